From an optimization exercise on the open Yosys and OpenROAD flow, aimed at small area; shortcuts taken in it are not production practice. Only simulation tests tie the RTL to the original design; equivalence was not proved. The runs stand in the order in which they began. Some may have run side by side, so a run need not build on the results above it, and the first need not be the original design. Some runs may be left out. An edit can pass the tests and still lose a function that they never use. Power and IR drop assume default switching activity.

===== design/flow/run.sh =====
#!/bin/bash
# synth_recipe.tcl (not shown) runs the flow's synth.tcl, then flattens the netlist and writes it again
# the make line also repeats each setting of config.mk as NAME=value (left out here)
make -C /OpenROAD-flow-scripts/flow DESIGN_CONFIG=/design/flow/config.mk WORK_HOME=/design/flow/orfs CLKGATE_MAP_FILE= SYNTH_SCRIPT=/design/flow/synth_recipe.tcl finish

===== design/flow/constraint.sdc =====
create_clock -name core_clock -period 8.0 [get_ports {clk}]
set_input_delay 1.6000 -clock core_clock [delete_from_list [all_inputs] [get_ports {clk}]]
set_output_delay 1.6000 -clock core_clock [all_outputs]
set_load 0.01 [all_outputs]

===== design/flow/config.mk =====
export PLATFORM = sky130hd
export DESIGN_NAME = edge_notify_backoff_logger
export DESIGN_NICKNAME = edge_notify_backoff_logger
export VERILOG_FILES = /design/flow/design.v
export SDC_FILE = /design/flow/constraint.sdc
export NUM_CORES = 4
export LEC_CHECK = 0
export CAP_MARGIN = 20
export CORE_MARGIN = 2
export CORE_UTILIZATION = 40
export PLACE_DENSITY = 0.6
export SLEW_MARGIN = 20

===== design/flow/design.v =====
package enbl_pkg;
	localparam int TIME_W      = 32;
	localparam int CNT_W       = 16;
	localparam int SECS_W      = 16;
	localparam int CFG_IDX_W   = 2;
	localparam int CFG_DATA_W  = 16;
	localparam int DRAIN_W     = 3;
	localparam int LOG_DEPTH_DEF = 8;
	localparam logic [SECS_W-1:0]  MIN_BACKOFF_S = 16'd30;
	localparam logic [TIME_W-1:0]  MS_PER_S      = 32'd1000;
	localparam logic [TIME_W-1:0]  DEBOUNCE_MS   = 32'd1000;
	localparam logic [TIME_W-1:0]  WRAP_LIMIT    = 32'd65536000;
	localparam logic [DRAIN_W-1:0] MAX_DRAIN     = 3'd7;
	localparam logic [CNT_W-1:0]   CNT_MAX       = 16'hFFFF;
	localparam logic [CFG_IDX_W-1:0] CFG_ENABLED         = 2'd0;
	localparam logic [CFG_IDX_W-1:0] CFG_RISING_EDGE     = 2'd1;
	localparam logic [CFG_IDX_W-1:0] CFG_BACKOFF_SECONDS = 2'd2;
	localparam logic RPT_STATUS = 1'b0;
	localparam logic RPT_ENTRY  = 1'b1;
	localparam logic [3:0] S_IDLE = 4'b0001;
	localparam logic [3:0] S_EVAL = 4'b0010;
	localparam logic [3:0] S_READ = 4'b0100;
	localparam logic [3:0] S_WAIT = 4'b1000;
endpackage
import enbl_pkg::*;
module edge_notify_backoff_logger #(
	parameter int LOG_DEPTH = LOG_DEPTH_DEF
) (
	input  logic                  clk,
	input  logic                  arst_n,
	input  logic                  tick_valid,
	output logic                  tick_ready,
	input  logic [TIME_W-1:0]     tick_time_ms,
	input  logic                  tick_pin_level,
	output logic                  report_valid,
	input  logic                  report_ready,
	output logic                  report_type,
	output logic                  report_push_request,
	output logic                  report_led_state,
	output logic                  report_backoff_ended,
	output logic [CNT_W-1:0]      report_suppressed_count,
	output logic [CNT_W-1:0]      report_overrun_total,
	output logic [TIME_W-1:0]     report_log_time,
	output logic                  report_last,
	input  logic                  cfg_we,
	input  logic [CFG_IDX_W-1:0]  cfg_index,
	input  logic [CFG_DATA_W-1:0] cfg_data
);
	localparam int IW = $clog2(LOG_DEPTH);
	localparam int CW = IW + 1;
	localparam int XW = (CW > DRAIN_W) ? CW : DRAIN_W;
	function automatic logic [TIME_W-1:0] window_ms(input logic [SECS_W-1:0] secs);
		window_ms = TIME_W'((secs < MIN_BACKOFF_S) ? MIN_BACKOFF_S : secs) * MS_PER_S;
	endfunction
	function automatic logic [CNT_W-1:0] sat_inc(input logic [CNT_W-1:0] v);
		sat_inc = (v == CNT_MAX) ? v : v + 1'b1;
	endfunction
	function automatic logic [IW-1:0] idx_inc(input logic [IW-1:0] x);
		idx_inc = (x == IW'(LOG_DEPTH - 1)) ? '0 : x + 1'b1;
	endfunction
	logic              en_q;
	logic              rise_q;
	logic [TIME_W-1:0] win_q;
	logic              prev_q, primed_q, active_q, wp_q;
	logic [TIME_W-1:0] wet_q, last_edge_q;
	logic [CNT_W-1:0]  supp_q, ovr_q;
	logic [IW-1:0]     wr_q, rd_q;
	logic [3:0]         state_q;
	logic [TIME_W-1:0]  t_q;
	logic               pin_q;
	logic [IW-1:0]      drain_ptr_q;
	logic [DRAIN_W-1:0] drain_left_q;
	logic [TIME_W-1:0] log_mem [LOG_DEPTH];
	logic [TIME_W-1:0] rd_data_q;
	logic              rep_valid_q;
	logic              rep_type_q, rep_push_q, rep_led_q, rep_ended_q, rep_last_q;
	logic [CNT_W-1:0]  rep_supp_q, rep_ovr_q;
	logic [TIME_W-1:0] rep_time_q;
	logic              slot_free, eval_go;
	logic              edge_hit, open_win, supp_hit, wrap_fix, log_we, full;
	logic [TIME_W:0]   end_sum;
	logic [TIME_W-1:0] deb_lim, wet1;
	logic              wp1, wp2, act_or, ended, act_n;
	logic [CNT_W-1:0]  supp_n, ovr1;
	logic [IW-1:0]     wr_inc, wr1, rd1;
	logic [CW-1:0]     cnt;
	logic [XW-1:0]     cnt_x;
	logic [DRAIN_W-1:0] drain_n;
	assign slot_free = !rep_valid_q || report_ready;
	assign eval_go   = (state_q == S_EVAL) && slot_free;
	assign tick_ready = (state_q == S_IDLE);
	always_comb begin
		edge_hit = en_q && primed_q &&
			(rise_q ? (pin_q && !prev_q) : (!pin_q && prev_q));
		open_win = edge_hit && !active_q;
		end_sum  = {1'b0, t_q} + {1'b0, win_q};
		deb_lim  = last_edge_q + DEBOUNCE_MS;
		supp_hit = edge_hit && active_q && (t_q > deb_lim);
		wrap_fix = en_q && primed_q && !edge_hit && (t_q < win_q) && (wet_q > WRAP_LIMIT);
		log_we   = open_win || supp_hit;
		wp1    = wp_q || (open_win && end_sum[TIME_W]);
		wp2    = wp1 && !(t_q <= win_q);
		wet1   = open_win ? end_sum[TIME_W-1:0] : (wrap_fix ? '0 : wet_q);
		act_or = active_q || open_win;
		ended  = act_or && !wp2 && (t_q >= wet1);
		act_n  = act_or && !ended;
		if (open_win) begin
			supp_n = '0;
		end else if (supp_hit) begin
			supp_n = sat_inc(supp_q);
		end else begin
			supp_n = supp_q;
		end
	end
	always_comb begin
		wr_inc = idx_inc(wr_q);
		full   = log_we && (wr_inc == rd_q);
		wr1    = log_we ? wr_inc : wr_q;
		rd1    = full ? idx_inc(rd_q) : rd_q;
		ovr1   = full ? sat_inc(ovr_q) : ovr_q;
		cnt    = {1'b0, wr1} - {1'b0, rd1} + ((wr1 < rd1) ? CW'(LOG_DEPTH) : '0);
		cnt_x  = XW'(cnt);
		drain_n = (cnt_x > XW'(MAX_DRAIN)) ? MAX_DRAIN : DRAIN_W'(cnt_x);
	end
	always_ff @(posedge clk or negedge arst_n) begin
		if (!arst_n) begin
			en_q         <= 1'b0;
			rise_q       <= 1'b1;
			win_q        <= window_ms(MIN_BACKOFF_S);
			prev_q       <= 1'b0;
			primed_q     <= 1'b0;
			active_q     <= 1'b0;
			wp_q         <= 1'b0;
			wet_q        <= '0;
			last_edge_q  <= '0;
			supp_q       <= '0;
			ovr_q        <= '0;
			wr_q         <= '0;
			rd_q         <= '0;
			state_q      <= S_IDLE;
			drain_ptr_q  <= '0;
			drain_left_q <= '0;
		end else begin
			case (state_q)
				S_IDLE: begin
					if (tick_valid) begin
						state_q <= S_EVAL;
					end
				end
				S_EVAL: begin
					if (slot_free) begin
						if (en_q) begin
							primed_q <= 1'b1;
							prev_q   <= pin_q;
						end
						if (edge_hit) begin
							last_edge_q <= t_q;
						end
						wp_q     <= wp2;
						wet_q    <= wet1;
						active_q <= act_n;
						supp_q   <= supp_n;
						if (ended) begin
							wr_q  <= '0;
							rd_q  <= '0;
							ovr_q <= '0;
						end else begin
							wr_q  <= wr1;
							rd_q  <= rd1;
							ovr_q <= ovr1;
						end
						if (ended && (drain_n != '0)) begin
							drain_left_q <= drain_n;
							drain_ptr_q  <= rd1;
							state_q      <= S_READ;
						end else begin
							state_q <= S_IDLE;
						end
					end
				end
				S_READ: begin
					drain_ptr_q <= idx_inc(drain_ptr_q);
					state_q     <= S_WAIT;
				end
				S_WAIT: begin
					if (slot_free) begin
						drain_left_q <= drain_left_q - 1'b1;
						state_q      <= (drain_left_q == DRAIN_W'(1)) ? S_IDLE : S_READ;
					end
				end
				default: begin
					state_q <= S_IDLE;
				end
			endcase
			if (cfg_we) begin
				case (cfg_index)
					CFG_ENABLED: begin
						en_q     <= cfg_data[0];
						active_q <= 1'b0;
						wp_q     <= 1'b0;
						primed_q <= 1'b0;
					end
					CFG_RISING_EDGE: begin
						rise_q <= cfg_data[0];
					end
					CFG_BACKOFF_SECONDS: begin
						win_q <= window_ms(SECS_W'(cfg_data));
					end
					default: begin
					end
				endcase
			end
		end
	end
	always_ff @(posedge clk) begin
		if (tick_valid && tick_ready) begin
			t_q   <= tick_time_ms;
			pin_q <= tick_pin_level;
		end
	end
	always_ff @(posedge clk) begin
		if (eval_go && log_we) begin
			log_mem[wr_q] <= t_q;
		end
	end
	always_ff @(posedge clk) begin
		if (state_q == S_READ) begin
			rd_data_q <= log_mem[drain_ptr_q];
		end
	end
	always_ff @(posedge clk or negedge arst_n) begin
		if (!arst_n) begin
			rep_valid_q <= 1'b0;
		end else if (eval_go || ((state_q == S_WAIT) && slot_free)) begin
			rep_valid_q <= 1'b1;
		end else if (report_ready) begin
			rep_valid_q <= 1'b0;
		end
	end
	always_ff @(posedge clk) begin
		if (eval_go) begin
			rep_type_q  <= RPT_STATUS;
			rep_push_q  <= open_win;
			rep_led_q   <= act_n;
			rep_ended_q <= ended;
			rep_supp_q  <= supp_n;
			rep_ovr_q   <= ovr1;
			rep_time_q  <= '0;
			rep_last_q  <= !(ended && (drain_n != '0));
		end else if ((state_q == S_WAIT) && slot_free) begin
			rep_type_q <= RPT_ENTRY;
			rep_push_q <= 1'b0;
			rep_time_q <= rd_data_q;
			rep_last_q <= (drain_left_q == DRAIN_W'(1));
		end
	end
	assign report_valid            = rep_valid_q;
	assign report_type             = rep_type_q;
	assign report_push_request     = rep_push_q;
	assign report_led_state        = rep_led_q;
	assign report_backoff_ended    = rep_ended_q;
	assign report_suppressed_count = rep_supp_q;
	assign report_overrun_total    = rep_ovr_q;
	assign report_log_time         = rep_time_q;
	assign report_last             = rep_last_q;
endmodule

==> results of run 1 <==
## per-stage QoR
stage	hold slack, ps	area (um2)	std cells	total power, uW
floorplan	453.8	27200	2084	5399
global placement	440.6	29740	3062	6075
detailed placement	446.5	29740	3062	6158
CTS	455.1	31730	3170	8928
global route	469.4	31730	3170	9397
finish	451.6	31730	3171	8842
## cells in the mapped netlist (9+ instances only)
| cell type | instances |
|---|---|
| a21o_1 | 29 |
| a21oi_1 | 124 |
| a22o_1 | 30 |
| a22oi_1 | 9 |
| and2_1 | 12 |
| and3_1 | 17 |
| buf_1 | 15 |
| clkbuf_1 | 61 |
| dfrtp_1 | 133 |
| dfstp_2 | 9 |
| dfxtp_1 | 33 |
| edfxtp_1 | 357 |
| fa_1 | 56 |
| ha_1 | 176 |
| inv_1 | 102 |
| mux2_2 | 71 |
| mux4_2 | 64 |
| nand2_1 | 197 |
| nand2b_1 | 15 |
| nand3_1 | 31 |
| nand4_1 | 33 |
| nor2_1 | 106 |
| nor2b_1 | 14 |
| nor3_1 | 21 |
| nor3b_1 | 9 |
| nor4_1 | 9 |
| o211ai_1 | 11 |
| o21ai_0 | 77 |
| o21bai_1 | 15 |
| o31ai_1 | 23 |
| or3_1 | 9 |
| xnor2_1 | 61 |
| xor2_1 | 34 |
## cell families (layout without fill, tap and decap cells)
| group | Yosys count | after routing | share of synthesized area |
|---|---|---|---|
| flip-flops | 532 | 532 | 0.5495 |
| adder cells (fa/ha/maj) | 232 | 232 | 0.1222 |
| buffers and inverters | 183 | 396 | 0.02540 |
| AND/OR/NAND/NOR | 501 | 501 | 0.08838 |
| other | 0 | 1 | 0 |
| multiplexers | 146 | 146 | 0.08700 |
| AO/OA/AOI/OAI | 394 | 394 | 0.09606 |
| XOR/XNOR | 96 | 96 | 0.03142 |
## sequential cells by signal, indices dropped and copies added, names as in the netlist, 3 cells and up
name and count:
drain_ptr_q 3, ovr_q 16, state_q 4, win_q 23, supp_q 16, rep_supp_q 16
rep_time_q 32, last_edge_q 32, t_q 32, wr_q 3, log_mem 256, wet_q 32
drain_left_q 3, rd_data_q 32, rep_ovr_q 16, rd_q 3
## critical path, delay by kind of cell
family,cells,cell delay (ps)
compound gates,8,1770
fa+ha+maj,6,2150
buf+inv,6,1040
mux,1,180
simple gates,3,780
## layout make-up
type | instances | area share
diodes | 1 | 0.00007886
clock buffers | 66 | 0.04665
clock inverters | 42 | 0.01617
inverters | 104 | 0.01238
multi-input cells | 1369 | 0.3656
flip-flops and latches | 532 | 0.4712
well taps | 873 | 0.03442
repair buffers | 184 | 0.05351
## report_power, final
group	internal (uW)	total, uW	leakage [uW]	switching [uW]
Combinational	1150	2640	0.00562	1490
Sequential	3240	3460	0.00540	229
Clock	1600	2730	0.000963	1130
## per-layer routing
layer  global-route usage  up-vias
met1               0.2380     8648
met3              0.02582       81
met2               0.3056      352
met5                    0        -
met4              0.04291        0
li1                     -     8065
## worst paths after layout
kind | endpoint | depth (start not counted) | startpoint
worst max-delay path | win_q[23] | 24 | cfg_data[14]
worst min-delay path | rep_time_q[28] | 2 | rep_time_q[28]
worst max register to register | ovr_q[7] | 22 | t_q[10]
worst min register to register | rep_time_q[28] | 2 | rep_time_q[28]
max in group asynchronous | wet_q[24] | 2 | arst_n
min in group asynchronous | rep_valid_q | 1 | arst_n
==> results.yml, run 1 <==
run_status:
  status: "timing/DRC/antenna clean"
yosys:
  synth.avg_cell_area_um2: 13.05
  syn_nets: 2372
  ys_ff_latch: 532
  async_reset_ff_frac: 0.2669
  synth_top_area_frac: 0.3942
  yosysSeqAreaShare: 0.5495
  synth_area_um2: 27200
  ys_warn_count: 1
  synth-edff-count: 357
  synth.area.top_cells: "edfxtp_1 (39%), dfrtp_1 (12%), ha_1 (8.1%), mux4_2 (5.3%), fa_1 (4.1%)"
  synth_ff_type: "edfxtp_1"
  synth_top_area_cell: "edfxtp_1"
  synth.distinct_cells: 83
  syn_inst: 2084
critical_path:
  slowest_delay_ps: 520
  cp_max_fo: 7
  reg2reg_setup_slack_ps: 1020
  crit_slowest_cell: "clkdlybuf4s50_1"
  path_class: "input port to flip-flop"
  cp-start-kind: "input port"
  worstPathCellList: "clkdlybuf4s50_1 -> inv_1 -> ha_1 -> nor4b_1 -> nand4_1 -> nor2b_1 -> inv_1 -> ha_1 -> ha_1 -> inv_1 -> fa_1 -> fa_1 -> inv_1 -> ha_1 -> a21o_1 -> a2111oi_0 -> buf_4 -> o31ai_1 -> a21boi_1 -> o21ai_0 -> a211oi_1 -> o21bai_1 -> mux2i_1 -> o211ai_1"
  critical_path_arrival_ps: 7560
  cp.required_ps: 8480
  end_kind: "flip-flop"
global_routing:
  grt_pass1_vias: 17747
  antenna_found_initial: 0
  grt_max_degree: 72
  grt_use_total: 0.1778
  grt_pass1_wl_mm: 98.11
  grt-ovfl-total: 0
cts:
  cts-buffers-inserted: 57
  root_buffer: "clkbuf_16"
  cts_sinks: 532
  cts_resized: 0
  clk_latency_ps: 640
  clockBufferDepth: 3
  post-cts-setup-buffer-count: 0
  postCtsHoldBufs: 0
  path_clk_slew_ps: 60
  htreeDepth: 2
  cts_tree: "built"
placed_design:
  place.detailed.hpwl_mm: 41.53
  place.gp.congestion: 0.8296
  dp_slack_ps: 215.1
  portBuffers: 126
detailed_routing:
  dr_total_vias: 17146
  dr_wl_met2_mm: 30.01
  drc: 0
  drtPass1Iterations: 5
  drtIter0Drc: 985
  highest_layer: "met4"
  wl_met1_mm: 27.99
  finalWirelength_mm: 61.70
  vias_per_cell: 5.407
  wl_met3_mm: 2.448
  wl_per_cell_um: 19.46
  drt.antenna.violating_nets: 0
timing:
  tightest_slew_ps: 1075
  setup-violations-final: 0
  fin_crit_sh: 0.8850
  tns_ps: 0
  setup_ws_ps: 919.9
  post-route-min-period_ps: 7080
  finalHoldViolCount: 0
  maxSlewViolCount: 0
  grt_setup_unrepaired: "no"
  timing.slew.headroom: 0.2823
  worst_clock_skew_ps: 34.08
  timing.fmax_mhz: 141.2
cells_and_area:
  seqCellArea_um2: 14950
  multi_input_area_um2: 11600
  fillers: 5919
  layout_commonest_cell: "edfxtp_1"
  syn_to_final_growth_pct: 16.68
  fin_util: 0.4717
  finalNetCount: 2536
  layout-drive-gt1-share: 0.1467
  final_cell_mix: "edfxtp_1 (357), nand2_1 (197), ha_1 (176), dfrtp_1 (131), clkdlybuf4s50_1 (125)"
floorplan:
  io_pins: 127
  rows: 95
  core-area_um2: 67280
  die_height_um: 264.8
  die_area_um2: 70090
  start_util: 0.4042
  die_x_um: 264.8
pwr:
  cellLeakagePower_uw: 0.01198
  vdd_ir_drop_max_uv: 200.5
  p_per_area_nw_per_um2: 278.6
run:
  max-cap-violations: 0
worst_hold_path:
  worst_hold_path_type: "flip-flop to flip-flop"
==> inputs of run 2 (changes only) <==
==> design/flow/design.v (replaced) <==
package enbl_pkg;
	localparam int TIME_W      = 32;
	localparam int CNT_W       = 16;
	localparam int SECS_W      = 16;
	localparam int CFG_IDX_W   = 2;
	localparam int CFG_DATA_W  = 16;
	localparam logic [SECS_W-1:0]  MIN_BACKOFF_S = 16'd30;
	localparam logic [TIME_W-1:0]  DEBOUNCE_MS   = 32'd1000;
	localparam logic [TIME_W-1:0]  WRAP_LIMIT    = 32'd65536000;
	localparam logic [CNT_W-1:0]   CNT_MAX       = 16'hFFFF;
	localparam logic [CFG_IDX_W-1:0] CFG_ENABLED         = 2'd0;
	localparam logic [CFG_IDX_W-1:0] CFG_RISING_EDGE     = 2'd1;
	localparam logic [CFG_IDX_W-1:0] CFG_BACKOFF_SECONDS = 2'd2;
	localparam logic [2:0] S_IDLE = 3'd0;
	localparam logic [2:0] S_EVA  = 3'd1;
	localparam logic [2:0] S_EVB  = 3'd2;
	localparam logic [2:0] S_PAD  = 3'd3;
	localparam logic [2:0] S_ACC  = 3'd4;
	localparam logic [2:0] S_BEAT = 3'd5;
	localparam logic [2:0] S_DRW  = 3'd6;
endpackage
import enbl_pkg::*;
module edge_notify_backoff_logger (
	input  logic                  clk,
	input  logic                  arst_n,
	input  logic                  tick_valid,
	output logic                  tick_ready,
	input  logic [TIME_W-1:0]     tick_time_ms,
	input  logic                  tick_pin_level,
	output logic                  report_valid,
	input  logic                  report_ready,
	output logic                  report_type,
	output logic                  report_push_request,
	output logic                  report_led_state,
	output logic                  report_backoff_ended,
	output logic [CNT_W-1:0]      report_suppressed_count,
	output logic [CNT_W-1:0]      report_overrun_total,
	output logic [TIME_W-1:0]     report_log_time,
	output logic                  report_last,
	input  logic                  cfg_we,
	input  logic [CFG_IDX_W-1:0]  cfg_index,
	input  logic [CFG_DATA_W-1:0] cfg_data
);
	logic [1:0] ph_q;
	logic       ph0, ph3;
	logic              en_q, rise_q;
	logic [SECS_W-1:0] secs_q;
	logic              prev_q, primed_q, active_q, wp_q;
	logic [CNT_W-1:0]  supp_q, ovr_q;
	logic [2:0]        n_q, pc_q;
	logic [2:0]        st_q;
	logic              pp_q, logw_q, wfix_q, opened_q, ended_q;
	logic              rv_q, rtype_q;
	logic [TIME_W-1:0] wet_q, le_q;
	logic [TIME_W-1:0] s0_q, s1_q, s2_q, s3_q, s4_q, s5_q;
	logic [TIME_W-1:0] out_q;
	logic              c_sum_q, c_deb_q, gt_q, lt_q, lew_q, gl_q, ge_q;
	logic [22:0]       w125;
	logic [TIME_W-1:0] win;
	logic [7:0]        t_d, w_d, k_d, l_d, x_d, sum_d, deb_d;
	logic              c_sum, c_deb, gt_n, lt_n, lew_n, gl_n, ge_n;
	logic              hit, open_win, supp_hit, wrap_fix, log_we, full;
	logic              wp2, act_or, ended, act_n;
	logic [CNT_W-1:0]  supp_n, ovr_n;
	logic [2:0]        n1;
	logic              push, acc_beat, acc_entry_more, pp_next;
	assign ph0 = (ph_q == 2'd0);
	assign ph3 = (ph_q == 2'd3);
	assign w125 = {secs_q, 7'b0} - {6'b0, secs_q, 1'b0} - {7'b0, secs_q};
	assign win  = {6'b0, w125, 3'b0};
	always_comb begin
		case (ph_q)
			2'd0: begin t_d = tick_time_ms[7:0];   w_d = win[7:0];   end
			2'd1: begin t_d = tick_time_ms[15:8];  w_d = win[15:8];  end
			2'd2: begin t_d = tick_time_ms[23:16]; w_d = win[23:16]; end
			default: begin t_d = tick_time_ms[31:24]; w_d = win[31:24]; end
		endcase
		k_d = (ph_q == 2'd0) ? DEBOUNCE_MS[7:0] : ((ph_q == 2'd1) ? DEBOUNCE_MS[15:8] : 8'd0);
		l_d = (ph_q == 2'd2) ? WRAP_LIMIT[23:16] : ((ph_q == 2'd3) ? WRAP_LIMIT[31:24] : 8'd0);
	end
	always_comb begin
		hit      = en_q && primed_q &&
			(rise_q ? (tick_pin_level && !prev_q) : (!tick_pin_level && prev_q));
		open_win = hit && !active_q;
		{c_sum, sum_d} = {1'b0, t_d} + {1'b0, w_d} + {8'd0, !ph0 && c_sum_q};
		{c_deb, deb_d} = {1'b0, le_q[7:0]} + {1'b0, k_d} + {8'd0, !ph0 && c_deb_q};
		x_d  = open_win ? sum_d : wet_q[7:0];
		gt_n = (t_d > deb_d) || ((t_d == deb_d) && !ph0 && gt_q);
		lt_n = (t_d < w_d) || ((t_d == w_d) && !ph0 && lt_q);
		lew_n = (t_d < w_d) || ((t_d == w_d) && (ph0 || lew_q));
		gl_n = (wet_q[7:0] > l_d) || ((wet_q[7:0] == l_d) && !ph0 && gl_q);
		ge_n = (t_d > x_d) || ((t_d == x_d) && (ph0 || ge_q));
		supp_hit = hit && active_q && gt_n;
		wrap_fix = en_q && primed_q && !hit && active_q && lt_n && gl_n;
		log_we   = open_win || supp_hit;
		wp2      = (wp_q || (open_win && c_sum)) && !lew_n;
		act_or   = active_q || open_win;
		ended    = act_or && !wp2 && (wrap_fix || ge_n);
		act_n    = act_or && !ended;
		if (open_win)
			supp_n = '0;
		else if (supp_hit && (supp_q != CNT_MAX))
			supp_n = supp_q + 1'b1;
		else
			supp_n = supp_q;
		full  = log_we && (n_q == 3'd7);
		n1    = (log_we && !full) ? n_q + 1'b1 : n_q;
		ovr_n = (full && (ovr_q != CNT_MAX)) ? ovr_q + 1'b1 : ovr_q;
	end
	assign tick_ready     = (st_q == S_ACC);
	assign acc_beat       = rv_q && report_ready;
	assign acc_entry_more = acc_beat && rtype_q && (n_q != 3'd1);
	assign push           = pp_q;
	always_comb begin
		case (st_q)
			S_EVA:   pp_next = log_we || (!wrap_fix && ended && (n1 != 3'd0) && (n1 != 3'd7));
			S_EVB:   pp_next = ended_q && (n_q != 3'd0) && (n_q != 3'd7);
			S_PAD:   pp_next = (pc_q != 3'd6);
			S_DRW:   pp_next = 1'b1;
			S_BEAT:  pp_next = acc_entry_more;
			default: pp_next = 1'b0;
		endcase
	end
	always_ff @(posedge clk or negedge arst_n) begin
		if (!arst_n) begin
			ph_q     <= 2'd0;
			en_q     <= 1'b0;
			rise_q   <= 1'b1;
			secs_q   <= MIN_BACKOFF_S;
			prev_q   <= 1'b0;
			primed_q <= 1'b0;
			active_q <= 1'b0;
			wp_q     <= 1'b0;
			supp_q   <= '0;
			ovr_q    <= '0;
			n_q      <= '0;
			st_q     <= S_IDLE;
			pp_q     <= 1'b0;
			rv_q     <= 1'b0;
		end else begin
			ph_q <= ph_q + 1'b1;
			if (ph3)
				pp_q <= pp_next;
			case (st_q)
				S_IDLE: begin
					if (tick_valid && ph3)
						st_q <= S_EVA;
				end
				S_EVA: begin
					if (ph3) begin
						if (en_q) begin
							primed_q <= 1'b1;
							prev_q   <= tick_pin_level;
						end
						active_q <= act_n;
						wp_q     <= wp2;
						supp_q   <= supp_n;
						ovr_q    <= ovr_n;
						n_q      <= n1;
						if (log_we || wrap_fix)
							st_q <= S_EVB;
						else if (ended && (n1 != 3'd0) && (n1 != 3'd7))
							st_q <= S_PAD;
						else
							st_q <= S_ACC;
					end
				end
				S_EVB: begin
					if (ph3) begin
						if (ended_q && (n_q != 3'd0) && (n_q != 3'd7))
							st_q <= S_PAD;
						else
							st_q <= S_ACC;
					end
				end
				S_PAD: begin
					if (ph3 && (pc_q == 3'd6))
						st_q <= S_ACC;
				end
				S_ACC: begin
					rv_q <= 1'b1;
					st_q <= S_BEAT;
				end
				S_BEAT: begin
					if (acc_beat) begin
						if (!rtype_q && ended_q && (n_q != 3'd0)) begin
						end else if (acc_entry_more) begin
							n_q  <= n_q - 1'b1;
							rv_q <= 1'b0;
							st_q <= S_DRW;
						end else begin
							if (ended_q) begin
								n_q   <= '0;
								ovr_q <= '0;
							end
							rv_q <= 1'b0;
							st_q <= S_IDLE;
						end
					end
				end
				S_DRW: begin
					if (ph0 && pp_q) begin
						rv_q <= 1'b1;
						st_q <= S_BEAT;
					end
				end
				default: begin
					st_q <= S_IDLE;
				end
			endcase
			if (cfg_we) begin
				case (cfg_index)
					CFG_ENABLED: begin
						en_q     <= cfg_data[0];
						active_q <= 1'b0;
						wp_q     <= 1'b0;
						primed_q <= 1'b0;
					end
					CFG_RISING_EDGE: begin
						rise_q <= cfg_data[0];
					end
					CFG_BACKOFF_SECONDS: begin
						secs_q <= (cfg_data < MIN_BACKOFF_S) ? MIN_BACKOFF_S : cfg_data;
					end
					default: begin
					end
				endcase
			end
		end
	end
	always_ff @(posedge clk) begin
		if ((st_q == S_EVA) && ph3) begin
			logw_q   <= log_we;
			wfix_q   <= wrap_fix;
			opened_q <= open_win;
			ended_q  <= ended;
		end
		if ((st_q == S_EVB) && ph3)
			pc_q <= n_q;
		else if ((st_q == S_EVA) && ph3)
			pc_q <= n1;
		else if ((st_q == S_PAD) && ph3)
			pc_q <= pc_q + 1'b1;
		if (st_q == S_ACC)
			rtype_q <= 1'b0;
		else if ((st_q == S_BEAT) && acc_beat && !rtype_q)
			rtype_q <= 1'b1;
	end
	always_ff @(posedge clk) begin
		c_sum_q <= c_sum;
		c_deb_q <= c_deb;
		gt_q    <= gt_n;
		lt_q    <= lt_n;
		lew_q   <= lew_n;
		gl_q    <= gl_n;
		ge_q    <= ge_n;
	end
	always_ff @(posedge clk) begin
		wet_q <= {((st_q == S_EVA) && open_win) ? sum_d :
			(((st_q == S_EVB) && wfix_q) ? 8'd0 : wet_q[7:0]), wet_q[31:8]};
		le_q  <= {((st_q == S_EVA) && hit) ? t_d : le_q[7:0], le_q[31:8]};
		s0_q  <= {push ? t_d        : s0_q[7:0], s0_q[31:8]};
		s1_q  <= {push ? s0_q[7:0]  : s1_q[7:0], s1_q[31:8]};
		s2_q  <= {push ? s1_q[7:0]  : s2_q[7:0], s2_q[31:8]};
		s3_q  <= {push ? s2_q[7:0]  : s3_q[7:0], s3_q[31:8]};
		s4_q  <= {push ? s3_q[7:0]  : s4_q[7:0], s4_q[31:8]};
		s5_q  <= {push ? s4_q[7:0]  : s5_q[7:0], s5_q[31:8]};
		if (push && ph0)
			out_q <= s5_q;
	end
	assign report_valid            = rv_q;
	assign report_type             = rtype_q;
	assign report_push_request     = opened_q;
	assign report_led_state        = active_q;
	assign report_backoff_ended    = ended_q;
	assign report_suppressed_count = supp_q;
	assign report_overrun_total    = ovr_q;
	assign report_log_time         = rtype_q ? out_q : '0;
	assign report_last             = rtype_q ? (n_q == 3'd1) : !(ended_q && (n_q != 3'd0));
endmodule
==> results.yml, run 2 <==
detailed_routing:
  dr_total_vias: 9365
  wl_per_cell_um: 15.23
  vias_per_cell: 5.008
  drtPass1Iterations: 5
  wl_met1_mm: 13.56
  drc: 0
  highest_layer: "met4"
  dr_wl_met2_mm: 13.05
  drt.antenna.violating_nets: 0
  drtIter0Drc: 456
  wl_met3_mm: 1.337
  finalWirelength_mm: 28.48
cts:
  cts_tree: "built"
  clockBufferDepth: 3
  path_clk_slew_ps: 60
  htreeDepth: 2
  root_buffer: "clkbuf_16"
  cts_sinks: 366
  clk_latency_ps: 530
  cts-buffers-inserted: 37
  cts_resized: 0
  postCtsHoldBufs: 0
  post-cts-setup-buffer-count: 0
yosys:
  synth_top_area_cell: "dfxtp_1"
  yosysSeqAreaShare: 0.5677
  yosys-top-cells-count: "dfxtp_1 (264), nand2_1 (95), ha_1 (86)"
  ys_warn_count: 1
  synth.area.top_cells: "dfxtp_1 (37%), dfrtp_1 (10%), edfxtp_1 (8.1%), ha_1 (7.6%), mux2_2 (4.7%)"
  synth.avg_cell_area_um2: 11.35
  synth_most_common_cell: "dfxtp_1"
  synth.distinct_cells: 74
  ys_ff_latch: 366
  synth_area_um2: 14150
  async_reset_ff_frac: 0.1749
  synth_top_area_frac: 0.3735
  syn_nets: 1402
  synth-edff-count: 38
  synth_ff_type: "dfxtp_1"
  syn_inst: 1247
worst_hold_path:
  worst_hold_path_type: "flip-flop to flip-flop"
  hold_path_startpoint: "s1_q[24]"
floorplan:
  rows: 68
  io_pins: 127
  start_util: 0.4077
  die_height_um: 192.1
  die_x_um: 192.1
  die_area_um2: 36900
  core-area_um2: 34710
timing:
  maxSlewViolCount: 0
  timing.fmax_mhz: 151.5
  worst_clock_skew_ps: 15.04
  fin_crit_sh: 0.8251
  post-route-min-period_ps: 6601
  tightest_slew_ps: 1111
  grt_setup_unrepaired: "no"
  tns_ps: 0
  finalHoldViolCount: 0
  setup-violations-final: 0
  timing.slew.headroom: 0.2593
  setup_ws_ps: 1399
placed_design:
  place_area_um2: 15890
  place.gp.congestion: 0.8539
  dp_slack_ps: 1568
  portBuffers: 126
  place.detailed.hpwl_mm: 20.09
cells_and_area:
  n_antenna_cell: 0
  layout_commonest_cell: "dfxtp_1"
  layout-drive-gt1-share: 0.1011
  syn_to_final_growth_pct: 20.79
  finalNetCount: 1542
  fillers: 3138
  final_cell_area_um2: 17090
  final_cell_mix: "dfxtp_1 (264), clkdlybuf4s50_1 (125), nand2_1 (95), ha_1 (86), nor2_1 (75)"
global_routing:
  antenna_found_initial: 0
  grt-ovfl-total: 0
  grt_pass1_vias: 9288
  grt_max_degree: 65
  grt_pass1_wl_mm: 46.55
  grt_use_total: 0.1567
critical_path:
  path_class: "flip-flop to flip-flop"
  end_kind: "flip-flop"
  crit_slowest_cell: "fa_1"
  cp_max_fo: 6
  slowest_delay_ps: 540
  critical_path_arrival_ps: 7020
  cpMostUsedCell: "a21oi_1"
  cp.required_ps: 8420
  cp-start-kind: "flip-flop"
  r2r-start: "secs_q[0]"
  setup.worst_path.start: "secs_q[0]"
run_status:
  status: "timing/DRC/antenna clean"
pwr:
  vdd_ir_drop_max_uv: 143.8
  p_per_area_nw_per_um2: 318.1
  p_total_uw: 5437
  cellLeakagePower_uw: 0.007112
run:
  max-cap-violations: 0
-- run 2: worst max-delay path: cells and delay by family, from the launching register on --
kind	cells	cell delay (ps)
DFF	1	450
AOI/OAI and AO/OA	13	2310
buffers and inverters	3	230
adders and majority gates	5	1760
xor gates and xnor gates	1	150
and+or+nand+nor	6	1580
-- run 2: final timing paths --
path                             end  slack, ps  depth (start not counted)
max                         active_q       1400                         28
min                         s1_q[16]        320                          0
max reg2reg                 active_q       1400                         28
min reg2reg                 s1_q[16]        320                          0
max in group asynchronous       pp_q       6090                          2
min in group asynchronous  ovr_q[13]       1270                          2
-- run 2: final cells by class --
class,instances,area [um2],share of cell area
inverter,60,225.2,0.01318
clock buffer,56,1082,0.06332
sequential,366,8035,0.4701
tap,455,569.3,0.03331
multi-input combinational,787,5747,0.3362
clock inverter,11,110.1,0.006442
timing repair buffer,135,1324,0.07745
-- run 2: power breakdown --
| part | internal [uW] | total [uW] | switching [uW] |
|---|---|---|---|
| clock | 950 | 1650 | 702 |
| combinational | 698 | 1570 | 870 |
| sequential | 2090 | 2220 | 129 |
| total | 3740 | 5440 | 1700 |
-- run 2: cell families (layout without fill, tap and decap cells) --
| kind of cell | after synthesis | in the layout | synth area share |
|---|---|---|---|
| adders and majority gates | 99 | 99 | 0.09443 |
| muxes | 66 | 66 | 0.05190 |
| DFF | 366 | 366 | 0.5677 |
| AOI/OAI and AO/OA | 246 | 246 | 0.1154 |
| buffers and inverters | 94 | 262 | 0.02617 |
| and+or+nand+nor | 331 | 331 | 0.1165 |
| xor gates and xnor gates | 45 | 45 | 0.02785 |
-- run 2: through the flow --
stage | std cells | hold slack [ps] | util
2_1_floorplan | 1247 | 309.6 | -
3_3_place_gp | 1802 | 309.6 | 0.4578
3_5_place_dp | 1802 | 312.1 | 0.4578
4_1_cts | 1869 | 313.6 | 0.4922
5_1_grt | 1870 | 324.7 | 0.4924
6_report | 1870 | 317.5 | 0.4924
-- run 2: metal layers --
layer,GRT usage,vias up
met1,0.2106,4439
met2,0.2580,210
met3,0.02777,46
met4,0.04727,0
li1,-,4670
met5,0,-
==> inputs of run 3 (changes only) <==
--- a/design/flow/design.v
+++ b/design/flow/design.v
@@ -55,25 +55,29 @@
 	logic [TIME_W-1:0] s0_q, s1_q, s2_q, s3_q, s4_q, s5_q;
 	logic [TIME_W-1:0] out_q;
 	logic              c_sum_q, c_deb_q, gt_q, lt_q, lew_q, gl_q, ge_q;
-	logic [22:0]       w125;
-	logic [TIME_W-1:0] win;
-	logic [7:0]        t_d, w_d, k_d, l_d, x_d, sum_d, deb_d;
+	logic [TIME_W-1:0] wx, wy, wz;
+	logic [7:0]        x_d, y_d, z_d, u_d;
+	logic              b_u, b_w, b_u_q, b_w_q;
+	logic [7:0]        t_d, w_d, k_d, l_d, sum_d, deb_d;
 	logic              c_sum, c_deb, gt_n, lt_n, lew_n, gl_n, ge_n;
 	logic              hit, open_win, supp_hit, wrap_fix, log_we, full;
 	logic              wp2, act_or, ended, act_n;
 	logic [CNT_W-1:0]  supp_n, ovr_n;
 	logic [2:0]        n1;
+	logic [CNT_W-1:0]  sc, oc;
+	logic              cu, cw, cs, cd, g1, g2, g3, g4, g5;
 	logic              push, acc_beat, acc_entry_more, pp_next;
 	assign ph0 = (ph_q == 2'd0);
 	assign ph3 = (ph_q == 2'd3);
-	assign w125 = {secs_q, 7'b0} - {6'b0, secs_q, 1'b0} - {7'b0, secs_q};
-	assign win  = {6'b0, w125, 3'b0};
+	assign wx = {6'b0, secs_q, 10'b0};
+	assign wy = {12'b0, secs_q, 4'b0};
+	assign wz = {13'b0, secs_q, 3'b0};
 	always_comb begin
 		case (ph_q)
-			2'd0: begin t_d = tick_time_ms[7:0];   w_d = win[7:0];   end
-			2'd1: begin t_d = tick_time_ms[15:8];  w_d = win[15:8];  end
-			2'd2: begin t_d = tick_time_ms[23:16]; w_d = win[23:16]; end
-			default: begin t_d = tick_time_ms[31:24]; w_d = win[31:24]; end
+			2'd0: begin t_d = tick_time_ms[7:0];   x_d = wx[7:0];   y_d = wy[7:0];   z_d = wz[7:0];   end
+			2'd1: begin t_d = tick_time_ms[15:8];  x_d = wx[15:8];  y_d = wy[15:8];  z_d = wz[15:8];  end
+			2'd2: begin t_d = tick_time_ms[23:16]; x_d = wx[23:16]; y_d = wy[23:16]; z_d = wz[23:16]; end
+			default: begin t_d = tick_time_ms[31:24]; x_d = wx[31:24]; y_d = wy[31:24]; z_d = wz[31:24]; end
 		endcase
 		k_d = (ph_q == 2'd0) ? DEBOUNCE_MS[7:0] : ((ph_q == 2'd1) ? DEBOUNCE_MS[15:8] : 8'd0);
 		l_d = (ph_q == 2'd2) ? WRAP_LIMIT[23:16] : ((ph_q == 2'd3) ? WRAP_LIMIT[31:24] : 8'd0);
@@ -82,30 +86,56 @@
 		hit      = en_q && primed_q &&
 			(rise_q ? (tick_pin_level && !prev_q) : (!tick_pin_level && prev_q));
 		open_win = hit && !active_q;
-		{c_sum, sum_d} = {1'b0, t_d} + {1'b0, w_d} + {8'd0, !ph0 && c_sum_q};
-		{c_deb, deb_d} = {1'b0, le_q[7:0]} + {1'b0, k_d} + {8'd0, !ph0 && c_deb_q};
-		x_d  = open_win ? sum_d : wet_q[7:0];
-		gt_n = (t_d > deb_d) || ((t_d == deb_d) && !ph0 && gt_q);
-		lt_n = (t_d < w_d) || ((t_d == w_d) && !ph0 && lt_q);
-		lew_n = (t_d < w_d) || ((t_d == w_d) && (ph0 || lew_q));
-		gl_n = (wet_q[7:0] > l_d) || ((wet_q[7:0] == l_d) && !ph0 && gl_q);
-		ge_n = (t_d > x_d) || ((t_d == x_d) && (ph0 || ge_q));
+		cu = !ph0 && b_u_q;
+		cw = !ph0 && b_w_q;
+		cs = !ph0 && c_sum_q;
+		cd = !ph0 && c_deb_q;
+		g1 = !ph0 && gt_q;
+		g2 = !ph0 && lt_q;
+		g3 = ph0 || lew_q;
+		g4 = !ph0 && gl_q;
+		g5 = ph0 || ge_q;
+		for (int i = 0; i < 8; i++) begin
+			u_d[i] = x_d[i] ^ y_d[i] ^ cu;
+			cu     = (!x_d[i] && y_d[i]) || (!(x_d[i] ^ y_d[i]) && cu);
+			w_d[i] = u_d[i] ^ z_d[i] ^ cw;
+			cw     = (!u_d[i] && z_d[i]) || (!(u_d[i] ^ z_d[i]) && cw);
+			sum_d[i] = t_d[i] ^ w_d[i] ^ cs;
+			cs       = (t_d[i] && w_d[i]) || ((t_d[i] ^ w_d[i]) && cs);
+			deb_d[i] = le_q[i] ^ k_d[i] ^ cd;
+			cd       = (le_q[i] && k_d[i]) || ((le_q[i] ^ k_d[i]) && cd);
+			g1 = (t_d[i] && !deb_d[i]) || (t_d[i] && g1) || (!deb_d[i] && g1);
+			g2 = (!t_d[i] && w_d[i]) || (!t_d[i] && g2) || (w_d[i] && g2);
+			g3 = (!t_d[i] && w_d[i]) || (!t_d[i] && g3) || (w_d[i] && g3);
+			g4 = (wet_q[i] && !l_d[i]) || (wet_q[i] && g4) || (!l_d[i] && g4);
+			g5 = (t_d[i] && !wet_q[i]) || (t_d[i] && g5) || (!wet_q[i] && g5);
+		end
+		b_u   = cu;
+		b_w   = cw;
+		c_sum = cs;
+		c_deb = cd;
+		gt_n  = g1;
+		lt_n  = g2;
+		lew_n = g3;
+		gl_n  = g4;
+		ge_n  = g5;
 		supp_hit = hit && active_q && gt_n;
 		wrap_fix = en_q && primed_q && !hit && active_q && lt_n && gl_n;
 		log_we   = open_win || supp_hit;
 		wp2      = (wp_q || (open_win && c_sum)) && !lew_n;
 		act_or   = active_q || open_win;
-		ended    = act_or && !wp2 && (wrap_fix || ge_n);
+		ended    = active_q && !wp2 && (wrap_fix || ge_n);
 		act_n    = act_or && !ended;
-		if (open_win)
-			supp_n = '0;
-		else if (supp_hit && (supp_q != CNT_MAX))
-			supp_n = supp_q + 1'b1;
-		else
-			supp_n = supp_q;
 		full  = log_we && (n_q == 3'd7);
-		n1    = (log_we && !full) ? n_q + 1'b1 : n_q;
-		ovr_n = (full && (ovr_q != CNT_MAX)) ? ovr_q + 1'b1 : ovr_q;
+		sc[0] = supp_hit && !(&supp_q);
+		oc[0] = full && !(&ovr_q);
+		for (int i = 1; i < CNT_W; i++) begin
+			sc[i] = sc[i-1] && supp_q[i-1];
+			oc[i] = oc[i-1] && ovr_q[i-1];
+		end
+		supp_n = (supp_q ^ sc) & {CNT_W{!open_win}};
+		ovr_n  = ovr_q ^ oc;
+		n1     = n_q ^ {n_q[1] && n_q[0] && log_we && !full, n_q[0] && log_we && !full, log_we && !full};
 	end
 	assign tick_ready     = (st_q == S_ACC);
 	assign acc_beat       = rv_q && report_ready;
@@ -138,7 +168,7 @@
 			pp_q     <= 1'b0;
 			rv_q     <= 1'b0;
 		end else begin
-			ph_q <= ph_q + 1'b1;
+			ph_q <= {ph_q[1] ^ ph_q[0], !ph_q[0]};
 			if (ph3)
 				pp_q <= pp_next;
 			case (st_q)
@@ -185,7 +215,7 @@
 					if (acc_beat) begin
 						if (!rtype_q && ended_q && (n_q != 3'd0)) begin
 						end else if (acc_entry_more) begin
-							n_q  <= n_q - 1'b1;
+							n_q  <= n_q ^ {!n_q[1] && !n_q[0], !n_q[0], 1'b1};
 							rv_q <= 1'b0;
 							st_q <= S_DRW;
 						end else begin
@@ -220,7 +250,7 @@
 						rise_q <= cfg_data[0];
 					end
 					CFG_BACKOFF_SECONDS: begin
-						secs_q <= (cfg_data < MIN_BACKOFF_S) ? MIN_BACKOFF_S : cfg_data;
+						secs_q <= ((cfg_data[15:5] == 11'd0) && !(&cfg_data[4:1])) ? MIN_BACKOFF_S : cfg_data;
 					end
 					default: begin
 					end
@@ -240,13 +270,15 @@
 		else if ((st_q == S_EVA) && ph3)
 			pc_q <= n1;
 		else if ((st_q == S_PAD) && ph3)
-			pc_q <= pc_q + 1'b1;
+			pc_q <= pc_q ^ {pc_q[1] && pc_q[0], pc_q[0], 1'b1};
 		if (st_q == S_ACC)
 			rtype_q <= 1'b0;
 		else if ((st_q == S_BEAT) && acc_beat && !rtype_q)
 			rtype_q <= 1'b1;
 	end
 	always_ff @(posedge clk) begin
+		b_u_q   <= b_u;
+		b_w_q   <= b_w;
 		c_sum_q <= c_sum;
 		c_deb_q <= c_deb;
 		gt_q    <= gt_n;
==> results.yml, run 3 <==
timing:
  timing.fmax_mhz: 134.4
  post-route-min-period_ps: 7441
  worst_clock_skew_ps: 21.42
  setup-violations-final: 0
  maxSlewViolCount: 0
  grt_setup_unrepaired: "no"
  timing.slew.headroom: 0.3907
  fin_crit_sh: 0.9302
  finalHoldViolCount: 0
  tns_ps: 0
  tightest_slew_ps: 909.1
critical_path:
  cp-start-kind: "flip-flop"
  cp_max_fo: 4
  end_kind: "flip-flop"
  path_class: "flip-flop to flip-flop"
  cpMostUsedCell: "ha_1"
  crit_slowest_cell: "a222oi_1"
  cp.required_ps: 8440
  critical_path_arrival_ps: 7880
  slowest_delay_ps: 410
global_routing:
  grt_max_degree: 65
  antenna_found_initial: 0
  grt_use_total: 0.1489
  grt_pass1_vias: 7981
  grt_pass1_wl_mm: 40.79
  grt-ovfl-total: 0
cts:
  root_buffer: "clkbuf_16"
  htreeDepth: 2
  cts_tree: "built"
  post-cts-setup-buffer-count: 0
  cts_sinks: 368
  cts-buffers-inserted: 38
  cts_resized: 0
  path_clk_slew_ps: 60
  postCtsHoldBufs: 0
  clk_latency_ps: 540
  clockBufferDepth: 3
placed_design:
  place.gp.congestion: 0.8745
  place.detailed.hpwl_mm: 17.00
  portBuffers: 126
cells_and_area:
  seqCellArea_um2: 8075
  multi_input_area_um2: 4529
  fin_util: 0.4984
  syn_to_final_growth_pct: 23.75
  layout-drive-gt1-share: 0.1397
  fillers: 2865
  layout_commonest_cell: "dfxtp_1"
  final_cell_mix: "dfxtp_1 (266), clkdlybuf4s50_1 (125), nand2_1 (87), inv_1 (70), mux2_2 (67)"
  finalNetCount: 1326
worst_hold_path:
  worst_hold_path_type: "flip-flop to flip-flop"
floorplan:
  die_height_um: 184.3
  io_pins: 127
  rows: 66
  die_x_um: 184.3
  core-area_um2: 32290
  start_util: 0.4027
  die_area_um2: 33970
yosys:
  synth_top_area_frac: 0.4095
  syn_nets: 1182
  synth_top_area_cell: "dfxtp_1"
  ys_warn_count: 1
  synth_ff_type: "dfxtp_1"
  synth-edff-count: 38
  syn_inst: 1045
  synth_most_common_cell: "dfxtp_1"
  synth.avg_cell_area_um2: 12.44
  async_reset_ff_frac: 0.1739
  yosys-top-cells-count: "dfxtp_1 (266), nand2_1 (87), inv_1 (70)"
  yosysSeqAreaShare: 0.6209
  synth.area.top_cells: "dfxtp_1 (41%), dfrtp_1 (11%), edfxtp_1 (8.8%), mux2_2 (5.8%), ha_1 (4.9%)"
  ys_ff_latch: 368
  synth_area_um2: 13000
  synth.distinct_cells: 74
detailed_routing:
  drtPass1Iterations: 5
  vias_per_cell: 4.781
  drc: 0
  finalWirelength_mm: 24.40
  drt.antenna.violating_nets: 0
  drtIter0Drc: 493
  wl_per_cell_um: 14.70
  dr_total_vias: 7936
pwr:
  p_switching_uw: 1524
  power_frac_comb: 0.221
  vdd_ir_drop_max_uv: 154.1
  p_per_area_nw_per_um2: 334.9
  internal_power_uw: 3866
  cellLeakagePower_uw: 0.006754
  switching_share: 0.2827
  pwr-share-seq: 0.451
  power_frac_clock: 0.328
run:
  max-cap-violations: 0
run_status:
  status: "timing/DRC/antenna clean"
run 3: critical path, delay by kind of cell (launching register included):
| kind | cells | cell delay, ps |
|---|---|---|
| AO/OA/AOI/OAI | 4 | 820 |
| adder cells (fa/ha/maj) | 24 | 5150 |
| buffers and inverters | 8 | 550 |
| flip-flops | 1 | 400 |
| AND/OR/NAND/NOR | 4 | 420 |
run 3: cells by family after synthesis:
kind of cell,count (synthesis),share of synthesized area
fa+ha+maj,86,0.09911
simple gates,234,0.08929
mux,70,0.06129
compound gates,176,0.09574
flops,368,0.6209
buf+inv,109,0.03233
xor+xnor,2,0.001347
run 3: metrics by stage:
| stage | hold WS (ps) | power [uW] | instances | setup WS, ps | cell area, um2 |
|---|---|---|---|---|---|
| 6_report | 311.5 | 5390 | 1660 | 558.7 | 16090 |
| 5_1_grt | 320.0 | 5726 | 1659 | 38.86 | 16090 |
| 4_1_cts | 321.8 | 5458 | 1659 | 525.9 | 16080 |
| 3_5_place_dp | 312.1 | 3664 | 1591 | 563.4 | 14790 |
| 3_3_place_gp | 309.9 | 3647 | 1591 | 716.2 | 14790 |
| 2_1_floorplan | 309.6 | 3207 | 1045 | 540.2 | 13000 |
run 3: worst paths after layout:
check,start,to,slack (ps),cells past startpoint
worst max-delay path,ph_q[0],supp_q[15],560,40
worst min-delay path,s0_q[27],s0_q[19],310,0
worst max register to register,ph_q[0],supp_q[15],560,40
worst min register to register,s0_q[27],s0_q[19],310,0
max in group asynchronous,arst_n,pp_q,6150,2
min in group asynchronous,arst_n,ovr_q[10],1260,2
run 3: power groups by stage:
stage	combinational, uW	clock [uW]	sequential, uW
finish	1190	1770	2430
global route	1360	1900	2480
CTS	1200	1820	2440
detailed placement	1190	0	2470
global placement	1190	0	2460
floorplan	813	0	2390
run 3: cell type report:
type                    count  area share
clock buffers              56     0.06959
flip-flops and latches    368      0.5018
well taps                 442     0.03437
diodes                      1   0.0001555
multi-input cells         568      0.2815
clock inverters            12     0.01050
inverters                  71     0.01656
repair buffers            142     0.08553
run 3: routing by layer:
| layer | vias to the layer above | track usage | part of all wire |
|---|---|---|---|
| li1 | 3908 | - | - |
| met1 | 3799 | 0.1967 | 0.47 |
| met2 | 185 | 0.2450 | 0.46 |
| met3 | 44 | 0.03201 | 0.051 |
| met4 | 0 | 0.04640 | 0.021 |
| met5 | - | 0 | 0 |
==> inputs of run 4 (changes only) <==
--- a/design/flow/config.mk
+++ b/design/flow/config.mk
@@ -8,5 +8,8 @@
 export CAP_MARGIN = 20
 export CORE_MARGIN = 2
 export CORE_UTILIZATION = 40
+export CTS_BUF_LIST = sky130_fd_sc_hd__clkbuf_8 sky130_fd_sc_hd__clkbuf_16
+export CTS_CLUSTER_DIAMETER = 60
+export CTS_CLUSTER_SIZE = 20
 export PLACE_DENSITY = 0.6
 export SLEW_MARGIN = 20
==> results.yml, run 4 <==
detailed_routing:
  drc: 0
  highest_layer: "met4"
  drtIter0Drc: 430
  dr_total_vias: 7922
  dr_wl_met2_mm: 10.92
  wl_met3_mm: 1.179
  wl_met1_mm: 11.48
  drt.antenna.violating_nets: 0
  finalWirelength_mm: 24.17
  vias_per_cell: 4.828
  drtPass1Iterations: 5
  wl_per_cell_um: 14.73
critical_path:
  slowest_delay_ps: 430
  reg2reg_depth: 40
  crit_slowest_cell: "a222oi_1"
  path_class: "flip-flop to flip-flop"
  cp-start-kind: "flip-flop"
  cpMostUsedCell: "ha_1"
  reg2reg_setup_slack_ps: 540
  end_kind: "flip-flop"
  rr_endpoint: "supp_q[15]"
  cp.required_ps: 8470
  r2r-start: "ph_q[0]"
  cp_max_fo: 4
  critical_path_arrival_ps: 7930
pwr:
  vdd_ir_drop_max_uv: 173.4
  pwr-share-seq: 0.484
  cellLeakagePower_uw: 0.006598
  internal_power_uw: 3547
  p_per_area_nw_per_um2: 318.8
  switching_share: 0.2930
  p_switching_uw: 1470
  power_frac_comb: 0.237
  power_frac_clock: 0.279
cts:
  path_clk_slew_ps: 70
  cts_sinks: 368
  cts-buffers-inserted: 28
  htreeDepth: 1
  clockBufferDepth: 3
  root_buffer: "clkbuf_16"
  cts_tree: "built"
  clk_latency_ps: 560
  cts_resized: 0
  postCtsHoldBufs: 0
  post-cts-setup-buffer-count: 0
cells_and_area:
  syn_to_final_growth_pct: 21.01
  layout-drive-gt1-share: 0.1284
  n_antenna_cell: 0
  fin_util: 0.4874
  final_cell_area_um2: 15740
  finalNetCount: 1316
  layout_commonest_cell: "dfxtp_1"
  fin_cells: 1641
  fillers: 2901
  final_cell_mix: "dfxtp_1 (266), clkdlybuf4s50_1 (125), nand2_1 (87), inv_1 (76), mux2_2 (67)"
run:
  max-cap-violations: 0
timing:
  tns_ps: 0
  setup_ws_ps: 542.0
  timing.slew.headroom: 0.3884
  tightest_slew_ps: 912.4
  grt_setup_unrepaired: "no"
  fin_crit_sh: 0.9322
  maxSlewViolCount: 0
  timing.fmax_mhz: 134.1
  setup-violations-final: 0
  worst_clock_skew_ps: 13.60
  post-route-min-period_ps: 7458
  finalHoldViolCount: 0
floorplan:
  rows: 66
  start_util: 0.4027
  die_area_um2: 33970
  die_x_um: 184.3
  io_pins: 127
  core-area_um2: 32290
  die_height_um: 184.3
placed_design:
  place_area_um2: 14790
  dp_slack_ps: 563.4
  place.detailed.hpwl_mm: 17.00
  place.gp.congestion: 0.8745
  place_inst: 1591
  portBuffers: 126
yosys:
  synth_ff_type: "dfxtp_1"
  yosys-top-cells-count: "dfxtp_1 (266), nand2_1 (87), inv_1 (70)"
  async_reset_ff_frac: 0.1739
  syn_inst: 1045
  synth_most_common_cell: "dfxtp_1"
  ys_warn_count: 1
  synth.distinct_cells: 74
  yosysSeqAreaShare: 0.6209
  synth.avg_cell_area_um2: 12.44
  synth_area_um2: 13000
  synth_top_area_frac: 0.4095
  synth_top_area_cell: "dfxtp_1"
  syn_nets: 1182
  ys_ff_latch: 368
  synth-edff-count: 38
  synth.area.top_cells: "dfxtp_1 (41%), dfrtp_1 (11%), edfxtp_1 (8.8%), mux2_2 (5.8%), ha_1 (4.9%)"
global_routing:
  grt-ovfl-total: 0
  grt_pass1_wl_mm: 40.25
  grt_use_total: 0.1456
  grt_max_degree: 65
  antenna_found_initial: 0
  grt_pass1_vias: 7824
run_status:
  status: "timing/DRC/antenna clean"
worst_hold_path:
  hold_path_startpoint: "s0_q[28]"
  hold_end: "s0_q[20]"
  worst_hold_path_type: "flip-flop to flip-flop"
  whs_path_depth: 0
-- run 4: cell families after synthesis --
| group | share of synthesized area |
|---|---|
| AOI/OAI and AO/OA | 0.09574 |
| buffers and inverters | 0.03233 |
| muxes | 0.06129 |
| and+or+nand+nor | 0.08929 |
| adders and majority gates | 0.09911 |
| DFF | 0.6209 |
| xor gates and xnor gates | 0.001347 |
-- run 4: area by class of cell --
class,instances,area (um2),area share
clock buffer,30,728.2,0.04628
clock inverter,20,207.7,0.01320
inverter,71,266.5,0.01694
multi-input combinational,568,4529,0.2878
sequential,368,8075,0.5132
tap,442,553.0,0.03514
timing repair buffer,142,1376,0.08746
-- run 4: how the worst max path moves through the flow --
stage,startpoint,endpoint,slack (ps),cells after the start
floorplan,ph_q[0],st_q[2],540,24
global placement,ph_q[0],ovr_q[14],720,38
detailed placement,ph_q[0],supp_q[15],560,40
CTS,ph_q[0],supp_q[15],550,40
global route,ph_q[0],supp_q[15],70,40
finish,ph_q[0],supp_q[15],540,40
-- run 4: power by group through the flow --
stage | combinational, uW | clock [uW] | sequential, uW
after global placement | 1190 | 0 | 2460
after global routing | 1360 | 1510 | 2470
after detailed placement | 1190 | 0 | 2470
final | 1190 | 1400 | 2430
after floorplan | 813 | 0 | 2390
after CTS | 1200 | 1440 | 2430
-- run 4: worst max-delay path: cells and delay by family, from the launching register on --
kind	cells	cell delay, ps
AOI/OAI and AO/OA	4	840
adders and majority gates	24	5160
buffers and inverters	8	550
DFF	1	410
and+or+nand+nor	4	420
-- run 4: metrics by stage --
stage / hold slack [ps] / power, uW
2_1_floorplan: 309.6 / 3207
4_1_cts: 302.6 / 5069
6_report: 316.5 / 5016
3_3_place_gp: 309.9 / 3647
3_5_place_dp: 312.1 / 3664
5_1_grt: 301.8 / 5334
-- run 4: per-layer routing --
metal / GRT usage / vias to the layer above
li1: - / 3874
met1: 0.1952 / 3806
met2: 0.2432 / 193
met3: 0.02549 / 49
met4: 0.03936 / 0
met5: 0 / -
==> inputs of run 5 (changes only) <==
==> design/flow/flow/run.sh (new file) <==
#!/bin/bash
# Own layout flow: the standard layout (standard.sh), with two changes to how
# the layout is built:
#  - the port buffers that buffer_ports inserts use the smallest buffer, buf_1;
#  - clock tree synthesis uses clkbuf_8/clkbuf_16 with larger sink clusters and
#    inserts no dummy loads.
# Everything else (synthesis, floorplan, power grid, placement, routing) is the
# standard flow. The make output goes to flow_make.log in the work folder; the
# ORFS tool logs stay under orfs/logs.
set -euo pipefail
export BUFFER_PORTS_ARGS="-buffer_cell sky130_fd_sc_hd__buf_1"
export CTS_ARGS="-sink_clustering_enable -repair_clock_nets -dont_use_dummy_load -buf_list {sky130_fd_sc_hd__clkbuf_8 sky130_fd_sc_hd__clkbuf_16} -sink_clustering_size 20 -sink_clustering_max_diameter 60"
bash standard.sh > flow_make.log 2>&1
==> design/flow/standard.sh (new file) <==
#!/bin/bash
# synth_recipe.tcl (not shown) runs the flow's synth.tcl, then flattens the netlist and writes it again
# the make line also repeats each setting of config.mk as NAME=value (left out here)
make -C /OpenROAD-flow-scripts/flow DESIGN_CONFIG=/design/flow/config.mk WORK_HOME=/design/flow/orfs CLKGATE_MAP_FILE= SYNTH_SCRIPT=/design/flow/synth_recipe.tcl "${@:-finish}"
--- a/design/flow/config.mk
+++ b/design/flow/config.mk
@@ -8,8 +8,5 @@
 export CAP_MARGIN = 20
 export CORE_MARGIN = 2
 export CORE_UTILIZATION = 40
-export CTS_BUF_LIST = sky130_fd_sc_hd__clkbuf_8 sky130_fd_sc_hd__clkbuf_16
-export CTS_CLUSTER_DIAMETER = 60
-export CTS_CLUSTER_SIZE = 20
 export PLACE_DENSITY = 0.6
 export SLEW_MARGIN = 20
removed: design/flow/run.sh
==> results.yml, run 5 <==
critical_path:
  cp-start-kind: "flip-flop"
  cpMostUsedCell: "ha_1"
  slowest_delay_ps: 400
  end_kind: "flip-flop"
  cp.required_ps: 8430
  cp_max_fo: 4
  path_class: "flip-flop to flip-flop"
  crit_slowest_cell: "dfrtp_1"
  critical_path_arrival_ps: 7830
timing:
  tightest_slew_ps: 961.4
  maxSlewViolCount: 0
  grt_setup_unrepaired: "no"
  whs_ps: 254.4
  post-route-min-period_ps: 7395
  tns_ps: 0
  setup_ws_ps: 604.8
  timing.slew.headroom: 0.3556
  worst_clock_skew_ps: 74.88
  setup-violations-final: 0
  timing.fmax_mhz: 135.2
  finalHoldViolCount: 0
  fin_crit_sh: 0.9244
detailed_routing:
  drc: 0
  dr_total_vias: 7810
  finalWirelength_mm: 24.08
  drtIter0Drc: 407
  wl_per_cell_um: 14.86
  drtPass1Iterations: 5
  vias_per_cell: 4.821
  drt.antenna.violating_nets: 0
cts:
  path_clk_slew_ps: 80
  cts-buffers-inserted: 29
  root_buffer: "clkbuf_16"
  cts_tree: "built"
  postCtsHoldBufs: 0
  cts_resized: 0
  post-cts-setup-buffer-count: 0
  clk_latency_ps: 570
  htreeDepth: 1
  clockBufferDepth: 3
  cts_sinks: 368
yosys:
  synth.area.top_cells: "dfxtp_1 (41%), dfrtp_1 (11%), edfxtp_1 (8.8%), mux2_2 (5.8%), ha_1 (4.9%)"
  synth_ff_type: "dfxtp_1"
  synth_most_common_cell: "dfxtp_1"
  ys_warn_count: 1
  syn_nets: 1182
  synth.distinct_cells: 74
  synth_area_um2: 13000
  synth_top_area_frac: 0.4095
  async_reset_ff_frac: 0.1739
  yosys-top-cells-count: "dfxtp_1 (266), nand2_1 (87), inv_1 (70)"
  synth.avg_cell_area_um2: 12.44
  yosysSeqAreaShare: 0.6209
  ys_ff_latch: 368
  syn_inst: 1045
  synth_top_area_cell: "dfxtp_1"
  synth-edff-count: 38
cells_and_area:
  layout-drive-gt1-share: 0.1181
  seqCellArea_um2: 8075
  multi_input_area_um2: 4529
  fillers: 2955
  finalNetCount: 1316
  syn_to_final_growth_pct: 13.35
  layout_commonest_cell: "dfxtp_1"
  final_cell_mix: "dfxtp_1 (266), buf_1 (125), nand2_1 (87), inv_1 (70), mux2_2 (67)"
floorplan:
  die_height_um: 184.3
  io_pins: 127
  core-area_um2: 32290
  rows: 66
  die_area_um2: 33970
  start_util: 0.4027
  die_x_um: 184.3
pwr:
  p_total_uw: 4736
  vdd_ir_drop_max_uv: 175.2
  p_per_area_nw_per_um2: 321.3
  cellLeakagePower_uw: 0.006156
placed_design:
  place.gp.congestion: 0.9018
  place.detailed.hpwl_mm: 16.96
  dp_slack_ps: 608.9
  portBuffers: 126
global_routing:
  grt_pass1_wl_mm: 39.92
  antenna_found_initial: 0
  grt-ovfl-total: 0
  grt_pass1_vias: 7742
  grt_max_degree: 65
  grt_use_total: 0.1453
run:
  max-cap-violations: 0
run_status:
  status: "timing/DRC/antenna clean"
worst_hold_path:
  worst_hold_path_type: "flip-flop to flip-flop"
run 5: through the flow:
step                utilization  cells  cell area, um2
floorplan                     -   1045           13000
global placement         0.4337   1590           14000
detailed placement       0.4339   1590           14010
CTS                      0.4564   1619           14740
global route             0.4564   1619           14740
finish                   0.4565   1620           14740
run 5: power by group:
group | leakage (uW) | switching, uW | internal [uW] | total (uW)
registers | 0.00332 | 196 | 2230 | 2430
clock network | 0.000357 | 571 | 633 | 1200
logic | 0.00248 | 627 | 475 | 1100
total | 0.00616 | 1390 | 3340 | 4740
run 5: final timing paths:
check	start	to	slack [ps]	cells past startpoint
min reg2reg	s0_q[24]	s0_q[16]	250	0
min in group asynchronous	arst_n	supp_q[13]	1280	2
max in group asynchronous	arst_n	pp_q	6120	2
max reg2reg	ph_q[0]	supp_q[15]	600	40
max	ph_q[0]	supp_q[15]	600	40
min	s0_q[24]	s0_q[16]	250	0
run 5: cells by family (layout without fill, tap and decap cells):
family,Yosys count,count (layout),synth area share
buffers and inverters,109,241,0.03233
AND/OR/NAND/NOR,234,234,0.08929
adder cells (fa/ha/maj),86,86,0.09911
XOR/XNOR,2,2,0.001347
AO/OA/AOI/OAI,176,176,0.09574
other,0,1,0
flip-flops,368,368,0.6209
multiplexers,70,70,0.06129
run 5: critical path: cells and delay by family (launching register included):
kind | cells | cell delay (ps)
DFF | 1 | 400
adders and majority gates | 24 | 5170
and+or+nand+nor | 4 | 420
buffers and inverters | 8 | 550
AOI/OAI and AO/OA | 4 | 760
run 5: layout make-up:
class | count | share of cell area
multi-input combinational | 568 | 0.3073
sequential | 368 | 0.5479
clock buffer | 29 | 0.04924
tap | 442 | 0.03752
inverter | 71 | 0.01808
antenna | 1 | 0.0001698
timing repair buffer | 141 | 0.03981
run 5: layer usage:
layer	wire length, um	vias up	global-route usage
met5	0	-	0
met4	554	0	0.03808
met3	1136	45	0.02391
met2	11120	184	0.2438
met1	11260	3727	0.1952
li1	-	3854	-
==> inputs of run 6 (changes only) <==
--- a/design/flow/flow/run.sh
+++ b/design/flow/flow/run.sh
@@ -9,5 +9,5 @@
 # ORFS tool logs stay under orfs/logs.
 set -euo pipefail
 export BUFFER_PORTS_ARGS="-buffer_cell sky130_fd_sc_hd__buf_1"
-export CTS_ARGS="-sink_clustering_enable -repair_clock_nets -dont_use_dummy_load -buf_list {sky130_fd_sc_hd__clkbuf_8 sky130_fd_sc_hd__clkbuf_16} -sink_clustering_size 20 -sink_clustering_max_diameter 60"
+export CTS_ARGS="-sink_clustering_enable -repair_clock_nets -dont_use_dummy_load -buf_list {sky130_fd_sc_hd__clkbuf_16} -sink_clustering_size 30 -sink_clustering_max_diameter 80"
 bash standard.sh > flow_make.log 2>&1
==> results.yml, run 6 <==
detailed_routing:
  dr_total_vias: 7759
  wl_per_cell_um: 14.81
  drtPass1Iterations: 5
  drc: 0
  drtIter0Drc: 430
  drt.antenna.violating_nets: 0
  vias_per_cell: 4.819
  finalWirelength_mm: 23.84
global_routing:
  grt_max_degree: 65
  grt.met2_usage: 0.2394
  antenna_found_initial: 0
  met1_usage: 0.1970
  grt_pass1_vias: 7607
  grt_use_total: 0.1437
  grt_busiest_layer: "met2"
  grt_pass1_wl_mm: 39.52
  grt_use_met3: 0.02075
  grt-ovfl-total: 0
cts:
  cts_sinks: 368
  cts_resized: 0
  cts-buffers-inserted: 19
  clockBufferDepth: 3
  postCtsHoldBufs: 0
  cts_tree: "built"
  htreeDepth: 1
  post-cts-setup-buffer-count: 0
  root_buffer: "clkbuf_16"
  clk_latency_ps: 530
  path_clk_slew_ps: 100
yosys:
  synth_comb_area_leader: "adder cells"
  synth-compound-area-share: 0.09574
  yosysSeqAreaShare: 0.6209
  synthAdderAreaFrac: 0.09911
  synth_ff_type: "dfxtp_1"
  synth_top_area_frac: 0.4095
  yosys.area_share.simple: 0.08929
  syn_inst: 1045
  synthMuxAreaShare: 0.06129
  yosys-top-cells-count: "dfxtp_1 (266), nand2_1 (87), inv_1 (70)"
  synth.avg_cell_area_um2: 12.44
  ys_ff_latch: 368
  synth_xor_area_frac: 0.001347
  ys_warn_count: 1
  synth_top_area_cell: "dfxtp_1"
  synth-edff-count: 38
  synth.distinct_cells: 74
  synth_most_common_cell: "dfxtp_1"
  syn_nets: 1182
  synth_area_um2: 13000
  synth.area.top_cells: "dfxtp_1 (41%), dfrtp_1 (11%), edfxtp_1 (8.8%), mux2_2 (5.8%), ha_1 (4.9%)"
  async_reset_ff_frac: 0.1739
timing:
  maxSlewViolCount: 0
  post-route-min-period_ps: 7375
  grt_setup_unrepaired: "no"
  tightest_slew_ps: 952.2
  setup-violations-final: 0
  fin_crit_sh: 0.9218
  timing.slew.headroom: 0.3618
  tns_ps: 0
  worst_clock_skew_ps: 49.14
  timing.fmax_mhz: 135.6
  finalHoldViolCount: 0
critical_path:
  setup.worst_path.start: "ph_q[0]"
  critical_path_arrival_ps: 7720
  worstPathCellList: "inv_1 -> ha_1 -> a22oi_1 -> or2_2 -> fa_1 -> fa_1 -> fa_1 -> inv_1 -> fa_1 -> fa_1 -> fa_1 -> fa_1 -> fa_1 -> inv_1 -> fa_1 -> ha_1 -> or3_1 -> nor3_1 -> a21oi_1 -> o21a_2 -> nor2_2 -> a41o_1 -> a2111o_1 -> o311ai_2"
  crit_slowest_cell: "fa_1"
  cpMostUsedCell: "fa_1"
  cp_max_fo: 11
  path_class: "flip-flop to flip-flop"
  end_kind: "flip-flop"
  cp_top_family: "adder cells"
  cp-start-kind: "flip-flop"
  critPathBufInv: 3
  cp.required_ps: 8340
  r2r-start: "ph_q[0]"
  slowest_delay_ps: 550
cells_and_area:
  finalNetCount: 1306
  final_cell_area_um2: 14490
  fillers: 2977
  syn_to_final_growth_pct: 11.42
  seqCellArea_um2: 8075
  layout-drive-gt1-share: 0.1105
  layout_commonest_cell: "dfxtp_1"
  multi_input_area_um2: 4529
  final_cell_mix: "dfxtp_1 (266), buf_1 (125), nand2_1 (87), inv_1 (70), mux2_2 (67)"
worst_hold_path:
  worst_hold_path_type: "flip-flop to flip-flop"
  hold_path_startpoint: "s0_q[24]"
floorplan:
  die_height_um: 184.3
  rows: 66
  io_pins: 127
  die_area_um2: 33970
  core-area_um2: 32290
  start_util: 0.4027
  die_x_um: 184.3
placed_design:
  place.detailed.hpwl_mm: 16.96
  place_area_um2: 14010
  place.gp.congestion: 0.9018
  portBuffers: 126
pwr:
  cellLeakagePower_uw: 0.006033
  switching_share: 0.3013
  pwr-share-seq: 0.541
  internal_power_uw: 3133
  vdd_ir_drop_max_uv: 147.7
  power_frac_clock: 0.214
  p_switching_uw: 1351
  p_per_area_nw_per_um2: 309.5
  power_frac_comb: 0.244
run:
  max-cap-violations: 0
run_status:
  status: "timing/DRC/antenna clean"
## run 6: cell types whose count changed in the layout (fill, tap and decap cells not counted)
cell and delta:
clkbuf_16 -10
## run 6: power by group through the flow
stage                     Clock, uW  Combinational (uW)  Sequential, uW
after global placement            0                1090            2460
after floorplan                   0                 813            2390
after global routing           1070                1260            2480
after CTS                      1000                1110            2430
after detailed placement          0                1110            2470
final                           961                1100            2430
## run 6: cell families (layout without fill, tap and decap cells)
logic type	after synthesis	after routing
flip-flops	368	368
AND/OR/NAND/NOR	234	234
AO/OA/AOI/OAI	176	176
buffers and inverters	109	231
adder cells (fa/ha/maj)	86	86
multiplexers	70	70
XOR/XNOR	2	2
other	0	1
## run 6: final timing paths
path	to	slack [ps]	cells after the start
max in group asynchronous	pp_q	6110	2
worst min register to register	s0_q[16]	280	0
worst max-delay path	st_q[0]	630	24
min in group asynchronous	ovr_q[9]	1270	2
worst max register to register	st_q[0]	630	24
worst min-delay path	s0_q[16]	280	0
## run 6: area by class of cell
| cell class | instances | area share |
|---|---|---|
| multi-input combinational | 568 | 0.3126 |
| tap | 442 | 0.03817 |
| clock buffer | 19 | 0.03282 |
| inverter | 71 | 0.01839 |
| sequential | 368 | 0.5573 |
| timing repair buffer | 141 | 0.04050 |
| antenna | 1 | 0.0001727 |
## run 6: worst register-to-register path: stages (launching register included)
cell and delay, ps:
dfrtp_1 420, inv_1 120, ha_1 440, a22oi_1 100
or2_2 340, fa_1 400, fa_1 460, fa_1 550
inv_1 60, fa_1 420, fa_1 460, fa_1 460
fa_1 460, fa_1 420, inv_1 80, fa_1 430
ha_1 230, or3_1 400, nor3_1 150, a21oi_1 70
o21a_2 230, nor2_2 140, a41o_1 110, a2111o_1 160
o311ai_2 120
## run 6: per-layer routing
| metal | part of all wire | vias to the layer above |
|---|---|---|
| li1 | - | 3836 |
| met1 | 0.47 | 3726 |
| met2 | 0.46 | 163 |
| met3 | 0.040 | 34 |
| met4 | 0.022 | 0 |
| met5 | 0 | - |
## run 6: through the flow
stage / utilization / setup WS, ps / hold WS, ps / instances / power (uW)
6_report: 0.4487 / 625.4 / 275.6 / 1610 / 4484
5_1_grt: 0.4487 / 84.67 / 262.8 / 1609 / 4806
4_1_cts: 0.4487 / 596.5 / 277.5 / 1609 / 4543
3_5_place_dp: 0.4339 / 608.9 / 312.1 / 1590 / 3576
3_3_place_gp: 0.4337 / 749.1 / 309.7 / 1590 / 3547
2_1_floorplan: - / 540.2 / 309.6 / 1045 / 3207
==> inputs of run 7 (changes only) <==
--- a/design/flow/flow/run.sh
+++ b/design/flow/flow/run.sh
@@ -9,5 +9,5 @@
 # ORFS tool logs stay under orfs/logs.
 set -euo pipefail
 export BUFFER_PORTS_ARGS="-buffer_cell sky130_fd_sc_hd__buf_1"
-export CTS_ARGS="-sink_clustering_enable -repair_clock_nets -dont_use_dummy_load -buf_list {sky130_fd_sc_hd__clkbuf_16} -sink_clustering_size 30 -sink_clustering_max_diameter 80"
+export CTS_ARGS="-sink_clustering_enable -repair_clock_nets -dont_use_dummy_load -buf_list {sky130_fd_sc_hd__clkbuf_8 sky130_fd_sc_hd__clkbuf_16} -sink_clustering_size 20 -sink_clustering_max_diameter 50 -sink_clustering_buffer sky130_fd_sc_hd__clkbuf_8"
 bash standard.sh > flow_make.log 2>&1
==> results.yml, run 7 <==
critical_path:
  cp-endpoint: "supp_q[15]"
  reg2reg_depth: 40
  end_kind: "flip-flop"
  cp-start-kind: "flip-flop"
  critical_path_arrival_ps: 7730
  cpMostUsedCell: "ha_1"
  slowest_delay_ps: 400
  cp.required_ps: 8380
  reg2reg_setup_slack_ps: 650
  path_class: "flip-flop to flip-flop"
  setup.worst_path.start: "ph_q[0]"
  cp_max_fo: 4
  r2r-start: "ph_q[0]"
  rr_endpoint: "supp_q[15]"
  crit_slowest_cell: "dfrtp_1"
floorplan:
  start_util: 0.4027
  rows: 66
  io_pins: 127
  core-area_um2: 32290
  die_x_um: 184.3
  die_area_um2: 33970
  die_height_um: 184.3
placed_design:
  place.detailed.hpwl_mm: 16.96
  place.gp.congestion: 0.9018
  portBuffers: 126
pwr:
  p_per_area_nw_per_um2: 312.0
  cellLeakagePower_uw: 0.006083
  vdd_ir_drop_max_uv: 142.4
yosys:
  synth-edff-count: 38
  yosys-top-cells-count: "dfxtp_1 (266), nand2_1 (87), inv_1 (70)"
  syn_nets: 1182
  async_reset_ff_frac: 0.1739
  synth_ff_type: "dfxtp_1"
  synth.area.top_cells: "dfxtp_1 (41%), dfrtp_1 (11%), edfxtp_1 (8.8%), mux2_2 (5.8%), ha_1 (4.9%)"
  syn_inst: 1045
  synth_top_area_frac: 0.4095
  ys_ff_latch: 368
  synth_top_area_cell: "dfxtp_1"
  synth.avg_cell_area_um2: 12.44
  synth_area_um2: 13000
  synth.distinct_cells: 74
  ys_warn_count: 1
  yosysSeqAreaShare: 0.6209
  synth_most_common_cell: "dfxtp_1"
cells_and_area:
  fin_util: 0.4511
  layout-drive-gt1-share: 0.1233
  fillers: 2970
  layout_commonest_cell: "dfxtp_1"
  syn_to_final_growth_pct: 12.01
  finalNetCount: 1323
  final_cell_mix: "dfxtp_1 (266), buf_1 (125), nand2_1 (87), inv_1 (70), mux2_2 (67)"
global_routing:
  grt_max_degree: 65
  grt-ovfl-total: 0
  grt_pass1_vias: 7745
  antenna_found_initial: 0
  grt_pass1_wl_mm: 39.92
  grt_use_total: 0.1464
worst_hold_path:
  worst_hold_path_type: "flip-flop to flip-flop"
  hold_path_startpoint: "le_q[17]"
  whs_path_depth: 0
cts:
  root_buffer: "clkbuf_16"
  htreeDepth: 2
  post-cts-setup-buffer-count: 0
  cts_tree: "built"
  path_clk_slew_ps: 100
  cts_sinks: 368
  clockBufferDepth: 3
  cts_resized: 0
  clk_latency_ps: 510
  cts-buffers-inserted: 36
  postCtsHoldBufs: 0
detailed_routing:
  dr_total_vias: 7869
  finalWirelength_mm: 24.21
  vias_per_cell: 4.837
  drc: 0
  drt.antenna.violating_nets: 0
  wl_per_cell_um: 14.88
  drtPass1Iterations: 5
  drtIter0Drc: 421
timing:
  tns_ps: 0
  worst_clock_skew_ps: 69.02
  maxSlewViolCount: 0
  tightest_slew_ps: 965.8
  timing.fmax_mhz: 136.1
  post-route-min-period_ps: 7349
  grt_setup_unrepaired: "no"
  timing.slew.headroom: 0.3527
  fin_crit_sh: 0.9186
  finalHoldViolCount: 0
  setup-violations-final: 0
run:
  max-cap-violations: 0
run_status:
  status: "timing/DRC/antenna clean"
## run 7: cell counts after synthesis
No cell type changed its count.
## run 7: stage by stage
stage | cells | setup WS, ps | instance area, um2 | total power, uW | hold slack (ps)
after global routing | 1626 | 67.62 | 14560 | 4870 | 263.7
after global placement | 1590 | 749.1 | 14000 | 3547 | 309.7
final | 1627 | 651.4 | 14570 | 4545 | 246.7
after CTS | 1626 | 581.3 | 14560 | 4610 | 245.2
after detailed placement | 1590 | 608.9 | 14010 | 3576 | 312.1
after floorplan | 1045 | 540.2 | 13000 | 3207 | 309.6
## run 7: kinds of logic (layout without fill, tap and decap cells)
group	Yosys count	after routing	synth area share
DFF	368	368	0.6209
buffers and inverters	109	248	0.03233
AOI/OAI and AO/OA	176	176	0.09574
and+or+nand+nor	234	234	0.08929
muxes	70	70	0.06129
xor gates and xnor gates	2	2	0.001347
adders and majority gates	86	86	0.09911
other	0	1	0
## run 7: power by group
part	leakage (uW)	switching (uW)	internal, uW
Clock	0.000285	558	459
Combinational	0.00248	624	475
Sequential	0.00332	195	2230
Total	0.00608	1380	3170
## run 7: critical path: cells and delay by family, from the launching register on
family	cells	cell delay [ps]
flip-flops	1	400
AND/OR/NAND/NOR	4	410
buffers and inverters	8	540
adder cells (fa/ha/maj)	24	5140
AO/OA/AOI/OAI	4	760
## run 7: worst min path at each step
stage,slack [ps],to
after detailed placement,310,wet_q[0]
after global routing,260,le_q[9]
after global placement,310,wet_q[23]
after CTS,250,le_q[9]
final,250,le_q[9]
after floorplan,310,le_q[0]
## run 7: area by class of cell
| cell class | instances | area (um2) | area share |
|---|---|---|---|
| antenna | 1 | 2.502 | 0.0001718 |
| multi-input combinational | 568 | 4529 | 0.3110 |
| sequential | 368 | 8075 | 0.5544 |
| clock buffer | 36 | 551.8 | 0.03788 |
| inverter | 71 | 266.5 | 0.01830 |
| timing repair buffer | 141 | 586.8 | 0.04029 |
| tap | 442 | 553.0 | 0.03797 |
## run 7: layer usage
metal	global-route usage	up-vias	share of wire
met2	0.2415	180	0.46
met3	0.02845	57	0.049
met1	0.1939	3771	0.47
met5	0	-	0
met4	0.04736	0	0.025
li1	-	3861	-
==> inputs of run 8 (changes only) <==
--- a/design/flow/design.v
+++ b/design/flow/design.v
@@ -66,7 +66,7 @@
 	logic [2:0]        n1;
 	logic [CNT_W-1:0]  sc, oc;
 	logic              cu, cw, cs, cd, g1, g2, g3, g4, g5;
-	logic              push, acc_beat, acc_entry_more, pp_next;
+	logic              push, acc_beat, acc_entry_more, pp_next, eva_end, purge;
 	assign ph0 = (ph_q == 2'd0);
 	assign ph3 = (ph_q == 2'd3);
 	assign wx = {6'b0, secs_q, 10'b0};
@@ -127,17 +127,19 @@
 		ended    = active_q && !wp2 && (wrap_fix || ge_n);
 		act_n    = act_or && !ended;
 		full  = log_we && (n_q == 3'd7);
-		sc[0] = supp_hit && !(&supp_q);
-		oc[0] = full && !(&ovr_q);
+		sc[0] = eva_end && supp_hit && !(&supp_q);
+		oc[0] = eva_end && full && !(&ovr_q);
 		for (int i = 1; i < CNT_W; i++) begin
 			sc[i] = sc[i-1] && supp_q[i-1];
 			oc[i] = oc[i-1] && ovr_q[i-1];
 		end
-		supp_n = (supp_q ^ sc) & {CNT_W{!open_win}};
-		ovr_n  = ovr_q ^ oc;
+		supp_n = (supp_q ^ sc) & {CNT_W{!(eva_end && open_win)}};
+		ovr_n  = (ovr_q ^ oc) & {CNT_W{!purge}};
 		n1     = n_q ^ {n_q[1] && n_q[0] && log_we && !full, n_q[0] && log_we && !full, log_we && !full};
 	end
 	assign tick_ready     = (st_q == S_ACC);
+	assign eva_end        = (st_q == S_EVA) && ph3;
+	assign purge          = (st_q == S_BEAT) && acc_beat && ended_q && !(!rtype_q && (n_q != 3'd0)) && !acc_entry_more;
 	assign acc_beat       = rv_q && report_ready;
 	assign acc_entry_more = acc_beat && rtype_q && (n_q != 3'd1);
 	assign push           = pp_q;
@@ -168,7 +170,9 @@
 			pp_q     <= 1'b0;
 			rv_q     <= 1'b0;
 		end else begin
-			ph_q <= {ph_q[1] ^ ph_q[0], !ph_q[0]};
+			ph_q   <= {ph_q[1] ^ ph_q[0], !ph_q[0]};
+			supp_q <= supp_n;
+			ovr_q  <= ovr_n;
 			if (ph3)
 				pp_q <= pp_next;
 			case (st_q)
@@ -184,8 +188,6 @@
 						end
 						active_q <= act_n;
 						wp_q     <= wp2;
-						supp_q   <= supp_n;
-						ovr_q    <= ovr_n;
 						n_q      <= n1;
 						if (log_we || wrap_fix)
 							st_q <= S_EVB;
@@ -221,7 +223,6 @@
 						end else begin
 							if (ended_q) begin
 								n_q   <= '0;
-								ovr_q <= '0;
 							end
 							rv_q <= 1'b0;
 							st_q <= S_IDLE;
==> design/flow/flow/run.sh (replaced) <==
#!/bin/bash
# Own layout flow: the standard layout (standard.sh), with two changes to how
# the layout is built:
#  - the port buffers that buffer_ports inserts use the smallest buffer, buf_1;
#  - clock tree synthesis uses clkbuf_16 with larger sink clusters (30 sinks,
#    80 um) and
#    inserts no dummy loads.
# Everything else (synthesis, floorplan, power grid, placement, routing) is the
# standard flow. The make output goes to flow_make.log in the work folder; the
# ORFS tool logs stay under orfs/logs.
set -euo pipefail
export BUFFER_PORTS_ARGS="-buffer_cell sky130_fd_sc_hd__buf_1"
export CTS_ARGS="-sink_clustering_enable -repair_clock_nets -dont_use_dummy_load -buf_list {sky130_fd_sc_hd__clkbuf_16} -sink_clustering_size 30 -sink_clustering_max_diameter 80"
bash standard.sh > flow_make.log 2>&1
==> results.yml, run 8 <==
run_status:
  status: "timing/DRC/antenna clean"
global_routing:
  grt_use_total: 0.1416
  grt_pass1_vias: 7439
  grt_pass1_wl_mm: 38.63
  grt-ovfl-total: 0
  grt_max_degree: 65
  antenna_found_initial: 0
detailed_routing:
  finalWirelength_mm: 23.50
  drc: 0
  dr_total_vias: 7668
  drt.antenna.violating_nets: 0
  drtPass1Iterations: 5
  vias_per_cell: 4.944
  drtIter0Drc: 564
  wl_per_cell_um: 15.15
yosys:
  synth_most_common_cell: "dfxtp_1"
  yosys-top-cells-count: "dfxtp_1 (266), inv_1 (71), mux2_2 (66)"
  synth_top_area_frac: 0.4108
  synth.avg_cell_area_um2: 12.63
  syn_nets: 1163
  synth_comb_area_leader: "simple AND/OR/NAND/NOR gates"
  synth-edff-count: 38
  syn_inst: 1026
  synth_area_um2: 12960
  async_reset_ff_frac: 0.1739
  synthAdderAreaFrac: 0.09633
  synth.area.top_cells: "dfxtp_1 (41%), dfrtp_1 (11%), edfxtp_1 (8.8%), mux2_2 (5.7%), ha_1 (4.9%)"
  synthMuxAreaShare: 0.06042
  synth.distinct_cells: 74
  synth_xor_area_frac: 0.002703
  ys_warn_count: 1
  synth_top_area_cell: "dfxtp_1"
  yosysSeqAreaShare: 0.6229
  synth-compound-area-share: 0.08774
  synth_ff_type: "dfxtp_1"
  ys_ff_latch: 368
  yosys.area_share.simple: 0.09768
timing:
  timing.slew.headroom: 0.3157
  timing.fmax_mhz: 137.0
  setup_ws_ps: 701.1
  tightest_slew_ps: 1026
  grt_setup_unrepaired: "no"
  worst_clock_skew_ps: 74.58
  fin_crit_sh: 0.9124
  finalHoldViolCount: 0
  tns_ps: 0
  maxSlewViolCount: 0
  post-route-min-period_ps: 7299
  setup-violations-final: 0
critical_path:
  critical_path_arrival_ps: 7650
  crit_slowest_cell: "fa_1"
  cp_max_fo: 4
  cp-start-kind: "flip-flop"
  path_class: "flip-flop to flip-flop"
  end_kind: "flip-flop"
  slowest_delay_ps: 510
  cp.required_ps: 8350
  reg2reg_setup_slack_ps: 700
  cpMostUsedCell: "ha_1"
pwr:
  cellLeakagePower_uw: 0.006161
  p_per_area_nw_per_um2: 331.0
  vdd_ir_drop_max_uv: 172.3
cts:
  htreeDepth: 1
  cts-buffers-inserted: 18
  cts_sinks: 368
  postCtsHoldBufs: 0
  cts_resized: 0
  cts_tree: "built"
  root_buffer: "clkbuf_16"
  post-cts-setup-buffer-count: 0
  clockBufferDepth: 3
  clk_latency_ps: 530
  path_clk_slew_ps: 100
cells_and_area:
  finalNetCount: 1288
  multi_input_area_um2: 4478
  fillers: 2967
  syn_to_final_growth_pct: 10.72
  layout_commonest_cell: "dfxtp_1"
  layout-drive-gt1-share: 0.1123
  final_cell_area_um2: 14350
  seqCellArea_um2: 8075
  fin_cells: 1551
  n_antenna_cell: 0
  final_cell_mix: "dfxtp_1 (266), buf_1 (125), inv_1 (71), mux2_2 (66), dfrtp_1 (58)"
  fin_util: 0.4525
run:
  max-cap-violations: 0
floorplan:
  core-area_um2: 31720
  die_x_um: 184.0
  start_util: 0.4087
  die_height_um: 184.0
  die_area_um2: 33860
  rows: 65
  io_pins: 127
placed_design:
  place_inst: 1533
  dp_slack_ps: 642.4
  place_area_um2: 13900
  portBuffers: 126
  place.gp.congestion: 0.8838
  place.detailed.hpwl_mm: 16.92
worst_hold_path:
  worst_hold_path_type: "flip-flop to flip-flop"
[run 8: cell types whose count changed after synthesis, sizes merged, moves of 5 or more]
| cell | delta |
|---|---|
| nor3b | +5 |
| nand2 | -35 |
| nor2b | +26 |
| a21oi | -10 |
| a221oi | +5 |
| clkbuf | -7 |
| nor3 | +9 |
| o21ai | -9 |
| nand3 | -6 |
| a22o | -14 |
[run 8: cell families (layout without fill, tap and decap cells)]
logic type / count (synthesis) / count (layout)
xor gates and xnor gates: 4 / 4
buffers and inverters: 107 / 230
AOI/OAI and AO/OA: 158 / 158
adders and majority gates: 82 / 82
and+or+nand+nor: 237 / 237
muxes: 70 / 70
DFF: 368 / 368
[run 8: final cells by class]
type | instances | area share
repair buffers | 139 | 0.03984
flip-flops and latches | 368 | 0.5626
inverters | 73 | 0.01909
clock buffers | 18 | 0.03138
multi-input cells | 551 | 0.3120
well taps | 402 | 0.03504
[run 8: routing by layer]
metal	up-vias	track usage	routed length, um
met2	197	0.2238	10310
met1	3676	0.2024	11380
met4	0	0.04224	660
li1	3756	-	-
met3	39	0.01961	1152
met5	-	0	0
[run 8: worst paths after layout]
kind	start	end	depth (start not counted)
worst max-delay path	ph_q[0]	ovr_q[14]	39
worst min-delay path	wet_q[25]	wet_q[17]	0
worst max register to register	ph_q[0]	ovr_q[14]	39
worst min register to register	wet_q[25]	wet_q[17]	0
max in group asynchronous	arst_n	pp_q	2
min in group asynchronous	arst_n	ovr_q[0]	2
[run 8: through the flow]
stage	power (uW)	hold slack, ps
CTS	4817	256.1
global placement	3834	309.8
detailed placement	3874	312.1
finish	4750	262.5
floorplan	3509	309.6
global route	5078	259.7
[run 8: worst max-delay path, delay by kind of cell, from the launching register on]
family | cells | cell delay (ps)
adder cells (fa/ha/maj) | 24 | 5210
buffers and inverters | 9 | 590
AO/OA/AOI/OAI | 3 | 560
flip-flops | 1 | 400
AND/OR/NAND/NOR | 3 | 380
[run 8: power breakdown]
part	switching, uW	internal (uW)
Combinational	600	494
Sequential	236	2490
Clock	529	404
==> inputs of run 9 (changes only) <==
--- a/design/flow/flow/run.sh
+++ b/design/flow/flow/run.sh
@@ -10,5 +10,5 @@
 # ORFS tool logs stay under orfs/logs.
 set -euo pipefail
 export BUFFER_PORTS_ARGS="-buffer_cell sky130_fd_sc_hd__buf_1"
-export CTS_ARGS="-sink_clustering_enable -repair_clock_nets -dont_use_dummy_load -buf_list {sky130_fd_sc_hd__clkbuf_16} -sink_clustering_size 30 -sink_clustering_max_diameter 80"
+export CTS_ARGS="-sink_clustering_enable -repair_clock_nets -dont_use_dummy_load -buf_list {sky130_fd_sc_hd__clkbuf_16} -sink_clustering_size 36 -sink_clustering_max_diameter 80"
 bash standard.sh > flow_make.log 2>&1
==> results.yml, run 9 <==
run_status:
  status: "timing/DRC/antenna clean"
critical_path:
  cp_max_fo: 4
  cp-start-kind: "flip-flop"
  critPathBufInv: 9
  crit_slowest_cell: "fa_1"
  critical_path_arrival_ps: 7630
  reg2reg_depth: 39
  cp.required_ps: 8330
  rr_endpoint: "ovr_q[14]"
  r2r-start: "ph_q[0]"
  slowest_delay_ps: 510
  cpMostUsedCell: "ha_1"
  end_kind: "flip-flop"
  cp_top_family: "adder cells"
  reg2reg_setup_slack_ps: 700
  path_class: "flip-flop to flip-flop"
cells_and_area:
  layout_commonest_cell: "dfxtp_1"
  n_antenna_cell: 0
  fin_util: 0.4517
  layout-drive-gt1-share: 0.1115
  final_cell_mix: "dfxtp_1 (266), buf_1 (125), inv_1 (71), mux2_2 (66), dfrtp_1 (58)"
  finalNetCount: 1287
  seqCellArea_um2: 8075
  fin_cells: 1550
  syn_to_final_growth_pct: 10.53
  fillers: 2972
  multi_input_area_um2: 4478
detailed_routing:
  dr_total_vias: 7666
  vias_per_cell: 4.946
  drt.antenna.violating_nets: 0
  drtPass1Iterations: 5
  finalWirelength_mm: 23.39
  drc: 0
  drtIter0Drc: 533
  wl_per_cell_um: 15.09
placed_design:
  portBuffers: 126
  place_inst: 1533
  place.gp.congestion: 0.8838
  place.detailed.hpwl_mm: 16.92
cts:
  postCtsHoldBufs: 0
  htreeDepth: 1
  post-cts-setup-buffer-count: 0
  clk_latency_ps: 510
  clockBufferDepth: 3
  path_clk_slew_ps: 110
  cts-buffers-inserted: 17
  cts_sinks: 368
  cts_resized: 0
  cts_tree: "built"
  root_buffer: "clkbuf_16"
yosys:
  synthMuxAreaShare: 0.06042
  synth.distinct_cells: 74
  synth_most_common_cell: "dfxtp_1"
  syn_nets: 1163
  synth_xor_area_frac: 0.002703
  synth_area_um2: 12960
  synth.area.top_cells: "dfxtp_1 (41%), dfrtp_1 (11%), edfxtp_1 (8.8%), mux2_2 (5.7%), ha_1 (4.9%)"
  yosys.area_share.simple: 0.09768
  synthAdderAreaFrac: 0.09633
  synth_top_area_cell: "dfxtp_1"
  synth_ff_type: "dfxtp_1"
  yosysSeqAreaShare: 0.6229
  synth-compound-area-share: 0.08774
  synth_comb_area_leader: "simple AND/OR/NAND/NOR gates"
  async_reset_ff_frac: 0.1739
  yosys-top-cells-count: "dfxtp_1 (266), inv_1 (71), mux2_2 (66)"
  synth-edff-count: 38
  synth.avg_cell_area_um2: 12.63
  ys_ff_latch: 368
  synth_top_area_frac: 0.4108
  ys_warn_count: 1
  syn_inst: 1026
timing:
  setup-violations-final: 0
  timing.slew.headroom: 0.3294
  timing.fmax_mhz: 137.0
  maxSlewViolCount: 0
  fin_crit_sh: 0.9127
  tns_ps: 0
  grt_setup_unrepaired: "no"
  finalHoldViolCount: 0
  worst_clock_skew_ps: 63.86
  tightest_slew_ps: 1006
  post-route-min-period_ps: 7301
worst_hold_path:
  whs_path_depth: 0
  hold_path_startpoint: "wet_q[25]"
  hold_end: "wet_q[17]"
  worst_hold_path_type: "flip-flop to flip-flop"
floorplan:
  die_height_um: 184.0
  die_area_um2: 33860
  io_pins: 127
  rows: 65
  core-area_um2: 31720
  die_x_um: 184.0
  start_util: 0.4087
pwr:
  p_per_area_nw_per_um2: 329.1
  cellLeakagePower_uw: 0.006149
  p_total_uw: 4715
  vdd_ir_drop_max_uv: 171.9
run:
  max-cap-violations: 0
global_routing:
  grt_use_total: 0.1419
  grt_pass1_wl_mm: 38.76
  grt_max_degree: 65
  antenna_found_initial: 0
  grt-ovfl-total: 0
  grt_pass1_vias: 7453
run 9: cells by family (layout without fill, tap and decap cells):
| family | count (synthesis) | in the layout |
|---|---|---|
| muxes | 70 | 70 |
| DFF | 368 | 368 |
| AOI/OAI and AO/OA | 158 | 158 |
| and+or+nand+nor | 237 | 237 |
| buffers and inverters | 107 | 229 |
| adders and majority gates | 82 | 82 |
| xor gates and xnor gates | 4 | 4 |
run 9: cell type report:
| type | count | area share |
|---|---|---|
| sequential | 368 | 0.5636 |
| multi-input combinational | 551 | 0.3125 |
| timing repair buffer | 139 | 0.03991 |
| tap | 402 | 0.03511 |
| clock buffer | 17 | 0.02969 |
| inverter | 73 | 0.01912 |
run 9: per-layer routing:
layer  track usage  wire length (um)  up-vias
li1              -                 -     3761
met5             0                 0        -
met3       0.02219              1264       33
met4       0.04064               583        0
met2        0.2228             10330      208
met1        0.2032             11220     3664
run 9: stage by stage:
stage	cell area, um2	hold slack (ps)	worst slack, ps
3_3_place_gp	13900	309.8	791.2
2_1_floorplan	12960	309.6	598.5
5_1_grt	14330	236.1	211.0
6_report	14330	255.3	698.6
3_5_place_dp	13900	312.1	642.4
4_1_cts	14330	242.7	665.0
run 9: worst max-delay path by stage:
| stage | startpoint | to | slack, ps | cells after the start |
|---|---|---|---|---|
| CTS | ph_q[0] | ovr_q[14] | 670 | 39 |
| finish | ph_q[0] | ovr_q[14] | 700 | 39 |
| global route | ph_q[0] | ovr_q[14] | 210 | 39 |
| detailed placement | ph_q[0] | ovr_q[14] | 640 | 39 |
| floorplan | ph_q[0] | ovr_q[14] | 600 | 41 |
| global placement | ph_q[0] | ovr_q[14] | 790 | 39 |
run 9: where the power goes:
group          internal, uW  switching (uW)
Combinational           494             598
Sequential             2490             236
Clock                   384             519
==> inputs of run 10 (changes only) <==
--- a/design/flow/flow/run.sh
+++ b/design/flow/flow/run.sh
@@ -10,5 +10,5 @@
 # ORFS tool logs stay under orfs/logs.
 set -euo pipefail
 export BUFFER_PORTS_ARGS="-buffer_cell sky130_fd_sc_hd__buf_1"
-export CTS_ARGS="-sink_clustering_enable -repair_clock_nets -dont_use_dummy_load -buf_list {sky130_fd_sc_hd__clkbuf_16} -sink_clustering_size 36 -sink_clustering_max_diameter 80"
+export CTS_ARGS="-sink_clustering_enable -repair_clock_nets -dont_use_dummy_load -buf_list {sky130_fd_sc_hd__clkbuf_16} -sink_clustering_size 30 -sink_clustering_max_diameter 80"
 bash standard.sh > flow_make.log 2>&1
--- a/design/flow/config.mk
+++ b/design/flow/config.mk
@@ -7,6 +7,6 @@
 export LEC_CHECK = 0
 export CAP_MARGIN = 20
 export CORE_MARGIN = 2
-export CORE_UTILIZATION = 40
-export PLACE_DENSITY = 0.6
+export CORE_UTILIZATION = 65
+export PLACE_DENSITY = 0.75
 export SLEW_MARGIN = 20
==> results.yml, run 10 <==
floorplan:
  core-area_um2: 19530
  die_area_um2: 21090
  die_height_um: 145.2
  start_util: 0.6638
  die_x_um: 145.2
  io_pins: 127
  rows: 51
run:
  max-cap-violations: 0
timing:
  post-route-min-period_ps: 7426
  setup-violations-final: 0
  setup_ws_ps: 574.2
  timing.slew.headroom: 0.3986
  fin_crit_sh: 0.9282
  finalHoldViolCount: 0
  timing.fmax_mhz: 134.7
  tightest_slew_ps: 898.8
  worst_clock_skew_ps: 24.80
  maxSlewViolCount: 0
  tns_ps: 0
  grt_setup_unrepaired: "no"
detailed_routing:
  drt.antenna.violating_nets: 0
  drtPass1Iterations: 8
  finalWirelength_mm: 21.98
  vias_per_cell: 5.474
  dr_total_vias: 7724
  highest_layer: "met4"
  wl_met3_mm: 1.441
  wl_met1_mm: 10.26
  drc: 0
  drtIter0Drc: 464
  dr_wl_met2_mm: 9.898
  wl_per_cell_um: 15.58
cts:
  htreeDepth: 1
  clk_latency_ps: 500
  cts_resized: 0
  clockBufferDepth: 3
  cts_sinks: 368
  post-cts-setup-buffer-count: 0
  postCtsHoldBufs: 0
  path_clk_slew_ps: 100
  cts_tree: "built"
  cts-buffers-inserted: 17
  root_buffer: "clkbuf_16"
placed_design:
  place_inst: 1394
  place.gp.congestion: 0.9154
  place_area_um2: 13710
  place.detailed.hpwl_mm: 15.67
  portBuffers: 126
  dp_slack_ps: 514.5
critical_path:
  r2r-start: "ph_q[0]"
  path_class: "flip-flop to flip-flop"
  crit_slowest_cell: "fa_1"
  cp.required_ps: 8390
  setup.worst_path.start: "ph_q[0]"
  cp-start-kind: "flip-flop"
  reg2reg_depth: 40
  cp_max_fo: 8
  rr_endpoint: "ovr_q[15]"
  cpMostUsedCell: "ha_1"
  end_kind: "flip-flop"
  reg2reg_setup_slack_ps: 570
  critical_path_arrival_ps: 7810
  slowest_delay_ps: 510
run_status:
  status: "timing/DRC/antenna clean"
worst_hold_path:
  worst_hold_path_type: "flip-flop to flip-flop"
  hold_end: "wet_q[14]"
  hold_path_startpoint: "wet_q[22]"
  whs_path_depth: 0
yosys:
  yosys-top-cells-count: "dfxtp_1 (266), inv_1 (71), mux2_2 (66)"
  synth.distinct_cells: 74
  ys_warn_count: 1
  synth_top_area_frac: 0.4108
  syn_nets: 1163
  synth-compound-area-share: 0.08774
  synth.area.top_cells: "dfxtp_1 (41%), dfrtp_1 (11%), edfxtp_1 (8.8%), mux2_2 (5.7%), ha_1 (4.9%)"
  synthMuxAreaShare: 0.06042
  yosys.area_share.simple: 0.09768
  synth_xor_area_frac: 0.002703
  yosysSeqAreaShare: 0.6229
  synth_comb_area_leader: "simple AND/OR/NAND/NOR gates"
  synth_most_common_cell: "dfxtp_1"
  ys_ff_latch: 368
  synthAdderAreaFrac: 0.09633
  synth_ff_type: "dfxtp_1"
  synth_top_area_cell: "dfxtp_1"
  synth.avg_cell_area_um2: 12.63
  syn_inst: 1026
  synth-edff-count: 38
  async_reset_ff_frac: 0.1739
  synth_area_um2: 12960
cells_and_area:
  layout_commonest_cell: "dfxtp_1"
  layout-drive-gt1-share: 0.1091
  fillers: 1417
  finalNetCount: 1285
  final_cell_area_um2: 14140
  fin_cells: 1411
  n_antenna_cell: 0
  syn_to_final_growth_pct: 9.054
  final_cell_mix: "dfxtp_1 (266), buf_1 (125), inv_1 (71), mux2_2 (66), dfrtp_1 (58)"
pwr:
  cellLeakagePower_uw: 0.006140
  vdd_ir_drop_max_uv: 274.1
  p_total_uw: 4719
  p_per_area_nw_per_um2: 333.8
global_routing:
  grt_pass1_wl_mm: 36.93
  grt_use_total: 0.2117
  antenna_found_initial: 0
  grt-ovfl-total: 0
  grt_pass1_vias: 7431
  grt_max_degree: 65
==> run 10: per-stage QoR <==
step / hold WS (ps) / utilization
2_1_floorplan: 309.6 / -
3_3_place_gp: 309.5 / 0.7020
3_5_place_dp: 312.1 / 0.7020
4_1_cts: 310.8 / 0.7238
5_1_grt: 308.0 / 0.7240
6_report: 309.2 / 0.7240
==> run 10: cells by family after synthesis <==
| logic type | after synthesis |
|---|---|
| AO/OA/AOI/OAI | 158 |
| AND/OR/NAND/NOR | 237 |
| flip-flops | 368 |
| XOR/XNOR | 4 |
| multiplexers | 70 |
| buffers and inverters | 107 |
| adder cells (fa/ha/maj) | 82 |
==> run 10: worst max path at each step <==
stage | slack (ps) | endpoint
CTS | 500 | ovr_q[15]
global route | 90 | ovr_q[15]
detailed placement | 510 | ovr_q[14]
floorplan | 600 | ovr_q[14]
global placement | 720 | ovr_q[14]
finish | 570 | ovr_q[15]
==> run 10: routing by layer <==
layer,global-route usage,vias up
met3,0.03239,26
met5,0,-
met4,0.04608,0
met1,0.3078,3672
li1,-,3754
met2,0.3410,272
==> run 10: critical path, delay by kind of cell, from the launching register on <==
family	cells	cell delay (ps)
adders and majority gates	24	5200
AOI/OAI and AO/OA	3	670
buffers and inverters	9	580
DFF	1	400
and+or+nand+nor	3	330
xor gates and xnor gates	1	160
==> run 10: report_power, final <==
| part | switching (uW) | internal [uW] | total, uW |
|---|---|---|---|
| combinational | 596 | 495 | 1090 |
| sequential | 248 | 2490 | 2740 |
| clock | 509 | 383 | 893 |
==> run 10: layout make-up <==
class / instances / area [um2] / area share
Sequential cell: 368 / 8075 / 0.5712
Multi-Input combinational cell: 551 / 4473 / 0.3164
Timing Repair Buffer: 137 / 556.8 / 0.03939
Clock buffer: 17 / 425.4 / 0.03009
Tap cell: 265 / 331.6 / 0.02346
Inverter: 73 / 274.0 / 0.01938
==> inputs of run 11 (changes only) <==
--- a/design/flow/design.v
+++ b/design/flow/design.v
@@ -90,11 +90,11 @@
 		cw = !ph0 && b_w_q;
 		cs = !ph0 && c_sum_q;
 		cd = !ph0 && c_deb_q;
-		g1 = !ph0 && gt_q;
+		g1 = ph0 || !gt_q;
 		g2 = !ph0 && lt_q;
 		g3 = ph0 || lew_q;
 		g4 = !ph0 && gl_q;
-		g5 = ph0 || ge_q;
+		g5 = !ph0 && !ge_q;
 		for (int i = 0; i < 8; i++) begin
 			u_d[i] = x_d[i] ^ y_d[i] ^ cu;
 			cu     = (!x_d[i] && y_d[i]) || (!(x_d[i] ^ y_d[i]) && cu);
@@ -104,21 +104,21 @@
 			cs       = (t_d[i] && w_d[i]) || ((t_d[i] ^ w_d[i]) && cs);
 			deb_d[i] = le_q[i] ^ k_d[i] ^ cd;
 			cd       = (le_q[i] && k_d[i]) || ((le_q[i] ^ k_d[i]) && cd);
-			g1 = (t_d[i] && !deb_d[i]) || (t_d[i] && g1) || (!deb_d[i] && g1);
+			g1 = (!t_d[i] && deb_d[i]) || (!t_d[i] && g1) || (deb_d[i] && g1);
 			g2 = (!t_d[i] && w_d[i]) || (!t_d[i] && g2) || (w_d[i] && g2);
 			g3 = (!t_d[i] && w_d[i]) || (!t_d[i] && g3) || (w_d[i] && g3);
 			g4 = (wet_q[i] && !l_d[i]) || (wet_q[i] && g4) || (!l_d[i] && g4);
-			g5 = (t_d[i] && !wet_q[i]) || (t_d[i] && g5) || (!wet_q[i] && g5);
+			g5 = (!t_d[i] && wet_q[i]) || (!t_d[i] && g5) || (wet_q[i] && g5);
 		end
 		b_u   = cu;
 		b_w   = cw;
 		c_sum = cs;
 		c_deb = cd;
-		gt_n  = g1;
+		gt_n  = !g1;
 		lt_n  = g2;
 		lew_n = g3;
 		gl_n  = g4;
-		ge_n  = g5;
+		ge_n  = !g5;
 		supp_hit = hit && active_q && gt_n;
 		wrap_fix = en_q && primed_q && !hit && active_q && lt_n && gl_n;
 		log_we   = open_win || supp_hit;
--- a/design/flow/config.mk
+++ b/design/flow/config.mk
@@ -8,5 +8,6 @@
 export CAP_MARGIN = 20
 export CORE_MARGIN = 2
 export CORE_UTILIZATION = 65
+export GPL_TIMING_DRIVEN = 0
 export PLACE_DENSITY = 0.75
 export SLEW_MARGIN = 20
==> results.yml, run 11 <==
critical_path:
  cp_max_fo: 19
  cp-start-kind: "flip-flop"
  worstPathCellList: "ha_1 -> buf_2 -> buf_4 -> clkbuf_4 -> o21ai_0 -> fa_1 -> fa_1 -> inv_1 -> fa_1 -> fa_1 -> fa_1 -> fa_1 -> fa_1 -> fa_1 -> inv_1 -> fa_1 -> ha_1 -> or4_1 -> o31ai_1 -> and4bb_2 -> o31ai_4 -> or3_1 -> a31o_1"
  r2r-start: "ph_q[0]"
  cp_top_family: "adder cells"
  end_kind: "flip-flop"
  cp.required_ps: 8450
  reg2reg_depth: 23
  crit_slowest_cell: "fa_1"
  cpMostUsedCell: "fa_1"
  critPathBufInv: 5
  path_class: "flip-flop to flip-flop"
  critical_path_arrival_ps: 8110
  path_depth: 23
  reg2reg_setup_slack_ps: 340
  slowest_delay_ps: 550
  rr_endpoint: "st_q[2]"
timing:
  maxSlewViolCount: 0
  post-route-min-period_ps: 7660
  timing.fmax_mhz: 130.5
  setup-violations-final: 0
  whs_ps: 308.8
  finalHoldViolCount: 0
  tns_ps: 0
  timing.slew.headroom: 0.4073
  worst_clock_skew_ps: 37.97
  tightest_slew_ps: 882.3
  fin_crit_sh: 0.9575
run:
  max-cap-violations: 0
detailed_routing:
  vias_per_cell: 5.336
  drtPass1Iterations: 5
  drtIter0Drc: 465
  drc: 0
  drt.antenna.violating_nets: 0
  wl_per_cell_um: 15.67
  finalWirelength_mm: 22.87
  dr_total_vias: 7790
yosys:
  yosys.area_share.simple: 0.1128
  synth_xor_area_frac: 0.002726
  synth_top_area_cell: "dfxtp_1"
  synth_area_um2: 12850
  synth_most_common_cell: "dfxtp_1"
  syn_nets: 1183
  yosysSeqAreaShare: 0.6282
  synthMuxAreaShare: 0.04624
  synth.distinct_cells: 73
  synth-compound-area-share: 0.08119
  synth_ff_type: "dfxtp_1"
  synth_comb_area_leader: "simple AND/OR/NAND/NOR gates"
  synth-edff-count: 38
  synth.avg_cell_area_um2: 12.29
  ys_warn_count: 1
  synthAdderAreaFrac: 0.09716
  async_reset_ff_frac: 0.1739
  synth_top_area_frac: 0.4143
  syn_inst: 1046
  synth.area.top_cells: "dfxtp_1 (41%), dfrtp_1 (11%), edfxtp_1 (8.9%), ha_1 (5.0%), fa_1 (4.7%)"
  ys_ff_latch: 368
  yosys-top-cells-count: "dfxtp_1 (266), nand2_1 (98), inv_1 (69)"
floorplan:
  die_area_um2: 20910
  rows: 51
  start_util: 0.6604
  die_x_um: 144.6
  core-area_um2: 19460
  die_height_um: 144.6
  io_pins: 127
placed_design:
  place_inst: 1439
  portBuffers: 126
  place.detailed.hpwl_mm: 16.93
  place.gp.congestion: 0.9231
pwr:
  p_total_uw: 4327
  cellLeakagePower_uw: 0.006176
  p_per_area_nw_per_um2: 304.8
  vdd_ir_drop_max_uv: 309.6
worst_hold_path:
  hold_path_startpoint: "wet_q[16]"
  worst_hold_path_type: "flip-flop to flip-flop"
  hold_end: "wet_q[8]"
  whs_path_depth: 0
cells_and_area:
  fin_cells: 1460
  multi_input_area_um2: 4402
  seqCellArea_um2: 8074
  layout-drive-gt1-share: 0.09874
  fin_util: 0.7296
  fillers: 1412
  syn_to_final_growth_pct: 10.49
  finalNetCount: 1334
  final_cell_mix: "dfxtp_1 (266), buf_1 (130), nand2_1 (98), inv_1 (64), dfrtp_1 (59)"
  n_antenna_cell: 0
  layout_commonest_cell: "dfxtp_1"
global_routing:
  grt_max_degree: 33
  antenna_found_initial: 0
  grt_use_total: 0.2239
  grt_pass1_wl_mm: 36.63
  grt-ovfl-total: 0
  grt_pass1_vias: 7423
run_status:
  status: "timing/DRC/antenna clean"
cts:
  path_clk_slew_ps: 110
  cts_sinks: 368
  htreeDepth: 1
  clockBufferDepth: 3
  cts-buffers-inserted: 16
  cts_tree: "built"
  clk_latency_ps: 510
  postCtsHoldBufs: 0
  root_buffer: "clkbuf_16"
run 11: cell count changes after synthesis, sizes merged, moves of 5 or more:
cell / previous run / this run
a21oi: 18 / 24
nor2: 34 / 39
nor3: 14 / 9
mux2: 66 / 51
nand2: 52 / 98
run 11: kinds of logic after synthesis:
logic type | after synthesis
compound gates | 149
simple gates | 285
buf+inv | 105
mux | 53
fa+ha+maj | 82
flops | 368
xor+xnor | 4
run 11: layout make-up:
type	count	area share
sequential	368	0.5686
clock buffer	16	0.02820
multi-input combinational	573	0.3100
buffer	30	0.01013
inverter	72	0.01930
timing repair buffer	136	0.04044
tap	265	0.02335
run 11: what timing repair did:
action / 4_1_cts / 5_1_grt
setup endpoints to repair: 12 / 8
pin swaps: 0 / 2
gates resized for setup: 2 / 17
setup buffers: 0 / 8
run 11: metrics by stage:
stage               cell area [um2]  setup WS [ps]
global placement              13660         -391.3
detailed placement            13700         -496.1
CTS                           14090          9.574
finish                        14200          340.0
global route                  14200         -1.992
floorplan                     12850          481.9
run 11: worst max-delay path by stage:
| stage | endpoint | startpoint |
|---|---|---|
| final | st_q[2] | ph_q[0] |
| after global routing | ovr_q[14] | ph_q[0] |
| after CTS | st_q[2] | ph_q[0] |
| after detailed placement | st_q[2] | ph_q[0] |
| after global placement | ovr_q[14] | ph_q[0] |
| after floorplan | st_q[2] | ph_q[0] |
run 11: worst reg2reg max path, delay by kind of cell (launching register included):
family	cells	cell delay [ps]
adder cells (fa/ha/maj)	11	4620
AO/OA/AOI/OAI	4	740
flip-flops	1	420
buffers and inverters	5	840
AND/OR/NAND/NOR	3	1010
run 11: layer usage:
metal / vias up / global-route usage / share of wire / wire [um]
li1: 3839 / - / - / -
met4: 0 / 0.06132 / 0.024 / 546
met1: 3691 / 0.3212 / 0.47 / 10810
met3: 32 / 0.02781 / 0.045 / 1019
met2: 228 / 0.3642 / 0.46 / 10500
met5: - / 0 / 0 / 0
run 11: power breakdown:
part           total (uW)  switching [uW]  internal [uW]
sequential           2440             167           2270
clock                 869             507            362
combinational        1020             576            445
==> inputs of run 12 (changes only) <==
--- a/design/flow/config.mk
+++ b/design/flow/config.mk
@@ -5,9 +5,8 @@
 export SDC_FILE = /design/flow/constraint.sdc
 export NUM_CORES = 4
 export LEC_CHECK = 0
-export CAP_MARGIN = 20
+export CAP_MARGIN = 5
 export CORE_MARGIN = 2
 export CORE_UTILIZATION = 65
-export GPL_TIMING_DRIVEN = 0
 export PLACE_DENSITY = 0.75
-export SLEW_MARGIN = 20
+export SLEW_MARGIN = 5
==> results.yml, run 12 <==
global_routing:
  antenna_found_initial: 0
  grt-ovfl-total: 0
  grt_pass1_vias: 7249
  grt_use_total: 0.2144
  grt_pass1_wl_mm: 35.77
  grt_max_degree: 65
yosys:
  yosysSeqAreaShare: 0.6282
  synth_comb_area_leader: "simple AND/OR/NAND/NOR gates"
  yosys.area_share.simple: 0.1128
  synth.area.top_cells: "dfxtp_1 (41%), dfrtp_1 (11%), edfxtp_1 (8.9%), ha_1 (5.0%), fa_1 (4.7%)"
  synth_xor_area_frac: 0.002726
  syn_nets: 1183
  synth_most_common_cell: "dfxtp_1"
  syn_inst: 1046
  synth.avg_cell_area_um2: 12.29
  synth-compound-area-share: 0.08119
  yosys-top-cells-count: "dfxtp_1 (266), nand2_1 (98), inv_1 (69)"
  synth_ff_type: "dfxtp_1"
  ys_ff_latch: 368
  synthMuxAreaShare: 0.04624
  synth.distinct_cells: 73
  synth_top_area_frac: 0.4143
  async_reset_ff_frac: 0.1739
  synth-edff-count: 38
  synth_area_um2: 12850
  ys_warn_count: 1
  synth_top_area_cell: "dfxtp_1"
  synthAdderAreaFrac: 0.09716
floorplan:
  io_pins: 127
  start_util: 0.6604
  die_height_um: 144.6
  core-area_um2: 19460
  rows: 51
  die_area_um2: 20910
  die_x_um: 144.6
detailed_routing:
  wl_per_cell_um: 15.40
  drtPass1Iterations: 7
  drtIter0Drc: 443
  dr_total_vias: 7719
  drt.antenna.violating_nets: 0
  drc: 0
  vias_per_cell: 5.398
  finalWirelength_mm: 22.03
pwr:
  vdd_ir_drop_max_uv: 273.8
  power_frac_clock: 0.207
  p_per_area_nw_per_um2: 306.7
  pwr-share-seq: 0.570
  p_switching_uw: 1223
  power_frac_comb: 0.223
  cellLeakagePower_uw: 0.006119
  switching_share: 0.2842
  internal_power_uw: 3080
cts:
  cts-buffers-inserted: 17
  cts_tree: "built"
  htreeDepth: 1
  cts_sinks: 368
  postCtsHoldBufs: 0
  post-cts-setup-buffer-count: 0
  root_buffer: "clkbuf_16"
  cts_resized: 0
  clockBufferDepth: 3
  clk_latency_ps: 500
  path_clk_slew_ps: 100
timing:
  tightest_slew_ps: 1043
  timing.fmax_mhz: 132.5
  worst_clock_skew_ps: 44.46
  maxSlewViolCount: 0
  timing.slew.headroom: 0.3008
  setup-violations-final: 0
  finalHoldViolCount: 0
  fin_crit_sh: 0.9431
  post-route-min-period_ps: 7545
  tns_ps: 0
  grt_setup_unrepaired: "no"
cells_and_area:
  finalNetCount: 1304
  layout_commonest_cell: "dfxtp_1"
  n_antenna_cell: 0
  syn_to_final_growth_pct: 9.132
  final_cell_area_um2: 14030
  layout-drive-gt1-share: 0.09099
  final_cell_mix: "dfxtp_1 (266), buf_1 (125), nand2_1 (98), inv_1 (68), dfrtp_1 (58)"
run:
  max-cap-violations: 0
placed_design:
  place.gp.congestion: 0.9194
  portBuffers: 126
  place.detailed.hpwl_mm: 15.81
  place_area_um2: 13600
critical_path:
  setup.worst_path.start: "ph_q[0]"
  cp_max_fo: 10
  path_class: "flip-flop to flip-flop"
  critical_path_arrival_ps: 7950
  cp-start-kind: "flip-flop"
  end_kind: "flip-flop"
  cp.required_ps: 8400
  r2r-start: "ph_q[0]"
run_status:
  status: "timing/DRC/antenna clean"
worst_hold_path:
  worst_hold_path_type: "flip-flop to flip-flop"
  hold_path_startpoint: "wet_q[25]"
==> run 12: cell counts after synthesis <==
No cell type changed its count.
==> run 12: layer usage <==
layer  part of all wire  GRT usage
met1               0.48     0.3110
met4              0.013    0.04497
met2               0.46     0.3525
met5                  0          0
met3              0.049    0.02550
==> run 12: final timing paths <==
kind / depth (start not counted) / end / slack [ps]
max: 23 / st_q[2] / 450
min: 0 / wet_q[17] / 300
max reg2reg: 23 / st_q[2] / 450
min reg2reg: 0 / wet_q[17] / 300
max in group asynchronous: 2 / pp_q / 6130
min in group asynchronous: 2 / secs_q[13] / 1260
==> run 12: area by class of cell <==
| class | instances | area (um2) |
|---|---|---|
| sequential | 368 | 8075 |
| fill | 1418 | 5436 |
| multi-input combinational | 573 | 4382 |
| timing repair buffer | 135 | 541.8 |
| clock buffer | 17 | 425.4 |
| tap | 265 | 331.6 |
| inverter | 72 | 270.3 |
==> run 12: stage by stage <==
step	util	hold slack [ps]	std cells	total power [uW]	setup slack (ps)
finish	0.7207	299.6	1430	4302	454.9
detailed placement	0.6988	312.1	1413	3443	354.1
global route	0.7207	291.5	1430	4561	29.37
global placement	0.6988	309.9	1413	3406	580.0
floorplan	-	309.6	1046	3141	481.9
CTS	0.7207	297.3	1430	4336	339.0
==> run 12: kinds of logic after synthesis <==
group | count (synthesis)
AOI/OAI and AO/OA | 149
xor gates and xnor gates | 4
adders and majority gates | 82
buffers and inverters | 105
DFF | 368
muxes | 53
and+or+nand+nor | 285
==> run 12: worst max-delay path: stages (launching register included) <==
cell	delay [ps]
dfrtp_1	420
inv_1	120
ha_1	150
buf_4	160
a22oi_1	70
or2_2	300
fa_1	500
inv_1	70
fa_1	420
fa_1	460
fa_1	460
fa_1	460
fa_1	460
fa_1	460
fa_1	430
inv_1	90
fa_1	460
ha_1	260
or4_1	500
o31ai_1	110
and4bb_2	310
o31ai_1	460
or3_1	210
a31o_1	150
==> run 12: power by group through the flow <==
stage	clock network (uW)	registers (uW)	logic, uW
6_report	891	2450	959
5_1_grt	986	2500	1080
4_1_cts	920	2460	959
3_5_place_dp	0	2490	951
3_3_place_gp	0	2470	933
2_1_floorplan	0	2410	733
==> inputs of run 13 (changes only) <==
--- a/design/flow/design.v
+++ b/design/flow/design.v
@@ -11,13 +11,13 @@
 	localparam logic [CFG_IDX_W-1:0] CFG_ENABLED         = 2'd0;
 	localparam logic [CFG_IDX_W-1:0] CFG_RISING_EDGE     = 2'd1;
 	localparam logic [CFG_IDX_W-1:0] CFG_BACKOFF_SECONDS = 2'd2;
-	localparam logic [2:0] S_IDLE = 3'd0;
-	localparam logic [2:0] S_EVA  = 3'd1;
-	localparam logic [2:0] S_EVB  = 3'd2;
-	localparam logic [2:0] S_PAD  = 3'd3;
-	localparam logic [2:0] S_ACC  = 3'd4;
-	localparam logic [2:0] S_BEAT = 3'd5;
-	localparam logic [2:0] S_DRW  = 3'd6;
+	localparam logic [2:0] S_IDLE = 3'd0;    
+	localparam logic [2:0] S_EVA  = 3'd1;    
+	localparam logic [2:0] S_WR   = 3'd2;    
+	localparam logic [2:0] S_ALN  = 3'd3;    
+	localparam logic [2:0] S_DRW  = 3'd5;    
+	localparam logic [2:0] S_STAT = 3'd6;    
+	localparam logic [2:0] S_ENTR = 3'd7;    
 endpackage
 import enbl_pkg::*;
 module edge_notify_backoff_logger (
@@ -41,34 +41,40 @@
 	input  logic [CFG_IDX_W-1:0]  cfg_index,
 	input  logic [CFG_DATA_W-1:0] cfg_data
 );
+	logic [2:0] sl_q, sl_nx;
 	logic [1:0] ph_q;
 	logic       ph0, ph3;
 	logic              en_q, rise_q;
 	logic [SECS_W-1:0] secs_q;
 	logic              prev_q, primed_q, active_q, wp_q;
 	logic [CNT_W-1:0]  supp_q, ovr_q;
-	logic [2:0]        n_q, pc_q;
+	logic [2:0]        n_q;      
+	logic [2:0]        rd_q;     
 	logic [2:0]        st_q;
-	logic              pp_q, logw_q, wfix_q, opened_q, ended_q;
-	logic              rv_q, rtype_q;
+	logic              opened_q, ended_q;
+	logic              rv, rtype;
 	logic [TIME_W-1:0] wet_q, le_q;
-	logic [TIME_W-1:0] s0_q, s1_q, s2_q, s3_q, s4_q, s5_q;
+	logic [191:0]      ring_q;
 	logic [TIME_W-1:0] out_q;
-	logic              c_sum_q, c_deb_q, gt_q, lt_q, lew_q, gl_q, ge_q;
+	logic              c_sum_q, c_deb_q, gt_q, lt_q, lew_q, gl_q, ge_q, b_u_q, b_w_q;
 	logic [TIME_W-1:0] wx, wy, wz;
 	logic [7:0]        x_d, y_d, z_d, u_d;
-	logic              b_u, b_w, b_u_q, b_w_q;
+	logic              b_u, b_w;
 	logic [7:0]        t_d, w_d, k_d, l_d, sum_d, deb_d;
 	logic              c_sum, c_deb, gt_n, lt_n, lew_n, gl_n, ge_n;
+	logic              cu, cw, cs, cd, g1, g2, g3, g4, g5;
 	logic              hit, open_win, supp_hit, wrap_fix, log_we, full;
 	logic              wp2, act_or, ended, act_n;
-	logic [CNT_W-1:0]  supp_n, ovr_n;
+	logic [CNT_W-1:0]  supp_n, ovr_n, sc, oc;
 	logic [2:0]        n1;
-	logic [CNT_W-1:0]  sc, oc;
-	logic              cu, cw, cs, cd, g1, g2, g3, g4, g5;
-	logic              push, acc_beat, acc_entry_more, pp_next, eva_end, purge;
+	logic [3:0]        tg_sum;
+	logic [2:0]        tg, rd_nx;
+	logic              eva_end, writing, ld_wr, ld_dr, aln_ok;
+	logic              acc_beat, last_beat, purge;
 	assign ph0 = (ph_q == 2'd0);
 	assign ph3 = (ph_q == 2'd3);
+	assign sl_nx = (sl_q == 3'd5) ? 3'd0 : {sl_q[2] ^ (sl_q[1] && sl_q[0]), sl_q[1] ^ sl_q[0], !sl_q[0]};
+	assign rd_nx = (rd_q == 3'd5) ? 3'd0 : {rd_q[2] ^ (rd_q[1] && rd_q[0]), rd_q[1] ^ rd_q[0], !rd_q[0]};
 	assign wx = {6'b0, secs_q, 10'b0};
 	assign wy = {12'b0, secs_q, 4'b0};
 	assign wz = {13'b0, secs_q, 3'b0};
@@ -137,25 +143,26 @@
 		ovr_n  = (ovr_q ^ oc) & {CNT_W{!purge}};
 		n1     = n_q ^ {n_q[1] && n_q[0] && log_we && !full, n_q[0] && log_we && !full, log_we && !full};
 	end
-	assign tick_ready     = (st_q == S_ACC);
-	assign eva_end        = (st_q == S_EVA) && ph3;
-	assign purge          = (st_q == S_BEAT) && acc_beat && ended_q && !(!rtype_q && (n_q != 3'd0)) && !acc_entry_more;
-	assign acc_beat       = rv_q && report_ready;
-	assign acc_entry_more = acc_beat && rtype_q && (n_q != 3'd1);
-	assign push           = pp_q;
 	always_comb begin
-		case (st_q)
-			S_EVA:   pp_next = log_we || (!wrap_fix && ended && (n1 != 3'd0) && (n1 != 3'd7));
-			S_EVB:   pp_next = ended_q && (n_q != 3'd0) && (n_q != 3'd7);
-			S_PAD:   pp_next = (pc_q != 3'd6);
-			S_DRW:   pp_next = 1'b1;
-			S_BEAT:  pp_next = acc_entry_more;
-			default: pp_next = 1'b0;
-		endcase
-	end
+		tg_sum  = {1'b0, rd_q} + {1'b0, n_q} - 4'd1;
+		tg      = (n_q == 3'd7) ? rd_q : ((tg_sum >= 4'd6) ? 3'(tg_sum - 4'd6) : tg_sum[2:0]);
+		eva_end = (st_q == S_EVA) && ph3;
+		writing = (st_q == S_WR) && (sl_q == tg);
+		ld_wr   = writing && ph0 && (n_q == 3'd7);
+		ld_dr   = (st_q == S_DRW) && ph0 && (sl_q == rd_q);
+		aln_ok  = !(ended_q && (n_q != 3'd0)) ||
+			((sl_nx == rd_q) && (ph_q == ((n_q == 3'd7) ? 2'd1 : 2'd2)));
+	end
+	assign tick_ready = (st_q == S_ALN) && aln_ok;
+	assign rv         = (st_q == S_STAT) || (st_q == S_ENTR);
+	assign rtype      = (st_q == S_ENTR);
+	assign acc_beat   = rv && report_ready;
+	assign last_beat  = rtype ? (n_q == 3'd1) : !(ended_q && (n_q != 3'd0));
+	assign purge      = acc_beat && last_beat && ended_q;
 	always_ff @(posedge clk or negedge arst_n) begin
 		if (!arst_n) begin
 			ph_q     <= 2'd0;
+			sl_q     <= 3'd0;
 			en_q     <= 1'b0;
 			rise_q   <= 1'b1;
 			secs_q   <= MIN_BACKOFF_S;
@@ -167,14 +174,12 @@
 			ovr_q    <= '0;
 			n_q      <= '0;
 			st_q     <= S_IDLE;
-			pp_q     <= 1'b0;
-			rv_q     <= 1'b0;
 		end else begin
 			ph_q   <= {ph_q[1] ^ ph_q[0], !ph_q[0]};
+			if (ph3)
+				sl_q <= sl_nx;
 			supp_q <= supp_n;
 			ovr_q  <= ovr_n;
-			if (ph3)
-				pp_q <= pp_next;
 			case (st_q)
 				S_IDLE: begin
 					if (tick_valid && ph3)
@@ -189,54 +194,34 @@
 						active_q <= act_n;
 						wp_q     <= wp2;
 						n_q      <= n1;
-						if (log_we || wrap_fix)
-							st_q <= S_EVB;
-						else if (ended && (n1 != 3'd0) && (n1 != 3'd7))
-							st_q <= S_PAD;
+						st_q     <= log_we ? S_WR : S_ALN;
+					end
+				end
+				S_WR: begin
+					if (writing && ph3)
+						st_q <= S_ALN;
+				end
+				S_ALN: begin
+					if (aln_ok)
+						st_q <= S_STAT;
+				end
+				S_DRW: begin
+					if (ld_dr)
+						st_q <= S_ENTR;
+				end
+				default: begin
+					if (acc_beat) begin
+						if (purge)
+							n_q <= '0;
+						else if (rtype)
+							n_q <= n_q ^ {!n_q[1] && !n_q[0], !n_q[0], 1'b1};
+						if (last_beat)
+							st_q <= S_IDLE;
+						else if (!rtype && (n_q == 3'd7))
+							st_q <= S_ENTR;
 						else
-							st_q <= S_ACC;
-					end
-				end
-				S_EVB: begin
-					if (ph3) begin
-						if (ended_q && (n_q != 3'd0) && (n_q != 3'd7))
-							st_q <= S_PAD;
-						else
-							st_q <= S_ACC;
-					end
-				end
-				S_PAD: begin
-					if (ph3 && (pc_q == 3'd6))
-						st_q <= S_ACC;
-				end
-				S_ACC: begin
-					rv_q <= 1'b1;
-					st_q <= S_BEAT;
-				end
-				S_BEAT: begin
-					if (acc_beat) begin
-						if (!rtype_q && ended_q && (n_q != 3'd0)) begin
-						end else if (acc_entry_more) begin
-							n_q  <= n_q ^ {!n_q[1] && !n_q[0], !n_q[0], 1'b1};
-							rv_q <= 1'b0;
 							st_q <= S_DRW;
-						end else begin
-							if (ended_q) begin
-								n_q   <= '0;
-							end
-							rv_q <= 1'b0;
-							st_q <= S_IDLE;
-						end
-					end
-				end
-				S_DRW: begin
-					if (ph0 && pp_q) begin
-						rv_q <= 1'b1;
-						st_q <= S_BEAT;
-					end
-				end
-				default: begin
-					st_q <= S_IDLE;
+					end
 				end
 			endcase
 			if (cfg_we) begin
@@ -260,22 +245,14 @@
 		end
 	end
 	always_ff @(posedge clk) begin
-		if ((st_q == S_EVA) && ph3) begin
-			logw_q   <= log_we;
-			wfix_q   <= wrap_fix;
+		if (eva_end) begin
 			opened_q <= open_win;
 			ended_q  <= ended;
 		end
-		if ((st_q == S_EVB) && ph3)
-			pc_q <= n_q;
-		else if ((st_q == S_EVA) && ph3)
-			pc_q <= n1;
-		else if ((st_q == S_PAD) && ph3)
-			pc_q <= pc_q ^ {pc_q[1] && pc_q[0], pc_q[0], 1'b1};
-		if (st_q == S_ACC)
-			rtype_q <= 1'b0;
-		else if ((st_q == S_BEAT) && acc_beat && !rtype_q)
-			rtype_q <= 1'b1;
+		if (eva_end && log_we && (n_q == 3'd0))
+			rd_q <= sl_nx;
+		else if ((writing && ph3 && (n_q == 3'd7)) || ld_dr)
+			rd_q <= rd_nx;
 	end
 	always_ff @(posedge clk) begin
 		b_u_q   <= b_u;
@@ -289,25 +266,19 @@
 		ge_q    <= ge_n;
 	end
 	always_ff @(posedge clk) begin
-		wet_q <= {((st_q == S_EVA) && open_win) ? sum_d :
-			(((st_q == S_EVB) && wfix_q) ? 8'd0 : wet_q[7:0]), wet_q[31:8]};
-		le_q  <= {((st_q == S_EVA) && hit) ? t_d : le_q[7:0], le_q[31:8]};
-		s0_q  <= {push ? t_d        : s0_q[7:0], s0_q[31:8]};
-		s1_q  <= {push ? s0_q[7:0]  : s1_q[7:0], s1_q[31:8]};
-		s2_q  <= {push ? s1_q[7:0]  : s2_q[7:0], s2_q[31:8]};
-		s3_q  <= {push ? s2_q[7:0]  : s3_q[7:0], s3_q[31:8]};
-		s4_q  <= {push ? s3_q[7:0]  : s4_q[7:0], s4_q[31:8]};
-		s5_q  <= {push ? s4_q[7:0]  : s5_q[7:0], s5_q[31:8]};
-		if (push && ph0)
-			out_q <= s5_q;
-	end
-	assign report_valid            = rv_q;
-	assign report_type             = rtype_q;
+		wet_q  <= {((st_q == S_EVA) && open_win) ? sum_d : wet_q[7:0], wet_q[31:8]};
+		le_q   <= {((st_q == S_EVA) && hit) ? t_d : le_q[7:0], le_q[31:8]};
+		ring_q <= {writing ? t_d : ring_q[7:0], ring_q[191:8]};
+		if (ld_wr || ld_dr)
+			out_q <= ring_q[31:0];
+	end
+	assign report_valid            = rv;
+	assign report_type             = rtype;
 	assign report_push_request     = opened_q;
 	assign report_led_state        = active_q;
 	assign report_backoff_ended    = ended_q;
 	assign report_suppressed_count = supp_q;
 	assign report_overrun_total    = ovr_q;
-	assign report_log_time         = rtype_q ? out_q : '0;
-	assign report_last             = rtype_q ? (n_q == 3'd1) : !(ended_q && (n_q != 3'd0));
+	assign report_log_time         = rtype ? out_q : '0;
+	assign report_last             = last_beat;
 endmodule
==> results.yml, run 13 <==
detailed_routing:
  wl_per_cell_um: 16.46
  vias_per_cell: 5.459
  drt.antenna.violating_nets: 0
  drtPass1Iterations: 5
  drtIter0Drc: 506
  drc: 0
  finalWirelength_mm: 22.36
  dr_total_vias: 7413
timing:
  worst_clock_skew_ps: 56.86
  timing.slew.headroom: 0.2189
  maxSlewViolCount: 0
  grt_setup_unrepaired: "no"
  post-route-min-period_ps: 7514
  timing.fmax_mhz: 133.1
  tightest_slew_ps: 1167
  tns_ps: 0
  setup-violations-final: 0
  fin_crit_sh: 0.9392
  finalHoldViolCount: 0
cells_and_area:
  fillers: 1329
  final_cell_mix: "dfxtp_1 (265), buf_1 (125), nand2_1 (94), inv_1 (70), dfrtp_1 (59)"
  largest-register: "ring_q"
  finalNetCount: 1266
  syn_to_final_growth_pct: 9.570
  fin_util: 0.7260
  n_antenna_cell: 0
  layout_commonest_cell: "dfxtp_1"
  largest_reg_flops: 192
  layout-drive-gt1-share: 0.05694
floorplan:
  start_util: 0.6626
  die_height_um: 142.1
  io_pins: 127
  die_area_um2: 20190
  rows: 50
  core-area_um2: 18710
  die_x_um: 142.1
cts:
  cts-buffers-inserted: 17
  htreeDepth: 1
  root_buffer: "clkbuf_16"
  clk_latency_ps: 510
  cts_sinks: 367
  postCtsHoldBufs: 0
  path_clk_slew_ps: 100
  cts_tree: "built"
  clockBufferDepth: 3
yosys:
  synth_most_common_cell: "dfxtp_1"
  yosysSeqAreaShare: 0.6494
  synth-edff-count: 37
  yosys-top-cells-count: "dfxtp_1 (265), nand2_1 (94), inv_1 (70)"
  async_reset_ff_frac: 0.1771
  ys_ff_latch: 367
  synth_ff_type: "dfxtp_1"
  ys_warn_count: 1
  synth_top_area_cell: "dfxtp_1"
  synth_area_um2: 12390
  synth.distinct_cells: 66
  syn_nets: 1136
  synth.area.top_cells: "dfxtp_1 (43%), dfrtp_1 (12%), edfxtp_1 (9.0%), ha_1 (5.4%), fa_1 (5.0%)"
  synth_top_area_frac: 0.4280
  synth.avg_cell_area_um2: 12.44
  syn_inst: 996
pwr:
  cellLeakagePower_uw: 0.005894
  p_per_area_nw_per_um2: 301.7
  vdd_ir_drop_max_uv: 169.2
  p_total_uw: 4098
global_routing:
  antenna_found_initial: 0
  grt_pass1_vias: 7122
  grt_use_total: 0.2238
  grt_pass1_wl_mm: 35.39
  grt-ovfl-total: 0
  grt_max_degree: 66
placed_design:
  place.detailed.hpwl_mm: 15.87
  portBuffers: 126
  place.gp.congestion: 0.9140
critical_path:
  reg2reg_depth: 40
  cp-endpoint: "ovr_q[14]"
  cp-start-kind: "flip-flop"
  path_class: "flip-flop to flip-flop"
  crit_slowest_cell: "fa_1"
  critical_path_arrival_ps: 7840
  rr_endpoint: "ovr_q[14]"
  cp.required_ps: 8330
  end_kind: "flip-flop"
  setup.worst_path.start: "ph_q[1]"
  r2r-start: "ph_q[1]"
  cp_max_fo: 4
  reg2reg_setup_slack_ps: 490
  cpMostUsedCell: "ha_1"
  slowest_delay_ps: 460
worst_hold_path:
  worst_hold_path_type: "flip-flop to flip-flop"
run:
  max-cap-violations: 0
run_status:
  status: "timing/DRC/antenna clean"
## run 13: changes by cell type after synthesis, sizes merged, moves of 5 or more
| cell | before | now |
|---|---|---|
| nand4 | 11 | 16 |
| buf | 12 | 6 |
| mux2 | 51 | 8 |
| a22oi | 17 | 12 |
| mux2i | 2 | 8 |
| nand3 | 12 | 7 |
## run 13: logic make-up (layout without fill, tap and decap cells)
| family | Yosys count | after routing | share of synthesized area |
|---|---|---|---|
| adders and majority gates | 88 | 88 | 0.1070 |
| buffers and inverters | 105 | 233 | 0.03291 |
| AOI/OAI and AO/OA | 142 | 142 | 0.08006 |
| xor gates and xnor gates | 10 | 10 | 0.007067 |
| DFF | 367 | 367 | 0.6494 |
| muxes | 16 | 16 | 0.01373 |
| and+or+nand+nor | 268 | 268 | 0.1098 |
## run 13: through the flow
step	hold slack (ps)	cell area, um2	cells	setup WS [ps]
floorplan	309.6	12390	996	461.4
global placement	309.6	13120	1337	650.1
detailed placement	312.1	13120	1337	424.7
CTS	277.7	13550	1354	360.0
global route	272.7	13580	1358	5.817
finish	279.4	13580	1358	486.0
## run 13: worst min path at each step
stage / startpoint / to / slack [ps] / cells after the start
after floorplan: le_q[8] / le_q[0] / 310 / 0
after global placement: ring_q[130] / ring_q[122] / 310 / 0
after detailed placement: le_q[13] / le_q[5] / 310 / 0
after CTS: le_q[18] / le_q[10] / 280 / 0
after global routing: le_q[18] / le_q[10] / 270 / 0
final: le_q[18] / le_q[10] / 280 / 0
## run 13: timing repair
action                     4_1_cts  5_1_grt
setup buffers                    0        4
resized for setup                0        2
setup endpoints to repair        0        2
## run 13: final cells by class
| class | count | area [um2] | area share |
|---|---|---|---|
| Clock buffer | 17 | 425.4 | 0.03132 |
| Inverter | 74 | 277.8 | 0.02045 |
| Multi-Input combinational cell | 524 | 3940 | 0.2901 |
| Sequential cell | 367 | 8050 | 0.5928 |
| Tap cell | 234 | 292.8 | 0.02156 |
| Timing Repair Buffer | 142 | 594.3 | 0.04376 |
## run 13: per-layer routing
| layer | vias up | wire length [um] | GRT usage |
|---|---|---|---|
| met4 | 0 | 461 | 0.05737 |
| met5 | - | 0 | 0 |
| met2 | 211 | 10410 | 0.3720 |
| li1 | 3599 | - | - |
| met1 | 3568 | 10090 | 0.3096 |
| met3 | 35 | 1398 | 0.03769 |
## run 13: worst max-delay path: cells and delay by family, from the launching register on
kind | cells | cell delay, ps
AOI/OAI and AO/OA | 2 | 260
adders and majority gates | 24 | 5310
DFF | 1 | 410
and+or+nand+nor | 5 | 720
buffers and inverters | 9 | 640
## run 13: power breakdown
part | internal [uW] | total, uW | switching (uW) | leakage, uW
combinational | 392 | 942 | 550 | 0.00236
sequential | 2140 | 2260 | 117 | 0.00333
clock | 383 | 895 | 511 | 0.000209
==> inputs of run 14 (changes only) <==
--- a/design/flow/config.mk
+++ b/design/flow/config.mk
@@ -7,6 +7,6 @@
 export LEC_CHECK = 0
 export CAP_MARGIN = 5
 export CORE_MARGIN = 2
-export CORE_UTILIZATION = 65
-export PLACE_DENSITY = 0.75
+export CORE_UTILIZATION = 72
+export PLACE_DENSITY = 0.82
 export SLEW_MARGIN = 5
==> results.yml, run 14 <==
cells_and_area:
  finalNetCount: 1263
  syn_to_final_growth_pct: 9.146
  largest-register: "ring_q"
  fin_cells: 1341
  fillers: 996
  final_cell_mix: "dfxtp_1 (265), buf_1 (125), nand2_1 (94), inv_1 (68), dfrtp_1 (59)"
  fin_util: 0.8100
  largest_reg_flops: 192
  layout-drive-gt1-share: 0.05798
  layout_commonest_cell: "dfxtp_1"
  final_cell_area_um2: 13530
  n_antenna_cell: 0
pwr:
  power_frac_clock: 0.211
  vdd_ir_drop_max_uv: 245.7
  cellLeakagePower_uw: 0.005870
  internal_power_uw: 2901
  p_per_area_nw_per_um2: 303.5
  switching_share: 0.2935
  pwr-share-seq: 0.553
  p_switching_uw: 1205
  power_frac_comb: 0.236
worst_hold_path:
  worst_hold_path_type: "flip-flop to flip-flop"
yosys:
  synth-compound-area-share: 0.08005
  synth.avg_cell_area_um2: 12.44
  synth_most_common_cell: "dfxtp_1"
  synth-edff-count: 37
  synth_xor_area_frac: 0.007066
  yosys.area_share.simple: 0.1098
  synthAdderAreaFrac: 0.1070
  synth_area_um2: 12390
  synth_comb_area_leader: "simple AND/OR/NAND/NOR gates"
  yosysSeqAreaShare: 0.6494
  ys_ff_latch: 367
  syn_inst: 996
  async_reset_ff_frac: 0.1771
  ys_warn_count: 1
  synthMuxAreaShare: 0.01373
  synth_top_area_cell: "dfxtp_1"
  yosys-top-cells-count: "dfxtp_1 (265), nand2_1 (94), inv_1 (70)"
  synth.distinct_cells: 66
  syn_nets: 1136
  synth_top_area_frac: 0.4280
  synth.area.top_cells: "dfxtp_1 (43%), dfrtp_1 (12%), edfxtp_1 (9.0%), ha_1 (5.4%), fa_1 (5.0%)"
  synth_ff_type: "dfxtp_1"
timing:
  finalHoldViolCount: 0
  post-route-min-period_ps: 7559
  tightest_slew_ps: 1138
  fin_crit_sh: 0.9449
  timing.slew.headroom: 0.2386
  maxSlewViolCount: 0
  grt_setup_unrepaired: "no"
  worst_clock_skew_ps: 29.67
  setup-violations-final: 0
  tns_ps: 0
  timing.fmax_mhz: 132.3
run_status:
  status: "timing/DRC/antenna clean"
placed_design:
  place.detailed.hpwl_mm: 16.79
  place_inst: 1323
  place_area_um2: 13100
  portBuffers: 126
  place.gp.congestion: 0.9023
critical_path:
  reg2reg_depth: 40
  r2r-start: "ph_q[0]"
  critical_path_arrival_ps: 7900
  cpMostUsedCell: "ha_1"
  reg2reg_setup_slack_ps: 440
  cp.required_ps: 8340
  cp-endpoint: "ovr_q[14]"
  cp_max_fo: 4
  slowest_delay_ps: 460
  setup.worst_path.start: "ph_q[0]"
  rr_endpoint: "ovr_q[14]"
  path_class: "flip-flop to flip-flop"
  cp-start-kind: "flip-flop"
  end_kind: "flip-flop"
  crit_slowest_cell: "fa_1"
global_routing:
  grt_use_total: 0.2702
  grt_pass1_wl_mm: 38.29
  grt-ovfl-total: 0
  antenna_found_initial: 0
  grt_max_degree: 66
  grt_pass1_vias: 7559
detailed_routing:
  drtIter0Drc: 546
  drtPass1Iterations: 6
  wl_per_cell_um: 17.89
  drc: 0
  vias_per_cell: 5.728
  finalWirelength_mm: 23.99
  drt.antenna.violating_nets: 0
  dr_total_vias: 7681
cts:
  clockBufferDepth: 3
  root_buffer: "clkbuf_16"
  htreeDepth: 1
  cts_sinks: 367
  path_clk_slew_ps: 110
  cts-buffers-inserted: 16
  cts_tree: "built"
  clk_latency_ps: 500
floorplan:
  start_util: 0.7421
  io_pins: 127
  die_height_um: 135.2
  core-area_um2: 16700
  rows: 47
  die_x_um: 135.2
  die_area_um2: 18280
run:
  max-cap-violations: 0
run 14: cell types whose count changed in the layout (fill, tap and decap cells not counted), sizes merged:
cell,delta
buf,-2
clkbuf,-1
run 14: worst min-delay path by stage:
stage	startpoint	endpoint	slack, ps	depth (start not counted)
5_1_grt	wet_q[8]	wet_q[0]	320	0
3_5_place_dp	ring_q[124]	ring_q[116]	310	0
6_report	wet_q[8]	wet_q[0]	300	0
2_1_floorplan	le_q[8]	le_q[0]	310	0
4_1_cts	wet_q[8]	wet_q[0]	300	0
3_3_place_gp	ring_q[57]	ring_q[49]	310	0
run 14: area by class of cell:
class	instances	area [um2]	share of cell area
Clock buffer	16	400.4	0.02960
Inverter	74	277.8	0.02053
Multi-Input combinational cell	524	3945	0.2916
Sequential cell	367	8050	0.5951
Tap cell	220	275.3	0.02035
Timing Repair Buffer	140	579.3	0.04282
run 14: cells by family after synthesis:
logic type / after synthesis
AO/OA/AOI/OAI: 142
XOR/XNOR: 10
adder cells (fa/ha/maj): 88
buffers and inverters: 105
flip-flops: 367
multiplexers: 16
AND/OR/NAND/NOR: 268
run 14: per-layer routing:
metal / part of all wire / track usage / vias to the layer above
met5: 0 / 0 / -
met4: 0.026 / 0.07002 / 0
met3: 0.057 / 0.03629 / 64
met2: 0.49 / 0.4712 / 305
met1: 0.43 / 0.3624 / 3719
li1: - / - / 3593
run 14: timing repair:
| action | 4_1_cts | 5_1_grt |
|---|---|---|
| endpoints found under the hold margin | 0 | 0 |
| setup buffers | 0 | 2 |
| hold buffers | 0 | 0 |
| resized for setup | 0 | 6 |
| endpoints found under the setup margin | 0 | 3 |
run 14: worst max-delay path: cells and delay by family, from the launching register on:
kind,cells,cell delay [ps]
adders and majority gates,24,5360
DFF,1,400
and+or+nand+nor,5,740
buffers and inverters,9,650
AOI/OAI and AO/OA,2,250
run 14: per-stage QoR:
step,setup WS [ps],hold slack [ps],total power (uW)
6_report,440.7,298.3,4106
5_1_grt,38.39,317.6,4315
4_1_cts,271.4,302.2,4107
3_5_place_dp,334.7,312.1,3235
3_3_place_gp,684.9,309.6,3194
2_1_floorplan,461.4,309.6,2946
run 14: power by group through the flow:
stage	Sequential, uW	Clock, uW	Combinational (uW)
2_1_floorplan	2250	0	698
3_3_place_gp	2290	0	909
3_5_place_dp	2310	0	929
4_1_cts	2270	880	957
5_1_grt	2300	934	1090
6_report	2270	867	969
==> inputs of run 15 (changes only) <==
--- a/design/flow/flow/run.sh
+++ b/design/flow/flow/run.sh
@@ -10,5 +10,5 @@
 # ORFS tool logs stay under orfs/logs.
 set -euo pipefail
 export BUFFER_PORTS_ARGS="-buffer_cell sky130_fd_sc_hd__buf_1"
-export CTS_ARGS="-sink_clustering_enable -repair_clock_nets -dont_use_dummy_load -buf_list {sky130_fd_sc_hd__clkbuf_16} -sink_clustering_size 30 -sink_clustering_max_diameter 80"
+export CTS_ARGS="-sink_clustering_enable -repair_clock_nets -dont_use_dummy_load -buf_list {sky130_fd_sc_hd__clkbuf_8} -root_buf sky130_fd_sc_hd__clkbuf_8 -sink_clustering_buffer sky130_fd_sc_hd__clkbuf_16 -sink_clustering_size 30 -sink_clustering_max_diameter 80"
 bash standard.sh > flow_make.log 2>&1
--- a/design/flow/config.mk
+++ b/design/flow/config.mk
@@ -7,6 +7,6 @@
 export LEC_CHECK = 0
 export CAP_MARGIN = 5
 export CORE_MARGIN = 2
-export CORE_UTILIZATION = 72
-export PLACE_DENSITY = 0.82
+export CORE_UTILIZATION = 65
+export PLACE_DENSITY = 0.75
 export SLEW_MARGIN = 5
==> results.yml, run 15 <==
pwr:
  p_per_area_nw_per_um2: 299.3
  power_frac_clock: 0.210
  power_frac_comb: 0.232
  vdd_ir_drop_max_uv: 173.2
  switching_share: 0.2887
  internal_power_uw: 2884
  p_switching_uw: 1170
  cellLeakagePower_uw: 0.005876
  pwr-share-seq: 0.558
cts:
  htreeDepth: 1
  cts_tree: "built"
  clockBufferDepth: 3
  clk_latency_ps: 560
  path_clk_slew_ps: 100
  cts-buffers-inserted: 17
  cts_sinks: 367
  root_buffer: "clkbuf_8"
yosys:
  synth_top_area_frac: 0.4280
  async_reset_ff_frac: 0.1771
  synth.avg_cell_area_um2: 12.44
  synth_most_common_cell: "dfxtp_1"
  syn_inst: 996
  syn_nets: 1136
  yosys-top-cells-count: "dfxtp_1 (265), nand2_1 (94), inv_1 (70)"
  yosysSeqAreaShare: 0.6494
  synth_ff_type: "dfxtp_1"
  synth.distinct_cells: 66
  synth.area.top_cells: "dfxtp_1 (43%), dfrtp_1 (12%), edfxtp_1 (9.0%), ha_1 (5.4%), fa_1 (5.0%)"
  ys_warn_count: 1
  synth-edff-count: 37
  ys_ff_latch: 367
  synth_area_um2: 12390
  synth_top_area_cell: "dfxtp_1"
detailed_routing:
  wl_per_cell_um: 16.44
  drtPass1Iterations: 5
  dr_total_vias: 7439
  drtIter0Drc: 519
  vias_per_cell: 5.478
  drc: 0
  finalWirelength_mm: 22.32
  drt.antenna.violating_nets: 0
worst_hold_path:
  worst_hold_path_type: "flip-flop to flip-flop"
placed_design:
  place.detailed.hpwl_mm: 15.87
  portBuffers: 126
  place_inst: 1337
  place.gp.congestion: 0.9140
  dp_slack_ps: 424.7
critical_path:
  cpMostUsedCell: "ha_1"
  setup.worst_path.start: "ph_q[1]"
  critPathBufInv: 9
  path_depth: 40
  end_kind: "flip-flop"
  path_class: "flip-flop to flip-flop"
  r2r-start: "ph_q[1]"
  slowest_delay_ps: 460
  cp_max_fo: 4
  reg2reg_setup_slack_ps: 460
  cp_top_family: "adder cells"
  crit_slowest_cell: "fa_1"
  cp-endpoint: "ovr_q[14]"
  cp-start-kind: "flip-flop"
  rr_endpoint: "ovr_q[14]"
  critical_path_arrival_ps: 7910
  cp.required_ps: 8370
  reg2reg_depth: 40
floorplan:
  die_area_um2: 20190
  rows: 50
  io_pins: 127
  die_x_um: 142.1
  core-area_um2: 18710
  start_util: 0.6626
  die_height_um: 142.1
run_status:
  status: "timing/DRC/antenna clean"
global_routing:
  grt_max_degree: 66
  grt_pass1_vias: 7105
  antenna_found_initial: 0
  grt_use_total: 0.2231
  grt-ovfl-total: 0
  grt_pass1_wl_mm: 35.32
timing:
  tightest_slew_ps: 1130
  tns_ps: 0
  setup-violations-final: 0
  maxSlewViolCount: 0
  worst_clock_skew_ps: 65.65
  finalHoldViolCount: 0
  fin_crit_sh: 0.9420
  whs_ps: 271.5
  setup_ws_ps: 464.4
  timing.fmax_mhz: 132.7
  timing.slew.headroom: 0.2441
  post-route-min-period_ps: 7536
cells_and_area:
  largest_reg_flops: 192
  layout-drive-gt1-share: 0.05783
  seqCellArea_um2: 8050
  layout_commonest_cell: "dfxtp_1"
  multi_input_area_um2: 3940
  fillers: 1344
  largest-register: "ring_q"
  syn_to_final_growth_pct: 9.297
  finalNetCount: 1266
  fin_cells: 1358
  n_antenna_cell: 0
  final_cell_mix: "dfxtp_1 (265), buf_1 (125), nand2_1 (94), inv_1 (69), dfrtp_1 (59)"
run:
  max-cap-violations: 0
run 15: how the worst min path moves through the flow:
| stage | startpoint | end | depth (start not counted) |
|---|---|---|---|
| after floorplan | le_q[8] | le_q[0] | 0 |
| after global placement | ring_q[130] | ring_q[122] | 0 |
| after detailed placement | le_q[13] | le_q[5] | 0 |
| after CTS | le_q[18] | le_q[10] | 0 |
| after global routing | le_q[18] | le_q[10] | 0 |
| final | le_q[18] | le_q[10] | 0 |
run 15: worst register-to-register path: cells and delay by family (launching register included):
family | cells | cell delay (ps)
AND/OR/NAND/NOR | 5 | 720
buffers and inverters | 9 | 670
AO/OA/AOI/OAI | 2 | 260
flip-flops | 1 | 410
adder cells (fa/ha/maj) | 24 | 5330
run 15: cell type report:
| class | instances | area share |
|---|---|---|
| clock buffer | 17 | 0.02891 |
| inverter | 74 | 0.02050 |
| multi-input combinational | 524 | 0.2908 |
| sequential | 367 | 0.5943 |
| tap | 234 | 0.02161 |
| timing repair buffer | 142 | 0.04387 |
run 15: power by group through the flow:
| stage | Clock (uW) | Combinational (uW) | Sequential [uW] |
|---|---|---|---|
| floorplan | 0 | 698 | 2250 |
| global placement | 0 | 922 | 2290 |
| detailed placement | 0 | 940 | 2300 |
| CTS | 876 | 946 | 2260 |
| global route | 937 | 1080 | 2290 |
| finish | 852 | 942 | 2260 |
run 15: kinds of logic after synthesis:
kind of cell | count (synthesis) | share of synthesized area
flops | 367 | 0.6494
simple gates | 268 | 0.1098
compound gates | 142 | 0.08006
buf+inv | 105 | 0.03291
fa+ha+maj | 88 | 0.1070
mux | 16 | 0.01373
xor+xnor | 10 | 0.007067
run 15: timing repair:
item                                    4_1_cts  5_1_grt
hold buffers                                  0        0
endpoints found under the setup margin        0        2
gates resized for setup                       0        3
setup buffers                                 0        4
run 15: through the flow:
step / total power [uW] / util / instance area (um2)
after CTS: 4086 / 0.7224 / 13510
after floorplan: 2946 / - / 12390
after global placement: 3211 / 0.7015 / 13120
after global routing: 4305 / 0.7242 / 13550
after detailed placement: 3241 / 0.7015 / 13120
final: 4055 / 0.7242 / 13550
run 15: metal layers:
metal	track usage	routed length, um	part of all wire
met1	0.3115	10200	0.46
met5	0	0	0
met3	0.03398	1260	0.056
met2	0.3710	10440	0.47
met4	0.05632	416	0.019
==> inputs of run 16 (changes only) <==
--- a/design/flow/design.v
+++ b/design/flow/design.v
@@ -56,10 +56,10 @@
 	logic [TIME_W-1:0] wet_q, le_q;
 	logic [191:0]      ring_q;
 	logic [TIME_W-1:0] out_q;
-	logic              c_sum_q, c_deb_q, gt_q, lt_q, lew_q, gl_q, ge_q, b_u_q, b_w_q;
+	logic              c_sum_q, c_deb_q, gt_q, lt_q, lew_q, gl_q, ge_q, c_u_q, c_w_q;
 	logic [TIME_W-1:0] wx, wy, wz;
 	logic [7:0]        x_d, y_d, z_d, u_d;
-	logic              b_u, b_w;
+	logic              c_u, c_w;
 	logic [7:0]        t_d, w_d, k_d, l_d, sum_d, deb_d;
 	logic              c_sum, c_deb, gt_n, lt_n, lew_n, gl_n, ge_n;
 	logic              cu, cw, cs, cd, g1, g2, g3, g4, g5;
@@ -92,8 +92,8 @@
 		hit      = en_q && primed_q &&
 			(rise_q ? (tick_pin_level && !prev_q) : (!tick_pin_level && prev_q));
 		open_win = hit && !active_q;
-		cu = !ph0 && b_u_q;
-		cw = !ph0 && b_w_q;
+		cu = ph0 || c_u_q;
+		cw = ph0 || c_w_q;
 		cs = !ph0 && c_sum_q;
 		cd = !ph0 && c_deb_q;
 		g1 = ph0 || !gt_q;
@@ -102,10 +102,10 @@
 		g4 = !ph0 && gl_q;
 		g5 = !ph0 && !ge_q;
 		for (int i = 0; i < 8; i++) begin
-			u_d[i] = x_d[i] ^ y_d[i] ^ cu;
-			cu     = (!x_d[i] && y_d[i]) || (!(x_d[i] ^ y_d[i]) && cu);
-			w_d[i] = u_d[i] ^ z_d[i] ^ cw;
-			cw     = (!u_d[i] && z_d[i]) || (!(u_d[i] ^ z_d[i]) && cw);
+			u_d[i] = x_d[i] ^ !y_d[i] ^ cu;
+			cu     = (x_d[i] && !y_d[i]) || ((x_d[i] ^ !y_d[i]) && cu);
+			w_d[i] = u_d[i] ^ !z_d[i] ^ cw;
+			cw     = (u_d[i] && !z_d[i]) || ((u_d[i] ^ !z_d[i]) && cw);
 			sum_d[i] = t_d[i] ^ w_d[i] ^ cs;
 			cs       = (t_d[i] && w_d[i]) || ((t_d[i] ^ w_d[i]) && cs);
 			deb_d[i] = le_q[i] ^ k_d[i] ^ cd;
@@ -116,8 +116,8 @@
 			g4 = (wet_q[i] && !l_d[i]) || (wet_q[i] && g4) || (!l_d[i] && g4);
 			g5 = (!t_d[i] && wet_q[i]) || (!t_d[i] && g5) || (wet_q[i] && g5);
 		end
-		b_u   = cu;
-		b_w   = cw;
+		c_u   = cu;
+		c_w   = cw;
 		c_sum = cs;
 		c_deb = cd;
 		gt_n  = !g1;
@@ -255,8 +255,8 @@
 			rd_q <= rd_nx;
 	end
 	always_ff @(posedge clk) begin
-		b_u_q   <= b_u;
-		b_w_q   <= b_w;
+		c_u_q   <= c_u;
+		c_w_q   <= c_w;
 		c_sum_q <= c_sum;
 		c_deb_q <= c_deb;
 		gt_q    <= gt_n;
--- a/design/flow/flow/run.sh
+++ b/design/flow/flow/run.sh
@@ -2,9 +2,9 @@
 # Own layout flow: the standard layout (standard.sh), with two changes to how
 # the layout is built:
 #  - the port buffers that buffer_ports inserts use the smallest buffer, buf_1;
-#  - clock tree synthesis uses clkbuf_16 with larger sink clusters (30 sinks,
-#    80 um) and
-#    inserts no dummy loads.
+#  - clock tree synthesis drives sink clusters (up to 30 sinks, 80 um) with
+#    clkbuf_16, builds the tree above them from clkbuf_8 and inserts no dummy
+#    loads.
 # Everything else (synthesis, floorplan, power grid, placement, routing) is the
 # standard flow. The make output goes to flow_make.log in the work folder; the
 # ORFS tool logs stay under orfs/logs.
==> results.yml, run 16 <==
placed_design:
  place.detailed.hpwl_mm: 15.45
  dp_slack_ps: 411.1
  place_area_um2: 13050
  portBuffers: 126
  place.gp.congestion: 0.8348
critical_path:
  cp-start-kind: "flip-flop"
  critical_path_arrival_ps: 7830
  crit_slowest_cell: "fa_1"
  cp.required_ps: 8400
  cp_max_fo: 5
  slowest_delay_ps: 520
  cpMostUsedCell: "ha_1"
  path_class: "flip-flop to flip-flop"
  end_kind: "flip-flop"
global_routing:
  grt_pass1_vias: 6732
  antenna_found_initial: 0
  grt_max_degree: 66
  grt_use_total: 0.2175
  grt_pass1_wl_mm: 34.38
  grt-ovfl-total: 0
detailed_routing:
  drc: 0
  vias_per_cell: 5.353
  wl_per_cell_um: 16.35
  dr_total_vias: 7013
  drtIter0Drc: 363
  finalWirelength_mm: 21.41
  drt.antenna.violating_nets: 0
  drtPass1Iterations: 5
pwr:
  power_frac_clock: 0.214
  vdd_ir_drop_max_uv: 217.2
  p_switching_uw: 1093
  switching_share: 0.2823
  cellLeakagePower_uw: 0.005857
  pwr-share-seq: 0.566
  p_per_area_nw_per_um2: 287.8
  internal_power_uw: 2779
  power_frac_comb: 0.221
cells_and_area:
  final_cell_area_um2: 13450
  fillers: 1347
  largest_reg_flops: 192
  finalNetCount: 1218
  largest-register: "ring_q"
  final_cell_mix: "dfxtp_1 (265), buf_1 (125), nand2_1 (75), dfrtp_1 (59), inv_1 (56)"
  syn_to_final_growth_pct: 9.071
  multi_input_area_um2: 3934
  seqCellArea_um2: 8050
  fin_util: 0.7215
  layout_commonest_cell: "dfxtp_1"
  layout-drive-gt1-share: 0.07714
  n_antenna_cell: 0
yosys:
  synthAdderAreaFrac: 0.1041
  syn_inst: 949
  ys_warn_count: 1
  synth_top_area_cell: "dfxtp_1"
  synth_top_area_frac: 0.4302
  synthMuxAreaShare: 0.03074
  yosysSeqAreaShare: 0.6527
  synth_xor_area_frac: 0.008523
  synth_area_um2: 12330
  synth_most_common_cell: "dfxtp_1"
  yosys.area_share.simple: 0.1021
  synth-compound-area-share: 0.07305
  ys_ff_latch: 367
  syn_nets: 1089
  yosys-top-cells-count: "dfxtp_1 (265), nand2_1 (75), dfrtp_1 (60)"
  synth.distinct_cells: 73
  async_reset_ff_frac: 0.1771
  synth_comb_area_leader: "adder cells"
  synth.avg_cell_area_um2: 12.99
  synth-edff-count: 37
  synth.area.top_cells: "dfxtp_1 (43%), dfrtp_1 (12%), edfxtp_1 (9.0%), ha_1 (5.4%), fa_1 (5.0%)"
  synth_ff_type: "dfxtp_1"
cts:
  path_clk_slew_ps: 100
  cts_tree: "built"
  root_buffer: "clkbuf_8"
  clk_latency_ps: 550
  cts_sinks: 367
  clockBufferDepth: 3
  postCtsHoldBufs: 0
  cts-buffers-inserted: 16
  htreeDepth: 1
floorplan:
  die_height_um: 141.7
  die_area_um2: 20090
  rows: 50
  die_x_um: 141.7
  core-area_um2: 18640
  start_util: 0.6615
  io_pins: 127
timing:
  timing.fmax_mhz: 134.5
  tns_ps: 0
  setup_ws_ps: 563.3
  maxSlewViolCount: 0
  post-route-min-period_ps: 7437
  setup-violations-final: 0
  finalHoldViolCount: 0
  timing.slew.headroom: 0.4058
  tightest_slew_ps: 891.3
  fin_crit_sh: 0.9296
  worst_clock_skew_ps: 22.37
worst_hold_path:
  worst_hold_path_type: "flip-flop to flip-flop"
run:
  max-cap-violations: 0
run_status:
  status: "timing/DRC/antenna clean"
run 16: power groups by stage:
stage	Sequential (uW)	Clock (uW)	Combinational, uW
detailed placement	2230	0	861
floorplan	2180	0	658
global placement	2220	0	842
CTS	2190	852	864
global route	2220	912	980
finish	2190	827	855
run 16: timing repair:
item                       CTS  global route
setup endpoints to repair    0             4
setup buffers                0             3
gates resized for setup      0             2
run 16: critical path, delay by kind of cell (launching register included):
family,cells,cell delay [ps]
compound gates,4,1090
buf+inv,9,630
fa+ha+maj,24,4730
flops,1,410
simple gates,4,470
run 16: cell families (layout without fill, tap and decap cells):
group	Yosys count	count (layout)
adders and majority gates	84	84
buffers and inverters	90	217
and+or+nand+nor	243	243
DFF	367	367
AOI/OAI and AO/OA	119	119
muxes	34	34
xor gates and xnor gates	12	12
run 16: final timing paths:
kind                              endpoint  slack [ps]  cells after the start        start
worst max register to register   ovr_q[14]         560                     41      ph_q[1]
worst max-delay path             ovr_q[14]         560                     41      ph_q[1]
worst min-delay path            ring_q[96]         320                      0  ring_q[104]
min in group asynchronous       secs_q[15]        1220                      2       arst_n
max in group asynchronous        ovr_q[12]        6220                      2       arst_n
worst min register to register  ring_q[96]         320                      0  ring_q[104]
run 16: final cells by class:
class	instances	share of cell area
sequential	367	0.5985
multi-input combinational	492	0.2925
timing repair buffer	139	0.04251
clock buffer	16	0.02726
tap	234	0.02177
inverter	62	0.01749
run 16: through the flow:
| step | total power, uW | hold WS (ps) | instances |
|---|---|---|---|
| 3_3_place_gp | 3063 | 309.5 | 1291 |
| 5_1_grt | 4107 | 326.0 | 1310 |
| 2_1_floorplan | 2836 | 309.6 | 949 |
| 6_report | 3872 | 320.9 | 1310 |
| 4_1_cts | 3906 | 328.1 | 1307 |
| 3_5_place_dp | 3089 | 312.1 | 1291 |
run 16: per-layer routing:
metal	wire, um	track usage	vias to the layer above
met5	0	0	-
met3	762	0.02700	29
met1	10230	0.3077	3405
met2	9983	0.3643	135
li1	-	-	3444
met4	433	0.05105	0
==> inputs of run 17 (changes only) <==
--- a/design/flow/flow/run.sh
+++ b/design/flow/flow/run.sh
@@ -10,5 +10,5 @@
 # ORFS tool logs stay under orfs/logs.
 set -euo pipefail
 export BUFFER_PORTS_ARGS="-buffer_cell sky130_fd_sc_hd__buf_1"
-export CTS_ARGS="-sink_clustering_enable -repair_clock_nets -dont_use_dummy_load -buf_list {sky130_fd_sc_hd__clkbuf_8} -root_buf sky130_fd_sc_hd__clkbuf_8 -sink_clustering_buffer sky130_fd_sc_hd__clkbuf_16 -sink_clustering_size 30 -sink_clustering_max_diameter 80"
+export CTS_ARGS="-sink_clustering_enable -repair_clock_nets -dont_use_dummy_load -buf_list {sky130_fd_sc_hd__clkbuf_8} -root_buf sky130_fd_sc_hd__clkbuf_8 -sink_clustering_buffer sky130_fd_sc_hd__clkbuf_8 -sink_clustering_size 20 -sink_clustering_max_diameter 60"
 bash standard.sh > flow_make.log 2>&1
==> results.yml, run 17 <==
yosys:
  synth-edff-count: 37
  ys_warn_count: 1
  synth_most_common_cell: "dfxtp_1"
  yosys-top-cells-count: "dfxtp_1 (265), nand2_1 (75), dfrtp_1 (60)"
  syn_nets: 1089
  yosysSeqAreaShare: 0.6527
  synth.area.top_cells: "dfxtp_1 (43%), dfrtp_1 (12%), edfxtp_1 (9.0%), ha_1 (5.4%), fa_1 (5.0%)"
  synth_top_area_frac: 0.4302
  synth.distinct_cells: 73
  synth.avg_cell_area_um2: 12.99
  syn_inst: 949
  ys_ff_latch: 367
  synth_area_um2: 12330
  synth_top_area_cell: "dfxtp_1"
  async_reset_ff_frac: 0.1771
  synth_ff_type: "dfxtp_1"
cells_and_area:
  fillers: 1352
  finalNetCount: 1225
  largest-register: "ring_q"
  syn_to_final_growth_pct: 8.715
  n_antenna_cell: 0
  final_cell_mix: "dfxtp_1 (265), buf_1 (125), nand2_1 (75), dfrtp_1 (59), inv_1 (56)"
  layout_commonest_cell: "dfxtp_1"
  layout-drive-gt1-share: 0.08310
  largest_reg_flops: 192
  fin_util: 0.7191
  fin_cells: 1317
timing:
  tns_ps: 0
  setup-violations-final: 0
  timing.slew.headroom: 0.4207
  finalHoldViolCount: 0
  post-route-min-period_ps: 7468
  timing.fmax_mhz: 133.9
  fin_crit_sh: 0.9335
  tightest_slew_ps: 869.0
  maxSlewViolCount: 0
  setup_ws_ps: 531.9
  worst_clock_skew_ps: 72.40
placed_design:
  dp_slack_ps: 411.1
  place_inst: 1291
  place.detailed.hpwl_mm: 15.45
  portBuffers: 126
  place.gp.congestion: 0.8348
detailed_routing:
  dr_total_vias: 7049
  drt.antenna.violating_nets: 0
  drc: 0
  finalWirelength_mm: 21.30
  vias_per_cell: 5.352
  wl_per_cell_um: 16.17
  drtIter0Drc: 409
  drtPass1Iterations: 5
critical_path:
  path_class: "flip-flop to flip-flop"
  r2r-start: "ph_q[1]"
  end_kind: "flip-flop"
  cp-start-kind: "flip-flop"
  cpMostUsedCell: "ha_1"
  slowest_delay_ps: 520
  critical_path_arrival_ps: 7840
  reg2reg_depth: 40
  cp.required_ps: 8370
  rr_endpoint: "supp_q[14]"
  crit_slowest_cell: "fa_1"
  reg2reg_setup_slack_ps: 530
  cp_max_fo: 5
floorplan:
  core-area_um2: 18640
  io_pins: 127
  die_x_um: 141.7
  rows: 50
  start_util: 0.6615
  die_area_um2: 20090
  die_height_um: 141.7
global_routing:
  grt_pass1_wl_mm: 34.29
  grt_use_total: 0.2164
  grt-ovfl-total: 0
  antenna_found_initial: 0
  grt_max_degree: 66
  grt_pass1_vias: 6828
pwr:
  vdd_ir_drop_max_uv: 171.4
  cellLeakagePower_uw: 0.005844
  p_per_area_nw_per_um2: 284.4
run_status:
  status: "timing/DRC/antenna clean"
worst_hold_path:
  whs_path_depth: 0
  hold_end: "ring_q[154]"
  worst_hold_path_type: "flip-flop to flip-flop"
  hold_path_startpoint: "ring_q[162]"
cts:
  htreeDepth: 1
  cts_sinks: 367
  cts_tree: "built"
  clk_latency_ps: 560
  root_buffer: "clkbuf_8"
  postCtsHoldBufs: 0
  cts-buffers-inserted: 24
  clockBufferDepth: 3
  path_clk_slew_ps: 100
run:
  max-cap-violations: 0
run 17: cell counts after synthesis:
Identical to the previous run, type by type.
run 17: worst max-delay path by stage:
stage / start / to / slack [ps] / depth (start not counted)
after floorplan: ph_q[0] / ended_q / 640 / 22
after global placement: ph_q[0] / ovr_q[14] / 700 / 41
after detailed placement: ph_q[0] / ovr_q[14] / 410 / 41
after CTS: ph_q[0] / ovr_q[14] / 440 / 41
after global routing: ph_q[1] / ovr_q[15] / -20 / 42
final: ph_q[1] / supp_q[14] / 530 / 40
run 17: power breakdown:
part	internal (uW)	switching (uW)	leakage, uW	total [uW]
sequential	2080	106	0.00331	2190
clock	270	498	0.000173	768
combinational	369	487	0.00236	856
total	2720	1090	0.00584	3810
run 17: cell families (layout without fill, tap and decap cells):
| group | Yosys count | in the layout | synth area share |
|---|---|---|---|
| AOI/OAI and AO/OA | 119 | 119 | 0.07305 |
| adders and majority gates | 84 | 84 | 0.1041 |
| and+or+nand+nor | 243 | 243 | 0.1021 |
| xor gates and xnor gates | 12 | 12 | 0.008523 |
| muxes | 34 | 34 | 0.03074 |
| buffers and inverters | 90 | 224 | 0.02881 |
| DFF | 367 | 367 | 0.6527 |
run 17: layout make-up:
class                           count  area, um2  share of cell area
Multi-Input combinational cell    492       3934              0.2934
Clock buffer                       24      330.3             0.02464
Sequential cell                   367       8050              0.6005
Inverter                           62      235.2             0.01755
Tap cell                          234      292.8             0.02184
Timing Repair Buffer              138      564.3             0.04209
run 17: critical path: cells and delay by family (launching register included):
kind	cells	cell delay, ps
buffers and inverters	9	620
AND/OR/NAND/NOR	3	450
AO/OA/AOI/OAI	4	1090
adder cells (fa/ha/maj)	24	4710
flip-flops	1	420
run 17: what timing repair did:
item                       4_1_cts  5_1_grt
resized for setup                0        2
setup endpoints to repair        0        3
setup buffers                    0        2
run 17: routing by layer:
metal  track usage  up-vias  part of all wire  wire (um)
li1              -     3458                 -          -
met1        0.3046     3408              0.48      10150
met2        0.3592      146              0.46       9866
met3       0.02632       37             0.038        806
met4       0.06158        0             0.022        471
met5             0        -                 0          0
run 17: per-stage QoR:
step / cell area, um2 / hold WS (ps) / power, uW
after floorplan: 12330 / 309.6 / 2836
after global placement: 13050 / 309.5 / 3063
after detailed placement: 13050 / 312.1 / 3089
after CTS: 13380 / 288.2 / 3849
after global routing: 13410 / 290.8 / 4051
final: 13410 / 304.9 / 3813
==> inputs of run 18 (changes only) <==
--- a/design/flow/flow/run.sh
+++ b/design/flow/flow/run.sh
@@ -2,9 +2,8 @@
 # Own layout flow: the standard layout (standard.sh), with two changes to how
 # the layout is built:
 #  - the port buffers that buffer_ports inserts use the smallest buffer, buf_1;
-#  - clock tree synthesis drives sink clusters (up to 30 sinks, 80 um) with
-#    clkbuf_16, builds the tree above them from clkbuf_8 and inserts no dummy
-#    loads.
+#  - clock tree synthesis builds the whole tree from clkbuf_8, with sink
+#    clusters of up to 20 sinks within 60 um, and inserts no dummy loads.
 # Everything else (synthesis, floorplan, power grid, placement, routing) is the
 # standard flow. The make output goes to flow_make.log in the work folder; the
 # ORFS tool logs stay under orfs/logs.
==> results.yml, run 18 <==
pwr:
  internal_power_uw: 2723
  power_frac_clock: 0.201
  cellLeakagePower_uw: 0.005844
  p_per_area_nw_per_um2: 284.4
  power_frac_comb: 0.224
  vdd_ir_drop_max_uv: 171.4
  switching_share: 0.2859
  pwr-share-seq: 0.574
  p_switching_uw: 1090
placed_design:
  place.gp.congestion: 0.8348
  place.detailed.hpwl_mm: 15.45
  dp_slack_ps: 411.1
  place_area_um2: 13050
  portBuffers: 126
timing:
  maxSlewViolCount: 0
  setup-violations-final: 0
  whs_ps: 304.9
  tightest_slew_ps: 869.0
  timing.fmax_mhz: 133.9
  timing.slew.headroom: 0.4207
  post-route-min-period_ps: 7468
  setup_ws_ps: 531.9
  worst_clock_skew_ps: 72.40
  finalHoldViolCount: 0
  fin_crit_sh: 0.9335
  tns_ps: 0
global_routing:
  grt_pass1_wl_mm: 34.29
  grt_pass1_vias: 6828
  grt_use_total: 0.2164
  antenna_found_initial: 0
  grt_max_degree: 66
  grt-ovfl-total: 0
critical_path:
  path_class: "flip-flop to flip-flop"
  slowest_delay_ps: 520
  setup.worst_path.start: "ph_q[1]"
  cp-start-kind: "flip-flop"
  reg2reg_depth: 40
  cpMostUsedCell: "ha_1"
  crit_slowest_cell: "fa_1"
  cp_max_fo: 5
  critical_path_arrival_ps: 7840
  cp.required_ps: 8370
  r2r-start: "ph_q[1]"
  end_kind: "flip-flop"
yosys:
  yosysSeqAreaShare: 0.6527
  synth-edff-count: 37
  synth_area_um2: 12330
  syn_nets: 1089
  synth_top_area_frac: 0.4302
  syn_inst: 949
  synth_top_area_cell: "dfxtp_1"
  async_reset_ff_frac: 0.1771
  synth_most_common_cell: "dfxtp_1"
  synth.area.top_cells: "dfxtp_1 (43%), dfrtp_1 (12%), edfxtp_1 (9.0%), ha_1 (5.4%), fa_1 (5.0%)"
  ys_warn_count: 1
  synth_ff_type: "dfxtp_1"
  synth.distinct_cells: 73
  yosys-top-cells-count: "dfxtp_1 (265), nand2_1 (75), dfrtp_1 (60)"
  synth.avg_cell_area_um2: 12.99
  ys_ff_latch: 367
floorplan:
  io_pins: 127
  die_area_um2: 20090
  die_height_um: 141.7
  rows: 50
  die_x_um: 141.7
  core-area_um2: 18640
  start_util: 0.6615
cts:
  cts-buffers-inserted: 24
  root_buffer: "clkbuf_8"
  clockBufferDepth: 3
  cts_tree: "built"
  cts_sinks: 367
  postCtsHoldBufs: 0
  htreeDepth: 1
  path_clk_slew_ps: 100
  clk_latency_ps: 560
detailed_routing:
  vias_per_cell: 5.352
  drc: 0
  drtIter0Drc: 409
  drt.antenna.violating_nets: 0
  drtPass1Iterations: 5
  dr_total_vias: 7049
  wl_per_cell_um: 16.17
  finalWirelength_mm: 21.30
worst_hold_path:
  hold_path_startpoint: "ring_q[162]"
  worst_hold_path_type: "flip-flop to flip-flop"
  whs_path_depth: 0
cells_and_area:
  largest-register: "ring_q"
  largest_reg_flops: 192
  layout_commonest_cell: "dfxtp_1"
  finalNetCount: 1225
  final_cell_mix: "dfxtp_1 (265), buf_1 (125), nand2_1 (75), dfrtp_1 (59), inv_1 (56)"
  final_cell_area_um2: 13410
  layout-drive-gt1-share: 0.08310
  n_antenna_cell: 0
  syn_to_final_growth_pct: 8.715
run_status:
  status: "timing/DRC/antenna clean"
run:
  max-cap-violations: 0
run 18: cell type report:
class / instances / area [um2]
Timing Repair Buffer: 138 / 564.3
Inverter: 62 / 235.2
Tap cell: 234 / 292.8
Clock buffer: 24 / 330.3
Fill cell: 1352 / 5236
Multi-Input combinational cell: 492 / 3934
Sequential cell: 367 / 8050
run 18: repair_timing:
item,CTS,global route
setup buffers,0,2
resized for setup,0,2
setup endpoints to repair,0,3
run 18: cells by family after synthesis:
family                   after synthesis  synth area share
XOR/XNOR                              12          0.008523
adder cells (fa/ha/maj)               84            0.1041
AO/OA/AOI/OAI                        119           0.07305
multiplexers                          34           0.03074
AND/OR/NAND/NOR                      243            0.1021
flip-flops                           367            0.6527
buffers and inverters                 90           0.02881
run 18: worst paths after layout:
check | to | slack (ps)
min reg2reg | ring_q[154] | 300
min in group asynchronous | supp_q[15] | 1250
max reg2reg | supp_q[14] | 530
max | supp_q[14] | 530
min | ring_q[154] | 300
max in group asynchronous | ph_q[0] | 6140
run 18: per-layer routing:
layer | track usage | part of all wire
met3 | 0.02632 | 0.038
met2 | 0.3592 | 0.46
met4 | 0.06158 | 0.022
met5 | 0 | 0
met1 | 0.3046 | 0.48
run 18: power groups by stage:
stage | sequential [uW] | clock, uW | combinational [uW]
final | 2190 | 768 | 856
after global routing | 2210 | 860 | 978
after CTS | 2190 | 796 | 863
after detailed placement | 2230 | 0 | 861
after global placement | 2220 | 0 | 842
after floorplan | 2180 | 0 | 658
run 18: stage by stage:
step,utilization,std cells,power [uW]
global placement,0.7002,1291,3063
detailed placement,0.7002,1291,3089
finish,0.7191,1317,3813
floorplan,-,949,2836
CTS,0.7179,1315,3849
global route,0.7191,1317,4051
run 18: critical path: cells and delay by family (launching register included):
kind            cells  cell delay [ps]
flops               1              420
simple gates        3              450
fa+ha+maj          24             4710
compound gates      4             1090
buf+inv             9              620
==> inputs of run 19 (changes only) <==
--- a/design/flow/flow/run.sh
+++ b/design/flow/flow/run.sh
@@ -9,5 +9,5 @@
 # ORFS tool logs stay under orfs/logs.
 set -euo pipefail
 export BUFFER_PORTS_ARGS="-buffer_cell sky130_fd_sc_hd__buf_1"
-export CTS_ARGS="-sink_clustering_enable -repair_clock_nets -dont_use_dummy_load -buf_list {sky130_fd_sc_hd__clkbuf_8} -root_buf sky130_fd_sc_hd__clkbuf_8 -sink_clustering_buffer sky130_fd_sc_hd__clkbuf_8 -sink_clustering_size 20 -sink_clustering_max_diameter 60"
+export CTS_ARGS="-sink_clustering_enable -repair_clock_nets -dont_use_dummy_load -buf_list {sky130_fd_sc_hd__clkbuf_8} -root_buf sky130_fd_sc_hd__clkbuf_8 -sink_clustering_buffer sky130_fd_sc_hd__clkbuf_8 -sink_clustering_size 22 -sink_clustering_max_diameter 50"
 bash standard.sh > flow_make.log 2>&1
--- a/design/flow/config.mk
+++ b/design/flow/config.mk
@@ -7,6 +7,6 @@
 export LEC_CHECK = 0
 export CAP_MARGIN = 5
 export CORE_MARGIN = 2
-export CORE_UTILIZATION = 65
-export PLACE_DENSITY = 0.75
+export CORE_UTILIZATION = 72
+export PLACE_DENSITY = 0.82
 export SLEW_MARGIN = 5
==> results.yml, run 19 <==
run_status:
  status: "timing/DRC/antenna clean"
pwr:
  vdd_ir_drop_max_uv: 240.1
  p_per_area_nw_per_um2: 286.7
  cellLeakagePower_uw: 0.005854
detailed_routing:
  vias_per_cell: 5.512
  drc: 0
  finalWirelength_mm: 22.09
  wl_met1_mm: 9.631
  drtPass1Iterations: 7
  dr_wl_met2_mm: 10.72
  wl_per_cell_um: 16.91
  drt.antenna.violating_nets: 0
  dr_total_vias: 7199
  highest_layer: "met4"
  drtIter0Drc: 594
  wl_met3_mm: 1.137
placed_design:
  portBuffers: 126
  place_area_um2: 13030
  place.detailed.hpwl_mm: 15.67
  place.gp.congestion: 0.8739
  place_inst: 1276
timing:
  timing.slew.headroom: 0.3970
  fin_crit_sh: 0.9395
  whs_ps: 267.2
  post-route-min-period_ps: 7516
  maxSlewViolCount: 0
  setup-violations-final: 0
  timing.fmax_mhz: 133.1
  finalHoldViolCount: 0
  tns_ps: 0
  worst_clock_skew_ps: 70.23
  tightest_slew_ps: 904.5
cells_and_area:
  fin_cells: 1306
  final_cell_mix: "dfxtp_1 (265), buf_1 (125), nand2_1 (75), dfrtp_1 (59), inv_1 (55)"
  finalNetCount: 1228
  syn_to_final_growth_pct: 8.938
  n_antenna_cell: 0
  fin_util: 0.8072
  layout_commonest_cell: "dfxtp_1"
  largest_reg_flops: 192
  largest-register: "ring_q"
  final_cell_area_um2: 13430
  layout-drive-gt1-share: 0.09024
yosys:
  yosys-top-cells-count: "dfxtp_1 (265), nand2_1 (75), dfrtp_1 (60)"
  synth_area_um2: 12330
  synth_top_area_frac: 0.4302
  async_reset_ff_frac: 0.1771
  synth_top_area_cell: "dfxtp_1"
  yosysSeqAreaShare: 0.6527
  synth-edff-count: 37
  synth_ff_type: "dfxtp_1"
  ys_warn_count: 1
  ys_ff_latch: 367
  syn_inst: 949
  synth_most_common_cell: "dfxtp_1"
  syn_nets: 1089
  synth.distinct_cells: 73
  synth.area.top_cells: "dfxtp_1 (43%), dfrtp_1 (12%), edfxtp_1 (9.0%), ha_1 (5.4%), fa_1 (5.0%)"
  synth.avg_cell_area_um2: 12.99
cts:
  root_buffer: "clkbuf_8"
  cts_tree: "built"
  cts-buffers-inserted: 26
  clk_latency_ps: 580
  postCtsHoldBufs: 0
  clockBufferDepth: 3
  path_clk_slew_ps: 120
  cts_sinks: 367
  htreeDepth: 1
floorplan:
  die_x_um: 134.9
  core-area_um2: 16640
  die_height_um: 134.9
  rows: 47
  die_area_um2: 18190
  start_util: 0.7410
  io_pins: 127
critical_path:
  cp_max_fo: 5
  critical_path_arrival_ps: 7950
  slowest_delay_ps: 530
  end_kind: "flip-flop"
  path_class: "flip-flop to flip-flop"
  cp-start-kind: "flip-flop"
  cpMostUsedCell: "ha_1"
  crit_slowest_cell: "fa_1"
  cp.required_ps: 8430
global_routing:
  grt_use_total: 0.2521
  grt_max_degree: 66
  grt_pass1_wl_mm: 35.73
  grt-ovfl-total: 0
  grt_pass1_vias: 7170
  antenna_found_initial: 1
run:
  max-cap-violations: 0
worst_hold_path:
  worst_hold_path_type: "flip-flop to flip-flop"
## run 19: routing by layer
layer	track usage	vias to the layer above
met2	0.4143	211
met3	0.04092	47
met5	0	-
met1	0.3499	3484
met4	0.07895	0
li1	-	3457
## run 19: critical path: cells and delay by family, from the launching register on
kind,cells,cell delay (ps)
AO/OA/AOI/OAI,4,1100
buffers and inverters,9,640
adder cells (fa/ha/maj),24,4780
flip-flops,1,410
AND/OR/NAND/NOR,4,460
## run 19: power breakdown
| group | switching (uW) | internal [uW] | total [uW] | leakage [uW] |
|---|---|---|---|---|
| clock | 506 | 292 | 798 | 0.000187 |
| sequential | 109 | 2080 | 2190 | 0.00331 |
| combinational | 487 | 374 | 861 | 0.00235 |
## run 19: final cells by class
class                           instances  area [um2]
Clock buffer                           26       357.8
Fill cell                             992        3208
Inverter                               62       235.2
Multi-Input combinational cell        492        3944
Sequential cell                       367        8050
Tap cell                              220       275.3
Timing Repair Buffer                  139       571.8
## run 19: cell families after synthesis
logic type | count (synthesis) | share of synthesized area
AND/OR/NAND/NOR | 243 | 0.1021
flip-flops | 367 | 0.6527
adder cells (fa/ha/maj) | 84 | 0.1041
AO/OA/AOI/OAI | 119 | 0.07305
multiplexers | 34 | 0.03074
XOR/XNOR | 12 | 0.008523
buffers and inverters | 90 | 0.02881
## run 19: per-stage QoR
step | worst slack, ps | power [uW]
6_report | 484.1 | 3851
3_5_place_dp | 338.1 | 3088
3_3_place_gp | 651.2 | 3044
4_1_cts | 257.9 | 3872
5_1_grt | -53.38 | 4082
2_1_floorplan | 638.1 | 2836
## run 19: repair_timing
item                                    4_1_cts  5_1_grt
resized for setup                             0        7
endpoints found under the setup margin        0        6
setup buffers                                 0        4
## run 19: final timing paths
| kind | start | end | slack, ps | cells past startpoint |
|---|---|---|---|---|
| worst max-delay path | ph_q[0] | ovr_q[14] | 480 | 41 |
| min in group asynchronous | arst_n | sl_q[1] | 1210 | 2 |
| worst max register to register | ph_q[0] | ovr_q[14] | 480 | 41 |
| max in group asynchronous | arst_n | ph_q[0] | 6220 | 2 |
| worst min register to register | wet_q[10] | wet_q[2] | 270 | 0 |
| worst min-delay path | wet_q[10] | wet_q[2] | 270 | 0 |

separate check: timing with driven ports:
Ports are ideal in the flow. The routed layouts listed here were re-timed in OpenROAD. Step 1, drivers: a clkbuf_16 drives clk and a buf_2 each remaining input, both assumed. Step 2, shift: input delay + t, output delay - t, t = (earliest + latest rising clock arrival at the registers) / 2. This alone moves slack from input paths to output paths. Three values: ideal ports, drivers, drivers and shift; two values: the first two.
run | t (ns) | setup WS [ns] | hold WS [ns] | clock arrival spread, ns | cell pins on the clock port's net
run 1 | 0.680 | 0.920 / 0.959 / 0.279 | 0.452 / 0.452 / 0.452 | 0.035 / 0.035 | 1
run 2 | 0.577 | 1.399 / 1.399 / 1.399 | 0.318 / 0.318 / 0.318 | 0.019 / 0.019 | 1
run 3 | 0.574 | 0.559 / 0.559 / 0.559 | 0.311 / 0.311 / 0.311 | 0.022 / 0.022 | 1
run 4 | 0.603 | 0.542 / 0.542 / 0.542 | 0.317 / 0.317 / 0.317 | 0.015 / 0.015 | 1
run 5 | 0.579 | 0.605 / 0.605 / 0.605 | 0.254 / 0.254 / 0.254 | 0.077 / 0.077 | 1
run 6 | 0.549 | 0.625 / 0.625 / 0.625 | 0.276 / 0.276 / 0.276 | 0.049 / 0.049 | 1
run 7 | 0.528 | 0.651 / 0.651 / 0.651 | 0.247 / 0.247 / 0.247 | 0.069 / 0.069 | 1
run 8 | 0.537 | 0.701 / 0.701 / 0.701 | 0.263 / 0.263 / 0.263 | 0.075 / 0.074 | 1
run 9 | 0.534 | 0.699 / 0.699 / 0.699 | 0.255 / 0.255 / 0.255 | 0.070 / 0.070 | 1
run 10 | 0.530 | 0.574 / 0.574 / 0.574 | 0.309 / 0.309 / 0.309 | 0.026 / 0.027 | 1
run 11 | 0.529 | 0.340 / 0.340 / 0.340 | 0.309 / 0.309 / 0.309 | 0.038 / 0.038 | 1
run 12 | 0.524 | 0.455 / 0.455 / 0.455 | 0.300 / 0.300 / 0.300 | 0.046 / 0.045 | 1
run 13 | 0.520 | 0.486 / 0.486 / 0.486 | 0.279 / 0.279 / 0.279 | 0.057 / 0.057 | 1
run 14 | 0.530 | 0.441 / 0.441 / 0.441 | 0.298 / 0.298 / 0.298 | 0.029 / 0.030 | 1
run 15 | 0.571 | 0.464 / 0.464 / 0.464 | 0.271 / 0.271 / 0.271 | 0.066 / 0.066 | 1
run 16 | 0.585 | 0.563 / 0.563 / 0.563 | 0.321 / 0.321 / 0.321 | 0.024 / 0.024 | 1
run 17 | 0.560 | 0.532 / 0.532 / 0.532 | 0.305 / 0.305 / 0.305 | 0.076 / 0.075 | 1
run 18 | 0.560 | 0.532 / 0.532 / 0.532 | 0.305 / 0.305 / 0.305 | 0.076 / 0.075 | 1
run 19 | 0.585 | 0.484 / 0.484 / 0.484 | 0.267 / 0.267 / 0.267 | 0.071 / 0.071 | 1
After both steps every run listed still meets setup and hold. For run 1, which loses most, drivers alone change the setup slack by +0.039 ns; drivers and shift together by -0.641 ns.
